Context: an optimization exercise on an open-source flow, tuned for small area, a short achievable clock period and few clock cycles per item. The choices shown serve that exercise and are no tape-out recipe.
RTL that was checked went through simulation tests only; none was proved equivalent to the original.
Runs are listed by start time; runs that overlapped did not see each other's results, and the first one shown may already differ from the original design.
Some runs may be left out. An edit can pass the tests and still lose a function that they never use.
For runs 2, 5, 6, 9, 12, 14 and 15, only the layout was checked, not whether the RTL still works.
No activity file was given, so power comes from the tool's default toggle rates.

<file path="flow/design.v">
`timescale 1ns / 1ps
`default_nettype none
package rcsc_pkg;
    localparam int NUM_CH = 7;
    localparam int CH_THR = 0;
    localparam int CH_YAW = 1;
    localparam int CH_PIT = 2;
    localparam int CH_ROL = 3;
    localparam int CH_AX1 = 4;
    localparam int CH_AX2 = 5;
    localparam int CH_AX3 = 6;
    localparam int ADC_W  = 12;
    localparam int CHAN_W = 11;
    localparam int TRIM_W = 10;
    localparam int RAW_W  = 12;
    localparam int SQ_W   = 24;
    localparam logic [CHAN_W-1:0] CH_MIN = 11'd1000;
    localparam logic [CHAN_W-1:0] CH_MAX = 11'd2000;
    localparam logic [CHAN_W-1:0] CENTER = 11'd1500;
    localparam logic [CHAN_W-1:0] AUX_LO = 11'd1495;
    localparam logic [CHAN_W-1:0] AUX_HI = 11'd1505;
    localparam logic [SQ_W-1:0]   DEAD_SQ = 24'd625;
    typedef logic [ADC_W-1:0]  t_adc;
    typedef logic [CHAN_W-1:0] t_chan;
    typedef logic [RAW_W-1:0]  t_raw;
    typedef logic signed [TRIM_W-1:0] t_trim;
    typedef enum logic [2:0] {
        CFG_STICK_MODE   = 3'd0,
        CFG_OFS_THROTTLE = 3'd1,
        CFG_OFS_YAW      = 3'd2,
        CFG_OFS_PITCH    = 3'd3,
        CFG_OFS_ROLL     = 3'd4,
        CFG_OFS_AUX_ONE  = 3'd5,
        CFG_OFS_AUX_TWO  = 3'd6,
        CFG_OFS_AUX_THREE = 3'd7
    } t_cfg_idx;
    typedef struct packed {
        t_adc adc_aux_two;
        t_adc adc_aux_one;
        t_adc adc_aux_three;
        t_adc adc_stick_up;
        t_adc adc_yaw;
        t_adc adc_roll;
        t_adc adc_stick_down;
    } t_in_item;
    typedef struct packed {
        t_chan filtered_throttle;
        t_chan filtered_yaw;
        t_chan filtered_pitch;
        t_chan filtered_roll;
        t_chan filtered_aux_one;
        t_chan filtered_aux_two;
        t_chan filtered_aux_three;
    } t_out_item;
    typedef struct packed {
        logic load;
        logic adv;
    } t_pipe_ctl;
endpackage
`default_nettype wire
`timescale 1ns / 1ps
`default_nettype none
module rcsc_chan #(
    parameter int WINDOW_LEN = 5
) (
    input  wire logic                i_clk,
    input  wire logic                i_rst_n,
    input  wire rcsc_pkg::t_pipe_ctl i_ctl,
    input  wire rcsc_pkg::t_raw      i_raw,
    input  wire rcsc_pkg::t_trim     i_trim,
    output rcsc_pkg::t_chan          o_avg
);
    localparam int SUM_W  = $clog2(WINDOW_LEN * 2000 + 1);
    localparam int WL_B   = $clog2(WINDOW_LEN);
    localparam int SHIFT  = SUM_W + WL_B;
    localparam int RCP_W  = SHIFT + 1;
    localparam longint RECIP = ((longint'(1) << SHIFT) + WINDOW_LEN - 1) / WINDOW_LEN;
    localparam int PROD_W = SUM_W + RCP_W;
    localparam int DIFF_W = rcsc_pkg::RAW_W + 2;
    rcsc_pkg::t_chan r_hist [WINDOW_LEN];
    logic [SUM_W-1:0] r_sum;
    logic [SUM_W-1:0] n_sum;
    rcsc_pkg::t_chan  r_avg;
    logic signed [DIFF_W-1:0] w_diff;
    rcsc_pkg::t_chan          w_lim;
    logic [PROD_W-1:0]        w_prod;
    assign w_diff = $signed({2'b00, i_raw})
                  - $signed({{(DIFF_W-rcsc_pkg::TRIM_W){i_trim[rcsc_pkg::TRIM_W-1]}}, i_trim});
    always_comb begin
        if (w_diff <= $signed({3'b000, rcsc_pkg::CH_MIN})) begin
            w_lim = rcsc_pkg::CH_MIN;
        end else if (w_diff >= $signed({3'b000, rcsc_pkg::CH_MAX})) begin
            w_lim = rcsc_pkg::CH_MAX;
        end else begin
            w_lim = w_diff[rcsc_pkg::CHAN_W-1:0];
        end
    end
    assign n_sum = r_sum - SUM_W'(r_hist[WINDOW_LEN-1]) + SUM_W'(w_lim);
    assign w_prod = PROD_W'(r_sum) * PROD_W'(RCP_W'(RECIP));
    always_ff @(posedge i_clk) begin
        if (!i_rst_n) begin
            r_sum <= '0;
            for (int i = 0; i < WINDOW_LEN; i++) begin
                r_hist[i] <= '0;
            end
        end else if (i_ctl.load) begin
            r_sum     <= n_sum;
            r_hist[0] <= w_lim;
            for (int i = 1; i < WINDOW_LEN; i++) begin
                r_hist[i] <= r_hist[i-1];
            end
        end
    end
    always_ff @(posedge i_clk) begin
        if (i_ctl.adv) begin
            r_avg <= w_prod[SHIFT +: rcsc_pkg::CHAN_W];
        end
    end
    assign o_avg = r_avg;
endmodule
`default_nettype wire
`timescale 1ns / 1ps
`default_nettype none
module rc_stick_conditioner #(
    parameter int WINDOW_LEN = 5
) (
    input  wire logic        i_clk,
    input  wire logic        i_rst_n,
    input  wire logic        i_in_valid,
    output logic             o_in_ready,
    input  wire logic [11:0] i_adc_stick_down,
    input  wire logic [11:0] i_adc_roll,
    input  wire logic [11:0] i_adc_yaw,
    input  wire logic [11:0] i_adc_stick_up,
    input  wire logic [11:0] i_adc_aux_three,
    input  wire logic [11:0] i_adc_aux_one,
    input  wire logic [11:0] i_adc_aux_two,
    output logic             o_out_valid,
    input  wire logic        i_out_ready,
    output logic [10:0]      o_filtered_throttle,
    output logic [10:0]      o_filtered_yaw,
    output logic [10:0]      o_filtered_pitch,
    output logic [10:0]      o_filtered_roll,
    output logic [10:0]      o_filtered_aux_one,
    output logic [10:0]      o_filtered_aux_two,
    output logic [10:0]      o_filtered_aux_three,
    input  wire logic        i_cfg_we,
    input  wire logic [2:0]  i_cfg_idx,
    input  wire logic [9:0]  i_cfg_data
);
    logic            r_stick_mode;
    rcsc_pkg::t_trim r_trim [rcsc_pkg::NUM_CH];
    logic r_v1;
    logic r_v2;
    logic r_ov;
    rcsc_pkg::t_out_item r_out;
    logic w_rdy1;
    logic w_rdy2;
    logic w_rdy3;
    logic w_adv3;
    rcsc_pkg::t_pipe_ctl w_ctl;
    logic [9:0] w_up;
    logic [9:0] w_down;
    rcsc_pkg::t_raw w_up_raw;
    rcsc_pkg::t_raw w_down_raw;
    rcsc_pkg::t_raw w_raw [rcsc_pkg::NUM_CH];
    rcsc_pkg::t_chan w_avg [rcsc_pkg::NUM_CH];
    logic w_dead_ty;
    logic w_dead_pr;
    rcsc_pkg::t_out_item n_out;
    function automatic rcsc_pkg::t_raw add_raw(input rcsc_pkg::t_adc s);
        add_raw = {1'b0, rcsc_pkg::CH_MIN} + {2'b00, s[rcsc_pkg::ADC_W-1:2]};
    endfunction
    function automatic rcsc_pkg::t_raw sub_raw(input rcsc_pkg::t_adc s);
        sub_raw = {1'b0, rcsc_pkg::CH_MAX} - {2'b00, s[rcsc_pkg::ADC_W-1:2]};
    endfunction
    function automatic logic [rcsc_pkg::SQ_W-1:0] sq_dist(input rcsc_pkg::t_chan a,
                                                          input rcsc_pkg::t_chan b);
        logic signed [rcsc_pkg::CHAN_W:0] da;
        logic signed [rcsc_pkg::CHAN_W:0] db;
        logic signed [rcsc_pkg::SQ_W-1:0] pa;
        logic signed [rcsc_pkg::SQ_W-1:0] pb;
        da = $signed({1'b0, a}) - $signed({1'b0, rcsc_pkg::CENTER});
        db = $signed({1'b0, b}) - $signed({1'b0, rcsc_pkg::CENTER});
        pa = da * da;
        pb = db * db;
        sq_dist = $unsigned(pa) + $unsigned(pb);
    endfunction
    always_ff @(posedge i_clk) begin
        if (!i_rst_n) begin
            r_stick_mode <= 1'b0;
            for (int i = 0; i < rcsc_pkg::NUM_CH; i++) begin
                r_trim[i] <= '0;
            end
        end else if (i_cfg_we) begin
            case (i_cfg_idx)
                rcsc_pkg::CFG_STICK_MODE:    r_stick_mode <= i_cfg_data[0];
                rcsc_pkg::CFG_OFS_THROTTLE:  r_trim[rcsc_pkg::CH_THR] <= $signed(i_cfg_data);
                rcsc_pkg::CFG_OFS_YAW:       r_trim[rcsc_pkg::CH_YAW] <= $signed(i_cfg_data);
                rcsc_pkg::CFG_OFS_PITCH:     r_trim[rcsc_pkg::CH_PIT] <= $signed(i_cfg_data);
                rcsc_pkg::CFG_OFS_ROLL:      r_trim[rcsc_pkg::CH_ROL] <= $signed(i_cfg_data);
                rcsc_pkg::CFG_OFS_AUX_ONE:   r_trim[rcsc_pkg::CH_AX1] <= $signed(i_cfg_data);
                rcsc_pkg::CFG_OFS_AUX_TWO:   r_trim[rcsc_pkg::CH_AX2] <= $signed(i_cfg_data);
                rcsc_pkg::CFG_OFS_AUX_THREE: r_trim[rcsc_pkg::CH_AX3] <= $signed(i_cfg_data);
                default: ;
            endcase
        end
    end
    assign w_rdy3 = !r_ov || i_out_ready;
    assign w_adv3 = r_v2 && w_rdy3;
    assign w_rdy2 = !r_v2 || w_rdy3;
    assign w_rdy1 = !r_v1 || w_rdy2;
    assign w_ctl.load = i_in_valid && w_rdy1;
    assign w_ctl.adv  = r_v1 && w_rdy2;
    assign o_in_ready = w_rdy1;
    always_ff @(posedge i_clk) begin
        if (!i_rst_n) begin
            r_v1 <= 1'b0;
            r_v2 <= 1'b0;
            r_ov <= 1'b0;
        end else begin
            if (w_ctl.load) begin
                r_v1 <= 1'b1;
            end else if (w_ctl.adv) begin
                r_v1 <= 1'b0;
            end
            if (w_ctl.adv) begin
                r_v2 <= 1'b1;
            end else if (w_adv3) begin
                r_v2 <= 1'b0;
            end
            if (w_adv3) begin
                r_ov <= 1'b1;
            end else if (i_out_ready) begin
                r_ov <= 1'b0;
            end
        end
    end
    assign w_up       = i_adc_stick_up[rcsc_pkg::ADC_W-1:2];
    assign w_down     = i_adc_stick_down[rcsc_pkg::ADC_W-1:2];
    assign w_up_raw   = {1'b0, rcsc_pkg::CH_MIN} + {2'b00, w_up};
    assign w_down_raw = {1'b0, rcsc_pkg::CH_MAX} - {2'b00, w_down};
    assign w_raw[rcsc_pkg::CH_THR] = r_stick_mode ? w_up_raw : w_down_raw;
    assign w_raw[rcsc_pkg::CH_PIT] = r_stick_mode ? w_down_raw : w_up_raw;
    assign w_raw[rcsc_pkg::CH_YAW] = add_raw(i_adc_yaw);
    assign w_raw[rcsc_pkg::CH_ROL] = sub_raw(i_adc_roll);
    assign w_raw[rcsc_pkg::CH_AX1] = add_raw(i_adc_aux_one);
    assign w_raw[rcsc_pkg::CH_AX2] = add_raw(i_adc_aux_two);
    assign w_raw[rcsc_pkg::CH_AX3] = add_raw(i_adc_aux_three);
    for (genvar c = 0; c < rcsc_pkg::NUM_CH; c++) begin : g_chan
        rcsc_chan #(
            .WINDOW_LEN (WINDOW_LEN)
        ) u_chan (
            .i_clk   (i_clk),
            .i_rst_n (i_rst_n),
            .i_ctl   (w_ctl),
            .i_raw   (w_raw[c]),
            .i_trim  (r_trim[c]),
            .o_avg   (w_avg[c])
        );
    end
    assign w_dead_ty = sq_dist(w_avg[rcsc_pkg::CH_THR], w_avg[rcsc_pkg::CH_YAW])
                       <= rcsc_pkg::DEAD_SQ;
    assign w_dead_pr = sq_dist(w_avg[rcsc_pkg::CH_ROL], w_avg[rcsc_pkg::CH_PIT])
                       <= rcsc_pkg::DEAD_SQ;
    always_comb begin
        n_out.filtered_throttle = w_dead_ty ? rcsc_pkg::CENTER : w_avg[rcsc_pkg::CH_THR];
        n_out.filtered_yaw      = w_dead_ty ? rcsc_pkg::CENTER : w_avg[rcsc_pkg::CH_YAW];
        n_out.filtered_pitch    = w_dead_pr ? rcsc_pkg::CENTER : w_avg[rcsc_pkg::CH_PIT];
        n_out.filtered_roll     = w_dead_pr ? rcsc_pkg::CENTER : w_avg[rcsc_pkg::CH_ROL];
        n_out.filtered_aux_two  = w_avg[rcsc_pkg::CH_AX2];
        n_out.filtered_aux_one  = w_avg[rcsc_pkg::CH_AX1];
        n_out.filtered_aux_three = w_avg[rcsc_pkg::CH_AX3];
        if (w_avg[rcsc_pkg::CH_AX1] > rcsc_pkg::AUX_LO
                && w_avg[rcsc_pkg::CH_AX1] < rcsc_pkg::AUX_HI) begin
            n_out.filtered_aux_one = rcsc_pkg::CENTER;
        end
        if (w_avg[rcsc_pkg::CH_AX3] > rcsc_pkg::AUX_LO
                && w_avg[rcsc_pkg::CH_AX3] < rcsc_pkg::AUX_HI) begin
            n_out.filtered_aux_three = rcsc_pkg::CENTER;
        end
    end
    always_ff @(posedge i_clk) begin
        if (w_adv3) begin
            r_out <= n_out;
        end
    end
    assign o_out_valid          = r_ov;
    assign o_filtered_throttle  = r_out.filtered_throttle;
    assign o_filtered_yaw       = r_out.filtered_yaw;
    assign o_filtered_pitch     = r_out.filtered_pitch;
    assign o_filtered_roll      = r_out.filtered_roll;
    assign o_filtered_aux_one   = r_out.filtered_aux_one;
    assign o_filtered_aux_two   = r_out.filtered_aux_two;
    assign o_filtered_aux_three = r_out.filtered_aux_three;
endmodule
`default_nettype wire
</file>
<file path="flow/run.sh">
#!/bin/bash
# synth_recipe.tcl (not shown) runs the flow's synth.tcl, then flattens the netlist and writes it again
# the make line also repeats each setting of config.mk as NAME=value (left out here)
make -C /OpenROAD-flow-scripts/flow DESIGN_CONFIG=/design/flow/config.mk WORK_HOME=/design/flow/orfs CLKGATE_MAP_FILE= SYNTH_SCRIPT=/design/flow/synth_recipe.tcl finish
</file>
<file path="flow/constraint.sdc">
create_clock -name core_clock -period 10.0 [get_ports {i_clk}]
set_input_delay 2.0000 -clock core_clock [delete_from_list [all_inputs] [get_ports {i_clk}]]
set_output_delay 2.0000 -clock core_clock [all_outputs]
set_load 0.01 [all_outputs]
</file>
<file path="flow/config.mk">
export PLATFORM = sky130hd
export DESIGN_NAME = rc_stick_conditioner
export DESIGN_NICKNAME = rc_stick_conditioner
export VERILOG_FILES = /design/flow/design.v
export SDC_FILE = /design/flow/constraint.sdc
export NUM_CORES = 4
export LEC_CHECK = 0
export CAP_MARGIN = 20
export CORE_MARGIN = 2
export CORE_UTILIZATION = 40
export SLEW_MARGIN = 20
</file>
==> results of run 1 <==
==> per-stage QoR <==
stage               utilization  cell area [um2]
floorplan                     -            78600
finish                    0.441            86200
global route              0.441            86200
CTS                       0.441            86100
detailed placement        0.426            83200
global placement          0.426            83200
==> cell type report <==
cell class / instances / area (um2)
Antenna cell: 4 / 10.0
Clock buffer: 112 / 2370
Clock inverter: 45 / 532
Fill cell: 18967 / 109000
Inverter: 1751 / 6580
Multi-Input combinational cell: 5974 / 55400
Sequential cell: 711 / 15800
Tap cell: 2624 / 3280
Timing Repair Buffer: 234 / 2240
==> critical path, delay by kind of cell (launching register included) <==
family,cells,cell delay [ps]
adder cells (fa/ha/maj),9,4290
XOR/XNOR,1,580
AND/OR/NAND/NOR,7,1440
buffers and inverters,6,830
flip-flops,1,640
AO/OA/AOI/OAI,5,1390
==> Yosys cell counts (all sizes together), types with 58 or more instances <==
master / count
a21o: 59
edfxtp: 154
xnor2: 232
clkbuf: 216
o21a: 59
nor2: 405
nand2b: 75
nand3: 72
xor2: 114
nor3: 85
dfxtp: 557
or2: 58
nand2: 1177
inv: 1737
a21oi: 672
nor2b: 67
o21ai: 223
fa: 1059
ha: 1060
==> per-layer routing <==
layer / routed length (um) / share of wire / vias to the layer above / global-route usage
met5: 51 / 0.00028 / - / 0
met4: 3960 / 0.022 / 8 / 0.0462
met3: 7480 / 0.041 / 227 / 0.0186
met2: 81700 / 0.45 / 1001 / 0.297
met1: 87400 / 0.48 / 27002 / 0.266
li1: - / - / 27774 / -
==> how the worst max path moves through the flow <==
stage	from	endpoint	cells after the start
2_1_floorplan	i_out_ready	g_chan[0].u_chan.r_avg[0]	2
3_3_place_gp	g_chan[0].u_chan.r_avg[2]	r_out[56]	33
3_5_place_dp	g_chan[0].u_chan.r_avg[2]	r_out[75]	28
4_1_cts	g_chan[2].u_chan.r_avg[3]	r_out[53]	29
5_1_grt	g_chan[2].u_chan.r_avg[3]	r_out[53]	29
6_report	g_chan[0].u_chan.r_avg[2]	r_out[75]	28
==> logic make-up after synthesis <==
group           count (synthesis)  synth area share
compound gates               1339             0.104
simple gates                 2136             0.119
fa+ha+maj                    2119             0.438
flops                         711             0.201
buf+inv                      1988            0.0955
xor+xnor                      346            0.0386
mux                            34           0.00449
==> sequential cells by signal, summed over array words and instances, names as in the netlist <==
| name | count |
|---|---|
| r_v1 | 1 |
| r_stick_mode | 1 |
| g_chan.u_chan.r_hist | 385 |
| g_chan.u_chan.r_avg | 77 |
| r_ov | 1 |
| r_out | 77 |
| r_trim | 70 |
| r_v2 | 1 |
| g_chan.u_chan.r_sum | 98 |
==> results.ini, run 1 <==
[worst_hold_path]
hold_depth=2
min_from=g_chan[3].u_chan.r_hist[1][5]
hold_end=g_chan[3].u_chan.r_hist[2][5]
hp-class=flop to flop

[setup_path]
worstReg2RegEnd=r_out[75]
required_ps=10450
end_kind=flop
worstRegToRegCells=28
crit_type=flop to flop
worstPathMaxFanout=17
r2r-start=g_chan[0].u_chan.r_avg[2]
cp_common_cell=fa_1
rrSetupSlack_ps=550
max_stage_delay_ps=650
slowest_stage=a2111oi_0
startpoint_type=flop
worstPathArrival_ps=9900

[logic_synthesis]
avgSynthCellArea_um2=9.06
synth_seq_cells=711
yosys.area.top_type=fa_1
ys_seq_area_frac=0.201
yosys_warnings=8
syn-instance-count=8673
synth_edf_count=154
async_flop_share=0
synthDominantCellAreaShare=0.270
synth_cell_types=106
syn_area_mm2=0.0786
syn_nets=10894
ys.flop_type=dfxtp_1
synth_area_leaders=fa_1 (27%), ha_1 (17%), dfxtp_1 (14%)

[placement]
dp_hpwl_um=148000
portBuffers=166
place.gp.congestion=0.917
dp.cells=11293
pre_cts_ws_ps=659

[sta]
finalCriticalPeriod_ps=9450
rsz0062_at_grt=false
setup_tns_ps=0
fin_skew_ps=50.4
drv_slew=0
setup_viol=0
tightestPinTransition_ps=1060
fmax_mhz=106
hold_ws_ps=406
worst_slack_ps=554
max_slew_margin=0.295
finalCritPeriodShare=0.945
hold_viol=0

[clock_tree]
cts_setup_buffers=0
cts.sinks=711
hold_buffers=0
cts_resized=0
clk_latency_ps=740
cts-root-buf=clkbuf_16
cts_tree=built
htreeDepth=3
numCtsBuffers=85
clk_pin_slew_ps=60
cts_buffer_depth=3

[global_routing]
grt_overflow=0
grtUsageTotal=0.185
grt_max_degree=210
grt_pass1_wl_um=299000
grt_pass1_vias=57334
antenna_found_initial=12

[detailed_routing]
drc=0
ant_nets=0
vias=56012
first_pass_iters=5
drt_iter0_markers=3364
wire_per_inst_um=15.8
routed_wl_um=181000
vias_per_cell=4.89

[die]
initial_core_util=0.403
die_area_mm2=0.200
die_w_um=447
die_y_um=447
rows=162
io_pins=181
core_mm2=0.195

[cells_and_area]
final_cell_mix=inv_1 (1734), nand2_1 (1176), ha_1 (1060)
drive_above_1_share=0.0342
syn2layout_area_growth_pct=9.63
layout_commonest_cell=inv_1
instances_no_fill=11455
nets=10978

[job]
maxCapViolCount=0

[status]
status=complete, no violations

Testbench counts, summed over its fixed seeds: cycles 16,024, items 16,000.
Power of run 1 is left out: the tool's default activity adds up to more than one toggle a clock period on the data nets, which glitch-free logic cannot reach.
==> inputs of run 2 (changes only) <==
==> flow/design.v (replaced) <==
`timescale 1ns / 1ps
`default_nettype none
package rcsc_pkg;
    localparam int NUM_CH = 7;
    localparam int CH_THR = 0;
    localparam int CH_YAW = 1;
    localparam int CH_PIT = 2;
    localparam int CH_ROL = 3;
    localparam int CH_AX1 = 4;
    localparam int CH_AX2 = 5;
    localparam int CH_AX3 = 6;
    localparam int ADC_W  = 12;
    localparam int CHAN_W = 11;
    localparam int TRIM_W = 10;
    localparam int RAW_W  = 12;
    localparam int SQ_W   = 24;
    localparam logic [CHAN_W-1:0] CH_MIN = 11'd1000;
    localparam logic [CHAN_W-1:0] CH_MAX = 11'd2000;
    localparam logic [CHAN_W-1:0] CENTER = 11'd1500;
    localparam logic [CHAN_W-1:0] AUX_LO = 11'd1495;
    localparam logic [CHAN_W-1:0] AUX_HI = 11'd1505;
    localparam logic [SQ_W-1:0]   DEAD_SQ = 24'd625;
    typedef logic [ADC_W-1:0]  t_adc;
    typedef logic [CHAN_W-1:0] t_chan;
    typedef logic [RAW_W-1:0]  t_raw;
    typedef logic signed [TRIM_W-1:0] t_trim;
    typedef enum logic [2:0] {
        CFG_STICK_MODE   = 3'd0,
        CFG_OFS_THROTTLE = 3'd1,
        CFG_OFS_YAW      = 3'd2,
        CFG_OFS_PITCH    = 3'd3,
        CFG_OFS_ROLL     = 3'd4,
        CFG_OFS_AUX_ONE  = 3'd5,
        CFG_OFS_AUX_TWO  = 3'd6,
        CFG_OFS_AUX_THREE = 3'd7
    } t_cfg_idx;
    typedef struct packed {
        t_adc adc_aux_two;
        t_adc adc_aux_one;
        t_adc adc_aux_three;
        t_adc adc_stick_up;
        t_adc adc_yaw;
        t_adc adc_roll;
        t_adc adc_stick_down;
    } t_in_item;
    typedef struct packed {
        t_chan filtered_throttle;
        t_chan filtered_yaw;
        t_chan filtered_pitch;
        t_chan filtered_roll;
        t_chan filtered_aux_one;
        t_chan filtered_aux_two;
        t_chan filtered_aux_three;
    } t_out_item;
    typedef struct packed {
        logic load;
        logic adv;
    } t_pipe_ctl;
endpackage
`default_nettype wire
`timescale 1ns / 1ps
`default_nettype none
module rcsc_chan (
    input  wire logic        i_clk,
    input  wire logic        i_load,    
    input  wire logic        i_empty,   
    input  wire logic        i_full,    
    input  wire logic [9:0]  i_u,       
    output logic [10:0]      o_avg,     
    output logic             o_near,    
    output logic             o_aux      
);
    logic [9:0]  r_hist [5];
    logic [13:0] r_sum;
    logic [13:0] w_keep;
    logic [13:0] w_drop;
    logic [13:0] n_sum;
    assign w_keep = i_empty ? 14'd0 : r_sum;
    assign w_drop = i_full ? {4'b1111, ~r_hist[4]} : 14'd1000;
    assign n_sum  = w_keep + {4'b0000, i_u} + w_drop + {13'd0, i_full};
    always_ff @(posedge i_clk) begin
        if (i_load) begin
            r_sum     <= n_sum;
            r_hist[0] <= i_u;
            for (int i = 1; i < 5; i++) begin
                r_hist[i] <= r_hist[i-1];
            end
        end
    end
    always_comb begin
        logic [4:0] r;
        r = 5'b00001;
        o_avg = '0;
        for (int i = 13; i >= 0; i--) begin
            if (i <= 10) begin
                o_avg[i] = r[3] | r[4] | (r_sum[i] & r[2]);
            end
            if (r_sum[i]) begin
                r = {r[4], r[1], r[3], r[0], r[2]};    
            end else begin
                r = {r[2], r[4], r[1], r[3], r[0]};    
            end
        end
    end
    assign o_near = (r_sum >= 14'd7375) && (r_sum <= 14'd7629);
    assign o_aux  = (r_sum >= 14'd7480) && (r_sum <= 14'd7524);
endmodule
`default_nettype wire
`timescale 1ns / 1ps
`default_nettype none
module rc_stick_conditioner (
    input  wire logic        i_clk,
    input  wire logic        i_rst_n,
    input  wire logic        i_in_valid,
    output logic             o_in_ready,
    input  wire logic [11:0] i_adc_stick_down,
    input  wire logic [11:0] i_adc_roll,
    input  wire logic [11:0] i_adc_yaw,
    input  wire logic [11:0] i_adc_stick_up,
    input  wire logic [11:0] i_adc_aux_three,
    input  wire logic [11:0] i_adc_aux_one,
    input  wire logic [11:0] i_adc_aux_two,
    output logic             o_out_valid,
    input  wire logic        i_out_ready,
    output logic [10:0]      o_filtered_throttle,
    output logic [10:0]      o_filtered_yaw,
    output logic [10:0]      o_filtered_pitch,
    output logic [10:0]      o_filtered_roll,
    output logic [10:0]      o_filtered_aux_one,
    output logic [10:0]      o_filtered_aux_two,
    output logic [10:0]      o_filtered_aux_three,
    input  wire logic        i_cfg_we,
    input  wire logic [2:0]  i_cfg_idx,
    input  wire logic [9:0]  i_cfg_data
);
    localparam int NCH = rcsc_pkg::NUM_CH;
    logic        r_stick_mode;
    logic [10:0] r_kp_thr, r_kn_thr, r_kp_pit, r_kn_pit;
    logic [10:0] r_kp_yaw, r_kn_rol, r_kp_ax1, r_kp_ax2, r_kp_ax3;
    logic        r_vi;
    logic        r_vs;
    logic        r_ov;
    logic [2:0]  r_cnt;
    logic [9:0]  r_u [NCH];
    rcsc_pkg::t_out_item r_out;
    logic w_rdy_o;
    logic w_adv_s;
    logic w_rdy_s;
    logic w_adv_i;
    logic w_load;
    logic [9:0]  w_q [NCH];
    logic [10:0] w_k [NCH];
    logic [9:0]  w_u [NCH];
    logic [10:0] w_avg [NCH];
    logic        w_near [NCH];
    logic        w_aux [NCH];
    logic w_dead_ty;
    logic w_dead_pr;
    rcsc_pkg::t_out_item n_out;
    function automatic logic [9:0] limit(input logic [9:0] q, input logic [10:0] k);
        logic [11:0] x;
        x = {2'b00, q} + {k[10], k};
        if (x[11]) begin
            limit = 10'd0;
        end else if (x[10:0] > 11'd1000) begin
            limit = 10'd1000;
        end else begin
            limit = x[9:0];
        end
    endfunction
    function automatic logic [4:0] circle_lim(input logic [4:0] m);
        case (m)
            5'd0:  circle_lim = 5'd25;
            5'd1, 5'd2, 5'd3, 5'd4, 5'd5, 5'd6, 5'd7: circle_lim = 5'd24;
            5'd8, 5'd9:   circle_lim = 5'd23;
            5'd10, 5'd11: circle_lim = 5'd22;
            5'd12, 5'd13: circle_lim = 5'd21;
            5'd14, 5'd15: circle_lim = 5'd20;
            5'd16: circle_lim = 5'd19;
            5'd17: circle_lim = 5'd18;
            5'd18: circle_lim = 5'd17;
            5'd19: circle_lim = 5'd16;
            5'd20: circle_lim = 5'd15;
            5'd21: circle_lim = 5'd13;
            5'd22: circle_lim = 5'd11;
            5'd23: circle_lim = 5'd9;
            5'd24: circle_lim = 5'd7;
            default: circle_lim = 5'd0;
        endcase
    endfunction
    function automatic logic [4:0] center_dist(input logic [10:0] avg);
        logic [5:0] d;
        d = avg[5:0] - 6'd28;    
        center_dist = d[5] ? 5'(-d) : d[4:0];
    endfunction
    function automatic logic in_circle(input logic [10:0] a, input logic near_a,
                                       input logic [10:0] b, input logic near_b);
        in_circle = near_a && near_b && (center_dist(b) <= circle_lim(center_dist(a)));
    endfunction
    logic [10:0] w_cfg_kp;
    logic [10:0] w_cfg_kn;
    assign w_cfg_kp = -{i_cfg_data[9], i_cfg_data};
    assign w_cfg_kn = w_cfg_kp - 11'd23;
    always_ff @(posedge i_clk) begin
        if (!i_rst_n) begin
            r_stick_mode <= 1'b0;
            r_kp_thr <= '0;
            r_kn_thr <= -11'd23;
            r_kp_pit <= '0;
            r_kn_pit <= -11'd23;
            r_kp_yaw <= '0;
            r_kn_rol <= -11'd23;
            r_kp_ax1 <= '0;
            r_kp_ax2 <= '0;
            r_kp_ax3 <= '0;
        end else if (i_cfg_we) begin
            case (i_cfg_idx)
                rcsc_pkg::CFG_STICK_MODE:    r_stick_mode <= i_cfg_data[0];
                rcsc_pkg::CFG_OFS_THROTTLE: begin
                    r_kp_thr <= w_cfg_kp;
                    r_kn_thr <= w_cfg_kn;
                end
                rcsc_pkg::CFG_OFS_YAW:       r_kp_yaw <= w_cfg_kp;
                rcsc_pkg::CFG_OFS_PITCH: begin
                    r_kp_pit <= w_cfg_kp;
                    r_kn_pit <= w_cfg_kn;
                end
                rcsc_pkg::CFG_OFS_ROLL:      r_kn_rol <= w_cfg_kn;
                rcsc_pkg::CFG_OFS_AUX_ONE:   r_kp_ax1 <= w_cfg_kp;
                rcsc_pkg::CFG_OFS_AUX_TWO:   r_kp_ax2 <= w_cfg_kp;
                rcsc_pkg::CFG_OFS_AUX_THREE: r_kp_ax3 <= w_cfg_kp;
                default: ;
            endcase
        end
    end
    assign w_rdy_o    = !r_ov || i_out_ready;
    assign w_adv_s    = r_vs && w_rdy_o;
    assign w_rdy_s    = !r_vs || w_rdy_o;
    assign w_adv_i    = r_vi && w_rdy_s;
    assign o_in_ready = !r_vi || w_rdy_s;
    assign w_load     = i_in_valid && o_in_ready;
    always_ff @(posedge i_clk) begin
        if (!i_rst_n) begin
            r_vi  <= 1'b0;
            r_vs  <= 1'b0;
            r_ov  <= 1'b0;
            r_cnt <= 3'd0;
        end else begin
            if (w_load) begin
                r_vi <= 1'b1;
            end else if (w_adv_i) begin
                r_vi <= 1'b0;
            end
            if (w_adv_i) begin
                r_vs <= 1'b1;
            end else if (w_adv_s) begin
                r_vs <= 1'b0;
            end
            if (w_adv_s) begin
                r_ov <= 1'b1;
            end else if (i_out_ready) begin
                r_ov <= 1'b0;
            end
            if (w_adv_i && r_cnt != 3'd5) begin
                r_cnt <= r_cnt + 3'd1;
            end
        end
    end
    assign w_q[rcsc_pkg::CH_THR] = r_stick_mode ? i_adc_stick_up[11:2] : ~i_adc_stick_down[11:2];
    assign w_k[rcsc_pkg::CH_THR] = r_stick_mode ? r_kp_thr : r_kn_thr;
    assign w_q[rcsc_pkg::CH_PIT] = r_stick_mode ? ~i_adc_stick_down[11:2] : i_adc_stick_up[11:2];
    assign w_k[rcsc_pkg::CH_PIT] = r_stick_mode ? r_kn_pit : r_kp_pit;
    assign w_q[rcsc_pkg::CH_YAW] = i_adc_yaw[11:2];
    assign w_k[rcsc_pkg::CH_YAW] = r_kp_yaw;
    assign w_q[rcsc_pkg::CH_ROL] = ~i_adc_roll[11:2];
    assign w_k[rcsc_pkg::CH_ROL] = r_kn_rol;
    assign w_q[rcsc_pkg::CH_AX1] = i_adc_aux_one[11:2];
    assign w_k[rcsc_pkg::CH_AX1] = r_kp_ax1;
    assign w_q[rcsc_pkg::CH_AX2] = i_adc_aux_two[11:2];
    assign w_k[rcsc_pkg::CH_AX2] = r_kp_ax2;
    assign w_q[rcsc_pkg::CH_AX3] = i_adc_aux_three[11:2];
    assign w_k[rcsc_pkg::CH_AX3] = r_kp_ax3;
    for (genvar c = 0; c < NCH; c++) begin : g_chan
        assign w_u[c] = limit(w_q[c], w_k[c]);
        always_ff @(posedge i_clk) begin
            if (w_load) begin
                r_u[c] <= w_u[c];
            end
        end
        rcsc_chan u_chan (
            .i_clk   (i_clk),
            .i_load  (w_adv_i),
            .i_empty (r_cnt == 3'd0),
            .i_full  (r_cnt == 3'd5),
            .i_u     (r_u[c]),
            .o_avg   (w_avg[c]),
            .o_near  (w_near[c]),
            .o_aux   (w_aux[c])
        );
    end
    assign w_dead_ty = in_circle(w_avg[rcsc_pkg::CH_THR], w_near[rcsc_pkg::CH_THR],
                                 w_avg[rcsc_pkg::CH_YAW], w_near[rcsc_pkg::CH_YAW]);
    assign w_dead_pr = in_circle(w_avg[rcsc_pkg::CH_ROL], w_near[rcsc_pkg::CH_ROL],
                                 w_avg[rcsc_pkg::CH_PIT], w_near[rcsc_pkg::CH_PIT]);
    always_comb begin
        n_out.filtered_throttle  = w_dead_ty ? rcsc_pkg::CENTER : w_avg[rcsc_pkg::CH_THR];
        n_out.filtered_yaw       = w_dead_ty ? rcsc_pkg::CENTER : w_avg[rcsc_pkg::CH_YAW];
        n_out.filtered_pitch     = w_dead_pr ? rcsc_pkg::CENTER : w_avg[rcsc_pkg::CH_PIT];
        n_out.filtered_roll      = w_dead_pr ? rcsc_pkg::CENTER : w_avg[rcsc_pkg::CH_ROL];
        n_out.filtered_aux_one   = w_aux[rcsc_pkg::CH_AX1] ? rcsc_pkg::CENTER : w_avg[rcsc_pkg::CH_AX1];
        n_out.filtered_aux_two   = w_avg[rcsc_pkg::CH_AX2];
        n_out.filtered_aux_three = w_aux[rcsc_pkg::CH_AX3] ? rcsc_pkg::CENTER : w_avg[rcsc_pkg::CH_AX3];
    end
    always_ff @(posedge i_clk) begin
        if (w_adv_s) begin
            r_out <= n_out;
        end
    end
    assign o_out_valid          = r_ov;
    assign o_filtered_throttle  = r_out.filtered_throttle;
    assign o_filtered_yaw       = r_out.filtered_yaw;
    assign o_filtered_pitch     = r_out.filtered_pitch;
    assign o_filtered_roll      = r_out.filtered_roll;
    assign o_filtered_aux_one   = r_out.filtered_aux_one;
    assign o_filtered_aux_two   = r_out.filtered_aux_two;
    assign o_filtered_aux_three = r_out.filtered_aux_three;
endmodule
`default_nettype wire
==> results.ini, run 2 <==
[clock_tree]
cts-root-buf=clkbuf_16  ; unchanged
htreeDepth=3  ; unchanged
cts_tree=built  ; unchanged
hold_buffers=0  ; unchanged
clk_latency_ps=650  ; was 740 ps
cts_buffer_depth=3  ; unchanged
cts_resized=0  ; unchanged
clk_pin_slew_ps=60  ; about the same
cts.sinks=701  ; was 711
cts_setup_buffers=0  ; unchanged
numCtsBuffers=82  ; was 85

[logic_synthesis]
synth_edf_count=595  ; was 154
synth.area.mux_share=0.0355  ; was 0.00449
async_flop_share=0  ; unchanged
avgSynthCellArea_um2=10.3  ; was 9.06 um2
ys_seq_area_frac=0.462  ; was 0.201
synth_cell_types=110  ; was 106
ys_top_cells_by_count=edfxtp_1 (595), nand2_1 (390), inv_1 (345), nor2_1 (285), a21oi_1 (273)  ; was inv_1 (1734), nand2_1 (1177), ha_1 (1060), fa_1 (1059), a21oi_1 (668)
synth_compound_area_frac=0.159  ; was 0.104
synth_comb_area_leader=compound AO/OA/AOI/OAI gates  ; was adder cells
synth_seq_cells=701  ; was 711
syn_nets=4575  ; was 10894
syn_area_mm2=0.0432  ; was 0.0786 mm2
post-synth-top-count-cell=edfxtp_1  ; was inv_1
synth_adder_area_share=0.101  ; was 0.438
yosys_warnings=14  ; was 8
synthDominantCellAreaShare=0.413  ; was 0.270
synth_area_leaders=edfxtp_1 (41%), ha_1 (6.0%), dfxtp_1 (4.9%)  ; was fa_1 (27%), ha_1 (17%), dfxtp_1 (14%)
syn-instance-count=4180  ; was 8673
synth_xor_area_frac=0.0454  ; was 0.0386
yosys.area_share.simple=0.144  ; was 0.119
yosys.area.top_type=edfxtp_1  ; was fa_1
ys.flop_type=edfxtp_1  ; was dfxtp_1

[setup_path]
slowest_stage=edfxtp_1  ; was a2111oi_0
critPathTopFamily=simple AND/OR/NAND/NOR gates  ; was adder cells
worstPathMaxFanout=25  ; was 17
required_ps=10380  ; was 10450 ps
rrSetupSlack_ps=2140  ; was 550 ps
path_depth=28  ; unchanged
startpoint_type=flop  ; unchanged
worstRegToRegCells=28  ; unchanged
path_buf_inv=2  ; was 6
worstPathArrival_ps=8250  ; was 9900 ps
end_kind=flop  ; unchanged
max_stage_delay_ps=880  ; was 650 ps
crit_type=flop to flop  ; unchanged

[job]
maxCapViolCount=0  ; unchanged

[sta]
fin_skew_ps=25.1  ; was 50.4 ps
worst_slack_ps=2140  ; was 554 ps
finalCriticalPeriod_ps=7860  ; was 9450 ps
drv_slew=0  ; unchanged
setup_tns_ps=0  ; unchanged
max_slew_margin=0.253  ; was 0.295
rsz0062_at_grt=false  ; unchanged
setup_viol=0  ; unchanged
tightestPinTransition_ps=1120  ; was 1060 ps
fmax_mhz=127  ; was 106 MHz
hold_viol=0  ; unchanged
hold_ws_ps=404  ; was 406 ps
finalCritPeriodShare=0.786  ; was 0.945

[detailed_routing]
first_pass_iters=5  ; unchanged
routed_wl_um=96900  ; was 181000 um
ant_nets=0  ; unchanged
wire_per_inst_um=16.9  ; was 15.8 um
drt_iter0_markers=2189  ; was 3364
vias_per_cell=5.33  ; was 4.89
drc=0  ; unchanged
vias=30476  ; was 56012

[cells_and_area]
layout_commonest_cell=edfxtp_1  ; was inv_1
num-fill-cells=10029  ; was 18967
nets=4641  ; was 10978
drive_above_1_share=0.0716  ; was 0.0342
syn2layout_area_growth_pct=13.1  ; was 9.63%
final_cell_mix=edfxtp_1 (595), nand2_1 (389), inv_1 (345)  ; was inv_1 (1734), nand2_1 (1176), ha_1 (1060)
postLayoutCoreUtil=0.456  ; was 0.441
largestRegisters=g_chan.u_chan.r_hist (350), g_chan.u_chan.r_sum (98), r_out (77)  ; was g_chan.u_chan.r_hist (385), g_chan.u_chan.r_sum (98)
largest_reg_flops=350  ; was 385
largest-register=g_chan.u_chan.r_hist  ; unchanged

[global_routing]
grtUsageTotal=0.172  ; was 0.185
grt_pass1_wl_um=155000  ; was 299000 um
grt_pass1_vias=28887  ; was 57334
grt_max_degree=193  ; was 210
antenna_found_initial=8  ; was 12
grt_overflow=0  ; unchanged

[placement]
place.gp.congestion=0.858  ; was 0.917
dp_hpwl_um=68600  ; was 148000 um
portBuffers=166  ; unchanged
pre_cts_ws_ps=2190  ; was 659 ps

[power_and_ir_drop]
ir_drop_mv=0.162
power_density_mw_per_mm2=208
leakage_uw=0.0190
total_power_uw=10200

[die]
initial_core_util=0.403  ; about the same
io_pins=181  ; unchanged
die_y_um=333  ; was 447 um
rows=120  ; was 162
die_w_um=333  ; was 447 um
die_area_mm2=0.111  ; was 0.200 mm2
core_mm2=0.107  ; was 0.195 mm2

[worst_hold_path]
hold_depth=0  ; was 2
hp-class=flop to flop  ; unchanged

[status]
status=complete, no violations  ; unchanged

run 2: cell types whose count changed after synthesis, moves of 56 or more:
cell,change
a21boi_0,+80
a21oi_1,-395
clkbuf_1,-56
dfxtp_1,-451
edfxtp_1,+441
fa_1,-975
ha_1,-851
inv_1,-1389
nand2_1,-787
nor2_1,-118
o21ai_0,-62
xnor2_1,-77
xor2_1,-58
run 2: per-layer routing:
layer  wire length, um  vias up  track usage
met5                80        -            0
met4              2430       12       0.0532
met3              3960      144       0.0261
met2             43800      561        0.274
met1             46700    14509        0.243
li1                  -    15250            -
run 2: layout make-up:
| type | instances | area (um2) | share of cell area |
|---|---|---|---|
| diodes | 1 | 2.50 | 0.0000512 |
| clock buffers | 95 | 2140 | 0.0438 |
| clock inverters | 56 | 737 | 0.0151 |
| inverters | 358 | 1340 | 0.0275 |
| multi-input cells | 2904 | 21000 | 0.430 |
| flip-flops and latches | 701 | 20000 | 0.409 |
| well taps | 1403 | 1760 | 0.0359 |
| repair buffers | 199 | 1930 | 0.0394 |
run 2: logic make-up (layout without fill, tap and decap cells):
| logic type | Yosys count | in the layout |
|---|---|---|
| compound gates | 1021 | 1021 |
| xor+xnor | 217 | 217 |
| mux | 134 | 134 |
| simple gates | 1234 | 1234 |
| flops | 701 | 701 |
| buf+inv | 575 | 708 |
| other cells | 0 | 1 |
| fa+ha+maj | 298 | 298 |
run 2: final timing paths:
kind,from,to
max,g_chan[0].u_chan.r_sum[13],r_out[66]
min,g_chan[3].u_chan.r_hist[2][2],g_chan[3].u_chan.r_hist[3][2]
max reg2reg,g_chan[0].u_chan.r_sum[13],r_out[66]
min reg2reg,g_chan[3].u_chan.r_hist[2][2],g_chan[3].u_chan.r_hist[3][2]
run 2: where the power goes:
group / switching, uW / internal (uW)
logic: 1820 / 1430
clock network: 1270 / 1920
registers: 255 / 3470
total: 3340 / 6820
run 2: through the flow:
| step | cells | instance area [um2] |
|---|---|---|
| after floorplan | 4180 | 43300 |
| after global placement | 5564 | 46000 |
| after detailed placement | 5565 | 46000 |
| after CTS | 5716 | 48900 |
| after global routing | 5716 | 48900 |
| final | 5717 | 48900 |
==> inputs of run 3 (changes only) <==
--- a/flow/design.v
+++ b/flow/design.v
@@ -73,13 +73,29 @@
     logic [9:0]  r_hist [5];
     logic [13:0] r_sum;
+    logic [4:0]  r_rem;     
     logic [13:0] w_keep;
     logic [13:0] w_drop;
     logic [13:0] n_sum;
+    function automatic logic [4:0] div_step(input logic [4:0] r, input logic b);
+        div_step = b ? {r[4], r[1], r[3], r[0], r[2]}    
+                     : {r[2], r[4], r[1], r[3], r[0]};   
+    endfunction
+    function automatic logic div_bit(input logic [4:0] r, input logic b);
+        div_bit = r[3] | r[4] | (b & r[2]);
+    endfunction
     assign w_keep = i_empty ? 14'd0 : r_sum;
     assign w_drop = i_full ? {4'b1111, ~r_hist[4]} : 14'd1000;
     assign n_sum  = w_keep + {4'b0000, i_u} + w_drop + {13'd0, i_full};
+    logic [4:0] n_rem;
+    always_comb begin
+        n_rem = 5'b00001;
+        for (int i = 13; i >= 8; i--) begin
+            n_rem = div_step(n_rem, n_sum[i]);
+        end
+    end
     always_ff @(posedge i_clk) begin
         if (i_load) begin
             r_sum     <= n_sum;
+            r_rem     <= n_rem;
             r_hist[0] <= i_u;
             for (int i = 1; i < 5; i++) begin
@@ -92,13 +108,14 @@
         r = 5'b00001;
         o_avg = '0;
-        for (int i = 13; i >= 0; i--) begin
+        for (int i = 13; i >= 8; i--) begin
             if (i <= 10) begin
-                o_avg[i] = r[3] | r[4] | (r_sum[i] & r[2]);
-            end
-            if (r_sum[i]) begin
-                r = {r[4], r[1], r[3], r[0], r[2]};    
-            end else begin
-                r = {r[2], r[4], r[1], r[3], r[0]};    
+                o_avg[i] = div_bit(r, r_sum[i]);
             end
+            r = div_step(r, r_sum[i]);
+        end
+        r = r_rem;
+        for (int i = 7; i >= 0; i--) begin
+            o_avg[i] = div_bit(r, r_sum[i]);
+            r = div_step(r, r_sum[i]);
         end
     end
@@ -169,32 +186,31 @@
         end
     endfunction
-    function automatic logic [4:0] circle_lim(input logic [4:0] m);
-        case (m)
-            5'd0:  circle_lim = 5'd25;
-            5'd1, 5'd2, 5'd3, 5'd4, 5'd5, 5'd6, 5'd7: circle_lim = 5'd24;
-            5'd8, 5'd9:   circle_lim = 5'd23;
-            5'd10, 5'd11: circle_lim = 5'd22;
-            5'd12, 5'd13: circle_lim = 5'd21;
-            5'd14, 5'd15: circle_lim = 5'd20;
-            5'd16: circle_lim = 5'd19;
-            5'd17: circle_lim = 5'd18;
-            5'd18: circle_lim = 5'd17;
-            5'd19: circle_lim = 5'd16;
-            5'd20: circle_lim = 5'd15;
-            5'd21: circle_lim = 5'd13;
-            5'd22: circle_lim = 5'd11;
-            5'd23: circle_lim = 5'd9;
-            5'd24: circle_lim = 5'd7;
-            default: circle_lim = 5'd0;
-        endcase
-    endfunction
-    function automatic logic [4:0] center_dist(input logic [10:0] avg);
-        logic [5:0] d;
-        d = avg[5:0] - 6'd28;    
-        center_dist = d[5] ? 5'(-d) : d[4:0];
+    function automatic logic [4:0] center_dist(input logic [5:0] x);
+        logic [4:0] m;
+        m = 5'd0;
+        for (int v = 3; v <= 53; v++) begin
+            if (x == 6'(v)) begin
+                m = 5'(v > 28 ? v - 28 : 28 - v);
+            end
+        end
+        center_dist = m;
+    endfunction
+    function automatic logic [4:0] circle_lim(input logic [5:0] x);
+        logic [4:0] m;
+        m = 5'd0;
+        for (int v = 3; v <= 53; v++) begin
+            if (x == 6'(v)) begin
+                for (int l = 0; l <= 25; l++) begin
+                    if ((v - 28) * (v - 28) + l * l <= 625) begin
+                        m = 5'(l);
+                    end
+                end
+            end
+        end
+        circle_lim = m;
     endfunction
     function automatic logic in_circle(input logic [10:0] a, input logic near_a,
                                        input logic [10:0] b, input logic near_b);
-        in_circle = near_a && near_b && (center_dist(b) <= circle_lim(center_dist(a)));
+        in_circle = near_a && near_b && (center_dist(b[5:0]) <= circle_lim(a[5:0]));
     endfunction
     logic [10:0] w_cfg_kp;
--- a/flow/config.mk
+++ b/flow/config.mk
@@ -6,6 +6,8 @@
 export NUM_CORES = 4
 export LEC_CHECK = 0
+export ABC_AREA = 1
 export CAP_MARGIN = 20
 export CORE_MARGIN = 2
 export CORE_UTILIZATION = 40
+export SETUP_SLACK_MARGIN = 5
 export SLEW_MARGIN = 20
==> results.ini, run 3 <==
[status]
status=complete, no violations  ; unchanged

[setup_path]
critPathTopFamily=buffers and inverters  ; was simple AND/OR/NAND/NOR gates
rrSetupSlack_ps=5210  ; was 2140 ps
path_buf_inv=3  ; was 2
worstPathMaxFanout=3  ; was 25
crit_type=input port to output port  ; was flop to flop
required_ps=8000  ; was 10380 ps
slowest_stage=clkdlybuf4s15_1  ; was edfxtp_1
startpoint_type=input port  ; was flop
crit_chain=clkdlybuf4s15_1, inv_12, nand2_4, nor2_2, nand2_1, dlygate4sd2_1
end_kind=output port  ; was flop
max_stage_delay_ps=290  ; was 880 ps
worstPathArrival_ps=2940  ; was 8250 ps

[die]
core_mm2=0.104  ; was 0.107 mm2
die_w_um=328  ; was 333 um
rows=118  ; was 120
die_y_um=328  ; was 333 um
initial_core_util=0.404  ; was 0.403
die_area_mm2=0.108  ; was 0.111 mm2
io_pins=181  ; unchanged

[sta]
worst_slack_ps=5060  ; was 2140 ps
hold_viol=0  ; unchanged
drv_slew=0  ; unchanged
fmax_mhz=202  ; was 127 MHz
setup_tns_ps=0  ; unchanged
fin_skew_ps=30.5  ; was 25.1 ps
max_slew_margin=0.251  ; was 0.253
tightestPinTransition_ps=1120  ; about the same
setup_viol=0  ; unchanged
finalCritPeriodShare=0.494  ; was 0.786
rsz0062_at_grt=true  ; was false
finalCriticalPeriod_ps=4940  ; was 7860 ps
hold_ws_ps=411  ; was 404 ps

[placement]
portBuffers=166  ; unchanged
placed_cell_area_mm2=0.0453  ; was 0.0460 mm2
pre_cts_ws_ps=4030  ; was 2190 ps
dp_hpwl_um=68400  ; was 68600 um
place.gp.congestion=0.845  ; was 0.858

[clock_tree]
cts-root-buf=clkbuf_16  ; unchanged
numCtsBuffers=83  ; was 82
htreeDepth=3  ; unchanged
cts.sinks=736  ; was 701
cts_buffer_depth=3  ; unchanged
clk_pin_slew_ps=60  ; about the same
clk_latency_ps=640  ; was 650 ps
cts_tree=built  ; unchanged
hold_buffers=0  ; unchanged

[detailed_routing]
dr_wl_met3_um=5000  ; was 3960 um
vias=30929  ; was 30476
routed_wl_um=99000  ; was 96900 um
first_pass_iters=6  ; was 5
drt_iter0_markers=2307  ; was 2189
routedLengthMet1_um=47700  ; was 46700 um
highest_layer=met4  ; was met5
vias_per_cell=4.97  ; was 5.33
wire_per_inst_um=15.9  ; was 16.9 um
wl_met2_um=43600  ; was 43800 um
drc=0  ; unchanged
ant_nets=0  ; unchanged

[power_and_ir_drop]
total_power_uw=11200  ; was 10200 uW
power_density_mw_per_mm2=226  ; was 208 mW/mm2
ir_drop_mv=0.119  ; was 0.162 mV
leakage_uw=0.0210  ; was 0.0190 uW

[cells_and_area]
syn2layout_area_growth_pct=17.4  ; was 13.1%
layout_commonest_cell=nand2_1  ; was edfxtp_1
final_area_mm2=0.0494  ; was 0.0489 mm2
largest-register=g_chan.u_chan.r_hist  ; unchanged
nets=5159  ; was 4641
largest_reg_flops=350  ; unchanged
num-fill-cells=9788  ; was 10029
final_cell_mix=nand2_1 (855), inv_1 (697), edfxtp_1 (630)  ; was edfxtp_1 (595), nand2_1 (389), inv_1 (345)
largestRegisters=g_chan.u_chan.r_hist (350), g_chan.u_chan.r_sum (98), r_out (77)  ; unchanged
drive_above_1_share=0.0963  ; was 0.0716

[global_routing]
antenna_found_initial=6  ; was 8
grt_pass1_vias=28891  ; was 28887
grtUsageTotal=0.172  ; about the same
grt_overflow=0  ; unchanged
grt_max_degree=200  ; was 193
grt_pass1_wl_um=149000  ; was 155000 um

[logic_synthesis]
synth_cell_types=81  ; was 110
yosys_warnings=14  ; unchanged
syn-instance-count=4523  ; was 4180
avgSynthCellArea_um2=9.30  ; was 10.3 um2
ys.flop_type=edfxtp_1  ; unchanged
ys_top_cells_by_count=nand2_1 (861), inv_1 (706), edfxtp_1 (630), nor2_1 (404), o21ai_0 (296)  ; was edfxtp_1 (595), nand2_1 (390), inv_1 (345), nor2_1 (285), a21oi_1 (273)
synth_edf_count=630  ; was 595
syn_area_mm2=0.0420  ; was 0.0432 mm2
yosys.area.top_type=edfxtp_1  ; unchanged
async_flop_share=0  ; unchanged
synthDominantCellAreaShare=0.450  ; was 0.413
synth_area_leaders=edfxtp_1 (45%), nand2_1 (7.7%), inv_1 (6.3%)  ; was edfxtp_1 (41%), ha_1 (6.0%), dfxtp_1 (4.9%)
syn_nets=4906  ; was 4575
post-synth-top-count-cell=nand2_1  ; was edfxtp_1
synth_seq_cells=736  ; was 701
ys_seq_area_frac=0.500  ; was 0.462

[job]
maxCapViolCount=0  ; unchanged

[worst_hold_path]
hp-class=flop to flop  ; unchanged

==> run 3: cell types whose count changed after synthesis, sizes merged, moves of 57 or more <==
cell,previous run,this run
inv,348,735
nand2b,65,0
mux2i,79,22
nand3,58,207
nand2,392,872
clkbuf,159,67
a21boi,87,7
nor2,286,416
o21ai,162,429
and2,94,8
xor2,59,126
xnor2,157,41
==> run 3: final timing paths <==
check	startpoint	endpoint	cells after the start
max	i_out_ready	o_in_ready	6
min reg2reg	g_chan[2].u_chan.r_hist[1][3]	g_chan[2].u_chan.r_hist[2][3]	0
min	g_chan[2].u_chan.r_hist[1][3]	g_chan[2].u_chan.r_hist[2][3]	0
max reg2reg	r_cnt[1]	g_chan[2].u_chan.r_rem[1]	29
==> run 3: report_power, final <==
part           internal, uW  switching (uW)  leakage [uW]
Sequential             3810             203       0.00678
Clock                  1880            1270       0.00138
Combinational          1410            2590        0.0129
==> run 3: what timing repair did <==
| item | 4_1_cts | 5_1_grt |
|---|---|---|
| pin swaps | 1 | 37 |
| setup endpoints to repair | 59 | 99 |
| gates cloned | 0 | 10 |
| hold endpoints to repair | 0 | 0 |
| gates resized for setup | 19 | 127 |
| setup buffers | 2 | 50 |
==> run 3: cell type report <==
class                   count  area (um2)  area share
repair inverters            1        8.76    0.000177
multi-input cells        2966       18300       0.372
well taps                1380        1730      0.0350
inverters                 741        2840      0.0574
clock inverters            48         563      0.0114
flip-flops and latches    736       21000       0.426
diodes                      4        10.0    0.000203
repair buffers            247        2580      0.0523
clock buffers             102        2260      0.0458
==> run 3: routing by layer <==
layer	track usage	up-vias
li1	-	15709
met4	0.0605	0
met3	0.0264	148
met5	0	-
met2	0.265	644
met1	0.245	14428
==> run 3: through the flow <==
stage	instances	utilization
global route	6224	0.475
finish	6225	0.475
global placement	6009	0.436
floorplan	4523	-
detailed placement	6009	0.436
CTS	6161	0.464
==> run 3: kinds of logic after synthesis <==
logic type      count (synthesis)  synth area share
fa+ha+maj                     281            0.0986
flops                         736             0.500
compound gates                862             0.121
xor+xnor                      167            0.0362
buf+inv                       821            0.0742
simple gates                 1634             0.164
mux                            22           0.00562
Testbench counts for the RTL of run 3, summed over its fixed seeds: cycles 16,024, items 16,000.
==> inputs of run 4 (changes only) <==
--- a/flow/config.mk
+++ b/flow/config.mk
@@ -9,5 +9,7 @@
 export CAP_MARGIN = 20
 export CORE_MARGIN = 2
-export CORE_UTILIZATION = 40
+export CORE_UTILIZATION = 55
+export CTS_BUF_LIST = sky130_fd_sc_hd__clkbuf_4 sky130_fd_sc_hd__clkbuf_8
+export PLACE_DENSITY = 0.7
 export SETUP_SLACK_MARGIN = 5
 export SLEW_MARGIN = 20
==> results.ini, run 4 <==
[worst_hold_path]
hold_depth=0  ; unchanged
hp-class=flop to flop  ; unchanged

[logic_synthesis]
yosys.area.top_type=edfxtp_1  ; unchanged
syn-instance-count=4523  ; unchanged
yosys_warnings=14  ; unchanged
post-synth-top-count-cell=nand2_1  ; unchanged
syn_area_mm2=0.0420  ; unchanged
synth_seq_cells=736  ; unchanged
syn_nets=4906  ; unchanged
avgSynthCellArea_um2=9.30  ; unchanged
ys_seq_area_frac=0.500  ; unchanged
synth_area_leaders=edfxtp_1 (45%), nand2_1 (7.7%), inv_1 (6.3%)  ; unchanged
ys.flop_type=edfxtp_1  ; unchanged
synth_edf_count=630  ; unchanged
synth_cell_types=81  ; unchanged
async_flop_share=0  ; unchanged
synthDominantCellAreaShare=0.450  ; unchanged
ys_top_cells_by_count=nand2_1 (861), inv_1 (706), edfxtp_1 (630), nor2_1 (404), o21ai_0 (296)  ; unchanged

[placement]
placed_cell_area_mm2=0.0448  ; was 0.0453 mm2
dp_hpwl_um=66000  ; was 68400 um
place.gp.congestion=0.890  ; was 0.845
dp.cells=5608  ; was 6009
portBuffers=166  ; unchanged

[power_and_ir_drop]
leakage_uw=0.0210  ; about the same
ir_drop_mv=0.183  ; was 0.119 mV
power_density_mw_per_mm2=225  ; was 226 mW/mm2

[sta]
setup_tns_ps=0  ; unchanged
hold_viol=0  ; unchanged
finalCriticalPeriod_ps=4930  ; was 4940 ps
rsz0062_at_grt=true  ; unchanged
drv_slew=0  ; unchanged
fmax_mhz=203  ; was 202 MHz
finalCritPeriodShare=0.493  ; was 0.494
fin_skew_ps=42.7  ; was 30.5 ps
setup_viol=0  ; unchanged
tightestPinTransition_ps=1030  ; was 1120 ps
max_slew_margin=0.311  ; was 0.251

[global_routing]
grt_max_degree=169  ; was 200
grt_overflow=0  ; unchanged
grt_pass1_wl_um=147000  ; was 149000 um
antenna_found_initial=4  ; was 6
grt_pass1_vias=29374  ; was 28891
grtUsageTotal=0.235  ; was 0.172

[clock_tree]
numCtsBuffers=120  ; was 83
hold_buffers=0  ; unchanged
clk_pin_slew_ps=60  ; about the same
clk_latency_ps=760  ; was 640 ps
htreeDepth=3  ; unchanged
cts.sinks=736  ; unchanged
cts_tree=built  ; unchanged
cts_buffer_depth=3  ; unchanged
cts-root-buf=clkbuf_8  ; was clkbuf_16

[die]
rows=101  ; was 118
die_y_um=280  ; was 328 um
core_mm2=0.0758  ; was 0.104 mm2
io_pins=181  ; unchanged
die_w_um=280  ; was 328 um
die_area_mm2=0.0787  ; was 0.108 mm2
initial_core_util=0.554  ; was 0.404

[cells_and_area]
postLayoutCoreUtil=0.642  ; was 0.475
nets=5184  ; was 5159
largest-register=g_chan.u_chan.r_hist  ; unchanged
layout_commonest_cell=nand2_1  ; unchanged
largest_reg_flops=350  ; unchanged
num-fill-cells=6181  ; was 9788
drive_above_1_share=0.114  ; was 0.0963
largestRegisters=g_chan.u_chan.r_hist (350), g_chan.u_chan.r_sum (98), r_out (77)  ; unchanged
syn2layout_area_growth_pct=15.8  ; was 17.4%
final_cell_mix=nand2_1 (848), inv_1 (694), edfxtp_1 (630)  ; was nand2_1 (855), inv_1 (697), edfxtp_1 (630)
instances_no_fill=5890  ; was 6225
final_area_mm2=0.0487  ; was 0.0494 mm2

[detailed_routing]
drc=0  ; unchanged
wire_per_inst_um=16.3  ; was 15.9 um
first_pass_iters=6  ; unchanged
routed_wl_um=96200  ; was 99000 um
ant_nets=0  ; unchanged
vias_per_cell=5.32  ; was 4.97
drt_iter0_markers=2111  ; was 2307
vias=31356  ; was 30929

[setup_path]
end_kind=flop  ; was output port
crit_type=input port to flop  ; was input port to output port
worstPathMaxFanout=8  ; was 3
startpoint_type=input port  ; unchanged
required_ps=10670  ; was 8000 ps
worstRegToRegCells=29  ; unchanged
worstPathArrival_ps=5600  ; was 2940 ps

[job]
maxCapViolCount=0  ; unchanged

[status]
status=complete, no violations  ; unchanged

==> run 4: cell count changes in the layout (fill, tap and decap cells not counted), sizes merged, moves of 2 or more <==
cell / before / now
clkbuf: 112 / 172
buf: 72 / 61
clkinv: 39 / 52
bufinv: 10 / 12
==> run 4: worst max-delay path, cell delays in order <==
cell	delay (ps)
clkdlybuf4s50_1	680
inv_1	420
ha_1	250
nand2_1	60
nor2_1	140
inv_1	60
nor3_1	270
or2_2	170
nand2_1	120
inv_1	280
nand3_1	160
nor3_1	250
xor2_1	520
nand2_1	130
nand2_1	80
==> run 4: path summary, 6_finish.rpt <==
path	startpoint	end	slack [ps]
min	g_chan[2].u_chan.r_hist[3][4]	g_chan[2].u_chan.r_hist[4][4]	390
max	i_cfg_data[0]	r_kn_rol[9]	5070
max reg2reg	r_cnt[1]	g_chan[0].u_chan.r_rem[3]	5190
min reg2reg	g_chan[2].u_chan.r_hist[3][4]	g_chan[2].u_chan.r_hist[4][4]	390
==> run 4: timing repair <==
action,4_1_cts,5_1_grt
pin swaps,1,30
gates resized for setup,29,140
cloned,1,8
setup buffers,0,40
setup endpoints to repair,68,78
==> run 4: kinds of logic (layout without fill, tap and decap cells) <==
group,after synthesis,in the layout,synth area share
AND/OR/NAND/NOR,1634,1635,0.164
AO/OA/AOI/OAI,862,862,0.121
buffers and inverters,821,1204,0.0742
flip-flops,736,736,0.500
adder cells (fa/ha/maj),281,281,0.0986
XOR/XNOR,167,167,0.0362
multiplexers,22,22,0.00562
other,0,5,0
==> run 4: per-layer routing <==
metal / vias to the layer above / GRT usage / part of all wire
met1: 14571 / 0.323 / 0.45
met2: 837 / 0.378 / 0.46
met3: 168 / 0.0379 / 0.057
met4: 2 / 0.0834 / 0.032
li1: 15778 / - / -
met5: - / 0 / 0.00012
==> run 4: metrics by stage <==
stage	setup slack, ps	total power (uW)	hold WS, ps
finish	5070	10900	394
CTS	4990	10800	381
global placement	4160	7730	401
global route	4880	11800	400
floorplan	20.1	6960	400
detailed placement	4090	7810	405
==> run 4: final cells by class <==
class	count	area [um2]	share of cell area
Timing Repair inverter	1	11.3	0.000231
Clock buffer	164	2020	0.0415
Timing Repair Buffer	234	2420	0.0497
Antenna cell	5	12.5	0.000257
Inverter	741	2850	0.0585
Tap cell	978	1220	0.0251
Multi-Input combinational cell	2967	18400	0.379
Sequential cell	736	21000	0.432
Clock inverter	64	679	0.0140
==> run 4: where the power goes <==
group	total (uW)	switching [uW]	internal [uW]
Combinational	4030	2610	1420
Sequential	4010	200	3810
Clock	2910	1270	1640
==> inputs of run 5 (changes only) <==
--- a/flow/design.v
+++ b/flow/design.v
@@ -74,4 +74,5 @@
     logic [13:0] r_sum;
     logic [4:0]  r_rem;     
+    logic [2:0]  r_qhi;     
     logic [13:0] w_keep;
     logic [13:0] w_drop;
@@ -88,7 +89,12 @@
     assign n_sum  = w_keep + {4'b0000, i_u} + w_drop + {13'd0, i_full};
     logic [4:0] n_rem;
+    logic [2:0] n_qhi;
     always_comb begin
         n_rem = 5'b00001;
+        n_qhi = '0;
         for (int i = 13; i >= 8; i--) begin
+            if (i <= 10) begin
+                n_qhi[i-8] = div_bit(n_rem, n_sum[i]);
+            end
             n_rem = div_step(n_rem, n_sum[i]);
         end
@@ -98,4 +104,5 @@
             r_sum     <= n_sum;
             r_rem     <= n_rem;
+            r_qhi     <= n_qhi;
             r_hist[0] <= i_u;
             for (int i = 1; i < 5; i++) begin
@@ -106,12 +113,5 @@
     always_comb begin
         logic [4:0] r;
-        r = 5'b00001;
-        o_avg = '0;
-        for (int i = 13; i >= 8; i--) begin
-            if (i <= 10) begin
-                o_avg[i] = div_bit(r, r_sum[i]);
-            end
-            r = div_step(r, r_sum[i]);
-        end
+        o_avg[10:8] = r_qhi;
         r = r_rem;
         for (int i = 7; i >= 0; i--) begin
==> flow/flow/run.sh (new file) <==
#!/bin/bash
# The standard layout (standard.sh), with timing repair aimed at a 4.5 ns
# period (setup slack margin 5.5 ns at the fixed 10 ns clock) and plain
# buf_1 port buffers. Each tool's output goes to its own log here.
set -euo pipefail
bash standard.sh SETUP_SLACK_MARGIN=5.5 "BUFFER_PORTS_ARGS=-buffer_cell sky130_fd_sc_hd__buf_1" finish > standard_flow.log 2>&1
==> flow/standard.sh (new file) <==
#!/bin/bash
# synth_recipe.tcl (not shown) runs the flow's synth.tcl, then flattens the netlist and writes it again
# the make line also repeats each setting of config.mk as NAME=value (left out here)
make -C /OpenROAD-flow-scripts/flow DESIGN_CONFIG=/design/flow/config.mk WORK_HOME=/design/flow/orfs CLKGATE_MAP_FILE= SYNTH_SCRIPT=/design/flow/synth_recipe.tcl "${@:-finish}"
--- a/flow/config.mk
+++ b/flow/config.mk
@@ -10,6 +10,4 @@
 export CORE_MARGIN = 2
 export CORE_UTILIZATION = 55
-export CTS_BUF_LIST = sky130_fd_sc_hd__clkbuf_4 sky130_fd_sc_hd__clkbuf_8
 export PLACE_DENSITY = 0.7
-export SETUP_SLACK_MARGIN = 5
 export SLEW_MARGIN = 20
removed: flow/run.sh
==> results.ini, run 5 <==
[die]
io_pins=181  ; unchanged
rows=101  ; unchanged
die_y_um=281  ; was 280 um
initial_core_util=0.555  ; was 0.554
die_area_mm2=0.0789  ; was 0.0787 mm2
core_mm2=0.0759  ; was 0.0758 mm2
die_w_um=281  ; was 280 um

[cells_and_area]
num-fill-cells=5640  ; was 6181
layout_commonest_cell=nand2_1  ; unchanged
final_cell_mix=nand2_1 (780), inv_1 (655), edfxtp_1 (651)  ; was nand2_1 (848), inv_1 (694), edfxtp_1 (630)
largest-register=g_chan.u_chan.r_hist  ; unchanged
instances_no_fill=5945  ; was 5890
postLayoutCoreUtil=0.674  ; was 0.642
syn2layout_area_growth_pct=21.4  ; was 15.8%
final_area_mm2=0.0512  ; was 0.0487 mm2
largestRegisters=g_chan.u_chan.r_hist (350), g_chan.u_chan.r_sum (98), r_out (77)  ; unchanged
largest_reg_flops=350  ; unchanged
drive_above_1_share=0.206  ; was 0.114
nets=5229  ; was 5184
antenna_cells=0  ; was 5

[setup_path]
critPathTopFamily=simple AND/OR/NAND/NOR gates  ; was buffers and inverters
crit_type=flop to flop  ; was input port to flop
worstPathMaxFanout=5  ; was 8
required_ps=10490  ; was 10670 ps
slowest_stage=fa_1  ; was clkdlybuf4s50_1
worstPathArrival_ps=5350  ; was 5600 ps
max_stage_delay_ps=490  ; was 680 ps
startpoint_type=flop  ; was input port
cp_common_cell=nand2_1  ; unchanged
end_kind=flop  ; unchanged
path_buf_inv=5  ; was 4

[logic_synthesis]
synth_seq_cells=757  ; was 736
synth_edf_count=651  ; was 630
ys_top_cells_by_count=nand2_1 (875), inv_1 (690), edfxtp_1 (651), nor2_1 (395), a21oi_1 (247)  ; was nand2_1 (861), inv_1 (706), edfxtp_1 (630), nor2_1 (404), o21ai_0 (296)
ys_seq_area_frac=0.514  ; was 0.500
synth_area_leaders=edfxtp_1 (46%), nand2_1 (7.8%), inv_1 (6.1%)  ; was edfxtp_1 (45%), nand2_1 (7.7%), inv_1 (6.3%)
syn_nets=4818  ; was 4906
synthDominantCellAreaShare=0.464  ; was 0.450
yosys_warnings=14  ; unchanged
ys.flop_type=edfxtp_1  ; unchanged
synth_cell_types=74  ; was 81
yosys.area.top_type=edfxtp_1  ; unchanged
async_flop_share=0  ; unchanged
syn_area_mm2=0.0422  ; was 0.0420 mm2
avgSynthCellArea_um2=9.51  ; was 9.30 um2
post-synth-top-count-cell=nand2_1  ; unchanged
syn-instance-count=4435  ; was 4523

[placement]
placed_cell_area_mm2=0.0439  ; was 0.0448 mm2
pre_cts_ws_ps=4440  ; was 4090 ps
dp_hpwl_um=62800  ; was 66000 um
portBuffers=166  ; unchanged
place.gp.congestion=0.909  ; was 0.890
dp.cells=5569  ; was 5608

[power_and_ir_drop]
ir_drop_mv=0.139  ; was 0.183 mV
power_density_mw_per_mm2=243  ; was 225 mW/mm2
leakage_uw=0.0219  ; was 0.0210 uW
total_power_uw=12400  ; was 10900 uW

[job]
maxCapViolCount=0  ; unchanged

[detailed_routing]
ant_nets=0  ; unchanged
drc=0  ; unchanged
vias_per_cell=5.38  ; was 5.32
first_pass_iters=7  ; was 6
drt_iter0_markers=2519  ; was 2111
wire_per_inst_um=17.1  ; was 16.3 um
routed_wl_um=102000  ; was 96200 um
vias=31998  ; was 31356

[sta]
max_slew_margin=0.337  ; was 0.311
setup_viol=0  ; unchanged
worst_slack_ps=5140  ; was 5070 ps
finalCriticalPeriod_ps=4860  ; was 4930 ps
fmax_mhz=206  ; was 203 MHz
hold_viol=0  ; unchanged
fin_skew_ps=26.6  ; was 42.7 ps
rsz0062_at_grt=true  ; unchanged
drv_slew=0  ; unchanged
finalCritPeriodShare=0.486  ; was 0.493
tightestPinTransition_ps=995  ; was 1030 ps

[worst_hold_path]
hp-class=flop to flop  ; unchanged

[clock_tree]
cts.sinks=757  ; was 736
hold_buffers=0  ; unchanged
clk_latency_ps=640  ; was 760 ps
numCtsBuffers=81  ; was 120
cts_tree=built  ; unchanged
clk_pin_slew_ps=60  ; about the same
cts_buffer_depth=3  ; unchanged
cts-root-buf=clkbuf_16  ; was clkbuf_8
htreeDepth=3  ; unchanged

[global_routing]
grtUsageTotal=0.241  ; was 0.235
grt_pass1_wl_um=150000  ; was 147000 um
antenna_found_initial=0  ; was 4
grt_max_degree=171  ; was 169
grt_pass1_vias=29342  ; was 29374
grt_overflow=0  ; unchanged

[status]
status=complete, no violations  ; unchanged

## run 5: cell types whose count changed after synthesis, moves of 13 or more
cell	change
o21ai_0	-52
or2_2	+16
nand2_1	+14
o21ai_2	+13
inv_1	-16
o21ai_1	-34
o21bai_2	+15
edfxtp_1	+21
## run 5: routing by layer
| metal | wire, um | track usage |
|---|---|---|
| met5 | 0 | 0 |
| met4 | 3500 | 0.0865 |
| met3 | 6290 | 0.0372 |
| met2 | 47800 | 0.381 |
| met1 | 44400 | 0.339 |
## run 5: cell type report
class                           instances  area (um2)  share of cell area
Sequential cell                       757       21700               0.423
Clock inverter                         45         508             0.00992
Timing Repair inverter                  2        17.5            0.000342
Multi-Input combinational cell       2879       19700               0.385
Inverter                              714        2770              0.0541
Tap cell                             1030        1290              0.0252
Clock buffer                          107        2180              0.0425
Timing Repair Buffer                  411        3050              0.0596
## run 5: stage by stage
stage | TNS, ps | hold slack, ps
floorplan | -150570 | 400
global placement | 0 | 400
detailed placement | 0 | 405
CTS | 0 | 399
global route | 0 | 401
finish | 0 | 403
## run 5: worst reg2reg max path, delay by kind of cell (launching register included)
family                   cells  cell delay (ps)
adder cells (fa/ha/maj)      3              990
flip-flops                   1              380
buffers and inverters        5              480
AND/OR/NAND/NOR             15             1420
XOR/XNOR                     1              280
AO/OA/AOI/OAI                8             1140
## run 5: path summary, 6_finish.rpt
kind         depth (start not counted)                            end  slack, ps                           from
max                                 32      g_chan[3].u_chan.r_rem[0]       5140                       r_cnt[0]
min                                  0  g_chan[2].u_chan.r_hist[4][8]        400  g_chan[2].u_chan.r_hist[3][8]
max reg2reg                         32      g_chan[3].u_chan.r_rem[0]       5140                       r_cnt[0]
min reg2reg                          0  g_chan[2].u_chan.r_hist[4][8]        400  g_chan[2].u_chan.r_hist[3][8]
## run 5: kinds of logic after synthesis
logic type | share of synthesized area
compound gates | 0.109
xor+xnor | 0.0385
fa+ha+maj | 0.0984
buf+inv | 0.0725
flops | 0.514
mux | 0.00457
simple gates | 0.163
## run 5: what timing repair did
item / in CTS / in global routing
hold endpoints to repair: 0 / 0
cloned: 11 / 2
pin swaps: 103 / 197
resized for setup: 261 / 392
setup buffers: 112 / 98
endpoints found under the setup margin: 138 / 139
## run 5: power breakdown
group | leakage (uW) | internal (uW) | switching, uW
clock network | 0.00129 | 1720 | 1310
registers | 0.00698 | 3990 | 205
logic | 0.0137 | 1910 | 3280
==> inputs of run 6 (changes only) <==
--- a/flow/design.v
+++ b/flow/design.v
@@ -64,4 +64,5 @@
     input  wire logic        i_clk,
     input  wire logic        i_load,    
+    input  wire logic        i_adv,     
     input  wire logic        i_empty,   
     input  wire logic        i_full,    
@@ -73,36 +74,13 @@
     logic [9:0]  r_hist [5];
     logic [13:0] r_sum;
-    logic [4:0]  r_rem;     
-    logic [2:0]  r_qhi;     
     logic [13:0] w_keep;
     logic [13:0] w_drop;
     logic [13:0] n_sum;
-    function automatic logic [4:0] div_step(input logic [4:0] r, input logic b);
-        div_step = b ? {r[4], r[1], r[3], r[0], r[2]}    
-                     : {r[2], r[4], r[1], r[3], r[0]};   
-    endfunction
-    function automatic logic div_bit(input logic [4:0] r, input logic b);
-        div_bit = r[3] | r[4] | (b & r[2]);
-    endfunction
     assign w_keep = i_empty ? 14'd0 : r_sum;
     assign w_drop = i_full ? {4'b1111, ~r_hist[4]} : 14'd1000;
     assign n_sum  = w_keep + {4'b0000, i_u} + w_drop + {13'd0, i_full};
-    logic [4:0] n_rem;
-    logic [2:0] n_qhi;
-    always_comb begin
-        n_rem = 5'b00001;
-        n_qhi = '0;
-        for (int i = 13; i >= 8; i--) begin
-            if (i <= 10) begin
-                n_qhi[i-8] = div_bit(n_rem, n_sum[i]);
-            end
-            n_rem = div_step(n_rem, n_sum[i]);
-        end
-    end
     always_ff @(posedge i_clk) begin
         if (i_load) begin
             r_sum     <= n_sum;
-            r_rem     <= n_rem;
-            r_qhi     <= n_qhi;
             r_hist[0] <= i_u;
             for (int i = 1; i < 5; i++) begin
@@ -111,15 +89,24 @@
         end
     end
+    logic [10:0] w_avg;
     always_comb begin
         logic [4:0] r;
-        o_avg[10:8] = r_qhi;
-        r = r_rem;
-        for (int i = 7; i >= 0; i--) begin
-            o_avg[i] = div_bit(r, r_sum[i]);
-            r = div_step(r, r_sum[i]);
+        r = 5'b00001;
+        w_avg = '0;
+        for (int i = 13; i >= 0; i--) begin
+            if (i <= 10) begin
+                w_avg[i] = r[3] | r[4] | (r_sum[i] & r[2]);
+            end
+            r = r_sum[i] ? {r[4], r[1], r[3], r[0], r[2]}     
+                         : {r[2], r[4], r[1], r[3], r[0]};    
+        end
+    end
+    always_ff @(posedge i_clk) begin
+        if (i_adv) begin
+            o_avg  <= w_avg;
+            o_near <= (r_sum >= 14'd7375) && (r_sum <= 14'd7629);
+            o_aux  <= (r_sum >= 14'd7480) && (r_sum <= 14'd7524);
         end
     end
-    assign o_near = (r_sum >= 14'd7375) && (r_sum <= 14'd7629);
-    assign o_aux  = (r_sum >= 14'd7480) && (r_sum <= 14'd7524);
 endmodule
 `default_nettype wire
@@ -153,8 +140,9 @@
     localparam int NCH = rcsc_pkg::NUM_CH;
     logic        r_stick_mode;
-    logic [10:0] r_kp_thr, r_kn_thr, r_kp_pit, r_kn_pit;
-    logic [10:0] r_kp_yaw, r_kn_rol, r_kp_ax1, r_kp_ax2, r_kp_ax3;
+    logic [9:0]  r_t_thr, r_t_pit, r_t_yaw, r_t_ax1, r_t_ax2, r_t_ax3;
+    logic [10:0] r_t23_thr, r_t23_pit, r_t23_rol;
     logic        r_vi;
     logic        r_vs;
+    logic        r_va;
     logic        r_ov;
     logic [2:0]  r_cnt;
@@ -162,4 +150,6 @@
     rcsc_pkg::t_out_item r_out;
     logic w_rdy_o;
+    logic w_adv_a;
+    logic w_rdy_a;
     logic w_adv_s;
     logic w_rdy_s;
@@ -177,5 +167,5 @@
     function automatic logic [9:0] limit(input logic [9:0] q, input logic [10:0] k);
         logic [11:0] x;
-        x = {2'b00, q} + {k[10], k};
+        x = {2'b00, q} - {k[10], k};
         if (x[11]) begin
             limit = 10'd0;
@@ -214,36 +204,34 @@
         in_circle = near_a && near_b && (center_dist(b[5:0]) <= circle_lim(a[5:0]));
     endfunction
-    logic [10:0] w_cfg_kp;
-    logic [10:0] w_cfg_kn;
-    assign w_cfg_kp = -{i_cfg_data[9], i_cfg_data};
-    assign w_cfg_kn = w_cfg_kp - 11'd23;
+    logic [10:0] w_cfg_t23;
+    assign w_cfg_t23 = {i_cfg_data[9], i_cfg_data} + 11'd23;
     always_ff @(posedge i_clk) begin
         if (!i_rst_n) begin
             r_stick_mode <= 1'b0;
-            r_kp_thr <= '0;
-            r_kn_thr <= -11'd23;
-            r_kp_pit <= '0;
-            r_kn_pit <= -11'd23;
-            r_kp_yaw <= '0;
-            r_kn_rol <= -11'd23;
-            r_kp_ax1 <= '0;
-            r_kp_ax2 <= '0;
-            r_kp_ax3 <= '0;
+            r_t_thr   <= '0;
+            r_t23_thr <= 11'd23;
+            r_t_pit   <= '0;
+            r_t23_pit <= 11'd23;
+            r_t_yaw   <= '0;
+            r_t23_rol <= 11'd23;
+            r_t_ax1   <= '0;
+            r_t_ax2   <= '0;
+            r_t_ax3   <= '0;
         end else if (i_cfg_we) begin
             case (i_cfg_idx)
                 rcsc_pkg::CFG_STICK_MODE:    r_stick_mode <= i_cfg_data[0];
                 rcsc_pkg::CFG_OFS_THROTTLE: begin
-                    r_kp_thr <= w_cfg_kp;
-                    r_kn_thr <= w_cfg_kn;
+                    r_t_thr   <= i_cfg_data;
+                    r_t23_thr <= w_cfg_t23;
                 end
-                rcsc_pkg::CFG_OFS_YAW:       r_kp_yaw <= w_cfg_kp;
+                rcsc_pkg::CFG_OFS_YAW:       r_t_yaw <= i_cfg_data;
                 rcsc_pkg::CFG_OFS_PITCH: begin
-                    r_kp_pit <= w_cfg_kp;
-                    r_kn_pit <= w_cfg_kn;
+                    r_t_pit   <= i_cfg_data;
+                    r_t23_pit <= w_cfg_t23;
                 end
-                rcsc_pkg::CFG_OFS_ROLL:      r_kn_rol <= w_cfg_kn;
-                rcsc_pkg::CFG_OFS_AUX_ONE:   r_kp_ax1 <= w_cfg_kp;
-                rcsc_pkg::CFG_OFS_AUX_TWO:   r_kp_ax2 <= w_cfg_kp;
-                rcsc_pkg::CFG_OFS_AUX_THREE: r_kp_ax3 <= w_cfg_kp;
+                rcsc_pkg::CFG_OFS_ROLL:      r_t23_rol <= w_cfg_t23;
+                rcsc_pkg::CFG_OFS_AUX_ONE:   r_t_ax1 <= i_cfg_data;
+                rcsc_pkg::CFG_OFS_AUX_TWO:   r_t_ax2 <= i_cfg_data;
+                rcsc_pkg::CFG_OFS_AUX_THREE: r_t_ax3 <= i_cfg_data;
                 default: ;
             endcase
@@ -251,6 +239,8 @@
     end
     assign w_rdy_o    = !r_ov || i_out_ready;
-    assign w_adv_s    = r_vs && w_rdy_o;
-    assign w_rdy_s    = !r_vs || w_rdy_o;
+    assign w_adv_a    = r_va && w_rdy_o;
+    assign w_rdy_a    = !r_va || w_rdy_o;
+    assign w_adv_s    = r_vs && w_rdy_a;
+    assign w_rdy_s    = !r_vs || w_rdy_a;
     assign w_adv_i    = r_vi && w_rdy_s;
     assign o_in_ready = !r_vi || w_rdy_s;
@@ -260,4 +250,5 @@
             r_vi  <= 1'b0;
             r_vs  <= 1'b0;
+            r_va  <= 1'b0;
             r_ov  <= 1'b0;
             r_cnt <= 3'd0;
@@ -274,4 +265,9 @@
             end
             if (w_adv_s) begin
+                r_va <= 1'b1;
+            end else if (w_adv_a) begin
+                r_va <= 1'b0;
+            end
+            if (w_adv_a) begin
                 r_ov <= 1'b1;
             end else if (i_out_ready) begin
@@ -284,17 +280,17 @@
     end
     assign w_q[rcsc_pkg::CH_THR] = r_stick_mode ? i_adc_stick_up[11:2] : ~i_adc_stick_down[11:2];
-    assign w_k[rcsc_pkg::CH_THR] = r_stick_mode ? r_kp_thr : r_kn_thr;
+    assign w_k[rcsc_pkg::CH_THR] = r_stick_mode ? {r_t_thr[9], r_t_thr} : r_t23_thr;
     assign w_q[rcsc_pkg::CH_PIT] = r_stick_mode ? ~i_adc_stick_down[11:2] : i_adc_stick_up[11:2];
-    assign w_k[rcsc_pkg::CH_PIT] = r_stick_mode ? r_kn_pit : r_kp_pit;
+    assign w_k[rcsc_pkg::CH_PIT] = r_stick_mode ? r_t23_pit : {r_t_pit[9], r_t_pit};
     assign w_q[rcsc_pkg::CH_YAW] = i_adc_yaw[11:2];
-    assign w_k[rcsc_pkg::CH_YAW] = r_kp_yaw;
+    assign w_k[rcsc_pkg::CH_YAW] = {r_t_yaw[9], r_t_yaw};
     assign w_q[rcsc_pkg::CH_ROL] = ~i_adc_roll[11:2];
-    assign w_k[rcsc_pkg::CH_ROL] = r_kn_rol;
+    assign w_k[rcsc_pkg::CH_ROL] = r_t23_rol;
     assign w_q[rcsc_pkg::CH_AX1] = i_adc_aux_one[11:2];
-    assign w_k[rcsc_pkg::CH_AX1] = r_kp_ax1;
+    assign w_k[rcsc_pkg::CH_AX1] = {r_t_ax1[9], r_t_ax1};
     assign w_q[rcsc_pkg::CH_AX2] = i_adc_aux_two[11:2];
-    assign w_k[rcsc_pkg::CH_AX2] = r_kp_ax2;
+    assign w_k[rcsc_pkg::CH_AX2] = {r_t_ax2[9], r_t_ax2};
     assign w_q[rcsc_pkg::CH_AX3] = i_adc_aux_three[11:2];
-    assign w_k[rcsc_pkg::CH_AX3] = r_kp_ax3;
+    assign w_k[rcsc_pkg::CH_AX3] = {r_t_ax3[9], r_t_ax3};
     for (genvar c = 0; c < NCH; c++) begin : g_chan
         assign w_u[c] = limit(w_q[c], w_k[c]);
@@ -307,4 +303,5 @@
             .i_clk   (i_clk),
             .i_load  (w_adv_i),
+            .i_adv   (w_adv_s),
             .i_empty (r_cnt == 3'd0),
             .i_full  (r_cnt == 3'd5),
@@ -329,5 +326,5 @@
     end
     always_ff @(posedge i_clk) begin
-        if (w_adv_s) begin
+        if (w_adv_a) begin
             r_out <= n_out;
         end
--- a/flow/config.mk
+++ b/flow/config.mk
@@ -9,5 +9,6 @@
 export CAP_MARGIN = 20
 export CORE_MARGIN = 2
-export CORE_UTILIZATION = 55
-export PLACE_DENSITY = 0.7
+export CORE_UTILIZATION = 50
+export CTS_BUF_LIST = sky130_fd_sc_hd__clkbuf_4 sky130_fd_sc_hd__clkbuf_8
+export PLACE_DENSITY = 0.65
 export SLEW_MARGIN = 20
==> results.ini, run 6 <==
[global_routing]
grt_pass1_vias=28772  ; was 29342
grt_max_degree=150  ; was 171
antenna_found_initial=5  ; was 0
grtUsageTotal=0.207  ; was 0.241
grt_pass1_wl_um=145000  ; was 150000 um
grt_overflow=0  ; unchanged

[setup_path]
worstPathMaxFanout=42  ; was 5
end_kind=flop  ; unchanged
crit_type=input port to flop  ; was flop to flop
startpoint_type=input port  ; was flop
worstRegToRegCells=21  ; was 32
worstPathArrival_ps=5320  ; was 5350 ps
required_ps=10520  ; was 10490 ps

[die]
die_y_um=296  ; was 281 um
initial_core_util=0.503  ; was 0.555
rows=107  ; was 101
die_w_um=296  ; was 281 um
core_mm2=0.0850  ; was 0.0759 mm2
io_pins=181  ; unchanged
die_area_mm2=0.0879  ; was 0.0789 mm2

[cells_and_area]
num-fill-cells=7505  ; was 5640
final_cell_mix=nand2_1 (693), edfxtp_1 (678), inv_1 (656)  ; was nand2_1 (780), inv_1 (655), edfxtp_1 (651)
drive_above_1_share=0.0741  ; was 0.206
nets=5153  ; was 5229
largestRegisters=g_chan.u_chan.r_hist (350), g_chan.u_chan.r_sum (98)  ; was g_chan.u_chan.r_hist (350), g_chan.u_chan.r_sum (98), r_out (77)
final_area_mm2=0.0478  ; was 0.0512 mm2
layout_commonest_cell=nand2_1  ; unchanged
syn2layout_area_growth_pct=11.7  ; was 21.4%
largest-register=g_chan.u_chan.r_hist  ; unchanged
largest_reg_flops=350  ; unchanged
postLayoutCoreUtil=0.562  ; was 0.674

[placement]
placed_cell_area_mm2=0.0446  ; was 0.0439 mm2
dp_hpwl_um=66100  ; was 62800 um
portBuffers=166  ; unchanged
place.gp.congestion=0.888  ; was 0.909

[detailed_routing]
vias_per_cell=5.16  ; was 5.38
wire_per_inst_um=15.3  ; was 17.1 um
drc=0  ; unchanged
ant_nets=0  ; unchanged
vias=31073  ; was 31998
first_pass_iters=6  ; was 7
routed_wl_um=92300  ; was 102000 um
drt_iter0_markers=2112  ; was 2519

[clock_tree]
cts-root-buf=clkbuf_8  ; was clkbuf_16
hold_buffers=0  ; unchanged
clk_pin_slew_ps=60  ; about the same
htreeDepth=4  ; was 3
cts_tree=built  ; unchanged
cts_buffer_depth=3  ; unchanged
cts.sinks=779  ; was 757
numCtsBuffers=135  ; was 81
clk_latency_ps=780  ; was 640 ps

[sta]
finalCriticalPeriod_ps=4810  ; was 4860 ps
hold_viol=0  ; unchanged
setup_viol=0  ; unchanged
rsz0062_at_grt=true  ; unchanged
fmax_mhz=208  ; was 206 MHz
fin_skew_ps=38.6  ; was 26.6 ps
tightestPinTransition_ps=1000  ; was 995 ps
setup_tns_ps=0  ; unchanged
finalCritPeriodShare=0.481  ; was 0.486
drv_slew=0  ; unchanged
max_slew_margin=0.332  ; was 0.337

[status]
status=complete, no violations  ; unchanged

[power_and_ir_drop]
leakage_uw=0.0204  ; was 0.0219 uW
power_density_mw_per_mm2=200  ; was 243 mW/mm2
total_power_uw=9580  ; was 12400 uW
ir_drop_mv=0.138  ; was 0.139 mV

[logic_synthesis]
synth_cell_types=53  ; was 74
synthDominantCellAreaShare=0.476  ; was 0.464
async_flop_share=0  ; unchanged
synth_edf_count=678  ; was 651
yosys_warnings=14  ; unchanged
ys.flop_type=edfxtp_1  ; unchanged
avgSynthCellArea_um2=9.49  ; was 9.51 um2
yosys.area.top_type=edfxtp_1  ; unchanged
synth_area_leaders=edfxtp_1 (48%), nand3_1 (7.1%), nand2_1 (6.1%)  ; was edfxtp_1 (46%), nand2_1 (7.8%), inv_1 (6.1%)
syn_nets=4895  ; was 4818
post-synth-top-count-cell=nand2_1  ; unchanged
syn-instance-count=4509  ; was 4435
synth_seq_cells=779  ; was 757
ys_top_cells_by_count=nand2_1 (696), edfxtp_1 (678), inv_1 (665), nand3_1 (611), nor2_1 (392)  ; was nand2_1 (875), inv_1 (690), edfxtp_1 (651), nor2_1 (395), a21oi_1 (247)
syn_area_mm2=0.0428  ; was 0.0422 mm2
ys_seq_area_frac=0.523  ; was 0.514

[worst_hold_path]
hp-class=flop to flop  ; unchanged
hold_depth=0  ; unchanged

[job]
maxCapViolCount=0  ; unchanged

run 6: cell types whose count changed in the layout (fill, tap and decap cells not counted), sizes merged, moves of 26 or more:
cell | previous run | this run
a21oi | 253 | 279
buf | 403 | 211
clkbuf | 110 | 187
edfxtp | 651 | 678
inv | 715 | 674
nand2 | 887 | 709
nand3 | 212 | 616
o21ai | 355 | 237
run 6: area by class of cell:
type / instances / area [um2] / share of cell area
antenna: 2 / 5.00 / 0.000105
clock buffer: 182 / 2280 / 0.0477
clock inverter: 59 / 435 / 0.00911
inverter: 681 / 2580 / 0.0539
multi-input combinational: 2954 / 17500 / 0.367
sequential: 779 / 22400 / 0.468
tap: 1144 / 1430 / 0.0300
timing repair buffer: 216 / 1140 / 0.0239
run 6: what timing repair did:
item,in CTS,in global routing
endpoints found under the setup margin,8,100
pin swaps,4,5
cloned,0,4
gates resized for setup,12,37
endpoints found under the hold margin,0,0
setup buffers,22,5
run 6: routing by layer:
metal	track usage	wire, um
met1	0.301	44600
met2	0.317	41000
met3	0.0391	5030
met4	0.0611	1760
met5	0	13
run 6: power by group:
| group | total [uW] | leakage (uW) | internal (uW) | switching [uW] |
|---|---|---|---|---|
| Combinational | 2550 | 0.0118 | 909 | 1640 |
| Sequential | 4130 | 0.00717 | 3920 | 206 |
| Clock | 2900 | 0.00143 | 1640 | 1270 |
| Total | 9580 | 0.0204 | 6460 | 3110 |
run 6: cell families (layout without fill, tap and decap cells):
logic type      count (synthesis)  count (layout)  synth area share
simple gates                 1855            1856             0.190
flops                         779             779             0.523
buf+inv                       777            1138            0.0687
compound gates                642             642            0.0843
fa+ha+maj                     284             284            0.0978
xor+xnor                      163             163            0.0339
mux                             9               9           0.00211
other cells                     0               2                 0
run 6: path summary, 6_finish.rpt:
kind	from	end	slack [ps]
worst max register to register	r_cnt[1]	g_chan[1].u_chan.r_sum[12]	5810
worst max-delay path	i_out_ready	g_chan[5].u_chan.o_avg[0]	5190
worst min register to register	g_chan[6].u_chan.r_hist[3][7]	g_chan[6].u_chan.r_hist[4][7]	390
worst min-delay path	g_chan[6].u_chan.r_hist[3][7]	g_chan[6].u_chan.r_hist[4][7]	390
run 6: worst max-delay path, stage by stage:
cell and delay (ps):
buf_6 90, nor2_4 110, inv_2 50, nor2_2 100
inv_2 50, buf_4 130, buf_4 130, buf_4 120
buf_4 120, buf_4 120, buf_4 130, buf_4 130
buf_4 130, buf_4 120, buf_4 120, buf_4 120
buf_4 120, buf_4 120, buf_4 120, buf_4 120
buf_4 130, buf_4 120, buf_4 130, nand2_1 200
inv_8 160, clkbuf_16 270
run 6: through the flow:
| stage | hold WS, ps | setup WS (ps) | instances |
|---|---|---|---|
| final | 394 | 5190 | 6017 |
| after global routing | 398 | 5140 | 6016 |
| after CTS | 393 | 5180 | 6006 |
| after detailed placement | 405 | 4960 | 5743 |
| after global placement | 400 | 4970 | 5743 |
| after floorplan | 400 | 397 | 4509 |
==> inputs of run 7 (changes only) <==
--- a/flow/design.v
+++ b/flow/design.v
@@ -143,4 +143,5 @@
     logic [10:0] r_t23_thr, r_t23_pit, r_t23_rol;
     logic        r_vi;
+    logic        r_vk;
     logic        r_vs;
     logic        r_va;
@@ -148,4 +149,5 @@
     logic [2:0]  r_cnt;
     logic [9:0]  r_u [NCH];
+    logic [9:0]  r_k [NCH];
     rcsc_pkg::t_out_item r_out;
     logic w_rdy_o;
@@ -156,4 +158,5 @@
     logic w_adv_i;
     logic w_load;
+    logic w_skid;
     logic [9:0]  w_q [NCH];
     logic [10:0] w_k [NCH];
@@ -243,10 +246,12 @@
     assign w_adv_s    = r_vs && w_rdy_a;
     assign w_rdy_s    = !r_vs || w_rdy_a;
-    assign w_adv_i    = r_vi && w_rdy_s;
-    assign o_in_ready = !r_vi || w_rdy_s;
-    assign w_load     = i_in_valid && o_in_ready;
+    assign w_adv_i    = (r_vk || r_vi) && w_rdy_s;      
+    assign o_in_ready = !r_vk;
+    assign w_load     = i_in_valid && !r_vk;
+    assign w_skid     = w_load && r_vi && !w_adv_i;     
     always_ff @(posedge i_clk) begin
         if (!i_rst_n) begin
             r_vi  <= 1'b0;
+            r_vk  <= 1'b0;
             r_vs  <= 1'b0;
             r_va  <= 1'b0;
@@ -256,7 +261,12 @@
             if (w_load) begin
                 r_vi <= 1'b1;
-            end else if (w_adv_i) begin
+            end else if (w_adv_i && !r_vk) begin
                 r_vi <= 1'b0;
             end
+            if (w_skid) begin
+                r_vk <= 1'b1;
+            end else if (w_adv_i) begin
+                r_vk <= 1'b0;
+            end
             if (w_adv_i) begin
                 r_vs <= 1'b1;
@@ -299,4 +309,7 @@
                 r_u[c] <= w_u[c];
             end
+            if (w_skid) begin
+                r_k[c] <= r_u[c];
+            end
         end
         rcsc_chan u_chan (
@@ -306,5 +319,5 @@
             .i_empty (r_cnt == 3'd0),
             .i_full  (r_cnt == 3'd5),
-            .i_u     (r_u[c]),
+            .i_u     (r_vk ? r_k[c] : r_u[c]),
             .o_avg   (w_avg[c]),
             .o_near  (w_near[c]),
==> flow/flow/run.sh (replaced) <==
#!/bin/bash
# The standard layout (standard.sh), with timing repair aimed at a 4.0 ns
# period (setup slack margin 6.0 ns at the fixed 10 ns clock) and plain
# buf_1 port buffers. Each tool's output goes to its own log here.
set -euo pipefail
bash standard.sh SETUP_SLACK_MARGIN=6.0 "BUFFER_PORTS_ARGS=-buffer_cell sky130_fd_sc_hd__buf_1" finish > standard_flow.log 2>&1
==> results.ini, run 7 <==
[die]
rows=112  ; was 107
die_area_mm2=0.0964  ; was 0.0879 mm2
die_w_um=310  ; was 296 um
die_y_um=310  ; was 296 um
core_mm2=0.0932  ; was 0.0850 mm2
io_pins=181  ; unchanged
initial_core_util=0.504  ; was 0.503

[logic_synthesis]
syn-instance-count=4845  ; was 4509
ys.flop_type=edfxtp_1  ; unchanged
synth_edf_count=748  ; was 678
async_flop_share=0  ; unchanged
yosys_warnings=16  ; was 14
avgSynthCellArea_um2=9.69  ; was 9.49 um2
syn_area_mm2=0.0470  ; was 0.0428 mm2
ys_seq_area_frac=0.522  ; was 0.523
post-synth-top-count-cell=edfxtp_1  ; was nand2_1
yosys.area.top_type=edfxtp_1  ; unchanged
syn_nets=5231  ; was 4895
ys_top_cells_by_count=edfxtp_1 (748), inv_1 (725), nand2_1 (659), nand3_1 (559), nor2_1 (346)  ; was nand2_1 (696), edfxtp_1 (678), inv_1 (665), nand3_1 (611), nor2_1 (392)
synth_cell_types=65  ; was 53
synth_seq_cells=850  ; was 779
synth_area_leaders=edfxtp_1 (48%), nand3_1 (6.0%), inv_1 (5.8%)  ; was edfxtp_1 (48%), nand3_1 (7.1%), nand2_1 (6.1%)
synthDominantCellAreaShare=0.478  ; was 0.476

[status]
status=complete, no violations  ; unchanged

[sta]
drv_slew=0  ; unchanged
setup_viol=0  ; unchanged
finalCriticalPeriod_ps=3840  ; was 4810 ps
fmax_mhz=260  ; was 208 MHz
hold_viol=0  ; unchanged
rsz0062_at_grt=true  ; unchanged
max_slew_margin=0.258  ; was 0.332
tightestPinTransition_ps=1110  ; was 1000 ps
finalCritPeriodShare=0.384  ; was 0.481
fin_skew_ps=27.6  ; was 38.6 ps
setup_tns_ps=0  ; unchanged

[detailed_routing]
routed_wl_um=102000  ; was 92300 um
drt_iter0_markers=2410  ; was 2112
wire_per_inst_um=15.8  ; was 15.3 um
vias_per_cell=5.20  ; was 5.16
drc=0  ; unchanged
vias=33638  ; was 31073
first_pass_iters=5  ; was 6
ant_nets=0  ; unchanged

[global_routing]
grtUsageTotal=0.212  ; was 0.207
grt.met1_usage=0.309  ; was 0.301
grt_pass1_wl_um=161000  ; was 145000 um
grt_use_met3=0.0335  ; was 0.0391
grt_busiest_layer=met2  ; unchanged
met2_usage=0.323  ; was 0.317
antenna_found_initial=3  ; was 5
grt_pass1_vias=31274  ; was 28772
grt_overflow=0  ; unchanged
grt_max_degree=191  ; was 150

[cells_and_area]
nets=5488  ; was 5153
syn2layout_area_growth_pct=12.1  ; was 11.7%
final_area_mm2=0.0527  ; was 0.0478 mm2
drive_above_1_share=0.139  ; was 0.0741
largest_reg_flops=350  ; unchanged
largest-register=g_chan.u_chan.r_hist  ; unchanged
num-fill-cells=8098  ; was 7505
final_cell_mix=edfxtp_1 (748), inv_1 (716), nand2_1 (649)  ; was nand2_1 (693), edfxtp_1 (678), inv_1 (656)
largestRegisters=g_chan.u_chan.r_hist (350), g_chan.u_chan.r_sum (98)  ; unchanged
layout_commonest_cell=edfxtp_1  ; was nand2_1

[setup_path]
worstReg2RegEnd=g_chan[6].u_chan.r_sum[11]  ; was g_chan[1].u_chan.r_sum[12]
cp_common_cell=nand2_2  ; was buf_4
worstPathMaxFanout=190  ; was 42
startpoint_type=input port  ; unchanged
slowest_stage=buf_6  ; was clkbuf_16
cp-startpoint=i_out_ready  ; unchanged
crit_chain=buf_1, inv_12, nand2_4, nor2_4, nand2_2, nand2_2, clkinvlp_4, buf_12, buf_6
worstPathArrival_ps=4260  ; was 5320 ps
rrSetupSlack_ps=6220  ; was 5810 ps
endpoint=g_chan[1].u_chan.r_sum[7]  ; was g_chan[5].u_chan.o_avg[0]
worstRegToRegCells=20  ; was 21
required_ps=10420  ; was 10520 ps
max_stage_delay_ps=650  ; was 270 ps
crit_type=input port to flop  ; unchanged
end_kind=flop  ; unchanged
r2r-start=r_cnt[1]  ; unchanged

[power_and_ir_drop]
leakage_uw=0.0222  ; was 0.0204 uW
switching_share=0.365  ; was 0.325
p_int_uw=7600  ; was 6460 uW
clkPwrFrac=0.257  ; was 0.303
power_density_mw_per_mm2=227  ; was 200 mW/mm2
power_frac_seq=0.400  ; was 0.431
combPwrFrac=0.343  ; was 0.266
ir_drop_mv=0.147  ; was 0.138 mV
power_switching_uw=4360  ; was 3110 uW

[job]
maxCapViolCount=0  ; unchanged

[clock_tree]
cts_tree=built  ; unchanged
numCtsBuffers=146  ; was 135
cts.sinks=850  ; was 779
hold_buffers=0  ; unchanged
cts-root-buf=clkbuf_8  ; unchanged
htreeDepth=4  ; unchanged
cts_buffer_depth=3  ; unchanged
clk_pin_slew_ps=60  ; about the same
clk_latency_ps=810  ; was 780 ps

[placement]
portBuffers=166  ; unchanged
dp_hpwl_um=70900  ; was 66100 um
place.gp.congestion=0.862  ; was 0.888
placed_cell_area_mm2=0.0489  ; was 0.0446 mm2

[worst_hold_path]
hp-class=flop to flop  ; unchanged

-- run 7: timing repair --
| action | CTS | global route |
|---|---|---|
| cloned | 6 | 2 |
| endpoints found under the setup margin | 153 | 77 |
| pin swaps | 4 | 15 |
| resized for setup | 48 | 86 |
| setup buffers | 7 | 22 |
-- run 7: worst min-delay path by stage --
stage                                  startpoint                            end  slack (ps)  depth (start not counted)
finish              g_chan[6].u_chan.r_hist[0][1]  g_chan[6].u_chan.r_hist[1][1]         400                          0
global route        g_chan[6].u_chan.r_hist[2][9]  g_chan[6].u_chan.r_hist[3][9]         400                          0
CTS                 g_chan[1].u_chan.r_hist[0][0]  g_chan[1].u_chan.r_hist[1][0]         400                          0
detailed placement  g_chan[0].u_chan.r_hist[0][3]  g_chan[0].u_chan.r_hist[1][3]         400                          0
global placement    g_chan[1].u_chan.r_hist[0][4]  g_chan[1].u_chan.r_hist[1][4]         400                          0
floorplan           g_chan[0].u_chan.r_hist[0][0]  g_chan[0].u_chan.r_hist[1][0]         400                          0
-- run 7: worst max-delay path, delay by kind of cell --
family,cells,cell delay (ps)
buffers and inverters,5,1810
AND/OR/NAND/NOR,4,340
-- run 7: kinds of logic after synthesis --
family,share of synthesized area
AOI/OAI and AO/OA,0.0899
buffers and inverters,0.0728
adders and majority gates,0.0881
xor gates and xnor gates,0.0307
DFF,0.522
muxes,0.00170
and+or+nand+nor,0.195
-- run 7: routing by layer --
layer | routed length (um) | vias up
met5 | 13 | -
met4 | 2610 | 2
met3 | 5240 | 173
met2 | 44800 | 832
met1 | 49500 | 15622
li1 | - | 17009
-- run 7: power groups by stage --
| stage | Combinational (uW) | Sequential (uW) | Clock [uW] |
|---|---|---|---|
| after global placement | 3870 | 4840 | 0 |
| after floorplan | 3250 | 4690 | 0 |
| after detailed placement | 3920 | 4850 | 0 |
| after global routing | 4690 | 4830 | 3320 |
| final | 4100 | 4790 | 3080 |
| after CTS | 4000 | 4780 | 3180 |
-- run 7: area by class of cell --
| class | instances | area [um2] | share of cell area |
|---|---|---|---|
| sequential | 850 | 24500 | 0.465 |
| multi-input combinational | 3106 | 19400 | 0.368 |
| inverter | 774 | 2940 | 0.0558 |
| clock buffer | 195 | 2410 | 0.0457 |
| tap | 1254 | 1570 | 0.0298 |
| timing repair buffer | 224 | 1390 | 0.0264 |
| clock inverter | 65 | 439 | 0.00834 |
| antenna | 2 | 5.00 | 0.0000951 |
-- run 7: metrics by stage --
stage | hold WS [ps] | cells | setup slack [ps] | power (uW) | utilization
global placement | 400 | 6169 | 5060 | 8710 | 0.525
floorplan | 400 | 4845 | 507 | 7940 | -
CTS | 405 | 6442 | 5940 | 12000 | 0.559
detailed placement | 405 | 6169 | 4960 | 8780 | 0.525
finish | 400 | 6470 | 6160 | 12000 | 0.565
global route | 402 | 6470 | 5930 | 12800 | 0.565
Testbench counts for the RTL of run 7, summed over its fixed seeds: cycles 16,032, items 16,000.
==> inputs of run 8 (changes only) <==
==> flow/flow/run.sh (replaced) <==
#!/bin/bash
# The standard layout (standard.sh), with timing repair aimed at a 3.8 ns
# period (setup slack margin 6.2 ns at the fixed 10 ns clock) and plain
# buf_1 port buffers. Each tool's output goes to its own log here.
set -euo pipefail
bash standard.sh SETUP_SLACK_MARGIN=6.2 "BUFFER_PORTS_ARGS=-buffer_cell sky130_fd_sc_hd__buf_1" finish > standard_flow.log 2>&1
--- a/flow/config.mk
+++ b/flow/config.mk
@@ -9,6 +9,6 @@
 export CAP_MARGIN = 20
 export CORE_MARGIN = 2
-export CORE_UTILIZATION = 50
+export CORE_UTILIZATION = 55
 export CTS_BUF_LIST = sky130_fd_sc_hd__clkbuf_4 sky130_fd_sc_hd__clkbuf_8
-export PLACE_DENSITY = 0.65
+export PLACE_DENSITY = 0.7
 export SLEW_MARGIN = 20
==> results.ini, run 8 <==
[logic_synthesis]
yosys.area.top_type=edfxtp_1  ; unchanged
ys_seq_area_frac=0.522  ; unchanged
yosys_warnings=16  ; unchanged
synth_cell_types=65  ; unchanged
ys.flop_type=edfxtp_1  ; unchanged
synth_seq_cells=850  ; unchanged
syn-instance-count=4845  ; unchanged
synthDominantCellAreaShare=0.478  ; unchanged
syn_nets=5231  ; unchanged
syn_area_mm2=0.0470  ; unchanged
async_flop_share=0  ; unchanged
ys_top_cells_by_count=edfxtp_1 (748), inv_1 (725), nand2_1 (659), nand3_1 (559), nor2_1 (346)  ; unchanged
synth_area_leaders=edfxtp_1 (48%), nand3_1 (6.0%), inv_1 (5.8%)  ; unchanged
post-synth-top-count-cell=edfxtp_1  ; unchanged
avgSynthCellArea_um2=9.69  ; unchanged
synth_edf_count=748  ; unchanged

[detailed_routing]
ant_nets=0  ; unchanged
first_pass_iters=6  ; was 5
drc=0  ; unchanged
vias=34372  ; was 33638
wire_per_inst_um=16.3  ; was 15.8 um
drt_iter0_markers=2273  ; was 2410
routed_wl_um=105000  ; was 102000 um
vias_per_cell=5.34  ; was 5.20

[cells_and_area]
largest_reg_flops=350  ; unchanged
nets=5566  ; was 5488
num-fill-cells=6824  ; was 8098
layout_commonest_cell=edfxtp_1  ; unchanged
multiInputGateArea_mm2=0.0199  ; was 0.0194 mm2
seqCellArea_mm2=0.0245  ; about the same
syn2layout_area_growth_pct=14.6  ; was 12.1%
final_cell_mix=edfxtp_1 (748), inv_1 (698), nand2_1 (627)  ; was edfxtp_1 (748), inv_1 (716), nand2_1 (649)
drive_above_1_share=0.175  ; was 0.139
largestRegisters=g_chan.u_chan.r_hist (350), g_chan.u_chan.r_sum (98)  ; unchanged
largest-register=g_chan.u_chan.r_hist  ; unchanged
postLayoutCoreUtil=0.634  ; was 0.565

[worst_hold_path]
hold_depth=0  ; unchanged
hp-class=flop to flop  ; unchanged

[clock_tree]
cts.sinks=850  ; unchanged
clk_latency_ps=800  ; was 810 ps
cts_buffer_depth=3  ; unchanged
cts_tree=built  ; unchanged
clk_pin_slew_ps=60  ; about the same
hold_buffers=0  ; unchanged
htreeDepth=4  ; unchanged
numCtsBuffers=143  ; was 146
cts-root-buf=clkbuf_8  ; unchanged

[die]
die_area_mm2=0.0878  ; was 0.0964 mm2
core_mm2=0.0849  ; was 0.0932 mm2
rows=107  ; was 112
die_y_um=296  ; was 310 um
initial_core_util=0.553  ; was 0.504
io_pins=181  ; unchanged
die_w_um=296  ; was 310 um

[sta]
hold_ws_ps=390  ; was 400 ps
fin_skew_ps=35.9  ; was 27.6 ps
setup_viol=0  ; unchanged
max_slew_margin=0.290  ; was 0.258
drv_slew=0  ; unchanged
rsz0062_at_grt=true  ; unchanged
tightestPinTransition_ps=1060  ; was 1110 ps
setup_tns_ps=0  ; unchanged
hold_viol=0  ; unchanged
finalCritPeriodShare=0.391  ; was 0.384
finalCriticalPeriod_ps=3910  ; was 3840 ps
fmax_mhz=256  ; was 260 MHz

[placement]
place.gp.congestion=0.885  ; was 0.862
portBuffers=166  ; unchanged
dp_hpwl_um=70100  ; was 70900 um

[setup_path]
worstPathMaxFanout=8  ; was 190
required_ps=10540  ; was 10420 ps
worstRegToRegCells=24  ; was 20
worstPathArrival_ps=4460  ; was 4260 ps
end_kind=flop  ; unchanged
startpoint_type=flop  ; was input port
crit_type=flop to flop  ; was input port to flop

[power_and_ir_drop]
leakage_uw=0.0228  ; was 0.0222 uW
total_power_uw=12300  ; was 12000 uW
power_density_mw_per_mm2=229  ; was 227 mW/mm2
ir_drop_mv=0.141  ; was 0.147 mV

[global_routing]
antenna_found_initial=2  ; was 3
grt_overflow=0  ; unchanged
grt_max_degree=102  ; was 191
grt_pass1_wl_um=162000  ; was 161000 um
grtUsageTotal=0.234  ; was 0.212
grt_pass1_vias=31915  ; was 31274

[status]
status=complete, no violations  ; unchanged

[job]
maxCapViolCount=0  ; unchanged

==> run 8: critical path, stage by stage (launching register included) <==
cell and delay, ps:
dfxtp_2 330, buf_4 120, ha_4 150, nand2_8 60
buf_12 150, buf_16 140, buf_4 160, or2_2 290
fa_1 530, inv_1 50, ha_1 270, nand2_1 60
nor2_2 120, a211oi_2 60, o21ai_1 210, nand3_1 160
nand2_2 120, nand3_2 70, nand2_2 70, nand3_1 80
nand2_2 100, a21oi_2 50, nor2_1 100, nor2_1 60
xor2_1 130
==> run 8: stage by stage <==
step / std cells / instance area, um2 / worst slack (ps)
finish: 6432 / 53800 / 6090
global route: 6432 / 53800 / 5920
CTS: 6360 / 52500 / 6200
detailed placement: 6064 / 48800 / 4870
global placement: 6064 / 48800 / 4880
floorplan: 4845 / 47000 / 507
==> run 8: kinds of logic after synthesis <==
logic type | after synthesis | synth area share
buffers and inverters | 889 | 0.0728
xor gates and xnor gates | 161 | 0.0307
muxes | 8 | 0.00170
adders and majority gates | 284 | 0.0881
DFF | 850 | 0.522
AOI/OAI and AO/OA | 727 | 0.0899
and+or+nand+nor | 1926 | 0.195
==> run 8: power breakdown <==
group / switching, uW / total (uW) / internal [uW]
registers: 326 / 4790 / 4460
logic: 2750 / 4390 / 1640
clock network: 1390 / 3140 / 1760
==> run 8: area by class of cell <==
cell class                      instances  share of cell area
Antenna cell                            1           0.0000465
Clock buffer                          195              0.0450
Sequential cell                       850               0.455
Inverter                              774              0.0546
Clock inverter                         57             0.00911
Multi-Input combinational cell       3106               0.370
Timing Repair inverter                  1            0.000116
Tap cell                             1144              0.0266
Timing Repair Buffer                  304              0.0394
==> run 8: worst paths after layout <==
| check | slack (ps) | endpoint | startpoint |
|---|---|---|---|
| min reg2reg | 390 | g_chan[6].u_chan.r_hist[1][5] | g_chan[6].u_chan.r_hist[0][5] |
| max reg2reg | 6090 | g_chan[0].u_chan.r_sum[13] | r_cnt[0] |
| max | 6090 | g_chan[0].u_chan.r_sum[13] | r_cnt[0] |
| min | 390 | g_chan[6].u_chan.r_hist[1][5] | g_chan[6].u_chan.r_hist[0][5] |
==> run 8: metal layers <==
| metal | vias up | global-route usage | wire, um |
|---|---|---|---|
| li1 | 17158 | - | - |
| met1 | 16071 | 0.333 | 48200 |
| met2 | 961 | 0.365 | 48000 |
| met3 | 180 | 0.0394 | 5930 |
| met4 | 2 | 0.0742 | 2470 |
| met5 | - | 0 | 16 |
==> run 8: repair_timing <==
action,4_1_cts,5_1_grt
endpoints found under the setup margin,532,432
pin swaps,17,111
gates resized for setup,85,233
cloned,8,4
endpoints found under the hold margin,0,0
setup buffers,36,67
==> inputs of run 9 (changes only) <==
--- a/flow/design.v
+++ b/flow/design.v
@@ -91,13 +91,21 @@
     logic [10:0] w_avg;
     always_comb begin
-        logic [4:0] r;
-        r = 5'b00001;
+        logic [2:0] r;
+        logic [3:0] t;
+        r = 3'd0;
         w_avg = '0;
         for (int i = 13; i >= 0; i--) begin
+            t = {r, r_sum[i]};
             if (i <= 10) begin
-                w_avg[i] = r[3] | r[4] | (r_sum[i] & r[2]);
+                w_avg[i] = (t >= 4'd5);
             end
-            r = r_sum[i] ? {r[4], r[1], r[3], r[0], r[2]}     
-                         : {r[2], r[4], r[1], r[3], r[0]};    
+            case (t)
+                4'd0, 4'd5: r = 3'd0;
+                4'd1, 4'd6: r = 3'd1;
+                4'd2, 4'd7: r = 3'd2;
+                4'd3, 4'd8: r = 3'd3;
+                4'd4, 4'd9: r = 3'd4;
+                default:    r = 3'bxxx;    
+            endcase
         end
     end
==> results.ini, run 9 <==
[logic_synthesis]
ys.flop_type=edfxtp_1  ; unchanged
post-synth-top-count-cell=inv_1  ; was edfxtp_1
yosys.area.top_type=edfxtp_1  ; unchanged
async_flop_share=0  ; unchanged
syn_area_mm2=0.0457  ; was 0.0470 mm2
synth_seq_cells=850  ; unchanged
ys_top_cells_by_count=inv_1 (838), nand2_1 (787), edfxtp_1 (748), nor2_1 (443), o21ai_0 (325)  ; was edfxtp_1 (748), inv_1 (725), nand2_1 (659), nand3_1 (559), nor2_1 (346)
syn_nets=5158  ; was 5231
synth_area_leaders=edfxtp_1 (49%), inv_1 (6.9%), nand2_1 (6.5%)  ; was edfxtp_1 (48%), nand3_1 (6.0%), inv_1 (5.8%)
avgSynthCellArea_um2=9.57  ; was 9.69 um2
ys_seq_area_frac=0.537  ; was 0.522
synthDominantCellAreaShare=0.492  ; was 0.478
synth_edf_count=748  ; unchanged
syn-instance-count=4772  ; was 4845
synth_cell_types=61  ; was 65
yosys_warnings=16  ; unchanged

[sta]
finalCriticalPeriod_ps=4060  ; was 3910 ps
tightestPinTransition_ps=1080  ; was 1060 ps
finalCritPeriodShare=0.406  ; was 0.391
setup_tns_ps=0  ; unchanged
hold_viol=0  ; unchanged
max_slew_margin=0.280  ; was 0.290
fin_skew_ps=44.4  ; was 35.9 ps
setup_viol=0  ; unchanged
hold_ws_ps=395  ; was 390 ps
rsz0062_at_grt=true  ; unchanged
drv_slew=0  ; unchanged
fmax_mhz=246  ; was 256 MHz
worst_slack_ps=5940  ; was 6090 ps

[power_and_ir_drop]
p_int_uw=7940  ; was 7860 uW
leakage_uw=0.0235  ; was 0.0228 uW
power_frac_seq=0.363  ; was 0.389
power_density_mw_per_mm2=231  ; was 229 mW/mm2
power_switching_uw=4660  ; was 4460 uW
switching_share=0.370  ; was 0.362
clkPwrFrac=0.245  ; was 0.255
combPwrFrac=0.391  ; was 0.356
ir_drop_mv=0.126  ; was 0.141 mV

[placement]
pre_cts_ws_ps=4550  ; was 4870 ps
dp.cells=5957  ; was 6064
place.gp.congestion=0.903  ; was 0.885
dp_hpwl_um=65900  ; was 70100 um
portBuffers=166  ; unchanged

[setup_path]
crit_type=input port to flop  ; was flop to flop
required_ps=10670  ; was 10540 ps
max_stage_delay_ps=550  ; was 530 ps
worstPathArrival_ps=4730  ; was 4460 ps
startpoint_type=input port  ; was flop
slowest_stage=or4_1  ; was fa_1
worstPathMaxFanout=2  ; was 8
end_kind=flop  ; unchanged
cp_common_cell=o21ai_2  ; was nand2_2
crit_chain=buf_1, nand2_1, o21ai_4, ha_4, nand2_2, nor2_2, a211oi_2, o21ai_2, a21oi_2, o21ai_2, a21o_1, a21oi_2, xor2_1, or4_1, nand2_2, buf_4, buf_6, o21ai_2, inv_1  ; was buf_4, ha_4, nand2_8, buf_12, buf_16, buf_4, or2_2, fa_1, inv_1, ha_1, nand2_1, nor2_2, a211oi_2, o21ai_1, nand3_1, nand2_2, nand3_2, nand2_2, nand3_1, nand2_2, a21oi_2, nor2_1, nor2_1, xor2_1

[die]
die_w_um=292  ; was 296 um
core_mm2=0.0821  ; was 0.0849 mm2
die_y_um=292  ; was 296 um
die_area_mm2=0.0854  ; was 0.0878 mm2
initial_core_util=0.556  ; was 0.553
rows=105  ; was 107
io_pins=181  ; unchanged

[global_routing]
grtUsageTotal=0.230  ; was 0.234
grt_overflow=0  ; unchanged
grt_pass1_vias=31707  ; was 31915
antenna_found_initial=3  ; was 2
grt_max_degree=168  ; was 102
grt_pass1_wl_um=157000  ; was 162000 um

[detailed_routing]
wire_per_inst_um=16.2  ; was 16.3 um
vias_per_cell=5.25  ; was 5.34
routed_wl_um=104000  ; was 105000 um
drc=0  ; unchanged
vias=33745  ; was 34372
ant_nets=0  ; unchanged
first_pass_iters=5  ; was 6
drt_iter0_markers=2051  ; was 2273

[cells_and_area]
largest_reg_flops=350  ; unchanged
layout_commonest_cell=inv_1  ; was edfxtp_1
largest-register=g_chan.u_chan.r_hist  ; unchanged
instances_no_fill=6431  ; was 6432
final_cell_mix=inv_1 (785), edfxtp_1 (748), nand2_1 (664)  ; was edfxtp_1 (748), inv_1 (698), nand2_1 (627)
nets=5633  ; was 5566
drive_above_1_share=0.221  ; was 0.175
largestRegisters=g_chan.u_chan.r_hist (350), g_chan.u_chan.r_sum (98)  ; unchanged
syn2layout_area_growth_pct=19.4  ; was 14.6%

[clock_tree]
clk_latency_ps=820  ; was 800 ps
cts_tree=built  ; unchanged
cts_buffer_depth=3  ; unchanged
cts.sinks=850  ; unchanged
clk_pin_slew_ps=60  ; about the same
numCtsBuffers=142  ; was 143
htreeDepth=4  ; unchanged
cts-root-buf=clkbuf_8  ; unchanged

[worst_hold_path]
hp-class=flop to flop  ; unchanged

[job]
maxCapViolCount=0  ; unchanged

[status]
status=complete, no violations  ; unchanged

==> run 9: power groups by stage <==
stage | registers [uW] | logic [uW] | clock network [uW]
after floorplan | 4600 | 3220 | 0
after global placement | 4630 | 3910 | 0
after detailed placement | 4650 | 4010 | 0
after CTS | 4570 | 4240 | 3170
after global routing | 4610 | 5550 | 3320
final | 4580 | 4930 | 3090
==> run 9: area by class of cell <==
class	instances	area (um2)
well taps	1070	1340
diodes	1	2.50
flip-flops and latches	850	24500
fillers	6185	27600
multi-input cells	2981	19600
repair buffers	400	2890
clock buffers	190	2360
inverters	871	3330
clock inverters	67	500
repair inverters	1	7.51
==> run 9: worst max-delay path: cells and delay by family <==
kind	cells	cell delay, ps
adders and majority gates	1	240
and+or+nand+nor	5	880
xor gates and xnor gates	1	100
buffers and inverters	4	370
AOI/OAI and AO/OA	8	1150
==> run 9: worst paths after layout <==
path,start,end,slack (ps),cells after the start
worst max-delay path,i_adc_stick_up[3],r_u[2][6],5940,19
worst min-delay path,g_chan[1].u_chan.r_hist[3][1],g_chan[1].u_chan.r_hist[4][1],390,0
worst max register to register,r_cnt[1],g_chan[4].u_chan.r_sum[13],5990,25
worst min register to register,g_chan[1].u_chan.r_hist[3][1],g_chan[1].u_chan.r_hist[4][1],390,0
==> run 9: timing repair <==
action,CTS,global route
pin swaps,71,265
setup buffers,69,132
hold buffers,0,0
gates cloned,10,5
gates resized for setup,182,492
setup endpoints to repair,473,316
==> run 9: logic make-up after synthesis <==
group,share of synthesized area
xor+xnor,0.0313
simple gates,0.163
compound gates,0.0992
buf+inv,0.0777
flops,0.537
mux,0.00153
fa+ha+maj,0.0906
==> run 9: metrics by stage <==
step / power, uW / util / cell area [um2]
final: 12600 / 0.664 / 54500
after global routing: 13500 / 0.664 / 54500
after floorplan: 7820 / - / 45700
after global placement: 8540 / 0.579 / 47600
after CTS: 12000 / 0.632 / 51900
after detailed placement: 8660 / 0.579 / 47600
==> run 9: metal layers <==
layer	wire length (um)	global-route usage	vias up
met1	45200	0.301	15891
met4	3700	0.0885	2
met5	3	0	-
li1	-	-	16826
met2	50500	0.384	776
met3	4860	0.0384	250
==> inputs of run 10 (changes only) <==
--- a/flow/design.v
+++ b/flow/design.v
@@ -91,21 +91,13 @@
     logic [10:0] w_avg;
     always_comb begin
-        logic [2:0] r;
-        logic [3:0] t;
-        r = 3'd0;
+        logic [4:0] r;
+        r = 5'b00001;
         w_avg = '0;
         for (int i = 13; i >= 0; i--) begin
-            t = {r, r_sum[i]};
             if (i <= 10) begin
-                w_avg[i] = (t >= 4'd5);
+                w_avg[i] = r[3] | r[4] | (r_sum[i] & r[2]);
             end
-            case (t)
-                4'd0, 4'd5: r = 3'd0;
-                4'd1, 4'd6: r = 3'd1;
-                4'd2, 4'd7: r = 3'd2;
-                4'd3, 4'd8: r = 3'd3;
-                4'd4, 4'd9: r = 3'd4;
-                default:    r = 3'bxxx;    
-            endcase
+            r = r_sum[i] ? {r[4], r[1], r[3], r[0], r[2]}     
+                         : {r[2], r[4], r[1], r[3], r[0]};    
         end
     end
==> flow/flow/run.sh (replaced) <==
#!/bin/bash
# The standard layout (standard.sh), with timing repair aimed at a 4.0 ns
# period (setup slack margin 6.0 ns at the fixed 10 ns clock) and plain
# buf_1 port buffers. Each tool's output goes to its own log here.
set -euo pipefail
bash standard.sh SETUP_SLACK_MARGIN=6.0 "BUFFER_PORTS_ARGS=-buffer_cell sky130_fd_sc_hd__buf_1" finish > standard_flow.log 2>&1
--- a/flow/config.mk
+++ b/flow/config.mk
@@ -9,6 +9,8 @@
 export CAP_MARGIN = 20
 export CORE_MARGIN = 2
-export CORE_UTILIZATION = 55
+export CORE_UTILIZATION = 50
 export CTS_BUF_LIST = sky130_fd_sc_hd__clkbuf_4 sky130_fd_sc_hd__clkbuf_8
-export PLACE_DENSITY = 0.7
+export CTS_CLUSTER_DIAMETER = 50
+export CTS_CLUSTER_SIZE = 14
+export PLACE_DENSITY = 0.65
 export SLEW_MARGIN = 20
==> results.ini, run 10 <==
[clock_tree]
cts_tree=built  ; unchanged
htreeDepth=3  ; was 4
cts-root-buf=clkbuf_8  ; unchanged
hold_buffers=0  ; unchanged
clk_pin_slew_ps=90  ; was 60 ps
numCtsBuffers=98  ; was 142
clk_latency_ps=770  ; was 820 ps
cts.sinks=850  ; unchanged
cts_buffer_depth=3  ; unchanged

[cells_and_area]
final_cell_mix=edfxtp_1 (748), inv_1 (717), nand2_1 (647)  ; was inv_1 (785), edfxtp_1 (748), nand2_1 (664)
largestRegisters=g_chan.u_chan.r_hist (350), g_chan.u_chan.r_sum (98)  ; unchanged
largest-register=g_chan.u_chan.r_hist  ; unchanged
nets=5442  ; was 5633
drive_above_1_share=0.133  ; was 0.221
num-fill-cells=8092  ; was 6185
syn2layout_area_growth_pct=11.1  ; was 19.4%
instances_no_fill=6393  ; was 6431
seqCellArea_mm2=0.0245  ; about the same
largest_reg_flops=350  ; unchanged
postLayoutCoreUtil=0.560  ; was 0.664
layout_commonest_cell=edfxtp_1  ; was inv_1
multiInputGateArea_mm2=0.0195  ; was 0.0196 mm2

[sta]
max_slew_margin=0.283  ; was 0.280
drv_slew=0  ; unchanged
finalCriticalPeriod_ps=3940  ; was 4060 ps
setup_viol=0  ; unchanged
hold_viol=0  ; unchanged
fmax_mhz=254  ; was 246 MHz
tightestPinTransition_ps=1070  ; was 1080 ps
setup_tns_ps=0  ; unchanged
finalCritPeriodShare=0.394  ; was 0.406
rsz0062_at_grt=true  ; unchanged
fin_skew_ps=47.8  ; was 44.4 ps

[detailed_routing]
drt_iter0_markers=2470  ; was 2051
drc=0  ; unchanged
vias_per_cell=5.20  ; was 5.25
ant_nets=0  ; unchanged
wire_per_inst_um=15.9  ; was 16.2 um
vias=33250  ; was 33745
routed_wl_um=101000  ; was 104000 um
first_pass_iters=6  ; was 5

[setup_path]
worstPathArrival_ps=4440  ; was 4730 ps
cp_common_cell=nand2_1  ; was o21ai_2
worstRegToRegCells=20  ; was 25
max_stage_delay_ps=360  ; was 550 ps
cp-startpoint=i_adc_stick_up[2]  ; was i_adc_stick_up[3]
crit_chain=buf_8, o21ai_4, ha_2, inv_2, fa_2, nand3_2, nand3_2, a21oi_2, o21bai_2, nand2_1, nand2_1, a21oi_2, or2_1, nand2_1, a21oi_2, xor2_2, buf_6, nand3b_1, nand2_1, inv_1  ; was buf_1, nand2_1, o21ai_4, ha_4, nand2_2, nor2_2, a211oi_2, o21ai_2, a21oi_2, o21ai_2, a21o_1, a21oi_2, xor2_1, or4_1, nand2_2, buf_4, buf_6, o21ai_2, inv_1
slowest_stage=fa_2  ; was or4_1
endpoint=r_u[2][3]  ; was r_u[2][6]
rrSetupSlack_ps=6140  ; was 5990 ps
startpoint_type=input port  ; unchanged
end_kind=flop  ; unchanged
crit_type=input port to flop  ; unchanged
r2r-start=r_cnt[1]  ; unchanged
worstPathMaxFanout=4  ; was 2
required_ps=10510  ; was 10670 ps
worstReg2RegEnd=g_chan[6].u_chan.r_sum[11]  ; was g_chan[4].u_chan.r_sum[13]

[die]
core_mm2=0.0932  ; was 0.0821 mm2
die_w_um=310  ; was 292 um
rows=112  ; was 105
initial_core_util=0.504  ; was 0.556
die_area_mm2=0.0964  ; was 0.0854 mm2
io_pins=181  ; unchanged
die_y_um=310  ; was 292 um

[logic_synthesis]
ys.flop_type=edfxtp_1  ; unchanged
synth_cell_types=65  ; was 61
synth_area_leaders=edfxtp_1 (48%), nand3_1 (6.0%), inv_1 (5.8%)  ; was edfxtp_1 (49%), inv_1 (6.9%), nand2_1 (6.5%)
synth.area.mux_share=0.00170  ; was 0.00153
synth_comb_area_leader=simple AND/OR/NAND/NOR gates  ; unchanged
syn-instance-count=4845  ; was 4772
avgSynthCellArea_um2=9.69  ; was 9.57 um2
ys_seq_area_frac=0.522  ; was 0.537
synth_compound_area_frac=0.0899  ; was 0.0992
synth_seq_cells=850  ; unchanged
synthDominantCellAreaShare=0.478  ; was 0.492
synth_adder_area_share=0.0881  ; was 0.0906
synth_edf_count=748  ; unchanged
post-synth-top-count-cell=edfxtp_1  ; was inv_1
syn_nets=5231  ; was 5158
yosys_warnings=16  ; unchanged
synth_xor_area_frac=0.0307  ; was 0.0313
yosys.area_share.simple=0.195  ; was 0.163
yosys.area.top_type=edfxtp_1  ; unchanged
async_flop_share=0  ; unchanged
syn_area_mm2=0.0470  ; was 0.0457 mm2
ys_top_cells_by_count=edfxtp_1 (748), inv_1 (725), nand2_1 (659), nand3_1 (559), nor2_1 (346)  ; was inv_1 (838), nand2_1 (787), edfxtp_1 (748), nor2_1 (443), o21ai_0 (325)

[global_routing]
antenna_found_initial=3  ; unchanged
grtUsageTotal=0.209  ; was 0.230
met2_usage=0.321  ; was 0.384
grt_max_degree=191  ; was 168
grt_overflow=0  ; unchanged
grt_pass1_vias=30743  ; was 31707
grt.met1_usage=0.310  ; was 0.301
grt_use_met3=0.0270  ; was 0.0384
grt_pass1_wl_um=160000  ; was 157000 um
grt_busiest_layer=met2  ; unchanged

[power_and_ir_drop]
leakage_uw=0.0219  ; was 0.0235 uW
ir_drop_mv=0.113  ; was 0.126 mV
power_density_mw_per_mm2=223  ; was 231 mW/mm2

[status]
status=complete, no violations  ; unchanged

[placement]
portBuffers=166  ; unchanged
place.gp.congestion=0.862  ; was 0.903
dp_hpwl_um=70900  ; was 65900 um
dp.cells=6169  ; was 5957

[job]
maxCapViolCount=0  ; unchanged

[worst_hold_path]
hp-class=flop to flop  ; unchanged

[run 10: worst min path at each step]
| stage | start | endpoint | depth (start not counted) | slack (ps) |
|---|---|---|---|---|
| after floorplan | g_chan[0].u_chan.r_hist[0][0] | g_chan[0].u_chan.r_hist[1][0] | 0 | 400 |
| after global placement | g_chan[1].u_chan.r_hist[0][4] | g_chan[1].u_chan.r_hist[1][4] | 0 | 400 |
| after detailed placement | g_chan[0].u_chan.r_hist[0][3] | g_chan[0].u_chan.r_hist[1][3] | 0 | 400 |
| after CTS | g_chan[5].u_chan.r_hist[2][1] | g_chan[5].u_chan.r_hist[3][1] | 0 | 380 |
| after global routing | g_chan[6].u_chan.r_hist[2][9] | g_chan[6].u_chan.r_hist[3][9] | 0 | 390 |
| final | g_chan[6].u_chan.r_hist[2][9] | g_chan[6].u_chan.r_hist[3][9] | 0 | 380 |
[run 10: cell families (layout without fill, tap and decap cells)]
family,count (synthesis),after routing
other,0,2
xor gates and xnor gates,161,161
DFF,850,850
and+or+nand+nor,1926,1926
adders and majority gates,284,284
AOI/OAI and AO/OA,727,727
buffers and inverters,889,1181
muxes,8,8
[run 10: critical path: cells and delay by family]
kind                     cells  cell delay [ps]
AO/OA/AOI/OAI                5              730
XOR/XNOR                     1              180
adder cells (fa/ha/maj)      2              550
buffers and inverters        4              320
AND/OR/NAND/NOR              8              680
[run 10: metrics by stage]
stage               setup slack (ps)  cell area, um2  hold slack [ps]  power [uW]
floorplan                        507           47000              400        7940
global placement                5060           48900              400        8710
detailed placement              4960           48900              405        8780
CTS                             5960           51600              377       11600
global route                    5890           52200              388       12500
finish                          6060           52200              383       11600
[run 10: cell type report]
type / count / area share
flip-flops and latches: 850 / 0.470
multi-input cells: 3106 / 0.373
inverters: 774 / 0.0563
well taps: 1254 / 0.0301
clock buffers: 116 / 0.0288
repair buffers: 226 / 0.0270
clock inverters: 65 / 0.0149
diodes: 2 / 0.0000959
[run 10: what timing repair did]
item,4_1_cts,5_1_grt
setup buffers,7,26
pin swaps,4,27
setup endpoints to repair,156,142
gates resized for setup,50,110
cloned,6,2
[run 10: report_power, final]
| part | switching, uW | internal (uW) |
|---|---|---|
| clock network | 1380 | 1350 |
| logic | 2650 | 1480 |
| registers | 321 | 4450 |
[run 10: per-layer routing]
| layer | up-vias | part of all wire |
|---|---|---|
| met5 | - | 0.00013 |
| met3 | 145 | 0.048 |
| met4 | 2 | 0.021 |
| met2 | 782 | 0.44 |
| li1 | 16906 | - |
| met1 | 15415 | 0.49 |
Testbench counts for the RTL of run 10, summed over its fixed seeds: cycles 16,032, items 16,000.
==> inputs of run 11 (changes only) <==
--- a/flow/config.mk
+++ b/flow/config.mk
@@ -10,7 +10,7 @@
 export CORE_MARGIN = 2
 export CORE_UTILIZATION = 50
-export CTS_BUF_LIST = sky130_fd_sc_hd__clkbuf_4 sky130_fd_sc_hd__clkbuf_8
-export CTS_CLUSTER_DIAMETER = 50
-export CTS_CLUSTER_SIZE = 14
+export CTS_BUF_LIST = sky130_fd_sc_hd__clkbuf_8 sky130_fd_sc_hd__clkbuf_16
+export CTS_CLUSTER_DIAMETER = 60
+export CTS_CLUSTER_SIZE = 20
 export PLACE_DENSITY = 0.65
 export SLEW_MARGIN = 20
==> results.ini, run 11 <==
[global_routing]
grt_max_degree=191  ; unchanged
grt_pass1_wl_um=158000  ; was 160000 um
grt_pass1_vias=30548  ; was 30743
antenna_found_initial=2  ; was 3
grtUsageTotal=0.206  ; was 0.209
grt_overflow=0  ; unchanged

[logic_synthesis]
ys.flop_type=edfxtp_1  ; unchanged
ys_top_cells_by_count=edfxtp_1 (748), inv_1 (725), nand2_1 (659), nand3_1 (559), nor2_1 (346)  ; unchanged
synth_adder_area_share=0.0881  ; unchanged
synth_area_leaders=edfxtp_1 (48%), nand3_1 (6.0%), inv_1 (5.8%)  ; unchanged
synth_cell_types=65  ; unchanged
yosys_warnings=16  ; unchanged
async_flop_share=0  ; unchanged
avgSynthCellArea_um2=9.69  ; unchanged
synth_xor_area_frac=0.0307  ; unchanged
post-synth-top-count-cell=edfxtp_1  ; unchanged
syn_nets=5231  ; unchanged
synth_compound_area_frac=0.0899  ; unchanged
synth_edf_count=748  ; unchanged
synth.area.mux_share=0.00170  ; unchanged
yosys.area_share.simple=0.195  ; unchanged
synth_seq_cells=850  ; unchanged
syn-instance-count=4845  ; unchanged
ys_seq_area_frac=0.522  ; unchanged
syn_area_mm2=0.0470  ; unchanged
yosys.area.top_type=edfxtp_1  ; unchanged
synth_comb_area_leader=simple AND/OR/NAND/NOR gates  ; unchanged
synthDominantCellAreaShare=0.478  ; unchanged

[cells_and_area]
syn2layout_area_growth_pct=11.9  ; was 11.1%
final_cell_mix=edfxtp_1 (748), inv_1 (724), nand2_1 (647)  ; was edfxtp_1 (748), inv_1 (717), nand2_1 (647)
largest-register=g_chan.u_chan.r_hist  ; unchanged
final_area_mm2=0.0526  ; was 0.0522 mm2
instances_no_fill=6356  ; was 6393
postLayoutCoreUtil=0.564  ; was 0.560
drive_above_1_share=0.127  ; was 0.133
layout_commonest_cell=edfxtp_1  ; unchanged
nets=5423  ; was 5442
largest_reg_flops=350  ; unchanged
largestRegisters=g_chan.u_chan.r_hist (350), g_chan.u_chan.r_sum (98)  ; unchanged

[die]
initial_core_util=0.504  ; unchanged
die_w_um=310  ; unchanged
rows=112  ; unchanged
die_y_um=310  ; unchanged
io_pins=181  ; unchanged
core_mm2=0.0932  ; unchanged
die_area_mm2=0.0964  ; unchanged

[sta]
max_slew_margin=0.298  ; was 0.283
tightestPinTransition_ps=1050  ; was 1070 ps
hold_viol=0  ; unchanged
finalCritPeriodShare=0.401  ; was 0.394
fmax_mhz=250  ; was 254 MHz
fin_skew_ps=34.5  ; was 47.8 ps
setup_tns_ps=0  ; unchanged
rsz0062_at_grt=true  ; unchanged
setup_viol=0  ; unchanged
drv_slew=0  ; unchanged
finalCriticalPeriod_ps=4010  ; was 3940 ps

[setup_path]
worstPathArrival_ps=4430  ; was 4440 ps
crit_type=input port to flop  ; unchanged
end_kind=flop  ; unchanged
required_ps=10420  ; was 10510 ps
startpoint_type=input port  ; unchanged
worstPathMaxFanout=4  ; unchanged

[clock_tree]
hold_buffers=0  ; unchanged
cts.sinks=850  ; unchanged
cts_tree=built  ; unchanged
numCtsBuffers=78  ; was 98
htreeDepth=3  ; unchanged
clk_pin_slew_ps=80  ; was 90 ps
cts-root-buf=clkbuf_16  ; was clkbuf_8
cts_buffer_depth=3  ; unchanged
clk_latency_ps=660  ; was 770 ps

[power_and_ir_drop]
power_density_mw_per_mm2=228  ; was 223 mW/mm2
ir_drop_mv=0.137  ; was 0.113 mV
total_power_uw=12000  ; was 11600 uW
leakage_uw=0.0221  ; was 0.0219 uW

[detailed_routing]
drc=0  ; unchanged
wire_per_inst_um=16.0  ; was 15.9 um
vias_per_cell=5.23  ; was 5.20
drt_iter0_markers=2470  ; unchanged
vias=33256  ; was 33250
ant_nets=0  ; unchanged
first_pass_iters=8  ; was 6
routed_wl_um=102000  ; was 101000 um

[worst_hold_path]
hp-class=flop to flop  ; unchanged

[status]
status=complete, no violations  ; unchanged

[placement]
placed_cell_area_mm2=0.0489  ; unchanged
dp.cells=6169  ; unchanged
place.gp.congestion=0.862  ; unchanged
dp_hpwl_um=70900  ; unchanged
portBuffers=166  ; unchanged

[job]
maxCapViolCount=0  ; unchanged

-- run 11: routing by layer --
layer / global-route usage / share of wire
met2: 0.317 / 0.44
met3: 0.0253 / 0.050
met4: 0.0577 / 0.021
met5: 0 / 0.00013
met1: 0.308 / 0.49
-- run 11: critical path, stage by stage --
cell and delay, ps:
buf_8 100, o21ai_4 150, ha_2 190, inv_2 40, fa_2 360, nand3_2 80
nand3_2 80, a21oi_2 160, o21bai_2 100, nand2_1 60, nand2_1 70, a21oi_2 150
or2_1 130, nand2_1 70, a21oi_2 170, xor2_2 160, buf_4 150, nand3b_1 80
nand2_1 80, inv_1 40
-- run 11: repair_timing --
action,in CTS,in global routing
setup endpoints to repair,163,207
setup buffers,7,25
endpoints found under the hold margin,0,0
resized for setup,55,110
gates cloned,4,6
pin swaps,4,29
-- run 11: cell type report --
class	count	area, um2
Fill cell	8069	40600
Timing Repair Buffer	226	1410
Sequential cell	850	24500
Inverter	774	2940
Antenna cell	1	2.50
Clock buffer	82	2040
Multi-Input combinational cell	3107	19500
Clock inverter	62	642
Tap cell	1254	1570
-- run 11: logic make-up (layout without fill, tap and decap cells) --
kind of cell / after synthesis / after routing
and+or+nand+nor: 1926 / 1927
buffers and inverters: 889 / 1144
DFF: 850 / 850
AOI/OAI and AO/OA: 727 / 727
adders and majority gates: 284 / 284
xor gates and xnor gates: 161 / 161
muxes: 8 / 8
other: 0 / 1
-- run 11: worst paths after layout --
check,endpoint,slack (ps),startpoint,depth (start not counted)
worst min register to register,g_chan[5].u_chan.r_hist[3][1],410,g_chan[5].u_chan.r_hist[2][1],0
worst min-delay path,g_chan[5].u_chan.r_hist[3][1],410,g_chan[5].u_chan.r_hist[2][1],0
worst max register to register,r_out[74],6160,g_chan[1].u_chan.o_avg[0],18
worst max-delay path,r_u[2][3],5990,i_adc_stick_up[2],20
-- run 11: power by group --
part | total, uW | internal [uW] | leakage [uW] | switching (uW)
Sequential | 4780 | 4450 | 0.00783 | 322
Combinational | 4110 | 1470 | 0.0129 | 2640
Clock | 3080 | 1620 | 0.00134 | 1460
Total | 12000 | 7540 | 0.0221 | 4430
-- run 11: per-stage QoR --
step / hold WS, ps / setup WS (ps)
global placement: 400 / 5060
detailed placement: 405 / 4960
CTS: 412 / 5880
global route: 417 / 5820
finish: 412 / 5990
floorplan: 400 / 507
==> inputs of run 12 (changes only) <==
--- a/flow/design.v
+++ b/flow/design.v
@@ -64,5 +64,4 @@
     input  wire logic        i_clk,
     input  wire logic        i_load,    
-    input  wire logic        i_adv,     
     input  wire logic        i_empty,   
     input  wire logic        i_full,    
@@ -70,5 +69,6 @@
     output logic [10:0]      o_avg,     
     output logic             o_near,    
-    output logic             o_aux      
+    output logic             o_aux,     
+    output logic [5:0]       o_ctr      
 );
     logic [9:0]  r_hist [5];
@@ -102,11 +102,20 @@
         end
     end
-    always_ff @(posedge i_clk) begin
-        if (i_adv) begin
-            o_avg  <= w_avg;
-            o_near <= (r_sum >= 14'd7375) && (r_sum <= 14'd7629);
-            o_aux  <= (r_sum >= 14'd7480) && (r_sum <= 14'd7524);
+    assign o_avg = w_avg;
+    always_comb begin
+        logic [7:0] d;
+        logic [4:0] r;
+        d = r_sum[7:0] - 8'd207;
+        r = 5'b00001;
+        for (int i = 7; i >= 0; i--) begin
+            if (i <= 5) begin
+                o_ctr[i] = r[3] | r[4] | (d[i] & r[2]);
+            end
+            r = d[i] ? {r[4], r[1], r[3], r[0], r[2]}     
+                     : {r[2], r[4], r[1], r[3], r[0]};    
         end
     end
+    assign o_near = (r_sum >= 14'd7375) && (r_sum <= 14'd7629);
+    assign o_aux  = (r_sum >= 14'd7480) && (r_sum <= 14'd7524);
 endmodule
 `default_nettype wire
@@ -145,13 +154,9 @@
     logic        r_vk;
     logic        r_vs;
-    logic        r_va;
     logic        r_ov;
     logic [2:0]  r_cnt;
     logic [9:0]  r_u [NCH];
     logic [9:0]  r_k [NCH];
-    rcsc_pkg::t_out_item r_out;
     logic w_rdy_o;
-    logic w_adv_a;
-    logic w_rdy_a;
     logic w_adv_s;
     logic w_rdy_s;
@@ -165,7 +170,12 @@
     logic        w_near [NCH];
     logic        w_aux [NCH];
+    logic [5:0]  w_ctr [NCH];
     logic w_dead_ty;
     logic w_dead_pr;
-    rcsc_pkg::t_out_item n_out;
+    logic [10:0] r_avg [NCH];
+    logic r_dead_ty;
+    logic r_dead_pr;
+    logic r_aux_one;
+    logic r_aux_three;
     function automatic logic [9:0] limit(input logic [9:0] q, input logic [10:0] k);
         logic [11:0] x;
@@ -179,21 +189,21 @@
         end
     endfunction
-    function automatic logic [4:0] center_dist(input logic [5:0] x);
+    function automatic logic [4:0] center_dist(input logic [5:0] c);
         logic [4:0] m;
         m = 5'd0;
-        for (int v = 3; v <= 53; v++) begin
-            if (x == 6'(v)) begin
-                m = 5'(v > 28 ? v - 28 : 28 - v);
+        for (int v = 0; v <= 50; v++) begin
+            if (c == 6'(v)) begin
+                m = 5'(v > 25 ? v - 25 : 25 - v);
             end
         end
         center_dist = m;
     endfunction
-    function automatic logic [4:0] circle_lim(input logic [5:0] x);
+    function automatic logic [4:0] circle_lim(input logic [5:0] c);
         logic [4:0] m;
         m = 5'd0;
-        for (int v = 3; v <= 53; v++) begin
-            if (x == 6'(v)) begin
+        for (int v = 0; v <= 50; v++) begin
+            if (c == 6'(v)) begin
                 for (int l = 0; l <= 25; l++) begin
-                    if ((v - 28) * (v - 28) + l * l <= 625) begin
+                    if ((v - 25) * (v - 25) + l * l <= 625) begin
                         m = 5'(l);
                     end
@@ -203,7 +213,7 @@
         circle_lim = m;
     endfunction
-    function automatic logic in_circle(input logic [10:0] a, input logic near_a,
-                                       input logic [10:0] b, input logic near_b);
-        in_circle = near_a && near_b && (center_dist(b[5:0]) <= circle_lim(a[5:0]));
+    function automatic logic in_circle(input logic [5:0] ca, input logic near_a,
+                                       input logic [5:0] cb, input logic near_b);
+        in_circle = near_a && near_b && (center_dist(cb) <= circle_lim(ca));
     endfunction
     logic [10:0] w_cfg_t23;
@@ -242,8 +252,6 @@
     end
     assign w_rdy_o    = !r_ov || i_out_ready;
-    assign w_adv_a    = r_va && w_rdy_o;
-    assign w_rdy_a    = !r_va || w_rdy_o;
-    assign w_adv_s    = r_vs && w_rdy_a;
-    assign w_rdy_s    = !r_vs || w_rdy_a;
+    assign w_adv_s    = r_vs && w_rdy_o;
+    assign w_rdy_s    = !r_vs || w_rdy_o;
     assign w_adv_i    = (r_vk || r_vi) && w_rdy_s;      
     assign o_in_ready = !r_vk;
@@ -255,5 +263,4 @@
             r_vk  <= 1'b0;
             r_vs  <= 1'b0;
-            r_va  <= 1'b0;
             r_ov  <= 1'b0;
             r_cnt <= 3'd0;
@@ -275,9 +282,4 @@
             end
             if (w_adv_s) begin
-                r_va <= 1'b1;
-            end else if (w_adv_a) begin
-                r_va <= 1'b0;
-            end
-            if (w_adv_a) begin
                 r_ov <= 1'b1;
             end else if (i_out_ready) begin
@@ -316,5 +318,4 @@
             .i_clk   (i_clk),
             .i_load  (w_adv_i),
-            .i_adv   (w_adv_s),
             .i_empty (r_cnt == 3'd0),
             .i_full  (r_cnt == 3'd5),
@@ -322,33 +323,31 @@
             .o_avg   (w_avg[c]),
             .o_near  (w_near[c]),
-            .o_aux   (w_aux[c])
+            .o_aux   (w_aux[c]),
+            .o_ctr   (w_ctr[c])
         );
     end
-    assign w_dead_ty = in_circle(w_avg[rcsc_pkg::CH_THR], w_near[rcsc_pkg::CH_THR],
-                                 w_avg[rcsc_pkg::CH_YAW], w_near[rcsc_pkg::CH_YAW]);
-    assign w_dead_pr = in_circle(w_avg[rcsc_pkg::CH_ROL], w_near[rcsc_pkg::CH_ROL],
-                                 w_avg[rcsc_pkg::CH_PIT], w_near[rcsc_pkg::CH_PIT]);
-    always_comb begin
-        n_out.filtered_throttle  = w_dead_ty ? rcsc_pkg::CENTER : w_avg[rcsc_pkg::CH_THR];
-        n_out.filtered_yaw       = w_dead_ty ? rcsc_pkg::CENTER : w_avg[rcsc_pkg::CH_YAW];
-        n_out.filtered_pitch     = w_dead_pr ? rcsc_pkg::CENTER : w_avg[rcsc_pkg::CH_PIT];
-        n_out.filtered_roll      = w_dead_pr ? rcsc_pkg::CENTER : w_avg[rcsc_pkg::CH_ROL];
-        n_out.filtered_aux_one   = w_aux[rcsc_pkg::CH_AX1] ? rcsc_pkg::CENTER : w_avg[rcsc_pkg::CH_AX1];
-        n_out.filtered_aux_two   = w_avg[rcsc_pkg::CH_AX2];
-        n_out.filtered_aux_three = w_aux[rcsc_pkg::CH_AX3] ? rcsc_pkg::CENTER : w_avg[rcsc_pkg::CH_AX3];
-    end
+    assign w_dead_ty = in_circle(w_ctr[rcsc_pkg::CH_THR], w_near[rcsc_pkg::CH_THR],
+                                 w_ctr[rcsc_pkg::CH_YAW], w_near[rcsc_pkg::CH_YAW]);
+    assign w_dead_pr = in_circle(w_ctr[rcsc_pkg::CH_ROL], w_near[rcsc_pkg::CH_ROL],
+                                 w_ctr[rcsc_pkg::CH_PIT], w_near[rcsc_pkg::CH_PIT]);
     always_ff @(posedge i_clk) begin
-        if (w_adv_a) begin
-            r_out <= n_out;
+        if (w_adv_s) begin
+            for (int c = 0; c < NCH; c++) begin
+                r_avg[c] <= w_avg[c];
+            end
+            r_dead_ty   <= w_dead_ty;
+            r_dead_pr   <= w_dead_pr;
+            r_aux_one   <= w_aux[rcsc_pkg::CH_AX1];
+            r_aux_three <= w_aux[rcsc_pkg::CH_AX3];
         end
     end
     assign o_out_valid          = r_ov;
-    assign o_filtered_throttle  = r_out.filtered_throttle;
-    assign o_filtered_yaw       = r_out.filtered_yaw;
-    assign o_filtered_pitch     = r_out.filtered_pitch;
-    assign o_filtered_roll      = r_out.filtered_roll;
-    assign o_filtered_aux_one   = r_out.filtered_aux_one;
-    assign o_filtered_aux_two   = r_out.filtered_aux_two;
-    assign o_filtered_aux_three = r_out.filtered_aux_three;
+    assign o_filtered_throttle  = r_dead_ty ? rcsc_pkg::CENTER : r_avg[rcsc_pkg::CH_THR];
+    assign o_filtered_yaw       = r_dead_ty ? rcsc_pkg::CENTER : r_avg[rcsc_pkg::CH_YAW];
+    assign o_filtered_pitch     = r_dead_pr ? rcsc_pkg::CENTER : r_avg[rcsc_pkg::CH_PIT];
+    assign o_filtered_roll      = r_dead_pr ? rcsc_pkg::CENTER : r_avg[rcsc_pkg::CH_ROL];
+    assign o_filtered_aux_one   = r_aux_one ? rcsc_pkg::CENTER : r_avg[rcsc_pkg::CH_AX1];
+    assign o_filtered_aux_two   = r_avg[rcsc_pkg::CH_AX2];
+    assign o_filtered_aux_three = r_aux_three ? rcsc_pkg::CENTER : r_avg[rcsc_pkg::CH_AX3];
 endmodule
 `default_nettype wire
--- a/flow/config.mk
+++ b/flow/config.mk
@@ -10,7 +10,5 @@
 export CORE_MARGIN = 2
 export CORE_UTILIZATION = 50
-export CTS_BUF_LIST = sky130_fd_sc_hd__clkbuf_8 sky130_fd_sc_hd__clkbuf_16
-export CTS_CLUSTER_DIAMETER = 60
-export CTS_CLUSTER_SIZE = 20
+export CTS_BUF_LIST = sky130_fd_sc_hd__clkbuf_4 sky130_fd_sc_hd__clkbuf_8
 export PLACE_DENSITY = 0.65
 export SLEW_MARGIN = 20
==> results.ini, run 12 <==
[setup_path]
path_buf_inv=4  ; unchanged
required_ps=10610  ; was 10420 ps
max_stage_delay_ps=510  ; was 360 ps
end_kind=flop  ; unchanged
worstPathArrival_ps=4700  ; was 4430 ps
r2r-start=g_chan[0].u_chan.r_sum[0]  ; was g_chan[1].u_chan.o_avg[0]
crit_type=flop to flop  ; was input port to flop
rrSetupSlack_ps=5910  ; was 6160 ps
slowest_stage=edfxtp_1  ; was fa_2
cp_common_cell=nand2_4  ; was nand2_1
startpoint_type=flop  ; was input port
worstPathMaxFanout=6  ; was 4
worstRegToRegCells=26  ; was 18
critPathTopFamily=simple AND/OR/NAND/NOR gates  ; was compound AO/OA/AOI/OAI gates
worstReg2RegEnd=r_dead_ty  ; was r_out[74]

[logic_synthesis]
syn-instance-count=5018  ; was 4845
ys_top_cells_by_count=nand2_1 (934), inv_1 (723), edfxtp_1 (669), o21ai_0 (441), nor2_1 (391)  ; was edfxtp_1 (748), inv_1 (725), nand2_1 (659), nand3_1 (559), nor2_1 (346)
ys.flop_type=edfxtp_1  ; unchanged
yosys_warnings=19  ; was 16
syn_nets=5416  ; was 5231
yosys.area.top_type=edfxtp_1  ; unchanged
synth_seq_cells=770  ; was 850
synth_edf_count=669  ; was 748
synth_cell_types=65  ; unchanged
post-synth-top-count-cell=nand2_1  ; was edfxtp_1
synth_area_leaders=edfxtp_1 (44%), nand2_1 (7.7%), ha_1 (6.0%)  ; was edfxtp_1 (48%), nand3_1 (6.0%), inv_1 (5.8%)
avgSynthCellArea_um2=9.02  ; was 9.69 um2
synthDominantCellAreaShare=0.444  ; was 0.478
ys_seq_area_frac=0.488  ; was 0.522
async_flop_share=0  ; unchanged
syn_area_mm2=0.0453  ; was 0.0470 mm2

[worst_hold_path]
hp-class=flop to flop  ; unchanged
hold_depth=0  ; unchanged
min_from=g_chan[2].u_chan.r_hist[3][9]  ; was g_chan[5].u_chan.r_hist[2][1]
hold_end=g_chan[2].u_chan.r_hist[4][9]  ; was g_chan[5].u_chan.r_hist[3][1]

[sta]
drv_slew=0  ; unchanged
max_slew_margin=0.284  ; was 0.298
tightestPinTransition_ps=1070  ; was 1050 ps
hold_viol=0  ; unchanged
setup_viol=0  ; unchanged
finalCritPeriodShare=0.409  ; was 0.401
finalCriticalPeriod_ps=4090  ; was 4010 ps
rsz0062_at_grt=true  ; unchanged
fmax_mhz=244  ; was 250 MHz
setup_tns_ps=0  ; unchanged
fin_skew_ps=28.8  ; was 34.5 ps

[clock_tree]
cts.sinks=770  ; was 850
cts-root-buf=clkbuf_8  ; was clkbuf_16
cts_buffer_depth=3  ; unchanged
clk_pin_slew_ps=60  ; was 80 ps
htreeDepth=4  ; was 3
numCtsBuffers=130  ; was 78
clk_latency_ps=770  ; was 660 ps
cts_tree=built  ; unchanged

[cells_and_area]
drive_above_1_share=0.185  ; was 0.127
num-fill-cells=7704  ; was 8069
final_cell_mix=nand2_1 (848), inv_1 (696), edfxtp_1 (669)  ; was edfxtp_1 (748), inv_1 (724), nand2_1 (647)
largestRegisters=g_chan.u_chan.r_hist (350), g_chan.u_chan.r_sum (98), r_avg (77)  ; was g_chan.u_chan.r_hist (350), g_chan.u_chan.r_sum (98)
nets=5783  ; was 5423
largest-register=g_chan.u_chan.r_hist  ; unchanged
final_area_mm2=0.0535  ; was 0.0526 mm2
syn2layout_area_growth_pct=18.1  ; was 11.9%
largest_reg_flops=350  ; unchanged
layout_commonest_cell=nand2_1  ; was edfxtp_1

[global_routing]
grt_pass1_wl_um=162000  ; was 158000 um
grtUsageTotal=0.216  ; was 0.206
grt_overflow=0  ; unchanged
antenna_found_initial=3  ; was 2
grt_max_degree=196  ; was 191
grt_pass1_vias=31793  ; was 30548

[power_and_ir_drop]
leakage_uw=0.0228  ; was 0.0221 uW
ir_drop_mv=0.176  ; was 0.137 mV
power_density_mw_per_mm2=218  ; was 228 mW/mm2

[detailed_routing]
first_pass_iters=6  ; was 8
drt_iter0_markers=2238  ; was 2470
wire_per_inst_um=15.9  ; was 16.0 um
routed_wl_um=106000  ; was 102000 um
drc=0  ; unchanged
ant_nets=0  ; unchanged
vias_per_cell=5.21  ; was 5.23
vias=34691  ; was 33256

[placement]
placed_cell_area_mm2=0.0471  ; was 0.0489 mm2
portBuffers=166  ; unchanged
dp_hpwl_um=70400  ; was 70900 um
place.gp.congestion=0.899  ; was 0.862

[die]
core_mm2=0.0899  ; was 0.0932 mm2
initial_core_util=0.504  ; about the same
die_y_um=305  ; was 310 um
die_w_um=305  ; was 310 um
die_area_mm2=0.0930  ; was 0.0964 mm2
io_pins=181  ; unchanged
rows=110  ; was 112

[status]
status=complete, no violations  ; unchanged

[job]
maxCapViolCount=0  ; unchanged

[run 12: where the power goes]
group / internal [uW] / leakage, uW / switching, uW
combinational: 1730 / 0.0144 / 2960
clock: 1590 / 0.00138 / 1300
sequential: 3870 / 0.00710 / 171
total: 7200 / 0.0228 / 4440
[run 12: kinds of logic (layout without fill, tap and decap cells)]
logic type | count (synthesis) | after routing | share of synthesized area
compound gates | 880 | 880 | 0.105
xor+xnor | 171 | 171 | 0.0348
fa+ha+maj | 296 | 296 | 0.0947
buf+inv | 882 | 1345 | 0.0747
flops | 770 | 770 | 0.488
mux | 29 | 29 | 0.00641
other cells | 0 | 1 | 0
simple gates | 1990 | 1993 | 0.196
[run 12: worst max-delay path by stage]
stage,to,cells after the start,start
finish,r_dead_ty,26,g_chan[0].u_chan.r_sum[0]
global route,r_dead_ty,22,g_chan[0].u_chan.r_sum[0]
CTS,g_chan[1].u_chan.r_sum[13],25,r_cnt[0]
detailed placement,g_chan[1].u_chan.r_sum[13],25,r_cnt[0]
global placement,g_chan[1].u_chan.r_sum[13],25,r_cnt[0]
floorplan,g_chan[0].u_chan.r_hist[0][0],4,i_out_ready
[run 12: final cells by class]
class	instances	area, um2	area share
flip-flops and latches	770	22100	0.414
multi-input cells	3369	21900	0.409
inverters	770	2970	0.0555
repair buffers	344	2370	0.0443
clock buffers	166	2090	0.0391
well taps	1176	1470	0.0275
clock inverters	65	569	0.0106
diodes	1	2.50	0.0000468
[run 12: timing repair]
item                       in CTS  in global routing
gates resized for setup        99                472
hold buffers                    0                  0
setup buffers                  56                 97
pin swaps                      16                203
setup endpoints to repair     116                156
cloned                          6                  4
[run 12: routing by layer]
| layer | part of all wire | global-route usage |
|---|---|---|
| met1 | 0.46 | 0.301 |
| met2 | 0.47 | 0.345 |
| met3 | 0.044 | 0.0361 |
| met4 | 0.026 | 0.0725 |
| met5 | 0.00025 | 0 |
[run 12: stage by stage]
step           utilization  hold slack (ps)  setup WS (ps)  std cells  total power (uW)
2_1_floorplan            -              400            675       5018              6980
3_3_place_gp         0.524              400           4860       6266              7750
3_5_place_dp         0.524              405           4780       6266              7810
4_1_cts              0.564              397           6000       6559             10900
5_1_grt              0.595              409           5660       6661             12400
6_report             0.595              396           5910       6661             11600
==> inputs of run 13 (changes only) <==
==> flow/design.v: back to that of run 7 <==
--- a/flow/config.mk
+++ b/flow/config.mk
@@ -9,6 +9,6 @@
 export CAP_MARGIN = 20
 export CORE_MARGIN = 2
-export CORE_UTILIZATION = 50
+export CORE_UTILIZATION = 45
 export CTS_BUF_LIST = sky130_fd_sc_hd__clkbuf_4 sky130_fd_sc_hd__clkbuf_8
-export PLACE_DENSITY = 0.65
+export PLACE_DENSITY = 0.6
 export SLEW_MARGIN = 20
==> results.ini, run 13 <==
[global_routing]
grt.met1_usage=0.281  ; was 0.301
antenna_found_initial=2  ; was 3
grtUsageTotal=0.192  ; was 0.216
met2_usage=0.290  ; was 0.345
grt_use_met3=0.0304  ; was 0.0361
grt_overflow=0  ; unchanged
grt_pass1_wl_um=164000  ; was 162000 um
grt_busiest_layer=met2  ; unchanged
grt_pass1_vias=31556  ; was 31793
grt_max_degree=81  ; was 196

[power_and_ir_drop]
power_density_mw_per_mm2=227  ; was 218 mW/mm2
clkPwrFrac=0.258  ; was 0.249
leakage_uw=0.0221  ; was 0.0228 uW
total_power_uw=11900  ; was 11600 uW
ir_drop_mv=0.109  ; was 0.176 mV
switching_share=0.362  ; was 0.381
p_int_uw=7600  ; was 7200 uW
power_frac_seq=0.401  ; was 0.347
power_switching_uw=4310  ; was 4440 uW
combPwrFrac=0.341  ; was 0.403

[die]
die_area_mm2=0.107  ; was 0.0930 mm2
die_y_um=327  ; was 305 um
io_pins=181  ; unchanged
die_w_um=327  ; was 305 um
initial_core_util=0.454  ; was 0.504
rows=118  ; was 110
core_mm2=0.103  ; was 0.0899 mm2

[clock_tree]
cts-root-buf=clkbuf_8  ; unchanged
numCtsBuffers=145  ; was 130
cts_tree=built  ; unchanged
clk_latency_ps=810  ; was 770 ps
cts_buffer_depth=3  ; unchanged
htreeDepth=4  ; unchanged
clk_pin_slew_ps=60  ; about the same
cts.sinks=850  ; was 770

[logic_synthesis]
ys_seq_area_frac=0.522  ; was 0.488
ys.flop_type=edfxtp_1  ; unchanged
synth_seq_cells=850  ; was 770
synth_cell_types=65  ; unchanged
post-synth-top-count-cell=edfxtp_1  ; was nand2_1
synthDominantCellAreaShare=0.478  ; was 0.444
synth_edf_count=748  ; was 669
syn-instance-count=4845  ; was 5018
avgSynthCellArea_um2=9.69  ; was 9.02 um2
ys_top_cells_by_count=edfxtp_1 (748), inv_1 (725), nand2_1 (659), nand3_1 (559), nor2_1 (346)  ; was nand2_1 (934), inv_1 (723), edfxtp_1 (669), o21ai_0 (441), nor2_1 (391)
syn_area_mm2=0.0470  ; was 0.0453 mm2
synth_area_leaders=edfxtp_1 (48%), nand3_1 (6.0%), inv_1 (5.8%)  ; was edfxtp_1 (44%), nand2_1 (7.7%), ha_1 (6.0%)
async_flop_share=0  ; unchanged
syn_nets=5231  ; was 5416
yosys_warnings=16  ; was 19
yosys.area.top_type=edfxtp_1  ; unchanged

[sta]
finalCriticalPeriod_ps=3840  ; was 4090 ps
tightestPinTransition_ps=1010  ; was 1070 ps
finalCritPeriodShare=0.384  ; was 0.409
setup_tns_ps=0  ; unchanged
rsz0062_at_grt=true  ; unchanged
max_slew_margin=0.324  ; was 0.284
setup_viol=0  ; unchanged
hold_viol=0  ; unchanged
fmax_mhz=260  ; was 244 MHz
fin_skew_ps=48.5  ; was 28.8 ps
drv_slew=0  ; unchanged

[setup_path]
required_ps=10550  ; was 10610 ps
worstPathMaxFanout=5  ; was 6
end_kind=flop  ; unchanged
critPathTopFamily=compound AO/OA/AOI/OAI gates  ; was simple AND/OR/NAND/NOR gates
worstPathArrival_ps=4390  ; was 4700 ps
crit_type=input port to flop  ; was flop to flop
slowest_stage=fa_1  ; was edfxtp_1
crit_chain=buf_1, inv_1, ha_1, fa_1, o21ai_1, a21oi_1, o21bai_2, a21oi_2, o21bai_2, nand2_1, nand2_1, a21oi_1, xor2_1, nand2_1, o21ai_0, inv_1
path_buf_inv=3  ; was 4
cp_common_cell=nand2_1  ; was nand2_4
max_stage_delay_ps=420  ; was 510 ps
startpoint_type=input port  ; was flop

[detailed_routing]
wire_per_inst_um=15.7  ; was 15.9 um
vias_per_cell=5.08  ; was 5.21
ant_nets=0  ; unchanged
drc=0  ; unchanged
vias=33422  ; was 34691
routed_wl_um=103000  ; was 106000 um
first_pass_iters=5  ; was 6
drt_iter0_markers=2601  ; was 2238

[cells_and_area]
largest-register=g_chan.u_chan.r_hist  ; unchanged
final_cell_mix=edfxtp_1 (748), inv_1 (716), nand2_1 (652)  ; was nand2_1 (848), inv_1 (696), edfxtp_1 (669)
seqCellArea_mm2=0.0245  ; was 0.0221 mm2
multiInputGateArea_mm2=0.0193  ; was 0.0219 mm2
largestRegisters=g_chan.u_chan.r_hist (350), g_chan.u_chan.r_sum (98)  ; was g_chan.u_chan.r_hist (350), g_chan.u_chan.r_sum (98), r_avg (77)
syn2layout_area_growth_pct=11.8  ; was 18.1%
num-fill-cells=9462  ; was 7704
drive_above_1_share=0.133  ; was 0.185
layout_commonest_cell=edfxtp_1  ; was nand2_1
nets=5481  ; was 5783
largest_reg_flops=350  ; unchanged
instances_no_fill=6573  ; was 6661

[placement]
place.gp.congestion=0.860  ; was 0.899
dp_hpwl_um=72000  ; was 70400 um
dp.cells=6298  ; was 6266
portBuffers=166  ; unchanged

[job]
maxCapViolCount=0  ; unchanged

[status]
status=complete, no violations  ; unchanged

[worst_hold_path]
hp-class=flop to flop  ; unchanged

## run 13: cells by family after synthesis
family,share of synthesized area
simple gates,0.195
xor+xnor,0.0307
flops,0.522
mux,0.00170
compound gates,0.0899
buf+inv,0.0728
fa+ha+maj,0.0881
## run 13: final timing paths
check | endpoint | cells after the start | slack [ps] | startpoint
setup / recovery | r_u[1][5] | 16 | 6160 | i_adc_yaw[2]
hold / removal | g_chan[0].u_chan.r_hist[1][9] | 0 | 380 | g_chan[0].u_chan.r_hist[0][9]
setup reg to reg | g_chan[1].u_chan.r_sum[13] | 19 | 6190 | r_vk
hold reg to reg | g_chan[0].u_chan.r_hist[1][9] | 0 | 380 | g_chan[0].u_chan.r_hist[0][9]
## run 13: per-stage QoR
step                cell area [um2]  hold slack (ps)   util  setup slack, ps
finish                        52500              377  0.508             6160
global route                  52500              378  0.508             5920
CTS                           52200              375  0.504             6020
detailed placement            49000              405  0.474             4880
global placement              49000              400  0.474             4920
floorplan                     47000              400      -              507
## run 13: timing repair
action | in CTS | in global routing
resized for setup | 36 | 72
pin swaps | 1 | 12
gates cloned | 4 | 1
hold buffers | 0 | 0
setup buffers | 12 | 13
setup endpoints to repair | 147 | 121
## run 13: worst reg2reg max path, stage by stage, from the launching register on
cell	delay, ps
dfxtp_2	360
inv_8	170
buf_16	220
or2_2	160
o21ai_0	220
fa_1	560
inv_1	40
ha_1	380
nand2_1	70
nor2_1	150
a211oi_2	70
o21ai_1	210
a31oi_1	150
o21ai_1	220
nand3_1	90
nand2_1	110
a21oi_1	70
nor2_1	100
nor2_1	60
xor2_1	130
## run 13: area by class of cell
class                      count  area share
tap                         1380      0.0329
inverter                     774      0.0561
sequential                   850       0.467
clock buffer                 192      0.0451
antenna                        1   0.0000476
clock inverter                52     0.00834
timing repair buffer         217      0.0231
multi-input combinational   3107       0.368
## run 13: power groups by stage
stage | registers, uW | logic (uW) | clock network, uW
final | 4780 | 4060 | 3080
after global routing | 4830 | 4640 | 3340
after CTS | 4780 | 3990 | 3200
after detailed placement | 4850 | 3910 | 0
after global placement | 4840 | 3870 | 0
after floorplan | 4690 | 3250 | 0
## run 13: per-layer routing
layer	part of all wire	routed length [um]
met2	0.43	44700
met3	0.046	4730
met1	0.50	51100
met4	0.023	2350
met5	0	0
Testbench counts for the RTL of run 13, summed over its fixed seeds: cycles 16,032, items 16,000.
==> inputs of run 14 (changes only) <==
==> flow/design.v: back to that of run 12 <==
==> results.ini, run 14 <==
[detailed_routing]
first_pass_iters=6  ; was 5
routed_wl_um=107000  ; was 103000 um
drc=0  ; unchanged
vias_per_cell=5.05  ; was 5.08
drt_iter0_markers=2293  ; was 2601
ant_nets=0  ; unchanged
wire_per_inst_um=15.8  ; was 15.7 um
vias=34241  ; was 33422

[clock_tree]
cts-root-buf=clkbuf_8  ; unchanged
clk_pin_slew_ps=60  ; about the same
htreeDepth=4  ; unchanged
cts_buffer_depth=3  ; unchanged
cts.sinks=770  ; was 850
hold_buffers=0  ; unchanged
clk_latency_ps=770  ; was 810 ps
cts_tree=built  ; unchanged
numCtsBuffers=133  ; was 145

[logic_synthesis]
yosys_warnings=19  ; was 16
ys_seq_area_frac=0.488  ; was 0.522
post-synth-top-count-cell=nand2_1  ; was edfxtp_1
syn-instance-count=5018  ; was 4845
avgSynthCellArea_um2=9.02  ; was 9.69 um2
synth_area_leaders=edfxtp_1 (44%), nand2_1 (7.7%), ha_1 (6.0%)  ; was edfxtp_1 (48%), nand3_1 (6.0%), inv_1 (5.8%)
yosys.area.top_type=edfxtp_1  ; unchanged
ys_top_cells_by_count=nand2_1 (934), inv_1 (723), edfxtp_1 (669), o21ai_0 (441), nor2_1 (391)  ; was edfxtp_1 (748), inv_1 (725), nand2_1 (659), nand3_1 (559), nor2_1 (346)
synth_cell_types=65  ; unchanged
synth_seq_cells=770  ; was 850
ys.flop_type=edfxtp_1  ; unchanged
synth_comb_area_leader=simple AND/OR/NAND/NOR gates  ; unchanged
synth_edf_count=669  ; was 748
synth.area.mux_share=0.00641  ; was 0.00170
synth_xor_area_frac=0.0348  ; was 0.0307
syn_area_mm2=0.0453  ; was 0.0470 mm2
synthDominantCellAreaShare=0.444  ; was 0.478
synth_compound_area_frac=0.105  ; was 0.0899
yosys.area_share.simple=0.196  ; was 0.195
synth_adder_area_share=0.0947  ; was 0.0881
syn_nets=5416  ; was 5231
async_flop_share=0  ; unchanged

[power_and_ir_drop]
p_int_uw=7160  ; was 7600 uW
power_density_mw_per_mm2=215  ; was 227 mW/mm2
combPwrFrac=0.389  ; was 0.341
ir_drop_mv=0.123  ; was 0.109 mV
clkPwrFrac=0.258  ; about the same
leakage_uw=0.0228  ; was 0.0221 uW
power_frac_seq=0.352  ; was 0.401
power_switching_uw=4300  ; was 4310 uW
switching_share=0.375  ; was 0.362

[setup_path]
crit_type=flop to flop  ; was input port to flop
rrSetupSlack_ps=5970  ; was 6190 ps
slowest_stage=edfxtp_1  ; was fa_1
worstPathArrival_ps=4600  ; was 4390 ps
startpoint_type=flop  ; was input port
max_stage_delay_ps=430  ; was 420 ps
required_ps=10570  ; was 10550 ps
end_kind=flop  ; unchanged
worstPathMaxFanout=6  ; was 5

[die]
core_mm2=0.0999  ; was 0.103 mm2
rows=116  ; was 118
die_w_um=321  ; was 327 um
io_pins=181  ; unchanged
die_area_mm2=0.103  ; was 0.107 mm2
die_y_um=321  ; was 327 um
initial_core_util=0.453  ; was 0.454

[placement]
portBuffers=166  ; unchanged
pre_cts_ws_ps=4650  ; was 4880 ps
place.gp.congestion=0.876  ; was 0.860
dp.cells=6392  ; was 6298
dp_hpwl_um=72900  ; was 72000 um

[global_routing]
grt_pass1_wl_um=165000  ; was 164000 um
grtUsageTotal=0.201  ; was 0.192
grt_max_degree=166  ; was 81
antenna_found_initial=1  ; was 2
grt.met1_usage=0.284  ; was 0.281
grt_use_met3=0.0314  ; was 0.0304
grt_pass1_vias=31600  ; was 31556
met2_usage=0.318  ; was 0.290
grt_busiest_layer=met2  ; unchanged
grt_overflow=0  ; unchanged

[sta]
tightestPinTransition_ps=1030  ; was 1010 ps
finalCriticalPeriod_ps=4030  ; was 3840 ps
setup_viol=0  ; unchanged
setup_tns_ps=0  ; unchanged
fin_skew_ps=37.5  ; was 48.5 ps
max_slew_margin=0.311  ; was 0.324
drv_slew=0  ; unchanged
finalCritPeriodShare=0.403  ; was 0.384
hold_viol=0  ; unchanged
rsz0062_at_grt=true  ; unchanged
fmax_mhz=248  ; was 260 MHz
worst_slack_ps=5970  ; was 6160 ps

[cells_and_area]
largest-register=g_chan.u_chan.r_hist  ; unchanged
layout_commonest_cell=nand2_1  ; was edfxtp_1
final_cell_mix=nand2_1 (862), inv_1 (705), edfxtp_1 (669)  ; was edfxtp_1 (748), inv_1 (716), nand2_1 (652)
largest_reg_flops=350  ; unchanged
instances_no_fill=6775  ; was 6573
drive_above_1_share=0.176  ; was 0.133
syn2layout_area_growth_pct=17.7  ; was 11.8%
largestRegisters=g_chan.u_chan.r_hist (350), g_chan.u_chan.r_sum (98), r_avg (77)  ; was g_chan.u_chan.r_hist (350), g_chan.u_chan.r_sum (98)
nets=5772  ; was 5481

[worst_hold_path]
hp-class=flop to flop  ; unchanged

[status]
status=complete, no violations  ; unchanged

[job]
maxCapViolCount=0  ; unchanged

## run 14: metrics by stage
stage,hold slack (ps),utilization,cell area [um2],total power (uW)
2_1_floorplan,400,-,45300,6980
3_3_place_gp,400,0.474,47300,7780
3_5_place_dp,405,0.474,47300,7830
4_1_cts,392,0.512,51100,11000
5_1_grt,404,0.533,53300,12300
6_report,397,0.533,53300,11500
## run 14: path summary, 6_finish.rpt
path	startpoint	cells past startpoint	endpoint
min	g_chan[4].u_chan.r_hist[3][8]	0	g_chan[4].u_chan.r_hist[4][8]
max	g_chan[3].u_chan.r_sum[0]	28	r_dead_pr
min reg2reg	g_chan[4].u_chan.r_hist[3][8]	0	g_chan[4].u_chan.r_hist[4][8]
max reg2reg	g_chan[3].u_chan.r_sum[0]	28	r_dead_pr
## run 14: power groups by stage
stage	clock network (uW)	registers (uW)	logic, uW
2_1_floorplan	0	4030	2950
3_3_place_gp	0	4120	3660
3_5_place_dp	0	4130	3700
4_1_cts	3060	4040	3940
5_1_grt	3200	4070	5030
6_report	2960	4040	4460
## run 14: critical path, delay by kind of cell, from the launching register on
kind / cells / cell delay [ps]
AO/OA/AOI/OAI: 6 / 960
buffers and inverters: 5 / 420
flip-flops: 1 / 430
adder cells (fa/ha/maj): 2 / 460
AND/OR/NAND/NOR: 15 / 1570
## run 14: what timing repair did
action / CTS / global route
pin swaps: 27 / 135
endpoints found under the setup margin: 174 / 149
resized for setup: 119 / 380
cloned: 7 / 2
setup buffers: 63 / 72
endpoints found under the hold margin: 0 / 0
## run 14: routing by layer
| layer | share of wire | vias up |
|---|---|---|
| met5 | 0 | - |
| met4 | 0.021 | 0 |
| met3 | 0.044 | 157 |
| met2 | 0.46 | 704 |
| met1 | 0.47 | 15874 |
| li1 | - | 17506 |
## run 14: cell families after synthesis
logic type	count (synthesis)
muxes	29
adders and majority gates	296
AOI/OAI and AO/OA	880
buffers and inverters	882
xor gates and xnor gates	171
and+or+nand+nor	1990
DFF	770
## run 14: layout make-up
cell class / instances / area (um2)
repair buffers: 330 / 2180
flip-flops and latches: 770 / 22100
fillers: 9060 / 46600
inverters: 770 / 2950
repair inverters: 1 / 5.00
diodes: 1 / 2.50
clock inverters: 61 / 537
multi-input cells: 3368 / 21600
well taps: 1298 / 1620
clock buffers: 176 / 2210
==> inputs of run 15 (changes only) <==
--- a/flow/config.mk
+++ b/flow/config.mk
@@ -9,6 +9,8 @@
 export CAP_MARGIN = 20
 export CORE_MARGIN = 2
-export CORE_UTILIZATION = 45
+export CORE_UTILIZATION = 50
 export CTS_BUF_LIST = sky130_fd_sc_hd__clkbuf_4 sky130_fd_sc_hd__clkbuf_8
-export PLACE_DENSITY = 0.6
+export CTS_CLUSTER_DIAMETER = 50
+export CTS_CLUSTER_SIZE = 14
+export PLACE_DENSITY = 0.65
 export SLEW_MARGIN = 20
==> results.ini, run 15 <==
[power_and_ir_drop]
power_density_mw_per_mm2=205  ; was 215 mW/mm2
ir_drop_mv=0.143  ; was 0.123 mV
leakage_uw=0.0223  ; was 0.0228 uW

[clock_tree]
cts_tree=built  ; unchanged
cts-root-buf=clkbuf_8  ; unchanged
htreeDepth=3  ; was 4
clk_pin_slew_ps=80  ; was 60 ps
cts_buffer_depth=3  ; unchanged
cts.sinks=770  ; unchanged
hold_buffers=0  ; unchanged
clk_latency_ps=720  ; was 770 ps
numCtsBuffers=84  ; was 133

[sta]
hold_ws_ps=395  ; was 397 ps
finalCriticalPeriod_ps=4110  ; was 4030 ps
fin_skew_ps=45.5  ; was 37.5 ps
rsz0062_at_grt=true  ; unchanged
fmax_mhz=243  ; was 248 MHz
setup_viol=0  ; unchanged
hold_viol=0  ; unchanged
tightestPinTransition_ps=1100  ; was 1030 ps
finalCritPeriodShare=0.411  ; was 0.403
drv_slew=0  ; unchanged
max_slew_margin=0.264  ; was 0.311
setup_tns_ps=0  ; unchanged

[logic_synthesis]
yosys_warnings=19  ; unchanged
syn-instance-count=5018  ; unchanged
syn_nets=5416  ; unchanged
synth_seq_cells=770  ; unchanged
avgSynthCellArea_um2=9.02  ; unchanged
synth_area_leaders=edfxtp_1 (44%), nand2_1 (7.7%), ha_1 (6.0%)  ; unchanged
async_flop_share=0  ; unchanged
synthDominantCellAreaShare=0.444  ; unchanged
ys.flop_type=edfxtp_1  ; unchanged
synth_edf_count=669  ; unchanged
yosys.area.top_type=edfxtp_1  ; unchanged
syn_area_mm2=0.0453  ; unchanged
post-synth-top-count-cell=nand2_1  ; unchanged
synth_cell_types=65  ; unchanged
ys_seq_area_frac=0.488  ; unchanged
ys_top_cells_by_count=nand2_1 (934), inv_1 (723), edfxtp_1 (669), o21ai_0 (441), nor2_1 (391)  ; unchanged

[global_routing]
grt_overflow=0  ; unchanged
grt.met1_usage=0.303  ; was 0.284
grt_pass1_wl_um=161000  ; was 165000 um
grt_pass1_vias=31314  ; was 31600
grtUsageTotal=0.214  ; was 0.201
antenna_found_initial=3  ; was 1
grt_max_degree=196  ; was 166
met2_usage=0.348  ; was 0.318
grt_busiest_layer=met2  ; unchanged
grt_use_met3=0.0275  ; was 0.0314

[cells_and_area]
nets=5723  ; was 5772
final_cell_mix=nand2_1 (870), inv_1 (706), edfxtp_1 (669)  ; was nand2_1 (862), inv_1 (705), edfxtp_1 (669)
final_area_mm2=0.0522  ; was 0.0533 mm2
largest_reg_flops=350  ; unchanged
multiInputGateArea_mm2=0.0215  ; was 0.0216 mm2
largestRegisters=g_chan.u_chan.r_hist (350), g_chan.u_chan.r_sum (98), r_avg (77)  ; unchanged
largest-register=g_chan.u_chan.r_hist  ; unchanged
layout_commonest_cell=nand2_1  ; unchanged
num-fill-cells=7797  ; was 9060
instances_no_fill=6561  ; was 6775
syn2layout_area_growth_pct=15.4  ; was 17.7%
drive_above_1_share=0.164  ; was 0.176
seqCellArea_mm2=0.0221  ; unchanged

[die]
initial_core_util=0.504  ; was 0.453
die_w_um=305  ; was 321 um
die_y_um=305  ; was 321 um
core_mm2=0.0899  ; was 0.0999 mm2
io_pins=181  ; unchanged
rows=110  ; was 116
die_area_mm2=0.0930  ; was 0.103 mm2

[detailed_routing]
vias_per_cell=5.20  ; was 5.05
wire_per_inst_um=15.8  ; about the same
routed_wl_um=104000  ; was 107000 um
drt_iter0_markers=2263  ; was 2293
drc=0  ; unchanged
vias=34125  ; was 34241
ant_nets=0  ; unchanged
first_pass_iters=6  ; unchanged

[setup_path]
end_kind=flop  ; unchanged
required_ps=10460  ; was 10570 ps
crit_type=input port to flop  ; was flop to flop
path_buf_inv=3  ; was 5
worstPathArrival_ps=4580  ; was 4600 ps
worstPathMaxFanout=4  ; was 6
critPathTopFamily=simple AND/OR/NAND/NOR gates  ; unchanged
crit_chain=buf_8, o21ai_4, ha_4, inv_4, fa_2, nand3_2, nand2_2, a21oi_2, o21bai_1, a21o_1, a21oi_2, buf_4, xor2_2, or4_4, nand3_4, nor2_2
startpoint_type=input port  ; was flop
cp_common_cell=a21oi_2
max_stage_delay_ps=530  ; was 430 ps
slowest_stage=or4_4  ; was edfxtp_1

[placement]
placed_cell_area_mm2=0.0471  ; was 0.0473 mm2
place.gp.congestion=0.899  ; was 0.876
dp_hpwl_um=70400  ; was 72900 um
dp.cells=6266  ; was 6392
portBuffers=166  ; unchanged

[worst_hold_path]
hp-class=flop to flop  ; unchanged

[status]
status=complete, no violations  ; unchanged

[job]
maxCapViolCount=0  ; unchanged

-- run 15: cell counts after synthesis --
No cell type changed its count.
-- run 15: path summary, 6_finish.rpt --
path | start | to | slack [ps] | depth (start not counted)
max reg2reg | g_chan[0].u_chan.r_sum[0] | r_dead_ty | 5940 | 28
min | g_chan[4].u_chan.r_hist[3][0] | g_chan[4].u_chan.r_hist[4][0] | 390 | 0
min reg2reg | g_chan[4].u_chan.r_hist[3][0] | g_chan[4].u_chan.r_hist[4][0] | 390 | 0
max | i_adc_stick_up[2] | r_u[2][4] | 5890 | 16
-- run 15: repair_timing --
action                                  4_1_cts  5_1_grt
endpoints found under the setup margin      103      168
cloned                                        8        2
hold endpoints to repair                      0        0
gates resized for setup                     125      363
setup buffers                                61       78
pin swaps                                    27      150
-- run 15: final cells by class --
class | count | share of cell area
Timing Repair Buffer | 330 | 0.0439
Clock inverter | 50 | 0.0115
Tap cell | 1176 | 0.0282
Inverter | 770 | 0.0566
Clock buffer | 95 | 0.0241
Multi-Input combinational cell | 3369 | 0.412
Antenna cell | 1 | 0.0000479
Sequential cell | 770 | 0.423
-- run 15: logic make-up after synthesis --
group / Yosys count / synth area share
XOR/XNOR: 171 / 0.0348
AND/OR/NAND/NOR: 1990 / 0.196
adder cells (fa/ha/maj): 296 / 0.0947
multiplexers: 29 / 0.00641
AO/OA/AOI/OAI: 880 / 0.105
flip-flops: 770 / 0.488
buffers and inverters: 882 / 0.0747
-- run 15: per-stage QoR --
stage / utilization / total power, uW / setup WS, ps
floorplan: - / 6980 / 675
global placement: 0.524 / 7750 / 4860
detailed placement: 0.524 / 7810 / 4780
CTS: 0.558 / 10300 / 5930
global route: 0.581 / 11500 / 5640
finish: 0.581 / 10700 / 5890
-- run 15: report_power, final --
part,internal (uW),switching [uW],leakage [uW]
logic,1580,2780,0.0142
clock network,1100,1210,0.000926
registers,3860,170,0.00710
-- run 15: worst register-to-register path, delay by kind of cell (launching register included) --
family	cells	cell delay, ps
and+or+nand+nor	17	1710
AOI/OAI and AO/OA	4	660
DFF	1	520
buffers and inverters	5	450
adders and majority gates	1	280
xor gates and xnor gates	1	270
-- run 15: metal layers --
metal	vias up	routed length (um)	share of wire
met5	-	27	0.00026
met4	4	2420	0.023
met3	137	4570	0.044
met2	689	48400	0.47
met1	15909	48300	0.47
li1	17386	-	-
==> inputs of run 16 (changes only) <==
==> flow/design.v: back to that of run 7 <==
--- a/flow/config.mk
+++ b/flow/config.mk
@@ -11,6 +11,6 @@
 export CORE_UTILIZATION = 50
 export CTS_BUF_LIST = sky130_fd_sc_hd__clkbuf_4 sky130_fd_sc_hd__clkbuf_8
-export CTS_CLUSTER_DIAMETER = 50
-export CTS_CLUSTER_SIZE = 14
+export CTS_CLUSTER_DIAMETER = 60
+export CTS_CLUSTER_SIZE = 20
 export PLACE_DENSITY = 0.65
 export SLEW_MARGIN = 20
==> results.ini, run 16 <==
[cells_and_area]
largestRegisters=g_chan.u_chan.r_hist (350), g_chan.u_chan.r_sum (98)  ; was g_chan.u_chan.r_hist (350), g_chan.u_chan.r_sum (98), r_avg (77)
drive_above_1_share=0.128  ; was 0.164
syn2layout_area_growth_pct=10.1  ; was 15.4%
final_area_mm2=0.0517  ; was 0.0522 mm2
seqCellArea_mm2=0.0245  ; was 0.0221 mm2
nets=5425  ; was 5723
num-fill-cells=8168  ; was 7797
final_cell_mix=edfxtp_1 (748), inv_1 (716), nand2_1 (647)  ; was nand2_1 (870), inv_1 (706), edfxtp_1 (669)
layout_commonest_cell=edfxtp_1  ; was nand2_1
postLayoutCoreUtil=0.555  ; was 0.581
multiInputGateArea_mm2=0.0194  ; was 0.0215 mm2
largest_reg_flops=350  ; unchanged
largest-register=g_chan.u_chan.r_hist  ; unchanged

[logic_synthesis]
syn_area_mm2=0.0470  ; was 0.0453 mm2
synth.area.mux_share=0.00170  ; was 0.00641
syn_nets=5231  ; was 5416
synth_cell_types=65  ; unchanged
synth_compound_area_frac=0.0899  ; was 0.105
ys_top_cells_by_count=edfxtp_1 (748), inv_1 (725), nand2_1 (659), nand3_1 (559), nor2_1 (346)  ; was nand2_1 (934), inv_1 (723), edfxtp_1 (669), o21ai_0 (441), nor2_1 (391)
async_flop_share=0  ; unchanged
synthDominantCellAreaShare=0.478  ; was 0.444
syn-instance-count=4845  ; was 5018
synth_comb_area_leader=simple AND/OR/NAND/NOR gates  ; unchanged
post-synth-top-count-cell=edfxtp_1  ; was nand2_1
yosys_warnings=16  ; was 19
ys_seq_area_frac=0.522  ; was 0.488
ys.flop_type=edfxtp_1  ; unchanged
avgSynthCellArea_um2=9.69  ; was 9.02 um2
synth_edf_count=748  ; was 669
synth_adder_area_share=0.0881  ; was 0.0947
yosys.area_share.simple=0.195  ; was 0.196
synth_seq_cells=850  ; was 770
synth_area_leaders=edfxtp_1 (48%), nand3_1 (6.0%), inv_1 (5.8%)  ; was edfxtp_1 (44%), nand2_1 (7.7%), ha_1 (6.0%)
synth_xor_area_frac=0.0307  ; was 0.0348
yosys.area.top_type=edfxtp_1  ; unchanged

[clock_tree]
clk_pin_slew_ps=110  ; was 80 ps
hold_buffers=0  ; unchanged
htreeDepth=3  ; unchanged
cts_tree=built  ; unchanged
numCtsBuffers=78  ; was 84
clk_latency_ps=750  ; was 720 ps
cts.sinks=850  ; was 770
cts-root-buf=clkbuf_8  ; unchanged
cts_buffer_depth=3  ; unchanged

[power_and_ir_drop]
ir_drop_mv=0.104  ; was 0.143 mV
leakage_uw=0.0217  ; was 0.0223 uW
power_density_mw_per_mm2=216  ; was 205 mW/mm2

[placement]
dp_hpwl_um=70900  ; was 70400 um
placed_cell_area_mm2=0.0489  ; was 0.0471 mm2
pre_cts_ws_ps=4960  ; was 4780 ps
portBuffers=166  ; unchanged
place.gp.congestion=0.862  ; was 0.899

[sta]
hold_viol=0  ; unchanged
finalCriticalPeriod_ps=3860  ; was 4110 ps
tightestPinTransition_ps=1090  ; was 1100 ps
worst_slack_ps=6140  ; was 5890 ps
hold_ws_ps=409  ; was 395 ps
finalCritPeriodShare=0.386  ; was 0.411
max_slew_margin=0.270  ; was 0.264
setup_viol=0  ; unchanged
rsz0062_at_grt=true  ; unchanged
fmax_mhz=259  ; was 243 MHz
setup_tns_ps=0  ; unchanged
drv_slew=0  ; unchanged
fin_skew_ps=45.4  ; was 45.5 ps

[setup_path]
startpoint_type=input port  ; unchanged
worstPathMaxFanout=3  ; was 4
required_ps=10500  ; was 10460 ps
slowest_stage=fa_2  ; was or4_4
max_stage_delay_ps=360  ; was 530 ps
worstPathArrival_ps=4360  ; was 4580 ps
end_kind=flop  ; unchanged
crit_chain=buf_1, o21ai_1, ha_2, inv_1, fa_2, nand3_1, nand2_2, a21oi_2, o21bai_2, nand2_1, nand2_1, a21oi_2, nor2_1, o21ai_1, nand2_1, xnor2_2, nand2_2, inv_2, nand2_1, nand2_1, inv_1  ; was buf_8, o21ai_4, ha_4, inv_4, fa_2, nand3_2, nand2_2, a21oi_2, o21bai_1, a21o_1, a21oi_2, buf_4, xor2_2, or4_4, nand3_4, nor2_2
crit_type=input port to flop  ; unchanged
cp_common_cell=nand2_1  ; was a21oi_2

[die]
core_mm2=0.0932  ; was 0.0899 mm2
io_pins=181  ; unchanged
die_area_mm2=0.0964  ; was 0.0930 mm2
rows=112  ; was 110
die_w_um=310  ; was 305 um
initial_core_util=0.504  ; about the same
die_y_um=310  ; was 305 um

[global_routing]
grtUsageTotal=0.208  ; was 0.214
grt_pass1_vias=30635  ; was 31314
antenna_found_initial=3  ; unchanged
grt_pass1_wl_um=159000  ; was 161000 um
grt_overflow=0  ; unchanged
grt_max_degree=191  ; was 196

[detailed_routing]
vias=33173  ; was 34125
drc=0  ; unchanged
first_pass_iters=6  ; unchanged
wire_per_inst_um=16.0  ; was 15.8 um
drt_iter0_markers=2507  ; was 2263
ant_nets=0  ; unchanged
vias_per_cell=5.22  ; was 5.20
routed_wl_um=102000  ; was 104000 um

[worst_hold_path]
hp-class=flop to flop  ; unchanged

[status]
status=complete, no violations  ; unchanged

[job]
maxCapViolCount=0  ; unchanged

run 16: what timing repair did:
action / 4_1_cts / 5_1_grt
pin swaps: 4 / 20
endpoints found under the hold margin: 0 / 0
resized for setup: 55 / 99
gates cloned: 6 / 3
endpoints found under the setup margin: 158 / 160
setup buffers: 6 / 28
run 16: kinds of logic (layout without fill, tap and decap cells):
logic type | count (synthesis) | after routing
adder cells (fa/ha/maj) | 284 | 284
multiplexers | 8 | 8
other | 0 | 4
buffers and inverters | 889 | 1147
AND/OR/NAND/NOR | 1926 | 1926
XOR/XNOR | 161 | 161
AO/OA/AOI/OAI | 727 | 727
flip-flops | 850 | 850
run 16: final timing paths:
path                                               startpoint                       endpoint  slack [ps]  cells after the start
worst max-delay path                        i_adc_stick_up[2]                      r_u[0][6]        6140                     21
worst min-delay path            g_chan[1].u_chan.r_hist[1][6]  g_chan[1].u_chan.r_hist[2][6]         410                      0
worst max register to register                       r_cnt[1]     g_chan[6].u_chan.r_sum[11]        6170                     20
worst min register to register  g_chan[1].u_chan.r_hist[1][6]  g_chan[1].u_chan.r_hist[2][6]         410                      0
run 16: cell type report:
type / count / area share
clock buffer: 90 / 0.0230
tap: 1254 / 0.0303
antenna: 4 / 0.000194
multi-input combinational: 3106 / 0.376
inverter: 774 / 0.0568
clock inverter: 54 / 0.0117
timing repair buffer: 229 / 0.0279
sequential: 850 / 0.474
run 16: worst max-delay path: cells and delay by family:
kind / cells / cell delay [ps]
AOI/OAI and AO/OA: 5 / 660
and+or+nand+nor: 9 / 640
adders and majority gates: 2 / 540
buffers and inverters: 4 / 260
xor gates and xnor gates: 1 / 240
run 16: per-layer routing:
metal  global-route usage  part of all wire  vias to the layer above
met5                    0           0.00013                        -
met4               0.0556             0.021                        2
met3               0.0257             0.047                      126
met2                0.324              0.44                      757
met1                0.308              0.49                    15441
li1                     -                 -                    16847
run 16: per-stage QoR:
step	std cells	total power, uW
global placement	6169	8710
floorplan	4845	7940
CTS	6325	11200
detailed placement	6169	8780
global route	6359	12000
finish	6361	11200
run 16: where the power goes:
part	total, uW	internal, uW	switching, uW
clock	2300	941	1360
combinational	4120	1480	2640
sequential	4780	4450	323
Testbench counts for the RTL of run 16, summed over its fixed seeds: cycles 16,032, items 16,000.

[afterwards: timing with drivers on the ports]
No port has a modelled driver above. Below, the same layouts with a new extraction and two added sets of constraints.
Step 1 assumes that a clkbuf_16 drives the clock port and a buf_2 every other input.
Step 2, shift: input delay + t, output delay - t, t = (earliest + latest rising clock arrival at the registers) / 2. This alone moves slack from input paths to output paths.
a / b / c = ideal / step 1 / step 2; a / b = the first two.
| run | shift t [ns] | setup WS [ns] | pins driven straight from the clock port |
|---|---|---|---|
| run 1 | 0.780 | 0.554 / 0.554 / 0.554 | 1 |
| run 2 | 0.709 | 2.137 / 2.137 / 2.137 | 1 |
| run 3 | 0.701 | 5.058 / 5.035 / 4.593 | 1 |
| run 4 | 0.808 | 5.067 / 5.108 / 4.299 | 1 |
| run 5 | 0.692 | 5.142 / 5.142 / 5.057 | 1 |
| run 6 | 0.841 | 5.194 / 5.164 / 4.394 | 1 |
| run 7 | 0.853 | 6.160 / 6.109 / 5.346 | 1 |
| run 8 | 0.853 | 6.088 / 6.088 / 5.290 | 1 |
| run 9 | 0.859 | 5.935 / 5.976 / 5.117 | 1 |
| run 10 | 0.805 | 6.062 / 6.079 / 5.273 | 1 |
| run 11 | 0.708 | 5.993 / 6.014 / 5.307 | 1 |
| run 12 | 0.819 | 5.908 / 5.908 / 5.157 | 1 |
| run 13 | 0.846 | 6.158 / 6.189 / 5.343 | 1 |
| run 14 | 0.817 | 5.969 / 5.969 / 5.270 | 1 |
| run 15 | 0.759 | 5.885 / 5.907 / 5.148 | 1 |
| run 16 | 0.788 | 6.143 / 6.140 / 5.395 | 1 |
After both steps every run listed still meets setup and hold. For run 9, which loses most, drivers alone change the setup slack by +0.041 ns; drivers and shift together by -0.818 ns.
